From an optimization exercise on the open Yosys and OpenROAD flow, aimed at small area; shortcuts taken in it are not production practice. At most, simulation tests tie the RTL to the original design; equivalence was not proved. The runs stand in the order in which they began. Some may have run side by side, so a run need not build on the results above it, and the first need not be the original design. Not every run is shown, and edits may drop behaviour that the tests do not exercise. Function not checked in runs 4 to 9: the RTL went through the layout flow alone. Power and IR drop assume default switching activity.

### flow/run.sh
#!/bin/bash
# synth_recipe.tcl (not shown) runs the flow's synth.tcl, then flattens the netlist and writes it again
# the make line also repeats each setting of config.mk as NAME=value (left out here)
make -C /OpenROAD-flow-scripts/flow DESIGN_CONFIG=/design/flow/config.mk WORK_HOME=/design/flow/orfs CLKGATE_MAP_FILE= SYNTH_SCRIPT=/design/flow/synth_recipe.tcl finish
### flow/config.mk
export PLATFORM = sky130hd
export DESIGN_NAME = mmu_top
export DESIGN_NICKNAME = mmu_top
export VERILOG_FILES = /design/flow/design.v
export SDC_FILE = /design/flow/constraint.sdc
export NUM_CORES = 4
export LEC_CHECK = 0
export CAP_MARGIN = 20
export CORE_MARGIN = 2
export CORE_UTILIZATION = 40
export SLEW_MARGIN = 20
### flow/constraint.sdc
create_clock -name core_clock -period 8.5 [get_ports {clk_i}]
set_input_delay 1.7000 -clock core_clock [delete_from_list [all_inputs] [get_ports {clk_i}]]
set_output_delay 1.7000 -clock core_clock [all_outputs]
set_load 0.01 [all_outputs]
### flow/design.v
package mmu_pkg;
  typedef logic [39-1:0]    vaddr_t;
  typedef logic [56-1:0]    paddr_t;
  typedef logic [44-1:0]    ppn_t;
  typedef logic [39-13:0]   vpn_t;
  typedef enum logic [1:0] {
    PRIV_LVL_U = 2'b00,
    PRIV_LVL_S = 2'b01,
    PRIV_LVL_M = 2'b11
  } priv_lvl_t;
  typedef struct packed {
    logic [9:0] rsvd;
    ppn_t       ppn;
    logic [1:0] rsw;
    logic       d;
    logic       a;
    logic       g;
    logic       u;
    logic       x;
    logic       w;
    logic       r;
    logic       v;
  } pte_t;
  typedef struct packed {
    logic valid;
    vpn_t vpn;
    pte_t pte;
    logic is_2m;
    logic is_1g;
  } tlb_entry_t;
  typedef struct packed {
    logic hit;
    pte_t pte;
    logic is_2m;
    logic is_1g;
  } tlb_rsp_t;
  typedef enum logic [3:0] {
    EXC_INSTR_ACCESS_FAULT = 4'd1,
    EXC_INSTR_PAGE_FAULT   = 4'd12,
    EXC_LOAD_PAGE_FAULT    = 4'd13,
    EXC_STORE_PAGE_FAULT   = 4'd15
  } exc_cause_t;
  typedef struct packed {
    logic        valid;
    exc_cause_t  cause;
    logic [63:0] tval;
  } exc_t;
  typedef struct packed {
    logic   valid;
    vaddr_t vaddr;
  } walk_req_t;
  typedef struct packed {
    logic       done;
    logic       error;
    vaddr_t     vaddr;
    tlb_entry_t entry;
  } walk_rsp_t;
  typedef enum logic [1:0] {
    IDLE,
    READ,
    WAIT,
    DONE
  } ptw_state_t;
  function automatic paddr_t merge_paddr(ppn_t ppn, vaddr_t vaddr, logic is_2m, logic is_1g);
    paddr_t paddr;
    paddr = {ppn, vaddr[11:0]};
    if (is_2m) begin
      paddr[20:12] = vaddr[20:12];
    end
    if (is_1g) begin
      paddr[29:12] = vaddr[29:12];
    end
    merge_paddr = paddr;
  endfunction
endpackage
`timescale 1ns/100ps
module mmu_tlb #(
  parameter int unsigned PW = 2
) (
  input  logic          clk_i,
  input  logic          rst_ni,
  input  logic          flush_i,
  input  logic [26:0]   lu_vpn_i,
  output logic [3:0]    lu_match_o,
  output logic [43:0]   lu_ppn_o,
  output logic          lu_m1_o,      
  output logic          lu_m0_o,      
  output logic [PW-1:0] lu_perm_o,
  input  logic          wr_i,
  input  logic [26:0]   wr_vpn_i,
  input  logic [43:0]   wr_ppn_i,
  input  logic          wr_m1_i,
  input  logic          wr_m0_i,
  input  logic [PW-1:0] wr_perm_i
);
  logic [3:0]    valid_q;
  logic [1:0]    victim_q;
  logic [26:0]   vpn_q  [4];
  logic [43:0]   ppn_q  [4];
  logic [PW-1:0] perm_q [4];
  logic [3:0]    m1_q;
  logic [3:0]    m0_q;
  logic [3:0] sel;
  always_comb begin
    for (int i = 0; i < 4; i++) begin
      lu_match_o[i] = valid_q[i] && (vpn_q[i][26:18] == lu_vpn_i[26:18])
                      && (m1_q[i] || (vpn_q[i][17:9] == lu_vpn_i[17:9]))
                      && (m0_q[i] || (vpn_q[i][8:0] == lu_vpn_i[8:0]));
    end
    sel[3] = lu_match_o[3];
    sel[2] = lu_match_o[2] && !lu_match_o[3];
    sel[1] = lu_match_o[1] && !lu_match_o[2] && !lu_match_o[3];
    sel[0] = lu_match_o[0] && !lu_match_o[1] && !lu_match_o[2] && !lu_match_o[3];
    lu_ppn_o  = '0;
    lu_m1_o   = 1'b0;
    lu_m0_o   = 1'b0;
    lu_perm_o = '0;
    for (int i = 0; i < 4; i++) begin
      lu_ppn_o  = lu_ppn_o  | ({44{sel[i]}} & ppn_q[i]);
      lu_m1_o   = lu_m1_o   | (sel[i] & m1_q[i]);
      lu_m0_o   = lu_m0_o   | (sel[i] & m0_q[i]);
      lu_perm_o = lu_perm_o | ({PW{sel[i]}} & perm_q[i]);
    end
  end
  always_ff @(posedge clk_i or negedge rst_ni) begin
    if (!rst_ni) begin
      valid_q  <= '0;
      victim_q <= '0;
    end else if (flush_i) begin
      valid_q <= '0;
    end else if (wr_i) begin
      valid_q[victim_q] <= 1'b1;
      victim_q          <= victim_q + 1'b1;
    end
  end
  always_ff @(posedge clk_i) begin
    if (wr_i) begin
      vpn_q[victim_q]  <= wr_vpn_i;
      ppn_q[victim_q]  <= wr_ppn_i;
      perm_q[victim_q] <= wr_perm_i;
      m1_q[victim_q]   <= wr_m1_i;
      m0_q[victim_q]   <= wr_m0_i;
    end
  end
endmodule
`timescale 1ns/100ps
module mmu_top (
  input  logic      clk_i,
  input  logic      rst_ni,
  input  logic      enable_translation_i,
  input  logic      flush_tlb_i,
  input  mmu_pkg::ppn_t      satp_ppn_i,
  input  mmu_pkg::priv_lvl_t priv_lvl_i,
  input  mmu_pkg::priv_lvl_t ld_st_priv_lvl_i,
  input  logic      sum_i,
  input  logic      fetch_req_i,
  input  mmu_pkg::vaddr_t    fetch_vaddr_i,
  output logic      fetch_valid_o,
  output mmu_pkg::paddr_t    fetch_paddr_o,
  output mmu_pkg::exc_t      fetch_exc_o,
  input  logic      lsu_req_i,
  input  logic      lsu_is_store_i,
  input  mmu_pkg::vaddr_t    lsu_vaddr_i,
  output logic      lsu_dtlb_hit_o,
  output mmu_pkg::ppn_t      lsu_dtlb_ppn_o,
  output logic      lsu_valid_o,
  output mmu_pkg::paddr_t    lsu_paddr_o,
  output mmu_pkg::exc_t      lsu_exc_o,
  output logic      mem_req_o,
  output mmu_pkg::paddr_t    mem_addr_o,
  input  logic      mem_rvalid_i,
  input  mmu_pkg::pte_t      mem_rdata_i
);
  localparam logic [1:0] IDLE = 2'd0, READ = 2'd1, WAIT = 2'd2, DONE = 2'd3;
  logic        en;
  assign en = enable_translation_i;
  logic [1:0]  state_q;
  logic [1:0]  level_q;
  logic        owner_d_q;
  logic        err_q;
  logic [43:0] ppn_q;
  logic [3:0]  pbits_q;    
  logic [38:0] dva_q;
  logic        ireq, dreq, grant;
  logic [38:0] wva;
  logic [8:0]  vpn_idx;
  logic        pte_leaf, pte_fault;
  logic        idone, ddone;
  assign grant   = (state_q == IDLE) && (ireq || dreq);
  assign wva     = owner_d_q ? dva_q : fetch_vaddr_i;
  assign vpn_idx = (level_q == 2'd2) ? wva[38:30] :
                   (level_q == 2'd1) ? wva[29:21] : wva[20:12];
  assign mem_req_o  = (state_q == READ);
  assign mem_addr_o = {(level_q == 2'd2) ? satp_ppn_i : ppn_q, vpn_idx, 3'b000};
  always_comb begin
    pte_leaf  = mem_rdata_i.r || mem_rdata_i.x;
    pte_fault = !mem_rdata_i.v || (mem_rdata_i.w && !mem_rdata_i.r);
    if (pte_leaf) begin
      if (!mem_rdata_i.a) pte_fault = 1'b1;
      if (level_q == 2'd2 && mem_rdata_i.ppn[17:0] != '0) pte_fault = 1'b1;
      if (level_q == 2'd1 && mem_rdata_i.ppn[8:0] != '0) pte_fault = 1'b1;
    end else if (level_q == 2'd0) begin
      pte_fault = 1'b1;
    end
  end
  always_ff @(posedge clk_i or negedge rst_ni) begin
    if (!rst_ni) begin
      state_q <= IDLE;
    end else begin
      case (state_q)
        IDLE: if (ireq || dreq) state_q <= READ;
        READ: state_q <= WAIT;
        WAIT: if (mem_rvalid_i) state_q <= (pte_fault || pte_leaf) ? DONE : READ;
        default: state_q <= IDLE;
      endcase
    end
  end
  always_ff @(posedge clk_i) begin
    ppn_q   <= mem_rdata_i.ppn;
    pbits_q <= {mem_rdata_i.u, mem_rdata_i.x, mem_rdata_i.w && mem_rdata_i.d, mem_rdata_i.r};
    if (grant) begin
      level_q   <= 2'd2;
      owner_d_q <= dreq;
    end else if (state_q == WAIT && mem_rvalid_i) begin
      if (!pte_leaf && !pte_fault) level_q <= level_q - 1'b1;
      err_q <= pte_fault;
    end
    if (grant && dreq) begin
      dva_q <= lsu_vaddr_i;
    end
  end
  assign idone = (state_q == DONE) && !owner_d_q;
  assign ddone = (state_q == DONE) && owner_d_q;
  logic [3:0]  imatch, dmatch;
  logic [43:0] ippn, dppn;
  logic        im1, im0, dm1, dm0;
  logic [1:0]  iperm;    
  logic [2:0]  dperm;    
  mmu_tlb #(.PW(2)) i_itlb (
    .clk_i, .rst_ni, .flush_i(flush_tlb_i),
    .lu_vpn_i(fetch_vaddr_i[38:12]), .lu_match_o(imatch), .lu_ppn_o(ippn),
    .lu_m1_o(im1), .lu_m0_o(im0), .lu_perm_o(iperm),
    .wr_i(idone && !err_q), .wr_vpn_i(fetch_vaddr_i[38:12]),
    .wr_ppn_i(ppn_q), .wr_m1_i(level_q == 2'd2), .wr_m0_i(level_q != 2'd0),
    .wr_perm_i(pbits_q[3:2])
  );
  mmu_tlb #(.PW(3)) i_dtlb (
    .clk_i, .rst_ni, .flush_i(flush_tlb_i),
    .lu_vpn_i(lsu_vaddr_i[38:12]), .lu_match_o(dmatch), .lu_ppn_o(dppn),
    .lu_m1_o(dm1), .lu_m0_o(dm0), .lu_perm_o(dperm),
    .wr_i(ddone && !err_q), .wr_vpn_i(dva_q[38:12]),
    .wr_ppn_i(ppn_q), .wr_m1_i(level_q == 2'd2), .wr_m0_i(level_q != 2'd0),
    .wr_perm_i({pbits_q[3], pbits_q[1:0]})
  );
  function automatic logic [43:0] merge_ppn(logic [43:0] ppn, logic [38:0] va,
                                            logic m1, logic m0);
    merge_ppn = {ppn[43:18], ppn[17:9] | ({9{m1}} & va[29:21]),
                 ppn[8:0] | ({9{m0}} & va[20:12])};
  endfunction
  logic ihit, canonical, ipriv_err, ibad;
  assign ihit      = fetch_req_i && (imatch != '0);
  assign canonical = (fetch_vaddr_i[38] == fetch_vaddr_i[37]);
  assign ibad      = fetch_req_i && !canonical;
  assign ipriv_err = ((priv_lvl_i == mmu_pkg::PRIV_LVL_U) && !iperm[1])
                     || ((priv_lvl_i == mmu_pkg::PRIV_LVL_S) && iperm[1]);
  assign ireq      = en && !ibad && !ihit && fetch_req_i;
  always_comb begin
    fetch_valid_o     = fetch_req_i;
    fetch_exc_o.valid = 1'b0;
    if (en) begin
      if (ibad) begin
        fetch_valid_o     = 1'b1;
        fetch_exc_o.valid = 1'b1;
      end else if (ihit) begin
        fetch_exc_o.valid = !iperm[0] || ipriv_err;
      end else begin
        fetch_valid_o     = idone && err_q;
        fetch_exc_o.valid = idone && err_q;
      end
    end
  end
  assign fetch_exc_o.cause = canonical ? mmu_pkg::EXC_INSTR_PAGE_FAULT
                                       : mmu_pkg::EXC_INSTR_ACCESS_FAULT;
  assign fetch_exc_o.tval  = 64'(fetch_vaddr_i);
  assign fetch_paddr_o     = en ? {merge_ppn(ippn, fetch_vaddr_i, im1, im0), fetch_vaddr_i[11:0]}
                                : mmu_pkg::paddr_t'(fetch_vaddr_i);
  logic        dhit, dpriv_err, dperm_err;
  logic        valid_q, exc_q, store_q;
  logic [55:0] res_q;    
  assign dhit      = (dmatch != '0);
  assign dreq      = lsu_req_i && en && !dhit;
  assign dpriv_err = ((ld_st_priv_lvl_i == mmu_pkg::PRIV_LVL_S) && dperm[2] && !sum_i)
                     || ((ld_st_priv_lvl_i == mmu_pkg::PRIV_LVL_U) && !dperm[2]);
  assign dperm_err = dpriv_err || (lsu_is_store_i ? !dperm[1] : !dperm[0]);
  assign lsu_dtlb_hit_o = lsu_req_i && (!en || dhit);
  assign lsu_dtlb_ppn_o = en ? merge_ppn(dppn, lsu_vaddr_i, dm1, dm0)
                             : mmu_pkg::ppn_t'(lsu_vaddr_i[38:12]);
  always_ff @(posedge clk_i or negedge rst_ni) begin
    if (!rst_ni) begin
      valid_q <= 1'b0;
    end else begin
      valid_q <= lsu_dtlb_hit_o;
    end
  end
  always_ff @(posedge clk_i) begin
    exc_q   <= en && dperm_err;
    store_q <= lsu_is_store_i;
    res_q   <= {(en && (!dhit || dperm_err)) ? mmu_pkg::ppn_t'(lsu_vaddr_i[38:12])
                                            : lsu_dtlb_ppn_o,
                lsu_vaddr_i[11:0]};
  end
  assign lsu_valid_o       = valid_q || (ddone && err_q);
  assign lsu_exc_o.valid   = (valid_q && exc_q) || (ddone && err_q);
  assign lsu_exc_o.cause   = store_q ? mmu_pkg::EXC_STORE_PAGE_FAULT : mmu_pkg::EXC_LOAD_PAGE_FAULT;
  assign lsu_exc_o.tval    = 64'((valid_q && exc_q) ? res_q[38:0] : dva_q);
  assign lsu_paddr_o       = res_q;
endmodule
==> qor.txt, run 1 <==
Worst setup SP type = input pin
die area = 0.08096 mm²
Synth cell types = 60
Sink Count = 768
Initial DRC Count = 1750
Buffers on Ports = 446
Fill cells = 6534
Layout Skew = 0.01787 ns
worst reg-to-reg path cell count = 11
Leak = 13.03 nW
Routed WL = 94250 µm
ranking of synthesized cells by area = edfxtp_1 (62%), dfxtp_1 (6.9%), mux2_2 (3.3%), xor2_1 (3.3%), xnor2_1 (2.8%)
total gr overflow = 0
Hold Fails Final Rpt = 0
Post-Syn Area = 0.03148 mm²
Syn. warnings = 5
CTS Hold Bufs = 0
GRT Total Usage = 22.87%
Synth area leader = edfxtp_1
Die W = 284.5 µm
Worst-Skew Late Latency = 0.62 ns
GRT met3 Usage = 4.727%
IR drop worst, VDD = 0.0001554 V
fin util = 50.56%
worst reg2reg endpoint = res_q[25]
pins over their slew limit = 0
setup tns final = 0 ns
GRT Max-Usage Layer = met2
CP startpoint = fetch_vaddr_i[21]
worst slew pin tran = 1.074 ns
area delta synth->final = 24.82%
number of flops mapped to enable cells by yosys = 645
Worst Hold Class = register to register
fraction of layout cells with a size suffix above 1 = 11.24%
Max H-tree Level = 3
# resized after CTS = 0
vias in the first global route = 19631
number of instances in the placed design = 3552
post-DP HPWL = 64880 µm
CTS buffer count = 84
Power Density = 229.4 mW/mm²
Max Cap Viol = 0
total number of vias = 19873
register bit total from synthesis = 768
post-synthesis mux area share = 4.745%
Worst setup endpoint = fetch_paddr_o[35]
combinational family with the most area after synthesis = compound AO/OA/AOI/OAI gates
Adder-Cell Fraction of Synth Area = 0.5167%
Simple-Gate Fraction of Synth Area = 6.927%
# Post-CTS Setup Buffers = 0
Clock Tree Root = clkbuf_16
initial antenna violation count = 8
grt met1 use = 29.99%
Top Ports = 553
gate count of the mapped netlist = 2214
gpl congestion = 0.8705
syn_area_per_cell = 14.22 µm²
critical path required time = 6.80 ns
antenna-violating nets left = 0
Layout Nets = 2811
pre-CTS setup slack = 0.7375 ns
post-route cell area = 0.03929 mm²
Achievable Freq = 0.1284 GHz
M2 GR Usage = 38.48%
R2R Path Start = i_dtlb.vpn_q[2][24]
flop-to-flop setup slack = 3.74 ns
DR vias/cell = 5.357
sequential share of the synthesized area = 69.58%
largest net degree at the start of global routing = 97
unrepaired setup endpoints after global routing = false
first-pass GRT wire length = 136100 µm
setup violators final = 0
Longest Clk Path Bufs = 3
initial core utilization = 40.51%
die height = 284.5 µm
DRC errors left = 0
Synth top area share = 61.52%
Worst EP arrival = 6.09 ns
post-route setup slack = 0.7134 ns
most used flip-flop cell after synthesis = edfxtp_1
final worst path period need = 7.787 ns
slew margin rel. = 27.90%
detailed-route wire length per cell = 25.40 µm
Final Non-Filler Cells = 3710
CP Class = input pin to output port
XOR/XNOR Fraction of Synth Area = 6.121%
Worst Path Max Fanout = 28
asr flop ratio synth = 1.953%
FP Rows = 102
Critical Path End Type = output port
Worst-path clk slew = 0.05 ns
CTS tree = done
fin crit share = 91.61%
status = timing/DRC/antenna clean
core area = 0.07772 mm²
Compound-Gate Fraction of Synth Area = 7.154%
post-placement cell area = 0.03659 mm²
DRT Pass-1 Iters = 6
## placed cells by master, fill, tap and decap left out, types with 10 or more instances in the layout
cell             Yosys  layout
a21o_1              12      12
a21oi_1            126     126
a221oi_1            79      79
a22o_1              10      10
a41oi_1             14      14
buf_4              111      54
clkbuf_1            92      22
clkbuf_16            0      85
clkdlybuf4s50_1      0     446
clkinv_1             0      20
conb_1               2      57
dfrtp_1             15      15
dfxtp_1            108     108
edfxtp_1           645     645
ha_1                13      12
inv_1               28      28
mux2_1              12      12
mux2_2              92      92
mux2i_1             12      12
nand2_1            151     150
nand3_1            101     101
nand4_1             21      21
nor2_1              70      70
nor3_1              53      48
nor4_1              28      27
o21ai_0             32      32
o2bb2ai_1           18      18
xnor2_1            102     102
xor2_1             118     118
## power by group
group          leakage, nW  internal (W)  total (W)  switching, W
combinational         4.84      0.000545    0.00112      0.000575
clock                 1.28       0.00206    0.00353       0.00147
sequential            6.91       0.00422    0.00436      0.000139
total                 13.0       0.00683    0.00901       0.00218
## Yosys cell counts, types with 70 or more instances
cell / number
nor2_1: 70
mux2_2: 92
edfxtp_1: 645
xor2_1: 118
a221oi_1: 79
nand2_1: 151
clkbuf_1: 92
buf_4: 111
xnor2_1: 102
dfxtp_1: 108
nand3_1: 101
a21oi_1: 126
## critical path, cell delays in order
cell             delay, ns
clkdlybuf4s50_1       0.72
xor2_1                0.29
nor4_1                0.40
a41oi_1               0.32
nor3_1                0.34
nor4b_4               0.39
buf_4                 0.44
a221oi_1              0.22
o21ai_0               0.57
clkdlybuf4s50_1       0.66
## final cells by class
type,count,area (µm²),area share [%]
clock buffer,111,2265,5.763
multi-input combinational,1211,8327,21.19
inverter,29,111.4,0.2834
sequential,768,21910,55.75
clock inverter,45,404.1,1.029
tap,1040,1301,3.312
antenna,1,2.502,0.006368
timing repair buffer,505,4977,12.67
## sequential cells by signal, summed over array words and instances, names as in the netlist, 12 cells and up
register	flops
i_dtlb.ppn_q	176
i_itlb.ppn_q	176
i_dtlb.vpn_q	108
i_itlb.vpn_q	108
res_q	56
ppn_q	44
dva_q	39
i_dtlb.perm_q	12
## stage by stage
stage	hold WS [ns]	total power (W)
6_report	0.5088	0.009013
5_1_grt	0.5269	0.009319
4_1_cts	0.5017	0.009094
3_5_place_dp	0.4809	0.005562
3_3_place_gp	0.4792	0.005544
2_1_floorplan	0.4383	0.004978
## layer usage
layer / part of all wire [%] / wire length (µm)
met5: 0.047 / 44
met4: 2.6 / 2410
met3: 7.4 / 6959
met2: 49 / 46060
met1: 41 / 38770
## cell families after synthesis
| logic type | after synthesis |
|---|---|
| flops | 768 |
| simple gates | 466 |
| compound gates | 330 |
| buf+inv | 290 |
| xor+xnor | 220 |
| mux | 125 |
| fa+ha+maj | 13 |
| other cells | 2 |
## how the worst min path moves through the flow
stage / from / endpoint / slack, ns / cells past startpoint
after global routing: i_itlb.valid_q[2] / i_itlb.valid_q[2] / 0.53 / 2
after detailed placement: pbits_q[0] / i_dtlb.perm_q[0][0] / 0.48 / 0
after floorplan: pbits_q[0] / i_dtlb.perm_q[0][0] / 0.44 / 0
after global placement: i_itlb.valid_q[0] / i_itlb.valid_q[0] / 0.48 / 2
after CTS: pbits_q[0] / i_dtlb.perm_q[0][0] / 0.50 / 0
final: i_itlb.valid_q[2] / i_itlb.valid_q[2] / 0.51 / 2
==> inputs of run 2 (changes only) <==
--- a/flow/config.mk
+++ b/flow/config.mk
@@ -7,5 +7,6 @@
 export LEC_CHECK = 0
 export CAP_MARGIN = 20
 export CORE_MARGIN = 2
-export CORE_UTILIZATION = 40
+export CORE_UTILIZATION = 60
+export CTS_BUF_LIST = sky130_fd_sc_hd__clkbuf_4
 export SLEW_MARGIN = 20
==> qor.txt, run 2 <==
status = timing/DRC/antenna clean
Max Cap Viol = 0 (unchanged)
Leak = 13.21 nW (+1.4%)
FP Rows = 83 (-19%)
CP max stage delay = 0.98 ns (+0.26 ns)
die height = 233.1 µm (-18%)
Achievable Freq = 0.1264 GHz (-1.6%)
ranking of synthesized cells by area = edfxtp_1 (62%), dfxtp_1 (6.9%), mux2_2 (3.3%), xor2_1 (3.3%), xnor2_1 (2.8%)
# resized after CTS = 0 (unchanged)
setup violators final = 0 (unchanged)
combinational family with the most area after synthesis = compound AO/OA/AOI/OAI gates
CP startpoint = fetch_vaddr_i[38]
sequential share of the synthesized area = 69.58% (unchanged)
slew margin rel. = 25.54% (-2.4 points)
initial core utilization = 60.99% (+20 points)
top-count cell post-synth = edfxtp_1
Compound-Gate Fraction of Synth Area = 7.154% (unchanged)
Worst Path Max Fanout = 44 (+57%)
fraction of layout cells with a size suffix above 1 = 16.66% (+5.4 points)
cells along the critical path = clkdlybuf4s50_1 -> xnor2_1 -> nand4_1 -> or3_1 -> nor3_1 -> nor4b_2 -> buf_12 -> a21oi_1 -> o21ai_1 -> nand2_1 -> o21ai_0 -> clkdlybuf4s50_1
commonest cells after routing, fill and taps aside = edfxtp_1 (645), clkdlybuf4s50_1 (446), clkbuf_4 (274)
pins over their slew limit = 0 (unchanged)
largest net degree at the start of global routing = 97 (unchanged)
Worst-Skew Late Latency = 1.03 ns (+0.41 ns)
die area = 0.05432 mm² (-33%)
Layout Nets = 2918 (+3.8%)
IR drop worst, VDD = 0.0001230 V (-21%)
Longest Clk Path Bufs = 3 (unchanged)
asr flop ratio synth = 1.953% (unchanged)
final worst path period need = 7.911 ns (+0.1243 ns)
Syn. warnings = 5 (unchanged)
worst reg-to-reg path cell count = 10 (-1)
post-DP HPWL = 56420 µm (-13%)
Sink Count = 768 (unchanged)
area delta synth->final = 22.86%
fin crit share = 93.07% (+1.5 points)
DRC errors left = 0 (unchanged)
slowest library cell on the worst path = clkdlybuf4s50_1
Synth area leader = edfxtp_1
Top Ports = 553 (unchanged)
total gr overflow = 0 (unchanged)
Buffers on Ports = 446 (unchanged)
Worst setup SP type = input pin
Commonest cells post-synth = edfxtp_1 (645), nand2_1 (151), a21oi_1 (126), xor2_1 (118), buf_4 (111)
Critical Path End Type = output port
gpl congestion = 0.9106 (+4.6%)
Simple-Gate Fraction of Synth Area = 6.927% (unchanged)
Worst EP arrival = 6.21 ns (+0.12 ns)
number of flops mapped to enable cells by yosys = 645 (unchanged)
unrepaired setup endpoints after global routing = false
register bit total from synthesis = 768 (unchanged)
Layout Skew = 0.04842 ns (+0.03055 ns)
most common cell after layout, fill and taps aside = edfxtp_1
CTS tree = done
first-pass GRT wire length = 123600 µm (-9.1%)
Fill cells = 3400 (-48%)
CTS Hold Bufs = 0 (unchanged)
Synth cell types = 60 (unchanged)
Worst Hold Class = register to register
total number of vias = 20771 (+4.5%)
Worst-path clk slew = 0.06 ns (about the same)
most used flip-flop cell after synthesis = edfxtp_1
Power Density = 218.1 mW/mm² (-4.9%)
post-placement cell area = 0.03616 mm² (-1.2%)
gate count of the mapped netlist = 2214 (unchanged)
Adder-Cell Fraction of Synth Area = 0.5167% (unchanged)
Synth top area share = 61.52% (unchanged)
worst hold start = pbits_q[1]
GRT Total Usage = 31.44% (+8.6 points)
CP most frequent cell = clkdlybuf4s50_1
Routed WL = 85880 µm (-8.9%)
R2R Path Start = i_dtlb.vpn_q[2][8]
antenna-violating nets left = 0 (unchanged)
syn_area_per_cell = 14.22 µm² (unchanged)
post-synthesis mux area share = 4.745% (unchanged)
Hold Path Depth = 0 (-2)
detailed-route wire length per cell = 24.19 µm (-4.8%)
Max H-tree Level = 4 (+1)
core area = 0.05161 mm² (-34%)
CTS buffer count = 186 (+120%)
XOR/XNOR Fraction of Synth Area = 6.121% (unchanged)
Die W = 233.1 µm (-18%)
vias in the first global route = 20034 (+2.1%)
Hold Fails Final Rpt = 0 (unchanged)
post-route cell area = 0.03868 mm² (-1.6%)
worst slew pin tran = 1.113 ns (+0.03910 ns)
critical path required time = 6.80 ns (about the same)
fin util = 74.94% (+24 points)
Clock Tree Root = clkbuf_4
DR vias/cell = 5.851 (+9.2%)
DRT Pass-1 Iters = 5 (-1)
CP Class = input pin to output port
Largest regs = i_dtlb.ppn_q (176), i_itlb.ppn_q (176)
# Post-CTS Setup Buffers = 0 (unchanged)
Initial DRC Count = 1928 (+10%)
initial antenna violation count = 3 (-5)
setup tns final = 0 ns (unchanged)
Post-Syn Area = 0.03148 mm² (unchanged)
[run 2: cell types whose count changed in the layout (fill, tap and decap cells not counted), moves of 4 or more]
cell,change
bufinv_16,-4
clkinvlp_4,-5
clkbuf_1,-22
inv_6,-4
inv_2,+6
clkinv_1,+44
clkbuf_8,-4
clkbuf_16,-85
buf_16,+4
clkbuf_4,+274
[run 2: path summary, 6_finish.rpt]
path                            slack (ns)                   to
worst max-delay path                  0.59    fetch_paddr_o[14]
worst min-delay path                  0.50  i_dtlb.perm_q[2][1]
worst max register to register        3.80            res_q[53]
worst min register to register        0.50  i_dtlb.perm_q[2][1]
max in group asynchronous             6.52   i_dtlb.victim_q[0]
min in group asynchronous             1.29    i_dtlb.valid_q[0]
[run 2: worst max-delay path, delay by kind of cell]
kind,cells,cell delay (ns)
buffers and inverters,3,1.95
AND/OR/NAND/NOR,5,1.55
AO/OA/AOI/OAI,3,0.81
XOR/XNOR,1,0.19
[run 2: layout make-up]
type,count,area (µm²),share of cell area [%]
flip-flops and latches,768,21910,56.64
multi-input cells,1211,8319,21.51
repair buffers,510,5082,13.14
clock buffers,274,2057,5.318
well taps,680,850.8,2.200
clock inverters,77,347.8,0.8993
inverters,29,111.4,0.2879
diodes,1,2.502,0.006470
[run 2: power by group]
part | switching (W) | internal, W | total (W) | leakage (nW)
combinational | 0.000541 | 0.000548 | 0.00109 | 4.87
sequential | 0.000134 | 0.00422 | 0.00435 | 6.91
clock | 0.00144 | 0.00155 | 0.00299 | 1.43
[run 2: layer usage]
| layer | wire, µm | GRT usage, % |
|---|---|---|
| met5 | 13 | 0 |
| met4 | 3321 | 14.31 |
| met3 | 8926 | 9.583 |
| met2 | 40300 | 47.69 |
| met1 | 33320 | 42.01 |
[run 2: stage by stage]
step | power [W] | setup slack, ns | instances | hold WS, ns
global route | 0.008753 | 0.4203 | 3550 | 0.5125
detailed placement | 0.005514 | 0.6214 | 3194 | 0.4785
floorplan | 0.004978 | 2.243 | 2269 | 0.4383
global placement | 0.005489 | 0.7127 | 3193 | 0.4590
finish | 0.008435 | 0.5890 | 3550 | 0.4959
CTS | 0.008477 | 0.6111 | 3545 | 0.4910
[run 2: kinds of logic (layout without fill, tap and decap cells)]
family / count (synthesis) / count (layout)
other: 2 / 58
DFF: 768 / 768
muxes: 125 / 125
and+or+nand+nor: 466 / 466
buffers and inverters: 290 / 890
adders and majority gates: 13 / 13
xor gates and xnor gates: 220 / 220
AOI/OAI and AO/OA: 330 / 330
==> inputs of run 3 (changes only) <==
==> flow/flow/run.sh (new file) <==
#!/bin/bash
# Standard layout, with the smallest buffer on the ports and no dummy clock loads.
set -euo pipefail
export BUFFER_PORTS_ARGS="-buffer_cell sky130_fd_sc_hd__buf_1"
export CTS_ARGS="-sink_clustering_enable -repair_clock_nets -dont_use_dummy_load"
bash standard.sh > standard_flow.log 2>&1
==> flow/standard.sh (new file) <==
#!/bin/bash
# synth_recipe.tcl (not shown) runs the flow's synth.tcl, then flattens the netlist and writes it again
# the make line also repeats each setting of config.mk as NAME=value (left out here)
make -C /OpenROAD-flow-scripts/flow DESIGN_CONFIG=/design/flow/config.mk WORK_HOME=/design/flow/orfs CLKGATE_MAP_FILE= SYNTH_SCRIPT=/design/flow/synth_recipe.tcl "${@:-finish}"
--- a/flow/config.mk
+++ b/flow/config.mk
@@ -7,6 +7,5 @@
 export LEC_CHECK = 0
 export CAP_MARGIN = 20
 export CORE_MARGIN = 2
-export CORE_UTILIZATION = 60
-export CTS_BUF_LIST = sky130_fd_sc_hd__clkbuf_4
+export CORE_UTILIZATION = 40
 export SLEW_MARGIN = 20
removed: flow/run.sh
==> qor.txt, run 3 <==
Top Layer Used = met5
Largest regs = i_dtlb.ppn_q (176), i_itlb.ppn_q (176)
Synth top area share = 61.52% (unchanged)
Power Density = 230.3 mW/mm² (+5.6%)
CTS buffer count = 84 (-55%)
gate count of the mapped netlist = 2214 (unchanged)
Worst-path clk slew = 0.05 ns (about the same)
Syn. warnings = 5 (unchanged)
GRT Total Usage = 22.73% (-8.7 points)
CTS Hold Bufs = 0 (unchanged)
top-count cell post-synth = edfxtp_1
ranking of synthesized cells by area = edfxtp_1 (62%), dfxtp_1 (6.9%), mux2_2 (3.3%), xor2_1 (3.3%), xnor2_1 (2.8%)
Compound-Gate Fraction of Synth Area = 7.154% (unchanged)
CTS tree = done
Fill cells = 6849 (+100%)
CP max stage delay = 0.86 ns (-0.12 ns)
Clock Tree Root = clkbuf_16
WL met1 = 37940 µm (+14%)
slowest library cell on the worst path = or3_2
critical path required time = 6.80 ns (about the same)
post-synthesis mux area share = 4.745% (unchanged)
syn_area_per_cell = 14.22 µm² (unchanged)
most used flip-flop cell after synthesis = edfxtp_1
largest net degree at the start of global routing = 97 (unchanged)
first-pass GRT wire length = 135100 µm (+9.3%)
total power = 0.008303 W (-1.6%)
Hold Fails Final Rpt = 0 (unchanged)
Layout Nets = 2834 (-2.9%)
Worst setup SP type = input pin
CP startpoint = lsu_vaddr_i[34]
Max Cap Viol = 0 (unchanged)
cells along the critical path = buf_1 -> xor2_1 -> nor4_1 -> nand4_1 -> or3_2 -> buf_4 -> nand3_1 -> a21oi_1 -> a221oi_1 -> o2bb2ai_1 -> buf_1
DRC errors left = 0 (unchanged)
Longest Clk Path Bufs = 3 (unchanged)
Initial DRC Count = 1482 (-23%)
pins over their slew limit = 0 (unchanged)
die area = 0.08096 mm² (+49%)
register bit total from synthesis = 768 (unchanged)
asr flop ratio synth = 1.953% (unchanged)
Leak = 11.70 nW (-11%)
Layout Skew = 0.04571 ns (-0.002707 ns)
CP Class = input pin to output port
Synth cell types = 60 (unchanged)
Worst Hold Class = register to register
Buffers & Inverters on Critical Path = 3 (unchanged)
Die W = 284.5 µm (+22%)
register area = 0.02191 mm² (unchanged)
Routed met3 length = 6732 µm (-25%)
FP Rows = 102 (+23%)
DR vias/cell = 5.358 (-8.4%)
Commonest cells post-synth = edfxtp_1 (645), nand2_1 (151), a21oi_1 (126), xor2_1 (118), buf_4 (111)
CP most frequent cell = buf_1
total number of vias = 19633 (-5.5%)
# Post-CTS Setup Buffers = 0 (unchanged)
Worst-Skew Late Latency = 0.62 ns (-0.41 ns)
Adder-Cell Fraction of Synth Area = 0.5167% (unchanged)
status = timing/DRC/antenna clean
core area = 0.07772 mm² (+51%)
die height = 284.5 µm (+22%)
Top Ports = 553 (unchanged)
Achievable Freq = 0.1408 GHz (+11%)
XOR/XNOR Fraction of Synth Area = 6.121% (unchanged)
Synth area leader = edfxtp_1
slew margin rel. = 26.77% (+1.2 points)
Buffers on Ports = 446 (unchanged)
pre-CTS setup slack = 1.411 ns (+0.7894 ns)
R2R Path Start = i_dtlb.vpn_q[2][24]
Multi-input gate area = 0.008322 mm² (about the same)
worst slew pin tran = 1.099 ns (-0.01487 ns)
setup tns final = 0 ns (unchanged)
Worst Path Max Fanout = 32 (-27%)
initial antenna violation count = 12 (+9)
number of flops mapped to enable cells by yosys = 645 (unchanged)
commonest cells after routing, fill and taps aside = edfxtp_1 (645), buf_1 (446), nand2_1 (150)
Worst EP arrival = 5.40 ns (-0.81 ns)
antenna-violating nets left = 0 (unchanged)
worst hold start = i_itlb.valid_q[3]
area delta synth->final = 14.53%
# resized after CTS = 0 (unchanged)
Simple-Gate Fraction of Synth Area = 6.927% (unchanged)
post-DP HPWL = 64000 µm (+13%)
final worst path period need = 7.102 ns (-0.8088 ns)
detailed-route wire length per cell = 25.42 µm (+5.1%)
gpl congestion = 0.8713 (-4.3%)
setup violators final = 0 (unchanged)
Max H-tree Level = 3 (-1)
fin crit share = 83.56% (-9.5 points)
Sink Count = 768 (unchanged)
DRT Pass-1 Iters = 5 (unchanged)
initial core utilization = 40.51% (-20 points)
sequential share of the synthesized area = 69.58% (unchanged)
fraction of layout cells with a size suffix above 1 = 11.18% (-5.5 points)
met2 WL = 45810 µm (+14%)
Post-Syn Area = 0.03148 mm² (unchanged)
unrepaired setup endpoints after global routing = false
Critical Path End Type = output port
CP delay by family, top = simple AND/OR/NAND/NOR gates
most common cell after layout, fill and taps aside = edfxtp_1
Routed WL = 93120 µm (+8.4%)
post-route setup slack = 1.398 ns (+0.8088 ns)
combinational family with the most area after synthesis = compound AO/OA/AOI/OAI gates
vias in the first global route = 19559 (-2.4%)
IR drop worst, VDD = 0.0001252 V (+1.8%)
total gr overflow = 0 (unchanged)
[run 3: cell types whose count changed in the layout (fill, tap and decap cells not counted), sizes merged]
cell / before / now
buf: 64 / 528
clkdlybuf4s50: 446 / 0
clkbuf: 274 / 84
clkinv: 69 / 0
inv: 35 / 29
diode: 1 / 4
bufinv: 2 / 0
[run 3: cell type report]
cell class	count	area share [%]
timing repair buffer	528	6.385
sequential	768	60.76
clock buffer	84	5.830
tap	1040	3.609
inverter	29	0.3089
antenna	4	0.02776
multi-input combinational	1211	23.08
[run 3: tightest hold or removal path, delay by kind of cell, from the launching register on]
family / cells / cell delay [ns]
AOI/OAI and AO/OA: 1 / 0.04
and+or+nand+nor: 1 / 0.07
DFF: 1 / 0.35
[run 3: final timing paths]
check / to / cells past startpoint / slack (ns)
max: lsu_dtlb_ppn_o[11] / 11 / 1.40
min: i_itlb.valid_q[3] / 2 / 0.50
max reg2reg: res_q[28] / 11 / 3.55
min reg2reg: i_itlb.valid_q[3] / 2 / 0.50
max in group asynchronous: valid_q / 2 / 7.14
min in group asynchronous: state_q[1] / 2 / 1.07
[run 3: stage by stage]
stage	utilization [%]	area (µm²)	hold WS, ns	instances
after floorplan	-	31690	0.4383	2269
after global routing	46.38	36040	0.5124	3660
after CTS	46.38	36040	0.5036	3660
after global placement	43.67	33940	0.4796	3576
final	46.39	36050	0.5026	3664
after detailed placement	43.67	33940	0.4874	3576
[run 3: logic make-up (layout without fill, tap and decap cells)]
family                     count (synthesis)  count (layout)
DFF                                      768             768
and+or+nand+nor                          466             466
AOI/OAI and AO/OA                        330             330
buffers and inverters                    290             641
xor gates and xnor gates                 220             220
muxes                                    125             125
adders and majority gates                 13              13
other                                      2              61
[run 3: power by group]
group          internal [W]  total [W]  switching (W)
clock               0.00172    0.00303        0.00131
combinational      0.000337   0.000913       0.000576
sequential          0.00423    0.00436       0.000133
[run 3: layer usage]
metal	GRT usage [%]	vias up
met4	6.658	8
met3	4.896	150
met2	38.51	773
li1	-	8824
met5	0	-
met1	29.30	9878
==> inputs of run 4 (changes only) <==
--- a/flow/design.v
+++ b/flow/design.v
@@ -80,11 +80,10 @@
   input  logic          clk_i,
   input  logic          rst_ni,
   input  logic          flush_i,
+  input  logic          en_i,         
   input  logic [26:0]   lu_vpn_i,
   output logic [3:0]    lu_match_o,
-  output logic [43:0]   lu_ppn_o,
-  output logic          lu_m1_o,      
-  output logic          lu_m0_o,      
+  output logic [43:0]   lu_ppn_o,     
   output logic [PW-1:0] lu_perm_o,
   input  logic          wr_i,
   input  logic [26:0]   wr_vpn_i,
@@ -98,11 +97,13 @@
   logic [26:0]   vpn_q  [4];
   logic [43:0]   ppn_q  [4];
   logic [PW-1:0] perm_q [4];
-  logic [3:0]    m1_q;
   logic [3:0]    m0_q;
-  logic [3:0] sel;
+  logic [3:0]    m1_q;
+  logic [3:0] sel, xsel;
+  logic       m1, m0;
   always_comb begin
     for (int i = 0; i < 4; i++) begin
+      m1_q[i] = m0_q[i] && vpn_q[i][0];
       lu_match_o[i] = valid_q[i] && (vpn_q[i][26:18] == lu_vpn_i[26:18])
                       && (m1_q[i] || (vpn_q[i][17:9] == lu_vpn_i[17:9]))
                       && (m0_q[i] || (vpn_q[i][8:0] == lu_vpn_i[8:0]));
@@ -111,16 +112,21 @@
     sel[2] = lu_match_o[2] && !lu_match_o[3];
     sel[1] = lu_match_o[1] && !lu_match_o[2] && !lu_match_o[3];
     sel[0] = lu_match_o[0] && !lu_match_o[1] && !lu_match_o[2] && !lu_match_o[3];
-    lu_ppn_o  = '0;
-    lu_m1_o   = 1'b0;
-    lu_m0_o   = 1'b0;
+    xsel      = sel & {4{en_i}};
+    m1        = 1'b0;
+    m0        = 1'b0;
     lu_perm_o = '0;
+    lu_ppn_o  = {17'b0, lu_vpn_i[26:18] & {9{!en_i}}, lu_vpn_i[17:0]};
     for (int i = 0; i < 4; i++) begin
-      lu_ppn_o  = lu_ppn_o  | ({44{sel[i]}} & ppn_q[i]);
-      lu_m1_o   = lu_m1_o   | (sel[i] & m1_q[i]);
-      lu_m0_o   = lu_m0_o   | (sel[i] & m0_q[i]);
+      m1        = m1 | (xsel[i] & m1_q[i]);
+      m0        = m0 | (xsel[i] & m0_q[i]);
       lu_perm_o = lu_perm_o | ({PW{sel[i]}} & perm_q[i]);
     end
+    lu_ppn_o[17:9] = lu_ppn_o[17:9] & {9{!en_i || m1}};
+    lu_ppn_o[8:0]  = lu_ppn_o[8:0] & {9{!en_i || m0}};
+    for (int i = 0; i < 4; i++) begin
+      lu_ppn_o = lu_ppn_o | ({44{xsel[i]}} & ppn_q[i]);
+    end
   end
   always_ff @(posedge clk_i or negedge rst_ni) begin
     if (!rst_ni) begin
@@ -135,10 +141,9 @@
   end
   always_ff @(posedge clk_i) begin
     if (wr_i) begin
-      vpn_q[victim_q]  <= wr_vpn_i;
+      vpn_q[victim_q]  <= {wr_vpn_i[26:1], wr_m0_i ? wr_m1_i : wr_vpn_i[0]};
       ppn_q[victim_q]  <= wr_ppn_i;
       perm_q[victim_q] <= wr_perm_i;
-      m1_q[victim_q]   <= wr_m1_i;
       m0_q[victim_q]   <= wr_m0_i;
     end
   end
@@ -233,30 +238,24 @@
   assign ddone = (state_q == DONE) && owner_d_q;
   logic [3:0]  imatch, dmatch;
   logic [43:0] ippn, dppn;
-  logic        im1, im0, dm1, dm0;
   logic [1:0]  iperm;    
   logic [2:0]  dperm;    
   mmu_tlb #(.PW(2)) i_itlb (
-    .clk_i, .rst_ni, .flush_i(flush_tlb_i),
+    .clk_i, .rst_ni, .flush_i(flush_tlb_i), .en_i(en),
     .lu_vpn_i(fetch_vaddr_i[38:12]), .lu_match_o(imatch), .lu_ppn_o(ippn),
-    .lu_m1_o(im1), .lu_m0_o(im0), .lu_perm_o(iperm),
+    .lu_perm_o(iperm),
     .wr_i(idone && !err_q), .wr_vpn_i(fetch_vaddr_i[38:12]),
     .wr_ppn_i(ppn_q), .wr_m1_i(level_q == 2'd2), .wr_m0_i(level_q != 2'd0),
     .wr_perm_i(pbits_q[3:2])
   );
   mmu_tlb #(.PW(3)) i_dtlb (
-    .clk_i, .rst_ni, .flush_i(flush_tlb_i),
+    .clk_i, .rst_ni, .flush_i(flush_tlb_i), .en_i(en),
     .lu_vpn_i(lsu_vaddr_i[38:12]), .lu_match_o(dmatch), .lu_ppn_o(dppn),
-    .lu_m1_o(dm1), .lu_m0_o(dm0), .lu_perm_o(dperm),
+    .lu_perm_o(dperm),
     .wr_i(ddone && !err_q), .wr_vpn_i(dva_q[38:12]),
     .wr_ppn_i(ppn_q), .wr_m1_i(level_q == 2'd2), .wr_m0_i(level_q != 2'd0),
     .wr_perm_i({pbits_q[3], pbits_q[1:0]})
   );
-  function automatic logic [43:0] merge_ppn(logic [43:0] ppn, logic [38:0] va,
-                                            logic m1, logic m0);
-    merge_ppn = {ppn[43:18], ppn[17:9] | ({9{m1}} & va[29:21]),
-                 ppn[8:0] | ({9{m0}} & va[20:12])};
-  endfunction
   logic ihit, canonical, ipriv_err, ibad;
   assign ihit      = fetch_req_i && (imatch != '0);
   assign canonical = (fetch_vaddr_i[38] == fetch_vaddr_i[37]);
@@ -282,8 +281,7 @@
   assign fetch_exc_o.cause = canonical ? mmu_pkg::EXC_INSTR_PAGE_FAULT
                                        : mmu_pkg::EXC_INSTR_ACCESS_FAULT;
   assign fetch_exc_o.tval  = 64'(fetch_vaddr_i);
-  assign fetch_paddr_o     = en ? {merge_ppn(ippn, fetch_vaddr_i, im1, im0), fetch_vaddr_i[11:0]}
-                                : mmu_pkg::paddr_t'(fetch_vaddr_i);
+  assign fetch_paddr_o     = {ippn, fetch_vaddr_i[11:0]};
   logic        dhit, dpriv_err, dperm_err;
   logic        valid_q, exc_q, store_q;
   logic [55:0] res_q;    
@@ -293,8 +291,7 @@
                      || ((ld_st_priv_lvl_i == mmu_pkg::PRIV_LVL_U) && !dperm[2]);
   assign dperm_err = dpriv_err || (lsu_is_store_i ? !dperm[1] : !dperm[0]);
   assign lsu_dtlb_hit_o = lsu_req_i && (!en || dhit);
-  assign lsu_dtlb_ppn_o = en ? merge_ppn(dppn, lsu_vaddr_i, dm1, dm0)
-                             : mmu_pkg::ppn_t'(lsu_vaddr_i[38:12]);
+  assign lsu_dtlb_ppn_o = dppn;
   always_ff @(posedge clk_i or negedge rst_ni) begin
     if (!rst_ni) begin
       valid_q <= 1'b0;
--- a/flow/config.mk
+++ b/flow/config.mk
@@ -8,4 +8,7 @@
 export CAP_MARGIN = 20
 export CORE_MARGIN = 2
 export CORE_UTILIZATION = 40
+export CTS_BUF_LIST = sky130_fd_sc_hd__clkbuf_8
+export CTS_CLUSTER_DIAMETER = 40
+export CTS_CLUSTER_SIZE = 20
 export SLEW_MARGIN = 20
==> qor.txt, run 4 <==
Compound-Gate Fraction of Synth Area = 6.618% (-0.54 points)
status = timing/DRC/antenna clean
sequential share of the synthesized area = 70.65% (+1.1 points)
Longest Clk Path Bufs = 3 (unchanged)
WHS = 0.4714 ns (-0.03116 ns)
Worst Hold Class = register to register
Leak = 11.93 nW (+2.0%)
most used flip-flop cell after synthesis = edfxtp_1
Top Ports = 553 (unchanged)
met2 WL = 41940 µm (-8.4%)
antenna-violating nets left = 0 (unchanged)
Routed met3 length = 6278 µm (-6.7%)
Largest regs = i_dtlb.ppn_q (176), i_itlb.ppn_q (176)
CTS tree = done
fraction of layout cells with a size suffix above 1 = 11.16% (-0.027 points)
initial antenna violation count = 7 (-5)
commonest cells after routing, fill and taps aside = edfxtp_1 (637), buf_1 (446), nand2_1 (173)
detailed-route wire length per cell = 24.63 µm (-3.1%)
register bit total from synthesis = 760 (-1.0%)
syn_area_per_cell = 15.00 µm² (+5.5%)
Achievable Freq = 0.1330 GHz (-5.5%)
Routed WL = 85900 µm (-7.8%)
fin crit share = 88.44% (+4.9 points)
CP Class = input pin to output port
gate count of the mapped netlist = 2044 (-7.7%)
setup tns final = 0 ns (unchanged)
Synth area leader = edfxtp_1
post-DP HPWL = 59270 µm (-7.4%)
Worst Path Max Fanout = 45 (+41%)
XOR/XNOR Fraction of Synth Area = 6.283% (+0.16 points)
Layout Nets = 2670 (-5.8%)
IR drop worst, VDD = 0.0001355 V (+8.2%)
Worst EP arrival = 5.82 ns (+0.42 ns)
largest net degree at the start of global routing = 65 (-33%)
slew margin rel. = 28.70% (+1.9 points)
Clock Tree Root = clkbuf_16
# resized after CTS = 0 (unchanged)
Die W = 280.9 µm (-1.3%)
FP Rows = 101 (-0.98%)
Commonest cells post-synth = edfxtp_1 (637), nand2_1 (174), xor2_1 (130), buf_4 (112), dfxtp_1 (108)
vias in the first global route = 18063 (-7.6%)
Syn. warnings = 5 (unchanged)
unrepaired setup endpoints after global routing = false
CTS buffer count = 83 (-1.2%)
Initial DRC Count = 1422 (-4.0%)
worst slew pin tran = 1.061 ns (-0.03717 ns)
top-count cell post-synth = edfxtp_1
asr flop ratio synth = 1.974% (+0.021 points)
GRT Total Usage = 21.37% (-1.4 points)
Critical Path End Type = output port
pins over their slew limit = 0 (unchanged)
Top Layer Used = met5
final worst path period need = 7.518 ns (+0.4156 ns)
Max H-tree Level = 3 (unchanged)
first-pass GRT wire length = 121800 µm (-9.9%)
Simple-Gate Fraction of Synth Area = 6.234% (-0.69 points)
initial core utilization = 40.38% (-0.13 points)
total number of vias = 18335 (-6.6%)
Worst setup SP type = input pin
Synth top area share = 62.37% (+0.85 points)
setup violators final = 0 (unchanged)
DRT Pass-1 Iters = 7 (+2)
Worst-path clk slew = 0.06 ns (about the same)
total gr overflow = 0 (unchanged)
Adder-Cell Fraction of Synth Area = 0.5304% (+0.014 points)
Power Density = 231.7 mW/mm² (+0.61%)
die height = 280.9 µm (-1.3%)
Hold Fails Final Rpt = 0 (unchanged)
post-synthesis mux area share = 4.810% (+0.065 points)
ranking of synthesized cells by area = edfxtp_1 (62%), dfxtp_1 (7.1%), xor2_1 (3.7%), mux2_2 (3.1%), buf_4 (2.7%)
Sink Count = 760 (-1.0%)
Post-Syn Area = 0.03067 mm² (-2.6%)
DRC errors left = 0 (unchanged)
WL met1 = 34900 µm (-8.0%)
Synth cell types = 68 (+13%)
combinational family with the most area after synthesis = compound AO/OA/AOI/OAI gates
CTS Hold Bufs = 0 (unchanged)
number of flops mapped to enable cells by yosys = 637 (-1.2%)
# Post-CTS Setup Buffers = 0 (unchanged)
die area = 0.07890 mm² (-2.5%)
most common cell after layout, fill and taps aside = edfxtp_1
area delta synth->final = 14.37%
Buffers on Ports = 446 (unchanged)
Max Cap Viol = 0 (unchanged)
core area = 0.07595 mm² (-2.3%)
gpl congestion = 0.8244 (-5.4%)
DR vias/cell = 5.257 (-1.9%)
critical path required time = 6.80 ns (about the same)
Worst-Skew Late Latency = 0.64 ns (+0.02 ns)
Layout Skew = 0.07228 ns (+0.02657 ns)
## run 4: changes by cell type in the layout (fill, tap and decap cells not counted), moves of 13 or more
cell      delta
nor3_1      -16
buf_4       -25
a22oi_1     +49
nor2_1      -14
a222oi_1    +26
nand3_1     -61
o21ai_0     -14
a41oi_1     -13
nand2_1     +23
a221oi_1    -72
a221o_1     +32
a21oi_1     -92
## run 4: area by class of cell
cell class,instances,area (µm²)
tap,1030,1289
multi-input combinational,1080,7804
timing repair buffer,503,2122
antenna,2,5.005
fill,6638,40870
inverter,30,112.6
sequential,760,21670
clock buffer,83,2077
## run 4: path summary, 6_finish.rpt
check	startpoint	to	slack [ns]	depth (start not counted)
setup / recovery	fetch_vaddr_i[29]	fetch_paddr_o[19]	0.98	12
hold / removal	pbits_q[0]	i_dtlb.perm_q[2][0]	0.47	0
setup reg to reg	i_dtlb.vpn_q[0][17]	res_q[30]	4.46	11
hold reg to reg	pbits_q[0]	i_dtlb.perm_q[2][0]	0.47	0
max in group asynchronous	rst_ni	valid_q	7.22	2
min in group asynchronous	rst_ni	i_itlb.victim_q[1]	1.06	2
## run 4: stage by stage
| stage | total power [W] | utilization [%] | setup WS (ns) | cell area [µm²] | std cells |
|---|---|---|---|---|---|
| finish | 0.008127 | 46.18 | 0.9822 | 35070 | 3488 |
| global route | 0.008418 | 46.18 | 0.7989 | 35070 | 3487 |
| CTS | 0.008211 | 46.14 | 0.9546 | 35040 | 3485 |
| detailed placement | 0.005216 | 43.40 | 0.9537 | 32970 | 3402 |
| global placement | 0.005196 | 43.40 | 0.8833 | 32960 | 3402 |
| floorplan | 0.004891 | - | 2.407 | 30870 | 2099 |
## run 4: power breakdown
group | internal [W] | switching [W]
combinational | 0.000312 | 0.000524
clock | 0.00170 | 0.00129
sequential | 0.00418 | 0.000115
total | 0.00620 | 0.00193
## run 4: kinds of logic after synthesis
| logic type | after synthesis |
|---|---|
| DFF | 760 |
| and+or+nand+nor | 409 |
| AOI/OAI and AO/OA | 259 |
| buffers and inverters | 259 |
| xor gates and xnor gates | 220 |
| muxes | 122 |
| adders and majority gates | 13 |
| other | 2 |
## run 4: worst max-delay path, cell delays in order
cell and delay [ns]:
buf_1 0.52, xor2_1 0.16, nor4_1 0.47, a31oi_1 0.16
o22ai_1 0.39, nand4_1 0.20, nor4_1 0.51, and2_2 0.26
buf_4 0.52, a21o_1 0.51, a221o_1 0.24, buf_1 0.16
## run 4: layer usage
layer  vias to the layer above  global-route usage, %
li1                       8224                      -
met1                      9207                  27.60
met2                       751                  35.90
met3                       149                  4.348
met4                         4                  7.281
met5                         -                      0
==> inputs of run 5 (changes only) <==
--- a/flow/config.mk
+++ b/flow/config.mk
@@ -8,7 +8,7 @@
 export CAP_MARGIN = 20
 export CORE_MARGIN = 2
 export CORE_UTILIZATION = 40
-export CTS_BUF_LIST = sky130_fd_sc_hd__clkbuf_8
-export CTS_CLUSTER_DIAMETER = 40
-export CTS_CLUSTER_SIZE = 20
+export CTS_BUF_LIST = sky130_fd_sc_hd__clkbuf_16
+export CTS_CLUSTER_DIAMETER = 60
+export CTS_CLUSTER_SIZE = 30
 export SLEW_MARGIN = 20
==> qor.txt, run 5 <==
Worst setup SP type = input pin
asr flop ratio synth = 1.974% (unchanged)
die area = 0.07890 mm² (unchanged)
Routed met3 length = 6278 µm (unchanged)
worst hold start = pbits_q[0]
IR drop worst, VDD = 0.0001355 V (unchanged)
Critical Path End Type = output port
CTS Hold Bufs = 0 (unchanged)
number of flops mapped to enable cells by yosys = 637 (unchanged)
R2R Path Start = i_dtlb.vpn_q[0][17]
Power Density = 231.7 mW/mm² (unchanged)
most common cell after layout, fill and taps aside = edfxtp_1
Top Ports = 553 (unchanged)
Longest Clk Path Bufs = 3 (unchanged)
Switching Fraction = 23.77% (unchanged)
pins over their slew limit = 0 (unchanged)
slowest library cell on the worst path = buf_1
Seq pwr share = 52.9% (about the same)
Initial DRC Count = 1422 (unchanged)
post-route cell area = 0.03507 mm² (unchanged)
Post-Syn Area = 0.03067 mm² (unchanged)
initial antenna violation count = 7 (unchanged)
CP delay by family, top = simple AND/OR/NAND/NOR gates
most used flip-flop cell after synthesis = edfxtp_1
top-count cell post-synth = edfxtp_1
area delta synth->final = 14.37% (unchanged)
fraction of layout cells with a size suffix above 1 = 11.16% (unchanged)
# resized after CTS = 0 (unchanged)
Synth cell types = 68 (unchanged)
critical path required time = 6.80 ns (about the same)
# Post-CTS Setup Buffers = 0 (unchanged)
total gr overflow = 0 (unchanged)
syn_area_per_cell = 15.00 µm² (unchanged)
DRC errors left = 0 (unchanged)
CP Class = input pin to output port
status = timing/DRC/antenna clean
sequential share of the synthesized area = 70.65% (unchanged)
core area = 0.07595 mm² (unchanged)
Layout Skew = 0.07228 ns (unchanged)
logic gate share of total power = 10.3% (about the same)
Worst-Skew Late Latency = 0.64 ns (about the same)
Clock Tree Root = clkbuf_16
antenna-violating nets left = 0 (unchanged)
final worst path period need = 7.518 ns (unchanged)
Largest regs = i_dtlb.ppn_q (176), i_itlb.ppn_q (176)
CP max stage delay = 0.52 ns (about the same)
Buffers on Ports = 446 (unchanged)
vias in the first global route = 18063 (unchanged)
setup violators final = 0 (unchanged)
Leak = 11.93 nW (unchanged)
ranking of synthesized cells by area = edfxtp_1 (62%), dfxtp_1 (7.1%), xor2_1 (3.7%), mux2_2 (3.1%), buf_4 (2.7%)
gate count of the mapped netlist = 2044 (unchanged)
post-placement cell area = 0.03297 mm² (unchanged)
Worst EP arrival = 5.82 ns (about the same)
Max Cap Viol = 0 (unchanged)
Hold Path Depth = 0 (unchanged)
total number of vias = 18335 (unchanged)
NetSw = 0.001931 W (unchanged)
FP Rows = 101 (unchanged)
Internal Power = 0.006195 W (unchanged)
Hold Fails Final Rpt = 0 (unchanged)
Worst-path clk slew = 0.06 ns (about the same)
largest net degree at the start of global routing = 65 (unchanged)
Hold EP = i_dtlb.perm_q[2][0]
WL met1 = 34900 µm (unchanged)
DR vias/cell = 5.257 (unchanged)
DRT Pass-1 Iters = 7 (unchanged)
Achievable Freq = 0.1330 GHz (unchanged)
Worst Path Max Fanout = 45 (unchanged)
CTS buffer count = 83 (unchanged)
Die W = 280.9 µm (unchanged)
Sink Count = 760 (unchanged)
register bit total from synthesis = 760 (unchanged)
flop-to-flop setup slack = 4.46 ns (about the same)
cells along the critical path = buf_1 -> xor2_1 -> nor4_1 -> a31oi_1 -> o22ai_1 -> nand4_1 -> nor4_1 -> and2_2 -> buf_4 -> a21o_1 -> a221o_1 -> buf_1
Synth top area share = 62.37% (unchanged)
post-DP HPWL = 59270 µm (unchanged)
unrepaired setup endpoints after global routing = false
gpl congestion = 0.8244 (unchanged)
Layout Nets = 2670 (unchanged)
detailed-route wire length per cell = 24.63 µm (unchanged)
Top Layer Used = met5
Worst Hold Class = register to register
slew margin rel. = 28.70% (unchanged)
setup tns final = 0 ns (unchanged)
worst reg2reg endpoint = res_q[30]
Syn. warnings = 5 (unchanged)
worst slew pin tran = 1.061 ns (unchanged)
Routed WL = 85900 µm (unchanged)
Synth area leader = edfxtp_1
Commonest cells post-synth = edfxtp_1 (637), nand2_1 (174), xor2_1 (130), buf_4 (112), dfxtp_1 (108)
met2 WL = 41940 µm (unchanged)
worst reg-to-reg path cell count = 11 (unchanged)
CTS tree = done
Clock Power Share = 36.9% (about the same)
commonest cells after routing, fill and taps aside = edfxtp_1 (637), buf_1 (446), nand2_1 (173)
first-pass GRT wire length = 121800 µm (unchanged)
initial core utilization = 40.38% (unchanged)
Max H-tree Level = 3 (unchanged)
fin crit share = 88.44% (unchanged)
Buffers & Inverters on Critical Path = 3 (unchanged)
GRT Total Usage = 21.37% (unchanged)
die height = 280.9 µm (unchanged)
[run 5: power by group through the flow]
stage / Sequential (W) / Combinational, W / Clock [W]
floorplan: 0.00433 / 0.000566 / 0
global placement: 0.00436 / 0.000832 / 0
detailed placement: 0.00437 / 0.000846 / 0
CTS: 0.00430 / 0.000851 / 0.00306
global route: 0.00431 / 0.000912 / 0.00320
finish: 0.00430 / 0.000836 / 0.00300
[run 5: worst max-delay path by stage]
stage                            startpoint                 end  depth (start not counted)
final                     fetch_vaddr_i[29]   fetch_paddr_o[19]                         12
after global routing      fetch_vaddr_i[29]   fetch_paddr_o[20]                         12
after CTS                 fetch_vaddr_i[29]   fetch_paddr_o[14]                         12
after detailed placement  fetch_vaddr_i[29]   fetch_paddr_o[14]                         12
after global placement      lsu_vaddr_i[27]  lsu_dtlb_ppn_o[12]                         12
after floorplan             lsu_vaddr_i[26]            dva_q[0]                         10
[run 5: final cells by class]
type	count	area [µm²]
repair buffers	503	2122
well taps	1030	1289
clock buffers	83	2077
fillers	6638	40870
flip-flops and latches	760	21670
diodes	2	5.005
inverters	30	112.6
multi-input cells	1080	7804
[run 5: worst register-to-register path, delay by kind of cell (launching register included)]
family / cells / cell delay (ns)
xor+xnor: 1 / 0.17
compound gates: 6 / 1.75
flops: 1 / 0.38
simple gates: 2 / 0.78
buf+inv: 1 / 0.41
mux: 1 / 0.43
[run 5: cells by family after synthesis]
group                      share of synthesized area [%]
AOI/OAI and AO/OA                                  6.618
xor gates and xnor gates                           6.283
adders and majority gates                         0.5304
buffers and inverters                              4.851
DFF                                                70.65
muxes                                              4.810
other                                            0.02449
and+or+nand+nor                                    6.234
[run 5: stage by stage]
step	total power [W]	cells	util, %	setup slack (ns)	hold slack, ns
6_report	0.008127	3488	46.18	0.9822	0.4714
5_1_grt	0.008418	3487	46.18	0.7989	0.4959
3_3_place_gp	0.005196	3402	43.40	0.8833	0.4444
3_5_place_dp	0.005216	3402	43.40	0.9537	0.4598
4_1_cts	0.008211	3485	46.14	0.9546	0.4731
2_1_floorplan	0.004891	2099	-	2.407	0.4383
[run 5: layer usage]
| metal | global-route usage (%) | vias to the layer above |
|---|---|---|
| met3 | 4.348 | 149 |
| met2 | 35.90 | 751 |
| met5 | 0 | - |
| met4 | 7.281 | 4 |
| li1 | - | 8224 |
| met1 | 27.60 | 9207 |
==> inputs of run 6 (changes only) <==
==> flow/flow/run.sh (replaced) <==
#!/bin/bash
# Standard layout, with the smallest buffer on the ports, no dummy clock loads
# and larger clock sink clusters.
set -euo pipefail
export BUFFER_PORTS_ARGS="-buffer_cell sky130_fd_sc_hd__buf_1"
export CTS_ARGS="-sink_clustering_enable -repair_clock_nets -dont_use_dummy_load -buf_list sky130_fd_sc_hd__clkbuf_8 -sink_clustering_size 20 -sink_clustering_max_diameter 40"
bash standard.sh > standard_flow.log 2>&1
--- a/flow/config.mk
+++ b/flow/config.mk
@@ -8,7 +8,4 @@
 export CAP_MARGIN = 20
 export CORE_MARGIN = 2
 export CORE_UTILIZATION = 40
-export CTS_BUF_LIST = sky130_fd_sc_hd__clkbuf_16
-export CTS_CLUSTER_DIAMETER = 60
-export CTS_CLUSTER_SIZE = 30
 export SLEW_MARGIN = 20
==> qor.txt, run 6 <==
status = timing/DRC/antenna clean
Top Ports = 553 (unchanged)
Longest Clk Path Bufs = 3 (unchanged)
logic gate share of total power = 11.1% (+0.8 points)
Internal Power = 0.005630 W (-9.1%)
Largest regs = i_dtlb.ppn_q (176), i_itlb.ppn_q (176)
critical path required time = 6.80 ns (about the same)
fin crit share = 87.15% (-1.3 points)
Initial DRC Count = 1341 (-5.7%)
top-count cell post-synth = edfxtp_1
Clock Power Share = 31.6% (-5.3 points)
DR vias/cell = 5.234 (-0.44%)
detailed-route wire length per cell = 24.55 µm (-0.32%)
Hold Fails Final Rpt = 0 (unchanged)
Layout Skew = 0.09467 ns (+0.02238 ns)
initial core utilization = 40.38% (unchanged)
Die W = 280.9 µm (unchanged)
post-placement cell area = 0.03297 mm² (unchanged)
worst reg2reg endpoint = res_q[30]
R2R Path Start = i_dtlb.vpn_q[0][17]
Worst setup endpoint = fetch_paddr_o[14]
Synth area leader = edfxtp_1
WHS = 0.4744 ns (+0.002916 ns)
worst slew pin tran = 1.061 ns (-0.0006178 ns)
gate count of the mapped netlist = 2044 (unchanged)
slew margin rel. = 28.74% (+0.041 points)
Max Cap Viol = 0 (unchanged)
Worst setup SP type = input pin
largest net degree at the start of global routing = 65 (unchanged)
Worst Path Max Fanout = 45 (unchanged)
GRT Total Usage = 21.38% (about the same)
die height = 280.9 µm (unchanged)
Synth cell types = 68 (unchanged)
CTS tree = done
# Post-CTS Setup Buffers = 0 (unchanged)
core area = 0.07595 mm² (unchanged)
Critical Path End Type = output port
post-route cell area = 0.03453 mm² (-1.6%)
FP Rows = 101 (unchanged)
sequential share of the synthesized area = 70.65% (unchanged)
Multi-input gate area = 0.007804 mm² (unchanged)
total number of vias = 18412 (+0.42%)
syn_area_per_cell = 15.00 µm² (unchanged)
Commonest cells post-synth = edfxtp_1 (637), nand2_1 (174), xor2_1 (130), buf_4 (112), dfxtp_1 (108)
worst hold start = pbits_q[0]
number of flops mapped to enable cells by yosys = 637 (unchanged)
DRC errors left = 0 (unchanged)
Achievable Freq = 0.1350 GHz (+1.5%)
Seq pwr share = 57.3% (+4.4 points)
Routed WL = 86370 µm (+0.54%)
Worst EP arrival = 5.71 ns (-0.11 ns)
Syn. warnings = 5 (unchanged)
Leak = 11.70 nW (-1.9%)
CP Class = input pin to output port
unrepaired setup endpoints after global routing = false
fraction of layout cells with a size suffix above 1 = 12.16% (+1.0 points)
flop-to-flop setup slack = 4.40 ns (-0.06 ns)
most used flip-flop cell after synthesis = edfxtp_1
Worst-Skew Late Latency = 0.73 ns (+0.09 ns)
area delta synth->final = 12.60%
# resized after CTS = 0 (unchanged)
CTS buffer count = 111 (+34%)
Post-Syn Area = 0.03067 mm² (unchanged)
DRT Pass-1 Iters = 6 (-1)
Sink Count = 760 (unchanged)
register bit total from synthesis = 760 (unchanged)
vias in the first global route = 18270 (+1.1%)
post-DP HPWL = 59270 µm (unchanged)
pre-CTS setup slack = 0.9537 ns (unchanged)
IR drop worst, VDD = 0.0001274 V (-5.9%)
setup tns final = 0 ns (unchanged)
setup violators final = 0 (unchanged)
asr flop ratio synth = 1.974% (unchanged)
CP startpoint = fetch_vaddr_i[29]
total gr overflow = 0 (unchanged)
Power Density = 217.2 mW/mm² (-6.2%)
initial antenna violation count = 10 (+3)
first-pass GRT wire length = 122300 µm (+0.37%)
commonest cells after routing, fill and taps aside = edfxtp_1 (637), buf_1 (446), nand2_1 (173)
post-route setup slack = 1.092 ns (+0.1102 ns)
pins over their slew limit = 0 (unchanged)
register area = 0.02167 mm² (unchanged)
NetSw = 0.001870 W (-3.2%)
CTS Hold Bufs = 0 (unchanged)
gpl congestion = 0.8244 (unchanged)
Switching Fraction = 24.93% (+1.2 points)
most common cell after layout, fill and taps aside = edfxtp_1
Worst-path clk slew = 0.06 ns (about the same)
Max H-tree Level = 3 (unchanged)
antenna-violating nets left = 0 (unchanged)
Worst Hold Class = register to register
ranking of synthesized cells by area = edfxtp_1 (62%), dfxtp_1 (7.1%), xor2_1 (3.7%), mux2_2 (3.1%), buf_4 (2.7%)
final worst path period need = 7.408 ns (-0.1102 ns)
Buffers on Ports = 446 (unchanged)
Fill cells = 6733 (+1.4%)
worst reg-to-reg path cell count = 11 (unchanged)
Layout Nets = 2698 (+1.0%)
Clock Tree Root = clkbuf_8
die area = 0.07890 mm² (unchanged)
Synth top area share = 62.37% (unchanged)
run 6: cell counts after synthesis:
No cell type changed its count.
run 6: area by class of cell:
class	count	share of cell area, %
antenna	4	0.02899
clock buffer	111	4.424
inverter	30	0.3261
multi-input combinational	1080	22.60
sequential	760	62.74
tap	1030	3.732
timing repair buffer	503	6.145
run 6: metrics by stage:
step                      power [W]  utilization, %  instances
after floorplan            0.004891               -       2099
after global placement     0.005196           43.40       3402
after detailed placement   0.005216           43.40       3402
after CTS                  0.007583           45.42       3513
after global routing       0.007790           45.46       3516
final                      0.007501           45.47       3518
run 6: how the worst min path moves through the flow:
stage | endpoint | cells past startpoint
3_3_place_gp | i_dtlb.perm_q[2][0] | 0
4_1_cts | i_dtlb.perm_q[2][0] | 0
3_5_place_dp | i_dtlb.perm_q[2][0] | 0
2_1_floorplan | i_dtlb.perm_q[0][0] | 0
5_1_grt | i_dtlb.perm_q[2][0] | 0
6_report | i_dtlb.perm_q[2][0] | 0
run 6: power groups by stage:
stage                     clock network, W  registers, W  logic (W)
final                              0.00237       0.00429   0.000836
after global routing               0.00257       0.00431   0.000910
after CTS                          0.00244       0.00429   0.000850
after detailed placement                 0       0.00437   0.000846
after global placement                   0       0.00436   0.000832
after floorplan                          0       0.00433   0.000566
run 6: cells by family (layout without fill, tap and decap cells):
logic type,after synthesis,after routing,share of synthesized area [%]
DFF,760,760,70.65
and+or+nand+nor,409,409,6.234
AOI/OAI and AO/OA,259,259,6.618
buffers and inverters,259,644,4.851
xor gates and xnor gates,220,220,6.283
muxes,122,122,4.810
adders and majority gates,13,13,0.5304
other,2,61,0.02449
run 6: critical path, cell delays in order:
cell,delay [ns]
buf_1,0.52
xor2_1,0.15
nor4_1,0.46
a31oi_1,0.16
o22ai_1,0.35
nand4_1,0.19
nor4_1,0.47
and2_2,0.25
buf_4,0.51
a21o_1,0.51
a221o_1,0.24
buf_1,0.16
run 6: layer usage:
layer	vias to the layer above	wire, µm	GRT usage (%)
met5	-	34	0
met2	740	42090	35.95
met4	6	2566	7.953
met3	148	6125	4.207
li1	8265	-	-
met1	9253	35550	27.41
==> inputs of run 7 (changes only) <==
==> flow/flow/run.sh (replaced) <==
#!/bin/bash
# Standard layout, with the smallest buffer on the ports, no dummy clock loads
# and larger clock sink clusters.
set -euo pipefail
export BUFFER_PORTS_ARGS="-buffer_cell sky130_fd_sc_hd__buf_1"
export CTS_ARGS="-sink_clustering_enable -repair_clock_nets -dont_use_dummy_load -buf_list sky130_fd_sc_hd__clkbuf_16 -sink_clustering_size 30 -sink_clustering_max_diameter 60"
bash standard.sh > standard_flow.log 2>&1
==> qor.txt, run 7 <==
initial core utilization = 40.38% (unchanged)
top-count cell post-synth = edfxtp_1
Synth area leader = edfxtp_1
Longest Clk Path Bufs = 3 (unchanged)
IR drop worst, VDD = 0.0001528 V (+20%)
grt met1 use = 27.66% (+0.25 points)
Internal Power = 0.005659 W (+0.51%)
# resized after CTS = 0 (unchanged)
gate count of the mapped netlist = 2044 (unchanged)
DRC errors left = 0 (unchanged)
Clock Power Share = 31.5% (about the same)
pins over their slew limit = 0 (unchanged)
Largest regs = i_dtlb.ppn_q (176), i_itlb.ppn_q (176)
CTS tree = done
sequential share of the synthesized area = 70.65% (unchanged)
syn_area_per_cell = 15.00 µm² (unchanged)
die height = 280.9 µm (unchanged)
vias in the first global route = 17728 (-3.0%)
first-pass GRT wire length = 121100 µm (-0.91%)
worst reg2reg endpoint = res_q[30]
core area = 0.07595 mm² (unchanged)
Layout Skew = 0.06034 ns (-0.03433 ns)
Worst setup endpoint = fetch_paddr_o[19]
Buffers on Ports = 446 (unchanged)
Worst EP arrival = 5.75 ns (+0.04 ns)
worst reg-to-reg path cell count = 11 (unchanged)
Achievable Freq = 0.1342 GHz (-0.61%)
CP max stage delay = 0.52 ns (about the same)
initial antenna violation count = 6 (-4)
DR vias/cell = 5.227 (-0.13%)
fraction of layout cells with a size suffix above 1 = 10.21% (-2.0 points)
total number of vias = 18101 (-1.7%)
Switching Fraction = 24.34% (-0.59 points)
GRT Total Usage = 21.18% (-0.21 points)
Worst-path clk slew = 0.07 ns (about the same)
GRT met3 Usage = 4.049% (-0.16 points)
ranking of synthesized cells by area = edfxtp_1 (62%), dfxtp_1 (7.1%), xor2_1 (3.7%), mux2_2 (3.1%), buf_4 (2.7%)
CTS buffer count = 57 (-49%)
number of flops mapped to enable cells by yosys = 637 (unchanged)
# Post-CTS Setup Buffers = 0 (unchanged)
number of instances in the placed design = 3402 (unchanged)
Leak = 11.61 nW (-0.82%)
setup tns final = 0 ns (unchanged)
CTS Hold Bufs = 0 (unchanged)
detailed-route wire length per cell = 24.65 µm (+0.40%)
cells along the critical path = buf_1 -> xor2_1 -> nor4_1 -> a31oi_1 -> o22ai_1 -> nand4_1 -> nor4_1 -> and2_2 -> buf_4 -> a21o_1 -> a221o_1 -> buf_1
GRT Max-Usage Layer = met2
antenna-violating nets left = 0 (unchanged)
largest net degree at the start of global routing = 65 (unchanged)
die area = 0.07890 mm² (unchanged)
Synth cell types = 68 (unchanged)
FP Rows = 101 (unchanged)
Seq pwr share = 57.3% (about the same)
Final Non-Filler Cells = 3463 (-1.6%)
Initial DRC Count = 1340 (-0.075%)
Power Density = 217.3 mW/mm² (about the same)
Layout Nets = 2644 (-2.0%)
asr flop ratio synth = 1.974% (unchanged)
logic gate share of total power = 11.2% (about the same)
Worst Hold Class = register to register
Commonest cells post-synth = edfxtp_1 (637), nand2_1 (174), xor2_1 (130), buf_4 (112), dfxtp_1 (108)
post-DP HPWL = 59270 µm (unchanged)
commonest cells after routing, fill and taps aside = edfxtp_1 (637), buf_1 (446), nand2_1 (173)
Worst setup SP type = input pin
Synth top area share = 62.37% (unchanged)
slowest library cell on the worst path = buf_1
slew margin rel. = 27.20% (-1.5 points)
total gr overflow = 0 (unchanged)
status = timing/DRC/antenna clean
Max H-tree Level = 2 (-1)
Post-Syn Area = 0.03067 mm² (unchanged)
register bit total from synthesis = 760 (unchanged)
CP Class = input pin to output port
DRT Pass-1 Iters = 6 (unchanged)
Hold Fails Final Rpt = 0 (unchanged)
M2 GR Usage = 35.72% (-0.23 points)
most common cell after layout, fill and taps aside = edfxtp_1
most used flip-flop cell after synthesis = edfxtp_1
NetSw = 0.001821 W (-2.7%)
R2R Path Start = i_dtlb.vpn_q[0][17]
Die W = 280.9 µm (unchanged)
Max Cap Viol = 0 (unchanged)
Syn. warnings = 5 (unchanged)
area delta synth->final = 12.26%
Clock Tree Root = clkbuf_16
gpl congestion = 0.8244 (unchanged)
Sink Count = 760 (unchanged)
setup violators final = 0 (unchanged)
Routed WL = 85360 µm (-1.2%)
final worst path period need = 7.453 ns (+0.04568 ns)
Worst-Skew Late Latency = 0.65 ns (-0.08 ns)
fin crit share = 87.69% (+0.54 points)
flop-to-flop setup slack = 4.38 ns (-0.02 ns)
CP startpoint = fetch_vaddr_i[29]
Critical Path End Type = output port
fin util = 45.33% (-0.14 points)
Worst Path Max Fanout = 45 (unchanged)
Top Ports = 553 (unchanged)
worst slew pin tran = 1.084 ns (+0.02289 ns)
unrepaired setup endpoints after global routing = false
critical path required time = 6.80 ns (about the same)
WHS = 0.4753 ns (+0.0009830 ns)
==> run 7: cell counts after synthesis <==
No cell type changed its count.
==> run 7: logic make-up (layout without fill, tap and decap cells) <==
| kind of cell | after synthesis | after routing | share of synthesized area, % |
|---|---|---|---|
| simple gates | 409 | 409 | 6.234 |
| compound gates | 259 | 259 | 6.618 |
| flops | 760 | 760 | 70.65 |
| mux | 122 | 122 | 4.810 |
| buf+inv | 259 | 590 | 4.851 |
| xor+xnor | 220 | 220 | 6.283 |
| other cells | 2 | 60 | 0.02449 |
| fa+ha+maj | 13 | 13 | 0.5304 |
==> run 7: cell type report <==
| type | count | area (µm²) |
|---|---|---|
| clock buffer | 57 | 1426 |
| inverter | 30 | 112.6 |
| multi-input combinational | 1080 | 7804 |
| antenna | 3 | 7.507 |
| tap | 1030 | 1289 |
| sequential | 760 | 21670 |
| fill | 6699 | 41520 |
| timing repair buffer | 503 | 2122 |
==> run 7: layer usage <==
layer  share of wire, %  vias to the layer above
met4                3.0                        4
li1                   -                     8165
met5              0.023                        -
met2                 49                      690
met1                 41                     9120
met3                7.2                      122
==> run 7: power groups by stage <==
| stage | logic (W) | clock network, W | registers [W] |
|---|---|---|---|
| after global routing | 0.000911 | 0.00254 | 0.00430 |
| after floorplan | 0.000566 | 0 | 0.00433 |
| after detailed placement | 0.000846 | 0 | 0.00437 |
| final | 0.000837 | 0.00235 | 0.00429 |
| after CTS | 0.000851 | 0.00242 | 0.00429 |
| after global placement | 0.000832 | 0 | 0.00436 |
==> run 7: critical path, delay by kind of cell <==
family          cells  cell delay, ns
simple gates        4            1.39
compound gates      4            1.28
buf+inv             3            1.20
xor+xnor            1            0.15
==> run 7: per-stage QoR <==
| step | total power, W | worst slack (ns) | instance area, µm² |
|---|---|---|---|
| after global routing | 0.007755 | 0.8054 | 34420 |
| after global placement | 0.005196 | 0.8833 | 32960 |
| after CTS | 0.007557 | 0.9565 | 34390 |
| final | 0.007480 | 1.047 | 34430 |
| after detailed placement | 0.005216 | 0.9537 | 32970 |
| after floorplan | 0.004891 | 2.407 | 30870 |
==> run 7: how the worst min path moves through the flow <==
stage,end,start,slack [ns],cells past startpoint
finish,i_dtlb.perm_q[1][0],pbits_q[0],0.48,0
global placement,i_dtlb.perm_q[2][0],pbits_q[0],0.44,0
CTS,i_dtlb.perm_q[1][0],pbits_q[0],0.48,0
floorplan,i_dtlb.perm_q[0][0],pbits_q[0],0.44,0
global route,i_dtlb.perm_q[2][0],pbits_q[0],0.50,0
detailed placement,i_dtlb.perm_q[2][0],pbits_q[0],0.46,0
==> inputs of run 8 (changes only) <==
==> flow/flow/run.sh (replaced) <==
#!/bin/bash
# Standard layout, with the smallest buffer on the ports, no dummy clock loads
# and larger clock sink clusters.
set -euo pipefail
export BUFFER_PORTS_ARGS="-buffer_cell sky130_fd_sc_hd__buf_1"
export CTS_ARGS="-sink_clustering_enable -repair_clock_nets -dont_use_dummy_load -buf_list sky130_fd_sc_hd__clkbuf_16 -sink_clustering_size 32 -sink_clustering_max_diameter 60"
bash standard.sh > standard_flow.log 2>&1
--- a/flow/config.mk
+++ b/flow/config.mk
@@ -7,5 +7,5 @@
 export LEC_CHECK = 0
 export CAP_MARGIN = 20
 export CORE_MARGIN = 2
-export CORE_UTILIZATION = 40
+export CORE_UTILIZATION = 70
 export SLEW_MARGIN = 20
==> qor.txt, run 8 <==
Synth area leader = edfxtp_1
initial antenna violation count = 1 (-5)
fraction of layout cells with a size suffix above 1 = 9.352% (-0.85 points)
worst hold start = pbits_q[1]
register bit total from synthesis = 760 (unchanged)
CTS buffer count = 42 (-26%)
Worst EP arrival = 5.72 ns (-0.03 ns)
R2R Path Start = i_dtlb.vpn_q[3][17]
Max Cap Viol = 0 (unchanged)
CP startpoint = fetch_vaddr_i[26]
Die W = 213.3 µm (-24%)
Max H-tree Level = 2 (unchanged)
Layout Skew = 0.05213 ns (-0.008215 ns)
initial core utilization = 71.04% (+31 points)
commonest cells after routing, fill and taps aside = edfxtp_1 (637), buf_1 (445), nand2_1 (173)
top-count cell post-synth = edfxtp_1
FP Rows = 76 (-25%)
Largest regs = i_dtlb.ppn_q (176), i_itlb.ppn_q (176)
total power = 0.007066 W (-5.5%)
Post-Syn Area = 0.03067 mm² (unchanged)
# resized after CTS = 0 (unchanged)
Internal Power = 0.005362 W (-5.2%)
Worst-Skew Late Latency = 0.61 ns (-0.04 ns)
pins over their slew limit = 0 (unchanged)
Buffers on Ports = 446 (unchanged)
Clock Tree Root = clkbuf_16
Layout Nets = 2620 (-0.91%)
Longest Clk Path Bufs = 3 (unchanged)
asr flop ratio synth = 1.974% (unchanged)
gpl congestion = 0.9423 (+14%)
Hold Fails Final Rpt = 0 (unchanged)
worst slew pin tran = 1.109 ns (+0.02566 ns)
syn_area_per_cell = 15.00 µm² (unchanged)
Achievable Freq = 0.1348 GHz (+0.46%)
Worst Path Max Fanout = 23 (-49%)
gate count of the mapped netlist = 2044 (unchanged)
CP Class = input pin to output port
setup tns final = 0 ns (unchanged)
Synth cell types = 68 (unchanged)
vias in the first global route = 17300 (-2.4%)
IR drop worst, VDD = 0.0001827 V (+20%)
CTS Hold Bufs = 0 (unchanged)
core area = 0.04317 mm² (-43%)
total number of vias = 18556 (+2.5%)
CTS tree = done
Top Ports = 553 (unchanged)
Routed WL = 75340 µm (-12%)
Ant. Diodes = 0 (-3)
Seq pwr share = 60.6% (+3.3 points)
GRT Total Usage = 32.80% (+12 points)
Leak = 11.39 nW (-1.9%)
Clock Power Share = 27.8% (-3.7 points)
Fill cells = 2684 (-60%)
status = timing/DRC/antenna clean
most used flip-flop cell after synthesis = edfxtp_1
die height = 213.3 µm (-24%)
Worst-path clk slew = 0.10 ns (+0.03 ns)
largest net degree at the start of global routing = 75 (+15%)
Switching Fraction = 24.11% (-0.23 points)
area delta synth->final = 9.098%
most common cell after layout, fill and taps aside = edfxtp_1
die area = 0.04550 mm² (-42%)
WHS = 0.4824 ns (+0.007034 ns)
DRT Pass-1 Iters = 6 (unchanged)
antenna-violating nets left = 0 (unchanged)
setup violators final = 0 (unchanged)
number of flops mapped to enable cells by yosys = 637 (unchanged)
NetSw = 0.001704 W (-6.4%)
detailed-route wire length per cell = 25.19 µm (+2.2%)
# Post-CTS Setup Buffers = 0 (unchanged)
critical path required time = 6.80 ns (about the same)
Initial DRC Count = 2155 (+61%)
total gr overflow = 0 (unchanged)
DRC errors left = 0 (unchanged)
ranking of synthesized cells by area = edfxtp_1 (62%), dfxtp_1 (7.1%), xor2_1 (3.7%), mux2_2 (3.1%), buf_4 (2.7%)
slew margin rel. = 26.05% (-1.2 points)
fin crit share = 87.29% (-0.40 points)
Critical Path End Type = output port
Worst setup SP type = input pin
Commonest cells post-synth = edfxtp_1 (637), nand2_1 (174), xor2_1 (130), buf_4 (112), dfxtp_1 (108)
logic gate share of total power = 11.6% (+0.4 points)
Synth top area share = 62.37% (unchanged)
DR vias/cell = 6.204 (+19%)
sequential share of the synthesized area = 70.65% (unchanged)
first-pass GRT wire length = 107400 µm (-11%)
unrepaired setup endpoints after global routing = false
Sink Count = 760 (unchanged)
Syn. warnings = 5 (unchanged)
final worst path period need = 7.419 ns (-0.03398 ns)
Worst Hold Class = register to register
Power Density = 211.2 mW/mm² (-2.8%)
post-DP HPWL = 50230 µm (-15%)
[run 8: kinds of logic after synthesis]
| logic type | Yosys count | share of synthesized area [%] |
|---|---|---|
| AOI/OAI and AO/OA | 259 | 6.618 |
| xor gates and xnor gates | 220 | 6.283 |
| adders and majority gates | 13 | 0.5304 |
| buffers and inverters | 259 | 4.851 |
| muxes | 122 | 4.810 |
| and+or+nand+nor | 409 | 6.234 |
| other | 2 | 0.02449 |
| DFF | 760 | 70.65 |
[run 8: worst max-delay path, stage by stage]
cell,delay (ns)
buf_1,0.65
xnor2_1,0.17
nand3_1,0.17
nor3_1,0.07
a32oi_1,0.48
nor2_1,0.09
buf_4,0.23
nor4_1,0.49
and2_2,0.63
nand3_1,0.14
nand3_1,0.41
a221o_1,0.30
buf_1,0.16
[run 8: worst paths after layout]
check | end | slack [ns] | cells past startpoint
worst max-delay path | fetch_paddr_o[27] | 1.08 | 13
worst min-delay path | i_dtlb.perm_q[3][1] | 0.48 | 0
worst max register to register | res_q[13] | 4.06 | 11
worst min register to register | i_dtlb.perm_q[3][1] | 0.48 | 0
max in group asynchronous | valid_q | 7.09 | 1
min in group asynchronous | i_dtlb.valid_q[0] | 1.05 | 1
[run 8: power by group through the flow]
stage | Sequential, W | Clock (W) | Combinational, W
after floorplan | 0.00433 | 0 | 0.000566
after CTS | 0.00428 | 0.00198 | 0.000819
final | 0.00428 | 0.00196 | 0.000819
after global routing | 0.00429 | 0.00209 | 0.000890
after detailed placement | 0.00436 | 0 | 0.000815
after global placement | 0.00436 | 0 | 0.000797
[run 8: cell type report]
type	count	area [µm²]	share of cell area (%)
sequential	760	21670	64.76
multi-input combinational	1080	7807	23.34
timing repair buffer	494	2088	6.242
clock buffer	42	1051	3.141
tap	585	732.0	2.188
inverter	30	112.6	0.3366
[run 8: layer usage]
layer | global-route usage (%) | share of wire, %
met5 | 0 | 0.025
met4 | 12.33 | 3.5
met3 | 4.457 | 9.0
met2 | 51.74 | 48
met1 | 47.52 | 40
[run 8: through the flow]
stage                     area [µm²]  utilization [%]  instances  setup WS (ns)
after floorplan                30870                -       2099          2.407
after global routing           33460            77.50       2991         0.9119
after CTS                      33370            77.30       2988          1.112
final                          33460            77.50       2991          1.081
after detailed placement       32320            74.86       2946          1.144
after global placement         32320            74.86       2946          1.200
==> inputs of run 9 (changes only) <==
==> flow/flow/run.sh (replaced) <==
#!/bin/bash
# Standard layout, with the smallest buffer on the ports, no dummy clock loads
# and larger clock sink clusters.
set -euo pipefail
export BUFFER_PORTS_ARGS="-buffer_cell sky130_fd_sc_hd__buf_1"
export CTS_ARGS="-sink_clustering_enable -repair_clock_nets -dont_use_dummy_load -buf_list sky130_fd_sc_hd__clkbuf_8 -sink_clustering_size 18 -sink_clustering_max_diameter 50"
bash standard.sh > standard_flow.log 2>&1
==> qor.txt, run 9 <==
Leak = 11.26 nW (-1.1%)
Die W = 213.3 µm (unchanged)
Worst setup SP type = input pin
detailed-route wire length per cell = 25.02 µm (-0.65%)
R2R Path Start = i_dtlb.vpn_q[3][17]
setup tns final = 0 ns (unchanged)
Synth area leader = edfxtp_1
antenna-violating nets left = 0 (unchanged)
fin util = 76.79% (-0.71 points)
Layout Nets = 2632 (+0.46%)
pins over their slew limit = 0 (unchanged)
worst hold start = pbits_q[2]
vias in the first global route = 17533 (+1.3%)
Clock Tree Root = clkbuf_8
Critical Path End Type = output port
largest net degree at the start of global routing = 75 (unchanged)
sequential share of the synthesized area = 70.65% (unchanged)
DRC errors left = 0 (unchanged)
top-count cell post-synth = edfxtp_1
# Post-CTS Setup Buffers = 0 (unchanged)
Power Density = 203.2 mW/mm² (-3.8%)
CTS Hold Bufs = 0 (unchanged)
fraction of layout cells with a size suffix above 1 = 9.801% (+0.45 points)
Hold EP = i_itlb.perm_q[2][0]
setup violators final = 0 (unchanged)
number of flops mapped to enable cells by yosys = 637 (unchanged)
Synth cell types = 68 (unchanged)
total gr overflow = 0 (unchanged)
DRT Pass-1 Iters = 6 (unchanged)
Hold Fails Final Rpt = 0 (unchanged)
fin crit share = 87.69% (+0.40 points)
# resized after CTS = 0 (unchanged)
Post-Syn Area = 0.03067 mm² (unchanged)
Worst-path clk slew = 0.11 ns (about the same)
Routed WL = 75150 µm (-0.25%)
DR vias/cell = 6.163 (-0.67%)
register bit total from synthesis = 760 (unchanged)
Max Cap Viol = 0 (unchanged)
critical path required time = 6.80 ns (about the same)
gate count of the mapped netlist = 2044 (unchanged)
number of instances in the placed design = 2946 (unchanged)
ranking of synthesized cells by area = edfxtp_1 (62%), dfxtp_1 (7.1%), xor2_1 (3.7%), mux2_2 (3.1%), buf_4 (2.7%)
Buffers on Ports = 446 (unchanged)
slew margin rel. = 27.05% (+1.0 points)
worst reg2reg endpoint = res_q[25]
worst reg-to-reg path cell count = 11 (unchanged)
Worst EP arrival = 5.75 ns (+0.03 ns)
die height = 213.3 µm (unchanged)
initial core utilization = 71.04% (unchanged)
Final Non-Filler Cells = 3003 (+0.40%)
IR drop worst, VDD = 0.0001658 V (-9.3%)
gpl congestion = 0.9423 (unchanged)
worst slew pin tran = 1.094 ns (-0.01503 ns)
final worst path period need = 7.454 ns (+0.03429 ns)
GRT Total Usage = 32.71% (-0.091 points)
Commonest cells post-synth = edfxtp_1 (637), nand2_1 (174), xor2_1 (130), buf_4 (112), dfxtp_1 (108)
Largest regs = i_dtlb.ppn_q (176), i_itlb.ppn_q (176)
Top Ports = 553 (unchanged)
FP Rows = 76 (unchanged)
CTS tree = done
most common cell after layout, fill and taps aside = edfxtp_1
CTS buffer count = 54 (+29%)
commonest cells after routing, fill and taps aside = edfxtp_1 (637), buf_1 (445), nand2_1 (173)
syn_area_per_cell = 15.00 µm² (unchanged)
Ant. Diodes = 0 (unchanged)
asr flop ratio synth = 1.974% (unchanged)
first-pass GRT wire length = 107500 µm (about the same)
CP Class = input pin to output port
post-DP HPWL = 50230 µm (unchanged)
Worst-Skew Late Latency = 0.69 ns (+0.08 ns)
Worst Hold Class = register to register
Achievable Freq = 0.1342 GHz (-0.46%)
flop-to-flop setup slack = 4.05 ns (about the same)
most used flip-flop cell after synthesis = edfxtp_1
die area = 0.04550 mm² (unchanged)
Initial DRC Count = 2166 (+0.51%)
unrepaired setup endpoints after global routing = false
Synth top area share = 62.37% (unchanged)
core area = 0.04317 mm² (unchanged)
Layout Skew = 0.06189 ns (+0.009763 ns)
Fill cells = 2712 (+1.0%)
Worst Path Max Fanout = 21 (-8.7%)
Max H-tree Level = 2 (unchanged)
Syn. warnings = 5 (unchanged)
initial antenna violation count = 1 (unchanged)
Hold Path Depth = 0 (unchanged)
Longest Clk Path Bufs = 3 (unchanged)
Sink Count = 760 (unchanged)
total number of vias = 18506 (-0.27%)
status = timing/DRC/antenna clean
area delta synth->final = 8.095%
run 9: cell types whose count changed in the layout (fill, tap and decap cells not counted), sizes merged:
cell    change
clkbuf     +12
run 9: cells by family (layout without fill, tap and decap cells):
logic type / after synthesis / after routing / synth area share (%)
DFF: 760 / 760 / 70.65
other: 2 / 57 / 0.02449
and+or+nand+nor: 409 / 409 / 6.234
xor gates and xnor gates: 220 / 220 / 6.283
AOI/OAI and AO/OA: 259 / 259 / 6.618
adders and majority gates: 13 / 13 / 0.5304
buffers and inverters: 259 / 578 / 4.851
muxes: 122 / 122 / 4.810
run 9: critical path, cell delays in order:
cell and delay, ns:
buf_1 0.42, xnor2_1 0.18, nand4_1 0.29, or3_1 0.47
o32ai_2 0.29, buf_4 0.32, or2_2 0.21, nor3b_4 0.12
buf_4 0.21, a222oi_1 0.32, a21boi_0 0.87, nand2_1 0.17
buf_1 0.17
run 9: worst max-delay path by stage:
stage / start / end / slack (ns) / cells after the start
floorplan: lsu_vaddr_i[26] / dva_q[0] / 2.41 / 10
global placement: fetch_vaddr_i[26] / fetch_paddr_o[27] / 1.20 / 13
detailed placement: fetch_vaddr_i[26] / fetch_paddr_o[27] / 1.14 / 13
CTS: fetch_vaddr_i[26] / fetch_paddr_o[27] / 1.11 / 13
global route: fetch_vaddr_i[26] / fetch_paddr_o[27] / 0.90 / 13
finish: lsu_vaddr_i[34] / lsu_dtlb_ppn_o[8] / 1.05 / 13
run 9: area by class of cell:
class	instances	area, µm²	share of cell area [%]
Clock buffer	54	743.2	2.242
Timing Repair Buffer	494	2088	6.300
Sequential cell	760	21670	65.36
Tap cell	585	732.0	2.208
Multi-Input combinational cell	1080	7807	23.55
Inverter	30	112.6	0.3397
run 9: power breakdown:
part	switching [W]	internal, W
clock network	0.00107	0.000568
registers	0.000112	0.00417
logic	0.000508	0.000311
total	0.00169	0.00505
run 9: per-stage QoR:
step                      hold slack (ns)  power (W)  setup slack (ns)  instance area, µm²
after floorplan                    0.4383   0.004891             2.407               30870
after global placement             0.4497   0.005153             1.200               32320
after detailed placement           0.4686   0.005178             1.144               32320
after CTS                          0.4840   0.006741             1.113               33060
after global routing               0.5128   0.006942            0.9027               33150
final                              0.4977   0.006737             1.046               33150
run 9: routing by layer:
metal | global-route usage (%) | vias up | share of wire [%] | routed length, µm
li1 | - | 8136 | - | -
met1 | 46.71 | 9159 | 40 | 29880
met2 | 51.63 | 1067 | 48 | 35860
met3 | 5.457 | 142 | 9.4 | 7048
met4 | 12.09 | 2 | 3.1 | 2347
met5 | 0 | - | 0.015 | 11
==> inputs of run 10 (changes only) <==
--- a/flow/design.v
+++ b/flow/design.v
@@ -148,6 +148,101 @@
     end
   end
 endmodule
+module mmu_itlb (
+  input  logic        clk_i,
+  input  logic        rst_ni,
+  input  logic        flush_i,
+  input  logic        en_i,         
+  input  logic [26:0] lu_vpn_i,     
+  output logic        lu_hit_o,
+  output logic [43:0] lu_ppn_o,     
+  output logic [1:0]  lu_perm_o,
+  input  logic        wr_early_i,   
+  input  logic [43:0] wr_early_ppn_i,
+  input  logic [1:0]  wr_early_perm_i,
+  input  logic        wr_commit_i,  
+  input  logic [43:0] wr_late_ppn_i,
+  input  logic [1:0]  wr_late_perm_i,
+  input  logic        wr_m1_i,
+  input  logic        wr_m0_i
+);
+  logic [3:0]  valid_q;
+  logic [1:0]  vpos_q;      
+  logic        early_q;     
+  logic [26:0] vpn_q  [4];
+  logic [43:0] ppn_q  [4];
+  logic [1:0]  perm_q [4];
+  logic [3:0]  m0_q;
+  logic [3:0]  m1_q;
+  logic [3:0]  match;
+  logic        m1, m0;
+  logic        ins_early, ins;
+  logic [26:0] wr_vpn;
+  logic [43:0] wr_ppn;
+  logic [1:0]  wr_perm;
+  always_comb begin
+    for (int i = 0; i < 4; i++) begin
+      m1_q[i]  = m0_q[i] && vpn_q[i][0];
+      match[i] = valid_q[i] && (vpn_q[i][26:18] == lu_vpn_i[26:18])
+                 && (m1_q[i] || (vpn_q[i][17:9] == lu_vpn_i[17:9]))
+                 && (m0_q[i] || (vpn_q[i][8:0] == lu_vpn_i[8:0]));
+    end
+    lu_hit_o  = (match != '0);
+    m1        = 1'b0;
+    m0        = 1'b0;
+    lu_perm_o = '0;
+    for (int i = 0; i < 4; i++) begin
+      m1        = m1 | (match[i] & m1_q[i]);
+      m0        = m0 | (match[i] & m0_q[i]);
+      lu_perm_o = lu_perm_o | ({2{match[i]}} & perm_q[i]);
+    end
+    lu_ppn_o = {17'b0, lu_vpn_i[26:18] & {9{!en_i}},
+                lu_vpn_i[17:9] & {9{!en_i || m1}}, lu_vpn_i[8:0] & {9{!en_i || m0}}};
+    for (int i = 0; i < 4; i++) begin
+      lu_ppn_o = lu_ppn_o | ({44{match[i] && en_i}} & ppn_q[i]);
+    end
+  end
+  assign ins_early = wr_early_i && vpos_q[0];
+  assign ins       = ins_early || (wr_commit_i && !early_q);
+  assign wr_vpn    = {lu_vpn_i[26:1], wr_m0_i ? wr_m1_i : lu_vpn_i[0]};
+  assign wr_ppn    = wr_early_i ? wr_early_ppn_i : wr_late_ppn_i;
+  assign wr_perm   = wr_early_i ? wr_early_perm_i : wr_late_perm_i;
+  always_ff @(posedge clk_i or negedge rst_ni) begin
+    if (!rst_ni) begin
+      valid_q <= '0;
+      vpos_q  <= '0;
+    end else begin
+      for (int i = 0; i < 4; i++) begin
+        if (flush_i) begin
+          valid_q[(i + 1) % 4] <= 1'b0;
+        end else if (vpos_q == 2'(i) && ins_early) begin
+          valid_q[(i + 1) % 4] <= 1'b0;
+        end else if (vpos_q == 2'(i) && wr_commit_i) begin
+          valid_q[(i + 1) % 4] <= 1'b1;
+        end else begin
+          valid_q[(i + 1) % 4] <= valid_q[i];
+        end
+      end
+      vpos_q <= vpos_q + ((wr_commit_i && !flush_i) ? 2'd2 : 2'd1);
+    end
+  end
+  always_ff @(posedge clk_i) begin
+    early_q <= ins_early;
+    for (int i = 0; i < 4; i++) begin
+      if (i % 2 == 1 && ins && vpos_q == 2'(i)) begin
+        vpn_q[(i + 1) % 4]  <= wr_vpn;
+        ppn_q[(i + 1) % 4]  <= wr_ppn;
+        perm_q[(i + 1) % 4] <= wr_perm;
+        m0_q[(i + 1) % 4]   <= wr_m0_i;
+      end else begin
+        vpn_q[(i + 1) % 4]  <= vpn_q[i];
+        ppn_q[(i + 1) % 4]  <= ppn_q[i];
+        perm_q[(i + 1) % 4] <= perm_q[i];
+        m0_q[(i + 1) % 4]   <= m0_q[i];
+      end
+    end
+  end
+endmodule
 `timescale 1ns/100ps
 module mmu_top (
   input  logic      clk_i,
@@ -236,17 +331,22 @@
   end
   assign idone = (state_q == DONE) && !owner_d_q;
   assign ddone = (state_q == DONE) && owner_d_q;
-  logic [3:0]  imatch, dmatch;
+  logic        ihit_raw;
+  logic [3:0]  dmatch;
   logic [43:0] ippn, dppn;
   logic [1:0]  iperm;    
   logic [2:0]  dperm;    
-  mmu_tlb #(.PW(2)) i_itlb (
+  logic pte_ok;
+  assign pte_ok = (state_q == WAIT) && mem_rvalid_i && pte_leaf && !pte_fault;
+  mmu_itlb i_itlb (
     .clk_i, .rst_ni, .flush_i(flush_tlb_i), .en_i(en),
-    .lu_vpn_i(fetch_vaddr_i[38:12]), .lu_match_o(imatch), .lu_ppn_o(ippn),
+    .lu_vpn_i(fetch_vaddr_i[38:12]), .lu_hit_o(ihit_raw), .lu_ppn_o(ippn),
     .lu_perm_o(iperm),
-    .wr_i(idone && !err_q), .wr_vpn_i(fetch_vaddr_i[38:12]),
-    .wr_ppn_i(ppn_q), .wr_m1_i(level_q == 2'd2), .wr_m0_i(level_q != 2'd0),
-    .wr_perm_i(pbits_q[3:2])
+    .wr_early_i(pte_ok && !owner_d_q),
+    .wr_early_ppn_i(mem_rdata_i.ppn), .wr_early_perm_i({mem_rdata_i.u, mem_rdata_i.x}),
+    .wr_commit_i(idone && !err_q),
+    .wr_late_ppn_i(ppn_q), .wr_late_perm_i(pbits_q[3:2]),
+    .wr_m1_i(level_q == 2'd2), .wr_m0_i(level_q != 2'd0)
   );
   mmu_tlb #(.PW(3)) i_dtlb (
     .clk_i, .rst_ni, .flush_i(flush_tlb_i), .en_i(en),
@@ -257,7 +357,7 @@
     .wr_perm_i({pbits_q[3], pbits_q[1:0]})
   );
   logic ihit, canonical, ipriv_err, ibad;
-  assign ihit      = fetch_req_i && (imatch != '0);
+  assign ihit      = fetch_req_i && ihit_raw;
   assign canonical = (fetch_vaddr_i[38] == fetch_vaddr_i[37]);
   assign ibad      = fetch_req_i && !canonical;
   assign ipriv_err = ((priv_lvl_i == mmu_pkg::PRIV_LVL_U) && !iperm[1])
==> flow/flow/run.sh (replaced) <==
#!/bin/bash
# Standard layout, with the smallest buffer on the ports, no dummy clock loads
# and larger clock sink clusters.
set -euo pipefail
export BUFFER_PORTS_ARGS="-buffer_cell sky130_fd_sc_hd__buf_1"
export CTS_ARGS="-sink_clustering_enable -repair_clock_nets -dont_use_dummy_load -buf_list sky130_fd_sc_hd__clkbuf_16 -sink_clustering_size 32 -sink_clustering_max_diameter 60"
bash standard.sh > standard_flow.log 2>&1
==> qor.txt, run 10 <==
combinational family with the most area after synthesis = simple AND/OR/NAND/NOR gates
XOR/XNOR Fraction of Synth Area = 6.522% (+0.24 points)
slowest library cell on the worst path = and2_2
post-route setup slack = 1.365 ns (+0.3182 ns)
Worst EP arrival = 5.44 ns (-0.31 ns)
DR vias/cell = 6.102 (-0.98%)
pre-CTS setup slack = 1.443 ns (+0.2989 ns)
CTS buffer count = 39 (-28%)
Leak = 12.05 nW (+7.0%)
CP max stage delay = 0.80 ns (-0.07 ns)
ranking of synthesized cells by area = edfxtp_1 (35%), dfxtp_1 (27%), xnor2_1 (5.3%), nand2_1 (5.1%), mux2_2 (3.3%)
Worst Hold Class = register to register
syn_area_per_cell = 12.18 µm² (-19%)
critical path required time = 6.80 ns (about the same)
most common cell after layout, fill and taps aside = buf_1
post-synthesis mux area share = 6.551% (+1.7 points)
antenna-violating nets left = 0 (unchanged)
commonest cells after routing, fill and taps aside = buf_1 (444), dfxtp_1 (405), nand2_1 (402)
Initial DRC Count = 2158 (-0.37%)
Die W = 209.9 µm (-1.6%)
Longest Clk Path Bufs = 3 (unchanged)
Simple-Gate Fraction of Synth Area = 9.190% (+3.0 points)
die height = 209.9 µm (-1.6%)
gpl congestion = 0.9136 (-3.0%)
CP Class = input pin to output port
Worst setup SP type = input pin
FP Rows = 75 (-1.3%)
vias in the first global route = 19362 (+10%)
core area = 0.04185 mm² (-3.1%)
Synth cell types = 68 (unchanged)
register bit total from synthesis = 761 (+0.13%)
DRC errors left = 0 (unchanged)
pins over their slew limit = 0 (unchanged)
Max H-tree Level = 2 (unchanged)
GRT Total Usage = 34.55% (+1.8 points)
Critical Path End Type = output port
Compound-Gate Fraction of Synth Area = 8.790% (+2.2 points)
Achievable Freq = 0.1401 GHz (+4.5%)
sequential share of the synthesized area = 63.08% (-7.6 points)
first-pass GRT wire length = 113600 µm (+5.6%)
detailed-route wire length per cell = 23.55 µm (-5.9%)
Hold Fails Final Rpt = 0 (unchanged)
area delta synth->final = 7.803%
total gr overflow = 0 (unchanged)
Commonest cells post-synth = dfxtp_1 (405), nand2_1 (404), edfxtp_1 (341), xnor2_1 (178), buf_4 (119)
Clock Tree Root = clkbuf_16
most used flip-flop cell after synthesis = dfxtp_1
Power Density = 238.2 mW/mm² (+17%)
slew margin rel. = 24.63% (-2.4 points)
die area = 0.04406 mm² (-3.2%)
Syn. warnings = 8 (+3)
initial core utilization = 70.91% (-0.12 points)
post-DP HPWL = 54320 µm (+8.1%)
Top Ports = 553 (unchanged)
unrepaired setup endpoints after global routing = false
largest net degree at the start of global routing = 85 (+13%)
Worst-path clk slew = 0.11 ns (about the same)
CTS Hold Bufs = 0 (unchanged)
Final Non-Filler Cells = 3284 (+9.4%)
Routed WL = 77330 µm (+2.9%)
Worst-Skew Late Latency = 0.62 ns (-0.07 ns)
Layout Skew = 0.05747 ns (-0.004416 ns)
total number of vias = 20039 (+8.3%)
number of instances in the placed design = 3244 (+10%)
Layout Nets = 2954 (+12%)
Synth top area share = 34.50% (-28 points)
IR drop worst, VDD = 0.0002390 V (+44%)
asr flop ratio synth = 1.971% (-0.0026 points)
setup violators final = 0 (unchanged)
initial antenna violation count = 3 (+2)
fraction of layout cells with a size suffix above 1 = 7.471% (-2.3 points)
Synth area leader = edfxtp_1
DRT Pass-1 Iters = 9 (+3)
CTS tree = done
Adder-Cell Fraction of Synth Area = 0.3794% (-0.15 points)
gate count of the mapped netlist = 2436 (+19%)
# Post-CTS Setup Buffers = 0 (unchanged)
cells along the critical path = buf_1 -> xnor2_1 -> nand3_1 -> nor4_1 -> o21ai_0 -> a21boi_0 -> and2_2 -> buf_4 -> a221o_1 -> buf_1
status = timing/DRC/antenna clean
final worst path period need = 7.135 ns (-0.3182 ns)
number of flops mapped to enable cells by yosys = 341 (-46%)
setup tns final = 0 ns (unchanged)
Sink Count = 761 (+0.13%)
top-count cell post-synth = dfxtp_1
Largest regs = i_dtlb.ppn_q (176), i_itlb.ppn_q (176)
Buffers on Ports = 446 (unchanged)
Max Cap Viol = 0 (unchanged)
CP most frequent cell = buf_1
Worst Path Max Fanout = 28 (+33%)
fin crit share = 83.95% (-3.7 points)
worst slew pin tran = 1.129 ns (+0.03516 ns)
# resized after CTS = 0 (unchanged)
Post-Syn Area = 0.02968 mm² (-3.2%)
-- run 10: cell count changes after synthesis, sizes merged, moves of 15 or more --
cell	before	now
nand3	40	21
o2bb2ai	15	0
a22o	20	46
o21ai	20	104
clkbuf	42	108
edfxtp	637	341
xor2	130	43
buf	187	158
xnor2	90	178
a221o	33	9
dfxtp	108	405
mux2i	21	66
nand2	174	404
a22oi	51	66
-- run 10: cell type report --
class	instances	area, µm²
clock buffer	39	975.9
sequential	761	18720
antenna	1	2.502
timing repair buffer	480	1936
multi-input combinational	1445	9613
tap	539	674.4
fill	2800	9857
inverter	19	71.32
-- run 10: power by group --
part	internal (W)	switching, W
sequential	0.00434	0.000348
combinational	0.000438	0.000612
clock	0.000822	0.00106
-- run 10: cells by family (layout without fill, tap and decap cells) --
group,Yosys count,in the layout
mux,171,171
other cells,2,58
fa+ha+maj,9,9
simple gates,625,625
flops,761,761
compound gates,362,362
buf+inv,285,538
xor+xnor,221,221
-- run 10: path summary, 6_finish.rpt --
check                              startpoint            endpoint  slack [ns]  cells after the start
max                         fetch_vaddr_i[27]   fetch_paddr_o[31]        1.36                     10
min                        i_itlb.ppn_q[0][2]  i_itlb.ppn_q[1][2]        0.32                      0
max reg2reg                        level_q[1]  i_itlb.ppn_q[0][7]        4.13                     11
min reg2reg                i_itlb.ppn_q[0][2]  i_itlb.ppn_q[1][2]        0.32                      0
max in group asynchronous              rst_ni    i_itlb.vpos_q[1]        7.08                      1
min in group asynchronous              rst_ni   i_itlb.valid_q[0]        1.05                      1
-- run 10: worst max-delay path: cells and delay by family --
family | cells | cell delay (ns)
and+or+nand+nor | 3 | 1.46
buffers and inverters | 3 | 1.04
AOI/OAI and AO/OA | 3 | 1.00
xor gates and xnor gates | 1 | 0.19
-- run 10: per-layer routing --
| layer | wire length [µm] | global-route usage (%) | vias to the layer above |
|---|---|---|---|
| li1 | - | - | 9019 |
| met1 | 31190 | 48.19 | 9836 |
| met2 | 36210 | 54.47 | 1025 |
| met3 | 6761 | 5.492 | 155 |
| met4 | 3139 | 14.89 | 4 |
| met5 | 30 | 0 | - |
-- run 10: through the flow --
step	utilization [%]	hold WS [ns]	power [W]	cell area [µm²]
after detailed placement	74.10	0.3363	0.005792	31010
after floorplan	-	0.3311	0.005410	29890
final	76.45	0.3188	0.007623	32000
after global placement	74.10	0.3332	0.005725	31010
after global routing	76.45	0.3279	0.007897	32000
after CTS	76.43	0.3268	0.007623	31990
==> inputs of run 11 (changes only) <==
==> flow/flow/run.sh (replaced) <==
#!/bin/bash
# Standard layout, with the smallest buffer on the ports, no dummy clock loads
# and larger clock sink clusters.
set -euo pipefail
export BUFFER_PORTS_ARGS="-buffer_cell sky130_fd_sc_hd__buf_1"
export CTS_ARGS="-sink_clustering_enable -repair_clock_nets -dont_use_dummy_load -buf_list sky130_fd_sc_hd__clkbuf_8 -sink_clustering_size 16 -sink_clustering_max_diameter 45"
bash standard.sh > standard_flow.log 2>&1
==> qor.txt, run 11 <==
number of instances in the placed design = 3244 (unchanged)
sequential share of the synthesized area = 63.08% (unchanged)
Largest regs = i_dtlb.ppn_q (176), i_itlb.ppn_q (176)
Worst EP arrival = 5.48 ns (+0.04 ns)
unrepaired setup endpoints after global routing = false
cells along the critical path = buf_1 -> xnor2_1 -> nand3_1 -> nor4_1 -> o21ai_0 -> a21boi_0 -> and2_2 -> buf_4 -> a221o_1 -> buf_1
gpl congestion = 0.9136 (unchanged)
pre-CTS setup slack = 1.443 ns (unchanged)
commonest cells after routing, fill and taps aside = buf_1 (444), dfxtp_1 (405), nand2_1 (402)
Top Ports = 553 (unchanged)
# Post-CTS Setup Buffers = 0 (unchanged)
total number of vias = 20166 (+0.63%)
fraction of layout cells with a size suffix above 1 = 8.439% (+0.97 points)
Commonest cells post-synth = dfxtp_1 (405), nand2_1 (404), edfxtp_1 (341), xnor2_1 (178), buf_4 (119)
setup tns final = 0 ns (unchanged)
DRT Pass-1 Iters = 8 (-1)
Layout Nets = 2983 (+0.98%)
Post-Syn Area = 0.02968 mm² (unchanged)
slowest library cell on the worst path = and2_2
post-route cell area = 0.03196 mm² (-0.11%)
grt met1 use = 48.64% (+0.46 points)
register bit total from synthesis = 761 (unchanged)
post-DP HPWL = 54320 µm (unchanged)
detailed-route wire length per cell = 23.35 µm (-0.85%)
CTS Hold Bufs = 0 (unchanged)
Buffers on Ports = 446 (unchanged)
area delta synth->final = 7.685%
GRT Max-Usage Layer = met2
DRC errors left = 0 (unchanged)
Worst-path clk slew = 0.10 ns (about the same)
final worst path period need = 7.182 ns (+0.04705 ns)
Leak = 12.05 nW (about the same)
largest net degree at the start of global routing = 85 (unchanged)
CP delay by family, top = simple AND/OR/NAND/NOR gates
fin crit share = 84.50% (+0.55 points)
first-pass GRT wire length = 114100 µm (+0.45%)
CP Class = input pin to output port
Max Cap Viol = 0 (unchanged)
Power Density = 235.9 mW/mm² (-0.97%)
Die W = 209.9 µm (unchanged)
most common cell after layout, fill and taps aside = buf_1
CTS buffer count = 68 (+74%)
IR drop worst, VDD = 0.0001971 V (-18%)
CTS tree = done
Synth area leader = edfxtp_1
initial antenna violation count = 2 (-1)
critical path required time = 6.80 ns (about the same)
Worst Path Max Fanout = 28 (unchanged)
total gr overflow = 0 (unchanged)
die area = 0.04406 mm² (unchanged)
Fill cells = 2824 (+0.86%)
WHS = 0.3107 ns (-0.008161 ns)
Hold Fails Final Rpt = 0 (unchanged)
CP max stage delay = 0.82 ns (+0.02 ns)
Worst setup SP type = input pin
Critical Path End Type = output port
slew margin rel. = 23.99% (-0.63 points)
GRT Total Usage = 34.55% (unchanged)
top-count cell post-synth = dfxtp_1
gate count of the mapped netlist = 2436 (unchanged)
Multi-input gate area = 0.009613 mm² (unchanged)
Synth top area share = 34.50% (unchanged)
Achievable Freq = 0.1392 GHz (-0.66%)
Clock Tree Root = clkbuf_8
Routed WL = 77400 µm (about the same)
post-route setup slack = 1.318 ns (-0.04705 ns)
Buffers & Inverters on Critical Path = 3 (unchanged)
Longest Clk Path Bufs = 3 (unchanged)
initial core utilization = 70.91% (unchanged)
Sink Count = 761 (unchanged)
post-placement cell area = 0.03101 mm² (unchanged)
Worst-Skew Late Latency = 0.65 ns (+0.03 ns)
pins over their slew limit = 0 (unchanged)
register area = 0.01872 mm² (unchanged)
asr flop ratio synth = 1.971% (unchanged)
status = timing/DRC/antenna clean
GRT met3 Usage = 5.432% (-0.060 points)
syn_area_per_cell = 12.18 µm² (unchanged)
DR vias/cell = 6.083 (-0.31%)
Initial DRC Count = 1992 (-7.7%)
CP most frequent cell = buf_1
Max H-tree Level = 3 (+1)
Syn. warnings = 8 (unchanged)
FP Rows = 75 (unchanged)
# resized after CTS = 0 (unchanged)
Synth cell types = 68 (unchanged)
M2 GR Usage = 55.30% (+0.82 points)
worst slew pin tran = 1.139 ns (+0.009454 ns)
number of flops mapped to enable cells by yosys = 341 (unchanged)
most used flip-flop cell after synthesis = dfxtp_1
Worst Hold Class = register to register
Layout Skew = 0.05096 ns (-0.006517 ns)
Final Non-Filler Cells = 3315 (+0.94%)
setup violators final = 0 (unchanged)
ranking of synthesized cells by area = edfxtp_1 (35%), dfxtp_1 (27%), xnor2_1 (5.3%), nand2_1 (5.1%), mux2_2 (3.3%)
antenna-violating nets left = 0 (unchanged)
core area = 0.04185 mm² (unchanged)
vias in the first global route = 19529 (+0.86%)
die height = 209.9 µm (unchanged)
[run 11: cell types whose count changed in the layout (fill, tap and decap cells not counted), sizes merged]
cell / before / now
clkbuf: 41 / 70
diode: 1 / 3
[run 11: path summary, 6_finish.rpt]
path	startpoint	end	slack, ns	cells past startpoint
max	fetch_vaddr_i[27]	fetch_paddr_o[31]	1.32	10
min	i_itlb.perm_q[2][1]	i_itlb.perm_q[3][1]	0.31	0
max reg2reg	level_q[1]	i_itlb.ppn_q[0][7]	4.09	11
min reg2reg	i_itlb.perm_q[2][1]	i_itlb.perm_q[3][1]	0.31	0
max in group asynchronous	rst_ni	i_itlb.vpos_q[0]	7.11	1
min in group asynchronous	rst_ni	valid_q	1.01	1
[run 11: logic make-up (layout without fill, tap and decap cells)]
kind of cell / after synthesis / in the layout / synth area share, %
flip-flops: 761 / 761 / 63.08
AND/OR/NAND/NOR: 625 / 625 / 9.190
AO/OA/AOI/OAI: 362 / 362 / 8.790
buffers and inverters: 285 / 567 / 5.459
XOR/XNOR: 221 / 221 / 6.522
multiplexers: 171 / 171 / 6.551
adder cells (fa/ha/maj): 9 / 9 / 0.3794
other: 2 / 60 / 0.02530
[run 11: per-layer routing]
layer	vias to the layer above	wire length [µm]	share of wire (%)
met1	9955	31580	41
li1	9064	-	-
met2	1014	36630	47
met4	0	2182	2.8
met5	-	0	0
met3	133	7006	9.1
[run 11: layout make-up]
| cell class | instances | share of cell area (%) |
|---|---|---|
| multi-input combinational | 1445 | 30.08 |
| timing repair buffer | 480 | 6.056 |
| antenna | 3 | 0.02349 |
| sequential | 761 | 58.58 |
| inverter | 19 | 0.2231 |
| clock buffer | 68 | 2.928 |
| tap | 539 | 2.110 |
[run 11: where the power goes]
| part | leakage (nW) | total, W | switching (W) | internal [W] |
|---|---|---|---|---|
| clock network | 0.489 | 0.00180 | 0.00109 | 0.000717 |
| logic | 4.96 | 0.00105 | 0.000610 | 0.000438 |
| registers | 6.60 | 0.00469 | 0.000348 | 0.00434 |
| total | 12.1 | 0.00754 | 0.00204 | 0.00550 |
[run 11: worst register-to-register path, stage by stage, from the launching register on]
cell and delay, ns:
dfxtp_1 0.34, inv_1 0.08, ha_1 0.49, a21o_1 0.18
o21ai_0 0.13, o2111ai_1 0.16, or4_2 0.16, buf_4 0.71
o21ai_1 0.44, nand3_4 0.49, buf_4 0.82, o21ai_0 0.26
[run 11: stage by stage]
| stage | power (W) | util [%] |
|---|---|---|
| after floorplan | 0.005410 | - |
| after global placement | 0.005725 | 74.10 |
| after detailed placement | 0.005792 | 74.10 |
| after CTS | 0.007551 | 76.33 |
| after global routing | 0.007824 | 76.35 |
| final | 0.007541 | 76.36 |
==> inputs of run 12 (changes only) <==
--- a/flow/config.mk
+++ b/flow/config.mk
@@ -5,7 +5,8 @@
 export SDC_FILE = /design/flow/constraint.sdc
 export NUM_CORES = 4
 export LEC_CHECK = 0
-export CAP_MARGIN = 20
+export CAP_MARGIN = 5
 export CORE_MARGIN = 2
 export CORE_UTILIZATION = 70
-export SLEW_MARGIN = 20
+export GPL_TIMING_DRIVEN = 0
+export SLEW_MARGIN = 5
==> qor.txt, run 12 <==
Critical Path End Type = output port
critical path required time = 6.80 ns (about the same)
Die W = 209.9 µm (unchanged)
CP max stage delay = 0.55 ns (-0.27 ns)
Power Density = 230.3 mW/mm² (-2.4%)
# resized after CTS = 0 (unchanged)
top-count cell post-synth = dfxtp_1
M2 GR Usage = 60.64% (+5.3 points)
die height = 209.9 µm (unchanged)
CTS Hold Bufs = 0 (unchanged)
die area = 0.04406 mm² (unchanged)
commonest cells after routing, fill and taps aside = buf_1 (448), dfxtp_1 (405), nand2_1 (404)
GRT Total Usage = 37.83% (+3.3 points)
Commonest cells post-synth = dfxtp_1 (405), nand2_1 (404), edfxtp_1 (341), xnor2_1 (178), buf_4 (119)
Adder-Cell Fraction of Synth Area = 0.3794% (unchanged)
XOR/XNOR Fraction of Synth Area = 6.522% (unchanged)
Compound-Gate Fraction of Synth Area = 8.790% (unchanged)
CP delay by family, top = buffers and inverters
Largest regs = i_dtlb.ppn_q (176), i_itlb.ppn_q (176)
Routed WL = 84810 µm (+9.6%)
Worst Path Max Fanout = 10 (-64%)
cells along the critical path = clkbuf_1 -> xnor2_1 -> nand4_1 -> nor4_1 -> nand4_1 -> a21boi_0 -> and2_1 -> clkbuf_1 -> buf_2 -> buf_1 -> a22oi_1 -> nand2_1 -> buf_1
Achievable Freq = 0.1350 GHz (-3.0%)
Simple-Gate Fraction of Synth Area = 9.190% (unchanged)
gpl congestion = 0.9431 (+3.2%)
Top Ports = 553 (unchanged)
total number of vias = 21679 (+7.5%)
Buffers & Inverters on Critical Path = 5 (+2)
CTS buffer count = 69 (+1.5%)
Max H-tree Level = 3 (unchanged)
syn_area_per_cell = 12.18 µm² (unchanged)
register area = 0.01872 mm² (unchanged)
# Post-CTS Setup Buffers = 0 (unchanged)
initial antenna violation count = 3 (+1)
FP Rows = 75 (unchanged)
pins over their slew limit = 0 (unchanged)
Layout Nets = 3222 (+8.0%)
GRT Max-Usage Layer = met2
first-pass GRT wire length = 124500 µm (+9.1%)
area delta synth->final = 12.40%
status = timing/DRC/antenna clean
Layout Skew = 0.06699 ns (+0.01603 ns)
Fill cells = 2604 (-7.8%)
GRT met3 Usage = 6.255% (+0.82 points)
DR vias/cell = 6.103 (+0.33%)
grt met1 use = 51.71% (+3.1 points)
slowest library cell on the worst path = nor4_1
antenna-violating nets left = 0 (unchanged)
post-route setup slack = 1.095 ns (-0.2228 ns)
post-synthesis mux area share = 6.551% (unchanged)
post-DP HPWL = 62840 µm (+16%)
sequential share of the synthesized area = 63.08% (unchanged)
Longest Clk Path Bufs = 3 (unchanged)
Buffers on Ports = 442 (-0.90%)
CP Class = input pin to output port
most common cell after layout, fill and taps aside = buf_1
initial core utilization = 70.91% (unchanged)
core area = 0.04185 mm² (unchanged)
DRT Pass-1 Iters = 7 (-1)
Synth area leader = edfxtp_1
setup tns final = 0 ns (unchanged)
largest net degree at the start of global routing = 50 (-41%)
Syn. warnings = 8 (unchanged)
total gr overflow = 0 (unchanged)
IR drop worst, VDD = 0.0001827 V (-7.3%)
setup violators final = 0 (unchanged)
Synth cell types = 68 (unchanged)
Worst Hold Class = register to register
ranking of synthesized cells by area = edfxtp_1 (35%), dfxtp_1 (27%), xnor2_1 (5.3%), nand2_1 (5.1%), mux2_2 (3.3%)
number of flops mapped to enable cells by yosys = 341 (unchanged)
fin crit share = 87.12% (+2.6 points)
gate count of the mapped netlist = 2436 (unchanged)
slew margin rel. = 16.11% (-7.9 points)
asr flop ratio synth = 1.971% (unchanged)
Worst-Skew Late Latency = 0.66 ns (about the same)
DRC errors left = 0 (unchanged)
final worst path period need = 7.405 ns (+0.2228 ns)
detailed-route wire length per cell = 23.88 µm (+2.3%)
Post-Syn Area = 0.02968 mm² (unchanged)
most used flip-flop cell after synthesis = dfxtp_1
fin util = 79.71% (+3.3 points)
Hold Fails Final Rpt = 0 (unchanged)
fraction of layout cells with a size suffix above 1 = 11.65% (+3.2 points)
Worst EP arrival = 5.71 ns (+0.23 ns)
Multi-input gate area = 0.009575 mm² (-0.39%)
vias in the first global route = 20995 (+7.5%)
Leak = 12.83 nW (+6.4%)
unrepaired setup endpoints after global routing = false
register bit total from synthesis = 761 (unchanged)
worst slew pin tran = 1.258 ns (+0.1195 ns)
combinational family with the most area after synthesis = simple AND/OR/NAND/NOR gates
Max Cap Viol = 0 (unchanged)
number of instances in the placed design = 3482 (+7.3%)
pre-CTS setup slack = 1.166 ns (-0.2763 ns)
Final Non-Filler Cells = 3552 (+7.1%)
Worst setup SP type = input pin
Synth top area share = 34.50% (unchanged)
Sink Count = 761 (unchanged)
CTS tree = done
Worst-path clk slew = 0.09 ns (about the same)
Clock Tree Root = clkbuf_8
Initial DRC Count = 2569 (+29%)
## run 12: path summary, 6_finish.rpt
check | startpoint | to | depth (start not counted) | slack, ns
worst max-delay path | fetch_vaddr_i[21] | fetch_paddr_o[53] | 13 | 1.09
worst min-delay path | i_itlb.ppn_q[0][16] | i_itlb.ppn_q[1][16] | 0 | 0.33
worst max register to register | i_dtlb.vpn_q[1][7] | res_q[29] | 9 | 4.71
worst min register to register | i_itlb.ppn_q[0][16] | i_itlb.ppn_q[1][16] | 0 | 0.33
max in group asynchronous | rst_ni | i_dtlb.victim_q[0] | 1 | 6.65
min in group asynchronous | rst_ni | i_dtlb.valid_q[2] | 1 | 1.20
## run 12: layer usage
| layer | routed length, µm | share of wire (%) |
|---|---|---|
| met1 | 32600 | 38 |
| met2 | 40260 | 47 |
| met4 | 3546 | 4.2 |
| met3 | 8386 | 9.9 |
| met5 | 13 | 0.015 |
## run 12: cells by family (layout without fill, tap and decap cells)
logic type / Yosys count / in the layout
DFF: 761 / 761
buffers and inverters: 285 / 806
AOI/OAI and AO/OA: 362 / 362
and+or+nand+nor: 625 / 625
adders and majority gates: 9 / 9
other: 2 / 58
muxes: 171 / 171
xor gates and xnor gates: 221 / 221
## run 12: through the flow
| stage | power [W] | hold slack, ns | area [µm²] |
|---|---|---|---|
| 2_1_floorplan | 0.005410 | 0.3311 | 29890 |
| 3_3_place_gp | 0.005805 | 0.3321 | 32220 |
| 3_5_place_dp | 0.005885 | 0.3369 | 32400 |
| 4_1_cts | 0.007650 | 0.3305 | 33350 |
| 5_1_grt | 0.007929 | 0.3283 | 33360 |
| 6_report | 0.007683 | 0.3303 | 33360 |
## run 12: power breakdown
group / total (W) / leakage [nW] / internal [W] / switching (W)
Combinational: 0.00116 / 5.73 / 0.000490 / 0.000668
Sequential: 0.00468 / 6.60 / 0.00434 / 0.000344
Clock: 0.00184 / 0.496 / 0.000728 / 0.00111
Total: 0.00768 / 12.8 / 0.00556 / 0.00213
## run 12: area by class of cell
class | count | share of cell area, %
antenna | 1 | 0.007501
buffer | 266 | 4.643
clock buffer | 69 | 2.847
timing repair buffer | 452 | 5.438
tap | 539 | 2.022
multi-input combinational | 1445 | 28.70
inverter | 19 | 0.2138
sequential | 761 | 56.12
==> inputs of run 13 (changes only) <==
==> flow/config.mk (replaced) <==
export PLATFORM = sky130hd
export DESIGN_NAME = mmu_top
export DESIGN_NICKNAME = mmu_top
export VERILOG_FILES = /design/flow/design.v
export SDC_FILE = /design/flow/constraint.sdc
export NUM_CORES = 4
export LEC_CHECK = 0
export CAP_MARGIN = 0
export CORE_MARGIN = 2
export CORE_UTILIZATION = 70
export SLEW_MARGIN = 0
==> qor.txt, run 13 <==
status = timing/DRC/antenna clean
IR drop worst, VDD = 0.0001967 V (+7.7%)
fin util = 76.35% (-3.4 points)
CTS tree = done
Switching Fraction = 27.11% (-0.55 points)
Clock Power Share = 23.9% (about the same)
unrepaired setup endpoints after global routing = false
Internal Power = 0.005496 W (-1.1%)
Syn. warnings = 8 (unchanged)
CP max stage delay = 0.80 ns (+0.25 ns)
Buffers & Inverters on Critical Path = 3 (-2)
Worst Hold Class = register to register
initial antenna violation count = 2 (-1)
Max Cap Viol = 0 (unchanged)
Buffers on Ports = 446 (+0.90%)
top-count cell post-synth = dfxtp_1
slew margin rel. = 21.53% (+5.4 points)
total number of vias = 20149 (-7.1%)
setup tns final = 0 ns (unchanged)
Sink Count = 761 (unchanged)
fraction of layout cells with a size suffix above 1 = 8.402% (-3.3 points)
Max H-tree Level = 3 (unchanged)
cells along the critical path = buf_1 -> xnor2_1 -> nand3_1 -> nor4_1 -> o21ai_0 -> a21boi_0 -> and2_2 -> buf_4 -> a221o_1 -> buf_1
logic gate share of total power = 13.9% (-1.2 points)
ranking of synthesized cells by area = edfxtp_1 (35%), dfxtp_1 (27%), xnor2_1 (5.3%), nand2_1 (5.1%), mux2_2 (3.3%)
Die W = 209.9 µm (unchanged)
DR vias/cell = 6.080 (-0.38%)
final worst path period need = 7.186 ns (-0.2188 ns)
pre-CTS setup slack = 1.443 ns (+0.2763 ns)
Worst-Skew Late Latency = 0.63 ns (-0.03 ns)
Worst-path clk slew = 0.10 ns (about the same)
Top Ports = 553 (unchanged)
CTS buffer count = 68 (-1.4%)
DRT Pass-1 Iters = 8 (+1)
post-DP HPWL = 54320 µm (-14%)
DRC errors left = 0 (unchanged)
Seq pwr share = 62.2% (+1.2 points)
commonest cells after routing, fill and taps aside = buf_1 (445), dfxtp_1 (405), nand2_1 (402)
Worst EP arrival = 5.49 ns (-0.22 ns)
worst slew pin tran = 1.176 ns (-0.08260 ns)
number of flops mapped to enable cells by yosys = 341 (unchanged)
largest net degree at the start of global routing = 85 (+70%)
# resized after CTS = 0 (unchanged)
CTS Hold Bufs = 0 (unchanged)
die area = 0.04406 mm² (unchanged)
first-pass GRT wire length = 114100 µm (-8.4%)
critical path required time = 6.80 ns (about the same)
Worst Path Max Fanout = 28 (+18)
Synth top area share = 34.50% (unchanged)
pins over their slew limit = 0 (unchanged)
die height = 209.9 µm (unchanged)
Multi-input gate area = 0.009613 mm² (+0.39%)
Clock Tree Root = clkbuf_8
sequential share of the synthesized area = 63.08% (unchanged)
area delta synth->final = 7.660%
detailed-route wire length per cell = 23.35 µm (-2.2%)
syn_area_per_cell = 12.18 µm² (unchanged)
Hold Fails Final Rpt = 0 (unchanged)
Worst setup SP type = input pin
NetSw = 0.002044 W (-3.8%)
Post-Syn Area = 0.02968 mm² (unchanged)
GRT Total Usage = 34.55% (-3.3 points)
CP Class = input pin to output port
most used flip-flop cell after synthesis = dfxtp_1
fin crit share = 84.55% (-2.6 points)
Longest Clk Path Bufs = 3 (unchanged)
Routed WL = 77370 µm (-8.8%)
Synth area leader = edfxtp_1
total gr overflow = 0 (unchanged)
Initial DRC Count = 2019 (-21%)
FP Rows = 75 (unchanged)
initial core utilization = 70.91% (unchanged)
post-route setup slack = 1.314 ns (+0.2188 ns)
Layout Nets = 2983 (-7.4%)
antenna-violating nets left = 0 (unchanged)
slowest library cell on the worst path = and2_2
flop-to-flop setup slack = 4.13 ns (-0.58 ns)
Power Density = 235.9 mW/mm² (+2.4%)
Layout Skew = 0.04576 ns (-0.02123 ns)
# Post-CTS Setup Buffers = 0 (unchanged)
gate count of the mapped netlist = 2436 (unchanged)
Commonest cells post-synth = dfxtp_1 (405), nand2_1 (404), edfxtp_1 (341), xnor2_1 (178), buf_4 (119)
asr flop ratio synth = 1.971% (unchanged)
Leak = 12.05 nW (-6.1%)
setup violators final = 0 (unchanged)
Fill cells = 2820 (+8.3%)
Achievable Freq = 0.1392 GHz (+3.0%)
core area = 0.04185 mm² (unchanged)
CP delay by family, top = simple AND/OR/NAND/NOR gates
CP most frequent cell = buf_1
register area = 0.01872 mm² (unchanged)
most common cell after layout, fill and taps aside = buf_1
register bit total from synthesis = 761 (unchanged)
gpl congestion = 0.9136 (-3.1%)
Largest regs = i_dtlb.ppn_q (176), i_itlb.ppn_q (176)
Critical Path End Type = output port
vias in the first global route = 19529 (-7.0%)
Synth cell types = 68 (unchanged)
## run 13: layout make-up
type	count	area share, %
Multi-Input combinational cell	1445	30.08
Timing Repair Buffer	480	6.042
Clock buffer	68	2.929
Antenna cell	2	0.01566
Inverter	19	0.2232
Sequential cell	761	58.60
Tap cell	539	2.111
## run 13: power groups by stage
stage                     combinational, W  sequential, W  clock [W]
after detailed placement           0.00103        0.00476          0
after global routing               0.00113        0.00474    0.00195
final                              0.00105        0.00469    0.00180
after floorplan                   0.000768        0.00464          0
after global placement             0.00101        0.00472          0
after CTS                          0.00104        0.00468    0.00183
## run 13: metrics by stage
step | instance area [µm²] | total power, W | instances | hold WS, ns
global route | 31950 | 0.007824 | 3313 | 0.3188
floorplan | 29890 | 0.005410 | 2491 | 0.3311
finish | 31950 | 0.007539 | 3314 | 0.3126
detailed placement | 31010 | 0.005792 | 3244 | 0.3363
global placement | 31010 | 0.005725 | 3244 | 0.3332
CTS | 31950 | 0.007551 | 3312 | 0.3164
## run 13: routing by layer
| metal | vias up | GRT usage (%) | share of wire (%) |
|---|---|---|---|
| li1 | 9073 | - | - |
| met1 | 9903 | 48.64 | 41 |
| met2 | 1036 | 55.30 | 47 |
| met3 | 137 | 5.432 | 9.0 |
| met4 | 0 | 12.15 | 2.9 |
| met5 | - | 0 | 0 |
## run 13: final timing paths
kind	startpoint	end	depth (start not counted)
min in group asynchronous	rst_ni	valid_q	1
max reg2reg	level_q[1]	i_itlb.ppn_q[0][7]	11
min reg2reg	i_itlb.perm_q[2][1]	i_itlb.perm_q[3][1]	0
min	i_itlb.perm_q[2][1]	i_itlb.perm_q[3][1]	0
max	fetch_vaddr_i[27]	fetch_paddr_o[31]	10
max in group asynchronous	rst_ni	i_itlb.valid_q[2]	1
## run 13: logic make-up (layout without fill, tap and decap cells)
| family | after synthesis | in the layout | share of synthesized area (%) |
|---|---|---|---|
| AND/OR/NAND/NOR | 625 | 625 | 9.190 |
| XOR/XNOR | 221 | 221 | 6.522 |
| multiplexers | 171 | 171 | 6.551 |
| buffers and inverters | 285 | 567 | 5.459 |
| adder cells (fa/ha/maj) | 9 | 9 | 0.3794 |
| flip-flops | 761 | 761 | 63.08 |
| AO/OA/AOI/OAI | 362 | 362 | 8.790 |
| other | 2 | 59 | 0.02530 |
==> inputs of run 14 (changes only) <==
==> flow/flow/run.sh (replaced) <==
#!/bin/bash
# Standard layout, with the smallest buffer on the ports, no dummy clock loads
# and larger clock sink clusters.
set -euo pipefail
export BUFFER_PORTS_ARGS="-buffer_cell sky130_fd_sc_hd__buf_1"
export CTS_ARGS="-sink_clustering_enable -repair_clock_nets -dont_use_dummy_load -buf_list {sky130_fd_sc_hd__clkbuf_4 sky130_fd_sc_hd__clkbuf_8} -sink_clustering_size 12 -sink_clustering_max_diameter 40"
bash standard.sh > standard_flow.log 2>&1
--- a/flow/config.mk
+++ b/flow/config.mk
@@ -5,7 +5,7 @@
 export SDC_FILE = /design/flow/constraint.sdc
 export NUM_CORES = 4
 export LEC_CHECK = 0
-export CAP_MARGIN = 0
+export CAP_MARGIN = 20
 export CORE_MARGIN = 2
 export CORE_UTILIZATION = 70
-export SLEW_MARGIN = 0
+export SLEW_MARGIN = 20
==> qor.txt, run 14 <==
Max H-tree Level = 3 (unchanged)
# Post-CTS Setup Buffers = 0 (unchanged)
Worst-Skew Late Latency = 0.67 ns (+0.04 ns)
DRC errors left = 0 (unchanged)
setup violators final = 0 (unchanged)
syn_area_per_cell = 12.18 µm² (unchanged)
gpl congestion = 0.9136 (unchanged)
number of instances in the placed design = 3244 (unchanged)
FP Rows = 75 (unchanged)
# resized after CTS = 0 (unchanged)
total number of vias = 20251 (+0.51%)
most common cell after layout, fill and taps aside = buf_1
core area = 0.04185 mm² (unchanged)
Clock Tree Root = clkbuf_8
critical path required time = 6.80 ns (about the same)
CTS buffer count = 87 (+28%)
Commonest cells post-synth = dfxtp_1 (405), nand2_1 (404), edfxtp_1 (341), xnor2_1 (178), buf_4 (119)
Power Density = 241.5 mW/mm² (+2.4%)
post-route setup slack = 1.361 ns (+0.04723 ns)
Leak = 12.19 nW (+1.2%)
Post-Syn Area = 0.02968 mm² (unchanged)
worst reg2reg endpoint = i_itlb.ppn_q[0][7]
area delta synth->final = 8.558%
register bit total from synthesis = 761 (unchanged)
final worst path period need = 7.139 ns (-0.04723 ns)
pins over their slew limit = 0 (unchanged)
Die W = 209.9 µm (unchanged)
flop-to-flop setup slack = 4.07 ns (-0.06 ns)
IR drop worst, VDD = 0.0001865 V (-5.2%)
total gr overflow = 0 (unchanged)
R2R Path Start = level_q[1]
CTS tree = done
Layout Nets = 3002 (+0.64%)
Worst EP arrival = 5.44 ns (-0.05 ns)
initial core utilization = 70.91% (unchanged)
setup tns final = 0 ns (unchanged)
Hold Path Depth = 0 (unchanged)
pre-CTS setup slack = 1.443 ns (unchanged)
Worst Hold Class = register to register
initial antenna violation count = 2 (unchanged)
CP Class = input pin to output port
Synth cell types = 68 (unchanged)
Worst setup SP type = input pin
slew margin rel. = 21.86% (+0.33 points)
fin crit share = 83.99% (-0.56 points)
CTS Hold Bufs = 0 (unchanged)
worst hold start = i_itlb.ppn_q[0][14]
post-DP HPWL = 54320 µm (unchanged)
Syn. warnings = 8 (unchanged)
antenna-violating nets left = 0 (unchanged)
Max Cap Viol = 0 (unchanged)
Hold EP = i_itlb.ppn_q[1][14]
unrepaired setup endpoints after global routing = false
worst reg-to-reg path cell count = 11 (unchanged)
commonest cells after routing, fill and taps aside = buf_1 (444), dfxtp_1 (405), nand2_1 (402)
asr flop ratio synth = 1.971% (unchanged)
worst slew pin tran = 1.171 ns (-0.004982 ns)
Largest regs = i_dtlb.ppn_q (176), i_itlb.ppn_q (176)
Final Non-Filler Cells = 3333 (+0.57%)
vias in the first global route = 19726 (+1.0%)
top-count cell post-synth = dfxtp_1
Sink Count = 761 (unchanged)
GRT Total Usage = 34.81% (+0.26 points)
DR vias/cell = 6.076 (about the same)
DRT Pass-1 Iters = 7 (-1)
Worst Path Max Fanout = 28 (unchanged)
gate count of the mapped netlist = 2436 (unchanged)
Initial DRC Count = 2272 (+13%)
Buffers on Ports = 446 (unchanged)
number of flops mapped to enable cells by yosys = 341 (unchanged)
fraction of layout cells with a size suffix above 1 = 9.062% (+0.66 points)
Routed WL = 77930 µm (+0.73%)
Top Ports = 553 (unchanged)
Layout Skew = 0.06691 ns (+0.02115 ns)
die area = 0.04406 mm² (unchanged)
largest net degree at the start of global routing = 85 (unchanged)
detailed-route wire length per cell = 23.38 µm (+0.15%)
first-pass GRT wire length = 115000 µm (+0.77%)
Hold Fails Final Rpt = 0 (unchanged)
die height = 209.9 µm (unchanged)
Critical Path End Type = output port
sequential share of the synthesized area = 63.08% (unchanged)
fin util = 76.98% (+0.64 points)
most used flip-flop cell after synthesis = dfxtp_1
status = timing/DRC/antenna clean
Worst-path clk slew = 0.08 ns (-0.02 ns)
Longest Clk Path Bufs = 3 (unchanged)
Synth top area share = 34.50% (unchanged)
Achievable Freq = 0.1401 GHz (+0.66%)
Synth area leader = edfxtp_1
ranking of synthesized cells by area = edfxtp_1 (35%), dfxtp_1 (27%), xnor2_1 (5.3%), nand2_1 (5.1%), mux2_2 (3.3%)
[run 14: final cells by class]
type	count	area, µm²
clock buffer	87	1197
tap	539	674.4
inverter	19	71.32
antenna	2	5.005
multi-input combinational	1445	9613
sequential	761	18720
timing repair buffer	480	1936
fill	2782	9633
[run 14: metrics by stage]
step / hold slack (ns) / area, µm² / total power [W]
after floorplan: 0.3311 / 29890 / 0.005410
after global placement: 0.3332 / 31010 / 0.005725
after detailed placement: 0.3363 / 31010 / 0.005792
after CTS: 0.3335 / 32210 / 0.007788
after global routing: 0.3353 / 32220 / 0.008080
final: 0.3288 / 32220 / 0.007782
[run 14: cell families after synthesis]
group | after synthesis | share of synthesized area, %
multiplexers | 171 | 6.551
buffers and inverters | 285 | 5.459
other | 2 | 0.02530
AO/OA/AOI/OAI | 362 | 8.790
AND/OR/NAND/NOR | 625 | 9.190
flip-flops | 761 | 63.08
XOR/XNOR | 221 | 6.522
adder cells (fa/ha/maj) | 9 | 0.3794
[run 14: layer usage]
layer	share of wire (%)	wire (µm)	track usage [%]	up-vias
li1	-	-	-	9104
met1	41	31610	48.69	9904
met2	47	36850	55.48	1097
met3	9.1	7108	5.836	146
met4	3.0	2361	12.91	0
met5	0	0	0	-
[run 14: worst max-delay path by stage]
stage,cells past startpoint,end,startpoint
after global routing,10,fetch_paddr_o[31],fetch_vaddr_i[22]
final,10,fetch_paddr_o[31],fetch_vaddr_i[27]
after CTS,10,fetch_paddr_o[31],fetch_vaddr_i[27]
after global placement,10,fetch_paddr_o[31],fetch_vaddr_i[22]
after floorplan,10,dva_q[0],lsu_vaddr_i[24]
after detailed placement,10,fetch_paddr_o[31],fetch_vaddr_i[27]
[run 14: critical path, stage by stage]
cell and delay (ns):
buf_1 0.53, xnor2_1 0.19, nand3_1 0.13, nor4_1 0.52
o21ai_0 0.19, a21boi_0 0.51, and2_2 0.80, buf_4 0.32
a221o_1 0.32, buf_1 0.19
[run 14: where the power goes]
part | leakage (nW) | internal, W | switching (W)
Clock | 0.626 | 0.000907 | 0.00114
Combinational | 4.96 | 0.000438 | 0.000611
Sequential | 6.60 | 0.00434 | 0.000346
Total | 12.2 | 0.00569 | 0.00209
==> inputs of run 15 (changes only) <==
==> flow/flow/run.sh (replaced) <==
#!/bin/bash
# Standard layout, with the smallest buffer on the ports, no dummy clock loads
# and larger clock sink clusters.
set -euo pipefail
export BUFFER_PORTS_ARGS="-buffer_cell sky130_fd_sc_hd__buf_1"
export CTS_ARGS="-sink_clustering_enable -repair_clock_nets -dont_use_dummy_load -buf_list sky130_fd_sc_hd__clkbuf_8 -sink_clustering_size 16 -sink_clustering_max_diameter 45"
bash standard.sh > standard_flow.log 2>&1
--- a/flow/config.mk
+++ b/flow/config.mk
@@ -7,5 +7,5 @@
 export LEC_CHECK = 0
 export CAP_MARGIN = 20
 export CORE_MARGIN = 2
-export CORE_UTILIZATION = 70
+export CORE_UTILIZATION = 88
 export SLEW_MARGIN = 20
==> qor.txt, run 15 <==
Power Density = 244.6 mW/mm² (+1.3%)
cells along the critical path = buf_1 -> xnor2_1 -> nand2_1 -> o31ai_1 -> and3_4 -> a31o_2 -> nor4_1 -> nor2b_2 -> nand2_1 -> nand2_1 -> a21o_1 -> buf_1
WL met1 = 29400 µm (-7.0%)
DRC errors left = 0 (unchanged)
post-route cell area = 0.03170 mm² (-1.6%)
commonest cells after routing, fill and taps aside = buf_1 (445), dfxtp_1 (405), nand2_1 (402)
die area = 0.03521 mm² (-20%)
IR drop worst, VDD = 0.0002328 V (+25%)
met2 WL = 45040 µm (+22%)
pins over their slew limit = 0 (unchanged)
slew margin rel. = 14.03% (-7.8 points)
Die W = 187.7 µm (-11%)
Adder-Cell Fraction of Synth Area = 0.3794% (unchanged)
most common cell after layout, fill and taps aside = buf_1
Compound-Gate Fraction of Synth Area = 8.790% (unchanged)
Buffers & Inverters on Critical Path = 2 (-1)
CTS buffer count = 57 (-34%)
Worst Path Max Fanout = 18 (-36%)
CTS Hold Bufs = 0 (unchanged)
detailed-route wire length per cell = 32.92 µm (+41%)
register bit total from synthesis = 761 (unchanged)
FP Rows = 67 (-11%)
total power = 0.007755 W (-0.35%)
Routed met3 length = 19010 µm (+170%)
sequential share of the synthesized area = 63.08% (unchanged)
worst slew pin tran = 1.288 ns (+0.1173 ns)
gate count of the mapped netlist = 2436 (unchanged)
post-synthesis mux area share = 6.551% (unchanged)
syn_area_per_cell = 12.18 µm² (unchanged)
Clock Tree Root = clkbuf_8
DRT Pass-1 Iters = 13 (+6)
asr flop ratio synth = 1.971% (unchanged)
flop-to-flop setup slack = 3.44 ns (-0.63 ns)
post-DP HPWL = 57340 µm (+5.6%)
Worst Hold Class = register to register
area delta synth->final = 6.813%
first-pass GRT wire length = 141300 µm (+23%)
Synth area leader = edfxtp_1
slowest library cell on the worst path = nor2b_2
ranking of synthesized cells by area = edfxtp_1 (35%), dfxtp_1 (27%), xnor2_1 (5.3%), nand2_1 (5.1%), mux2_2 (3.3%)
total number of vias = 24884 (+23%)
Longest Clk Path Bufs = 3 (unchanged)
number of flops mapped to enable cells by yosys = 341 (unchanged)
Routed WL = 105600 µm (+36%)
top-count cell post-synth = dfxtp_1
CP most frequent cell = nand2_1
Initial DRC Count = 5868 (+160%)
Achievable Freq = 0.1297 GHz (-7.4%)
# resized after CTS = 0 (unchanged)
Syn. warnings = 8 (unchanged)
Largest regs = i_dtlb.ppn_q (176), i_itlb.ppn_q (176)
Max Cap Viol = 0 (unchanged)
Leak = 11.94 nW (-2.0%)
Worst-path clk slew = 0.10 ns (+0.02 ns)
Layout Nets = 2962 (-1.3%)
antenna-violating nets left = 0 (unchanged)
status = timing/DRC/antenna clean
setup violators final = 0 (unchanged)
Buffers on Ports = 446 (unchanged)
CP Class = input pin to output port
largest net degree at the start of global routing = 99 (+16%)
Layout Skew = 0.05488 ns (-0.01203 ns)
Fill cells = 864 (-69%)
CP delay by family, top = simple AND/OR/NAND/NOR gates
XOR/XNOR Fraction of Synth Area = 6.522% (unchanged)
DR vias/cell = 7.757 (+28%)
core area = 0.03336 mm² (-20%)
critical path required time = 6.80 ns (about the same)
CP max stage delay = 1.03 ns (+0.23 ns)
Synth top area share = 34.50% (unchanged)
Worst setup SP type = input pin
initial core utilization = 88.96% (+18 points)
gpl congestion = 0.9686 (+6.0%)
setup tns final = 0 ns (unchanged)
unrepaired setup endpoints after global routing = false
Synth cell types = 68 (unchanged)
Critical Path End Type = output port
Sink Count = 761 (unchanged)
vias in the first global route = 23372 (+18%)
total gr overflow = 0 (unchanged)
initial antenna violation count = 8 (+6)
Post-Syn Area = 0.02968 mm² (unchanged)
die height = 187.7 µm (-11%)
Simple-Gate Fraction of Synth Area = 9.190% (unchanged)
# Post-CTS Setup Buffers = 0 (unchanged)
GRT Total Usage = 53.98% (+19 points)
Worst EP arrival = 6.01 ns (+0.57 ns)
fin crit share = 90.68% (+6.7 points)
final worst path period need = 7.708 ns (+0.5686 ns)
Max H-tree Level = 2 (-1)
most used flip-flop cell after synthesis = dfxtp_1
Hold Fails Final Rpt = 0 (unchanged)
combinational family with the most area after synthesis = simple AND/OR/NAND/NOR gates
Worst-Skew Late Latency = 0.73 ns (+0.06 ns)
Top Ports = 553 (unchanged)
Commonest cells post-synth = dfxtp_1 (405), nand2_1 (404), edfxtp_1 (341), xnor2_1 (178), buf_4 (119)
fraction of layout cells with a size suffix above 1 = 7.667% (-1.4 points)
CTS tree = done
Top Layer Used = met5
post-placement cell area = 0.03078 mm² (-0.75%)
run 15: stage by stage:
step	utilization [%]	hold WS [ns]	std cells	setup WS, ns
after CTS	94.61	0.3178	3195	1.298
after floorplan	-	0.3311	2491	2.148
after detailed placement	92.26	0.3382	3138	1.517
after global routing	94.96	0.3017	3201	0.6747
after global placement	92.26	0.3332	3138	1.603
final	95.02	0.3267	3208	0.7922
run 15: layer usage:
metal  track usage, %  vias up
li1                 -     9037
met1            64.70    11145
met2            82.96     3481
met3            17.74     1219
met4            38.46        2
met5           0.5495        -
run 15: layout make-up:
type	count	area [µm²]	share of cell area, %
clock buffers	57	784.5	2.475
flip-flops and latches	761	18720	59.06
repair buffers	470	1933	6.098
well taps	448	560.5	1.768
diodes	8	20.02	0.06315
inverters	19	71.32	0.2250
multi-input cells	1445	9609	30.31
run 15: cell families (layout without fill, tap and decap cells):
| family | after synthesis | count (layout) |
|---|---|---|
| XOR/XNOR | 221 | 221 |
| adder cells (fa/ha/maj) | 9 | 9 |
| flip-flops | 761 | 761 |
| other | 2 | 65 |
| AO/OA/AOI/OAI | 362 | 362 |
| multiplexers | 171 | 171 |
| AND/OR/NAND/NOR | 625 | 625 |
| buffers and inverters | 285 | 546 |
run 15: report_power, final:
group,internal [W],switching [W]
Combinational,0.000444,0.000773
Clock,0.000599,0.00117
Sequential,0.00434,0.000430
Total,0.00538,0.00237
run 15: path summary, 6_finish.rpt:
kind | cells after the start | startpoint | to
min reg2reg | 0 | i_itlb.ppn_q[2][30] | i_itlb.ppn_q[3][30]
max | 12 | lsu_vaddr_i[24] | lsu_dtlb_ppn_o[13]
max reg2reg | 12 | level_q[1] | i_itlb.ppn_q[0][17]
min in group asynchronous | 1 | rst_ni | i_dtlb.valid_q[1]
min | 0 | i_itlb.ppn_q[2][30] | i_itlb.ppn_q[3][30]
max in group asynchronous | 1 | rst_ni | i_itlb.vpos_q[1]
run 15: worst reg2reg max path, delay by kind of cell (launching register included):
family / cells / cell delay [ns]
AND/OR/NAND/NOR: 3 / 1.03
AO/OA/AOI/OAI: 5 / 1.31
buffers and inverters: 3 / 1.71
flip-flops: 1 / 0.35
adder cells (fa/ha/maj): 1 / 0.58
==> inputs of run 16 (changes only) <==
==> flow/flow/run.sh (replaced) <==
#!/bin/bash
# Standard layout, with the smallest buffer on the ports, no dummy clock loads
# and larger clock sink clusters.
set -euo pipefail
export BUFFER_PORTS_ARGS="-buffer_cell sky130_fd_sc_hd__buf_1"
export CTS_ARGS="-sink_clustering_enable -repair_clock_nets -dont_use_dummy_load -buf_list sky130_fd_sc_hd__clkbuf_16 -sink_clustering_size 28 -sink_clustering_max_diameter 45"
bash standard.sh > standard_flow.log 2>&1
--- a/flow/config.mk
+++ b/flow/config.mk
@@ -7,5 +7,5 @@
 export LEC_CHECK = 0
 export CAP_MARGIN = 20
 export CORE_MARGIN = 2
-export CORE_UTILIZATION = 88
+export CORE_UTILIZATION = 80
 export SLEW_MARGIN = 20
==> qor.txt, run 16 <==
flop-to-flop setup slack = 4.01 ns (+0.57 ns)
Buffers & Inverters on Critical Path = 2 (unchanged)
# Post-CTS Setup Buffers = 0 (unchanged)
initial core utilization = 81.07% (-7.9 points)
CP delay by family, top = simple AND/OR/NAND/NOR gates
top-count cell post-synth = dfxtp_1
fraction of layout cells with a size suffix above 1 = 7.437% (-0.23 points)
commonest cells after routing, fill and taps aside = buf_1 (445), dfxtp_1 (405), nand2_1 (402)
ranking of synthesized cells by area = edfxtp_1 (35%), dfxtp_1 (27%), xnor2_1 (5.3%), nand2_1 (5.1%), mux2_2 (3.3%)
Synth top area share = 34.50% (unchanged)
Power Density = 247.0 mW/mm² (+0.98%)
gate count of the mapped netlist = 2436 (unchanged)
Compound-Gate Fraction of Synth Area = 8.790% (unchanged)
vias in the first global route = 20530 (-12%)
die height = 196.6 µm (+4.8%)
DRC errors left = 0 (unchanged)
CP most frequent cell = buf_1
Sink Count = 761 (unchanged)
Worst Hold Class = register to register
GRT Total Usage = 40.88% (-13 points)
Worst-path clk slew = 0.10 ns (about the same)
Layout Nets = 2953 (-0.30%)
Worst EP arrival = 5.46 ns (-0.55 ns)
sequential share of the synthesized area = 63.08% (unchanged)
IR drop worst, VDD = 0.0002318 V (-0.42%)
die area = 0.03866 mm² (+9.8%)
Max Cap Viol = 0 (unchanged)
Synth cell types = 68 (unchanged)
post-placement cell area = 0.03087 mm² (+0.28%)
XOR/XNOR Fraction of Synth Area = 6.522% (unchanged)
Largest regs = i_dtlb.ppn_q (176), i_itlb.ppn_q (176)
pins over their slew limit = 0 (unchanged)
total gr overflow = 0 (unchanged)
core area = 0.03661 mm² (+9.7%)
Routed WL = 80220 µm (-24%)
Post-Syn Area = 0.02968 mm² (unchanged)
most common cell after layout, fill and taps aside = buf_1
detailed-route wire length per cell = 24.97 µm (-24%)
met2 WL = 38590 µm (-14%)
DRT Pass-1 Iters = 10 (-3)
fin util = 87.80% (-7.2 points)
Levels on crit path = 10 (-2)
Simple-Gate Fraction of Synth Area = 9.190% (unchanged)
Die W = 196.6 µm (+4.8%)
Hold Fails Final Rpt = 0 (unchanged)
DR vias/cell = 6.484 (-16%)
worst reg-to-reg path cell count = 11 (-1)
unrepaired setup endpoints after global routing = false
asr flop ratio synth = 1.971% (unchanged)
setup violators final = 0 (unchanged)
Worst-Skew Late Latency = 0.61 ns (-0.12 ns)
post-synthesis mux area share = 6.551% (unchanged)
status = timing/DRC/antenna clean
CTS tree = done
FP Rows = 70 (+4.5%)
post-DP HPWL = 54090 µm (-5.7%)
Longest Clk Path Bufs = 3 (unchanged)
Worst setup SP type = input pin
Syn. warnings = 8 (unchanged)
antenna-violating nets left = 0 (unchanged)
slew margin rel. = 24.29% (+10 points)
worst slew pin tran = 1.134 ns (-0.1537 ns)
Hold Path Depth = 0 (unchanged)
Max H-tree Level = 2 (unchanged)
Routed met3 length = 9476 µm (-50%)
critical path required time = 6.80 ns (about the same)
fin crit share = 84.28% (-6.4 points)
Initial DRC Count = 2461 (-58%)
number of flops mapped to enable cells by yosys = 341 (unchanged)
slowest library cell on the worst path = and2_2
CP max stage delay = 1.01 ns (-0.02 ns)
Worst Path Max Fanout = 44 (+26)
combinational family with the most area after synthesis = simple AND/OR/NAND/NOR gates
most used flip-flop cell after synthesis = dfxtp_1
WL met1 = 28660 µm (-2.5%)
post-route cell area = 0.03214 mm² (+1.4%)
Top Ports = 553 (unchanged)
CTS buffer count = 50 (-12%)
Leak = 12.13 nW (+1.6%)
Achievable Freq = 0.1396 GHz (+7.6%)
first-pass GRT wire length = 118200 µm (-16%)
Commonest cells post-synth = dfxtp_1 (405), nand2_1 (404), edfxtp_1 (341), xnor2_1 (178), buf_4 (119)
Synth area leader = edfxtp_1
Critical Path End Type = output port
CTS Hold Bufs = 0 (unchanged)
syn_area_per_cell = 12.18 µm² (unchanged)
gpl congestion = 0.9363 (-3.3%)
setup tns final = 0 ns (unchanged)
CP Class = input pin to output port
Buffers on Ports = 446 (unchanged)
Clock Tree Root = clkbuf_16
final worst path period need = 7.163 ns (-0.5444 ns)
# resized after CTS = 0 (unchanged)
total number of vias = 20832 (-16%)
area delta synth->final = 8.301%
register bit total from synthesis = 761 (unchanged)
Layout Skew = 0.04083 ns (-0.01405 ns)
cells along the critical path = buf_1 -> xnor2_1 -> nand3_1 -> nor4_1 -> nand4_1 -> a21boi_0 -> and2_2 -> a22oi_1 -> nand2_1 -> buf_1
largest net degree at the start of global routing = 95 (-4.0%)
initial antenna violation count = 3 (-5)
Adder-Cell Fraction of Synth Area = 0.3794% (unchanged)
Top Layer Used = met4
-- run 16: cell types whose count changed in the layout (fill, tap and decap cells not counted), sizes merged --
cell	delta
buf	-2
diode	-6
clkbuf	-7
-- run 16: metal layers --
metal  GRT usage [%]  up-vias
met2           67.05     1483
met1           53.46    10066
met5               0        -
met4           17.96        0
met3           8.522      259
li1                -     9024
-- run 16: worst paths after layout --
check / startpoint / endpoint
max in group asynchronous: rst_ni / i_itlb.vpos_q[0]
worst max-delay path: fetch_vaddr_i[27] / fetch_paddr_o[46]
worst min register to register: i_itlb.vpn_q[0][10] / i_itlb.vpn_q[1][10]
worst max register to register: level_q[1] / i_itlb.ppn_q[0][1]
min in group asynchronous: rst_ni / i_itlb.valid_q[0]
worst min-delay path: i_itlb.vpn_q[0][10] / i_itlb.vpn_q[1][10]
-- run 16: kinds of logic after synthesis --
group	after synthesis
flops	761
other cells	2
mux	171
buf+inv	285
simple gates	625
xor+xnor	221
fa+ha+maj	9
compound gates	362
-- run 16: cell type report --
class	count	area, µm²
inverters	19	71.32
repair buffers	468	1893
fillers	1752	4467
clock buffers	50	1251
flip-flops and latches	761	18720
well taps	468	585.6
multi-input cells	1445	9614
diodes	2	5.005
-- run 16: metrics by stage --
step / hold slack, ns / worst slack (ns) / power [W] / cells
after floorplan: 0.3311 / 2.148 / 0.005410 / 2491
after global placement: 0.3324 / 1.583 / 0.005701 / 3158
after detailed placement: 0.3368 / 1.483 / 0.005800 / 3160
after CTS: 0.3291 / 1.455 / 0.007898 / 3210
after global routing: 0.3348 / 1.185 / 0.008168 / 3213
final: 0.3272 / 1.337 / 0.007940 / 3213
-- run 16: power breakdown --
part	leakage, nW	switching [W]	internal [W]
clock network	0.616	0.00113	0.00104
logic	4.92	0.000625	0.000440
registers	6.60	0.000366	0.00434
==> inputs of run 17 (changes only) <==
==> flow/flow/run.sh (replaced) <==
#!/bin/bash
# Standard layout, with the smallest buffer on the ports, no dummy clock loads
# and larger clock sink clusters.
set -euo pipefail
export BUFFER_PORTS_ARGS="-buffer_cell sky130_fd_sc_hd__buf_1"
export CTS_ARGS="-sink_clustering_enable -repair_clock_nets -dont_use_dummy_load -buf_list sky130_fd_sc_hd__clkbuf_8 -sink_clustering_size 16 -sink_clustering_max_diameter 45"
bash standard.sh > standard_flow.log 2>&1
==> qor.txt, run 17 <==
Internal Power = 0.005387 W (-7.5%)
pins over their slew limit = 0 (unchanged)
Worst-Skew Late Latency = 0.69 ns (+0.08 ns)
largest net degree at the start of global routing = 95 (unchanged)
FP Rows = 70 (unchanged)
NetSw = 0.002056 W (-3.0%)
Worst-path clk slew = 0.10 ns (about the same)
syn_area_per_cell = 12.18 µm² (unchanged)
Largest regs = i_dtlb.ppn_q (176), i_itlb.ppn_q (176)
IR drop worst, VDD = 0.0002140 V (-7.7%)
area delta synth->final = 6.728%
XOR/XNOR Fraction of Synth Area = 6.522% (unchanged)
Power Density = 235.0 mW/mm² (-4.9%)
critical path required time = 6.80 ns (about the same)
Layout Skew = 0.04611 ns (+0.005277 ns)
Worst setup SP type = input pin
worst hold start = i_itlb.ppn_q[2][16]
vias in the first global route = 20281 (-1.2%)
setup tns final = 0 ns (unchanged)
Layout Nets = 2960 (+0.24%)
Max Cap Viol = 0 (unchanged)
asr flop ratio synth = 1.971% (unchanged)
Fill cells = 1897 (+8.3%)
worst reg-to-reg path cell count = 11 (unchanged)
Compound-Gate Fraction of Synth Area = 8.790% (unchanged)
ranking of synthesized cells by area = edfxtp_1 (35%), dfxtp_1 (27%), xnor2_1 (5.3%), nand2_1 (5.1%), mux2_2 (3.3%)
most used flip-flop cell after synthesis = dfxtp_1
status = timing/DRC/antenna clean
Max H-tree Level = 2 (unchanged)
Multi-input gate area = 0.009614 mm² (unchanged)
Routed WL = 78110 µm (-2.6%)
CTS Hold Bufs = 0 (unchanged)
top-count cell post-synth = dfxtp_1
# Post-CTS Setup Buffers = 0 (unchanged)
Synth cell types = 68 (unchanged)
DRC errors left = 0 (unchanged)
Synth top area share = 34.50% (unchanged)
CTS tree = done
post-DP HPWL = 54090 µm (unchanged)
Clock Tree Root = clkbuf_8
DR vias/cell = 6.459 (-0.39%)
first-pass GRT wire length = 115100 µm (-2.6%)
Die W = 196.6 µm (unchanged)
Critical Path End Type = output port
Simple-Gate Fraction of Synth Area = 9.190% (unchanged)
Clock Power Share = 22.7% (-4.6 points)
Worst Hold Class = register to register
flop-to-flop setup slack = 3.98 ns (-0.03 ns)
die height = 196.6 µm (unchanged)
gpl congestion = 0.9363 (unchanged)
Commonest cells post-synth = dfxtp_1 (405), nand2_1 (404), edfxtp_1 (341), xnor2_1 (178), buf_4 (119)
Adder-Cell Fraction of Synth Area = 0.3794% (unchanged)
gate count of the mapped netlist = 2436 (unchanged)
Worst Path Max Fanout = 44 (unchanged)
Initial DRC Count = 2370 (-3.7%)
register bit total from synthesis = 761 (unchanged)
Synth area leader = edfxtp_1
post-synthesis mux area share = 6.551% (unchanged)
antenna-violating nets left = 0 (unchanged)
Post-Syn Area = 0.02968 mm² (unchanged)
Top Ports = 553 (unchanged)
sequential share of the synthesized area = 63.08% (unchanged)
Hold Fails Final Rpt = 0 (unchanged)
Achievable Freq = 0.1401 GHz (+0.39%)
Seq pwr share = 63.1% (+3.8 points)
die area = 0.03866 mm² (unchanged)
fraction of layout cells with a size suffix above 1 = 7.673% (+0.24 points)
DRT Pass-1 Iters = 8 (-2)
most common cell after layout, fill and taps aside = buf_1
slew margin rel. = 22.75% (-1.5 points)
setup violators final = 0 (unchanged)
detailed-route wire length per cell = 24.25 µm (-2.9%)
total number of vias = 20803 (-0.14%)
initial core utilization = 81.07% (unchanged)
CP Class = input pin to output port
WHS = 0.3312 ns (+0.004018 ns)
CTS buffer count = 58 (+16%)
total gr overflow = 0 (unchanged)
final worst path period need = 7.136 ns (-0.02760 ns)
total power = 0.007443 W (-6.3%)
register area = 0.01872 mm² (unchanged)
Syn. warnings = 8 (unchanged)
unrepaired setup endpoints after global routing = false
combinational family with the most area after synthesis = simple AND/OR/NAND/NOR gates
Leak = 11.93 nW (-1.7%)
worst slew pin tran = 1.154 ns (+0.01921 ns)
Hold EP = i_itlb.ppn_q[3][16]
core area = 0.03661 mm² (unchanged)
logic gate share of total power = 14.2% (+0.8 points)
initial antenna violation count = 3 (unchanged)
Longest Clk Path Bufs = 3 (unchanged)
R2R Path Start = level_q[1]
worst reg2reg endpoint = i_itlb.ppn_q[0][2]
# resized after CTS = 0 (unchanged)
Worst EP arrival = 5.44 ns (-0.02 ns)
Switching Fraction = 27.62% (+0.94 points)
GRT Total Usage = 39.75% (-1.1 points)
Sink Count = 761 (unchanged)
commonest cells after routing, fill and taps aside = buf_1 (445), dfxtp_1 (405), nand2_1 (402)
fin crit share = 83.95% (-0.32 points)
Hold Path Depth = 0 (unchanged)
Buffers on Ports = 446 (unchanged)
number of flops mapped to enable cells by yosys = 341 (unchanged)
[run 17: worst max path at each step]
stage                            from           endpoint  slack, ns  cells past startpoint
floorplan             lsu_vaddr_i[24]           dva_q[0]       2.15                     10
global placement    fetch_vaddr_i[27]  fetch_paddr_o[43]       1.58                     10
detailed placement  fetch_vaddr_i[21]  fetch_paddr_o[46]       1.48                     10
global route        fetch_vaddr_i[26]  fetch_paddr_o[46]       1.19                     10
CTS                 fetch_vaddr_i[21]  fetch_paddr_o[46]       1.48                     10
finish              fetch_vaddr_i[28]  fetch_paddr_o[46]       1.36                     10
[run 17: power groups by stage]
stage          clock network [W]  registers, W  logic, W
2_1_floorplan                  0       0.00464  0.000768
3_3_place_gp                   0       0.00472  0.000984
3_5_place_dp                   0       0.00476   0.00104
4_1_cts                  0.00168       0.00469   0.00105
5_1_grt                  0.00180       0.00474   0.00113
6_report                 0.00169       0.00470   0.00106
[run 17: worst max-delay path, cell delays in order]
cell,delay [ns]
buf_1,0.52
xnor2_1,0.19
nand4_1,0.13
nor4_1,0.56
nand4_1,0.22
a21boi_0,0.48
and2_2,0.99
a22oi_1,0.24
nand2_1,0.20
buf_1,0.17
[run 17: kinds of logic (layout without fill, tap and decap cells)]
logic type / after synthesis / in the layout
compound gates: 362 / 362
xor+xnor: 221 / 221
fa+ha+maj: 9 / 9
buf+inv: 285 / 544
flops: 761 / 761
mux: 171 / 171
other cells: 2 / 60
simple gates: 625 / 625
[run 17: routing by layer]
layer / up-vias / share of wire, % / GRT usage (%)
met5: - / 0.017 / 0
met4: 2 / 3.8 / 15.32
met3: 234 / 12 / 9.172
met2: 1442 / 48 / 64.87
met1: 10106 / 37 / 52.59
li1: 9019 / - / -
[run 17: layout make-up]
class,instances,area share (%)
clock buffers,58,2.520
inverters,19,0.2251
well taps,468,1.849
repair buffers,467,5.925
diodes,3,0.02370
flip-flops and latches,761,59.11
multi-input cells,1445,30.35
[run 17: per-stage QoR]
step / cells / worst slack (ns) / instance area (µm²) / util (%)
6_report: 3221 / 1.364 / 31680 / 86.52
3_5_place_dp: 3160 / 1.483 / 30870 / 84.31
2_1_floorplan: 2491 / 2.148 / 29890 / -
4_1_cts: 3218 / 1.482 / 31660 / 86.49
3_3_place_gp: 3158 / 1.583 / 30810 / 84.16
5_1_grt: 3220 / 1.189 / 31670 / 86.52
==> inputs of run 18 (changes only) <==
--- a/flow/config.mk
+++ b/flow/config.mk
@@ -7,5 +7,5 @@
 export LEC_CHECK = 0
 export CAP_MARGIN = 20
 export CORE_MARGIN = 2
-export CORE_UTILIZATION = 80
+export CORE_UTILIZATION = 84
 export SLEW_MARGIN = 20
==> qor.txt, run 18 <==
status = timing/DRC/antenna clean
DRT Pass-1 Iters = 19 (+11)
Top Ports = 553 (unchanged)
die area = 0.03685 mm² (-4.7%)
Commonest cells post-synth = dfxtp_1 (405), nand2_1 (404), edfxtp_1 (341), xnor2_1 (178), buf_4 (119)
Syn. warnings = 8 (unchanged)
fin crit share = 83.90% (about the same)
Synth cell types = 68 (unchanged)
critical path required time = 6.80 ns (about the same)
Switching Fraction = 28.00% (+0.38 points)
initial core utilization = 85.71% (+4.6 points)
grt met1 use = 58.39% (+5.8 points)
syn_area_per_cell = 12.18 µm² (unchanged)
Buffers on Ports = 446 (unchanged)
total gr overflow = 0 (unchanged)
FP Rows = 68 (-2.9%)
Worst EP arrival = 5.43 ns (about the same)
Initial DRC Count = 3097 (+31%)
# resized after CTS = 0 (unchanged)
slew margin rel. = 22.52% (-0.23 points)
CP Class = input pin to output port
worst slew pin tran = 1.157 ns (+0.003366 ns)
pins over their slew limit = 0 (unchanged)
Achievable Freq = 0.1402 GHz (about the same)
total power = 0.007467 W (+0.31%)
CTS Hold Bufs = 0 (unchanged)
Worst Hold Class = register to register
DRC errors left = 0 (unchanged)
post-DP HPWL = 55340 µm (+2.3%)
Hold Fails Final Rpt = 0 (unchanged)
NetSw = 0.002091 W (+1.7%)
Post-Syn Area = 0.02968 mm² (unchanged)
final worst path period need = 7.132 ns (-0.004240 ns)
# Post-CTS Setup Buffers = 0 (unchanged)
Clock Power Share = 22.4% (-0.3 points)
top-count cell post-synth = dfxtp_1
core area = 0.03463 mm² (-5.4%)
area delta synth->final = 6.682% (about the same)
sequential share of the synthesized area = 63.08% (unchanged)
Max Cap Viol = 0 (unchanged)
Worst setup SP type = input pin
asr flop ratio synth = 1.971% (unchanged)
fraction of layout cells with a size suffix above 1 = 7.600% (-0.073 points)
Critical Path End Type = output port
Ant. Diodes = 0 (-3)
Die W = 192.0 µm (-2.4%)
initial antenna violation count = 0 (-3)
gate count of the mapped netlist = 2436 (unchanged)
Worst Path Max Fanout = 18 (-59%)
Clock Tree Root = clkbuf_8
detailed-route wire length per cell = 25.91 µm (+6.8%)
Layout Nets = 2960 (unchanged)
vias in the first global route = 20829 (+2.7%)
Max H-tree Level = 2 (unchanged)
Fill cells = 1327 (-30%)
Worst-Skew Late Latency = 0.68 ns (about the same)
Worst-path clk slew = 0.09 ns (about the same)
Power Density = 235.8 mW/mm² (+0.36%)
GRT Max-Usage Layer = met2
die height = 192.0 µm (-2.4%)
register bit total from synthesis = 761 (unchanged)
Largest regs = i_dtlb.ppn_q (176), i_itlb.ppn_q (176)
setup tns final = 0 ns (unchanged)
ranking of synthesized cells by area = edfxtp_1 (35%), dfxtp_1 (27%), xnor2_1 (5.3%), nand2_1 (5.1%), mux2_2 (3.3%)
IR drop worst, VDD = 0.0002259 V (+5.6%)
number of flops mapped to enable cells by yosys = 341 (unchanged)
most used flip-flop cell after synthesis = dfxtp_1
Synth top area share = 34.50% (unchanged)
antenna-violating nets left = 0 (unchanged)
total number of vias = 21617 (+3.9%)
Sink Count = 761 (unchanged)
most common cell after layout, fill and taps aside = buf_1
worst reg-to-reg path cell count = 12 (+1)
M2 GR Usage = 70.59% (+5.7 points)
Hold Path Depth = 0 (unchanged)
setup violators final = 0 (unchanged)
Synth area leader = edfxtp_1
Layout Skew = 0.06525 ns (+0.01914 ns)
GRT Total Usage = 43.80% (+4.0 points)
WHS = 0.2867 ns (-0.04444 ns)
logic gate share of total power = 14.5% (+0.3 points)
largest net degree at the start of global routing = 76 (-20%)
gpl congestion = 0.9476 (+1.2%)
Internal Power = 0.005376 W (-0.21%)
DR vias/cell = 6.745 (+4.4%)
commonest cells after routing, fill and taps aside = buf_1 (445), dfxtp_1 (405), nand2_1 (402)
Routed WL = 83050 µm (+6.3%)
unrepaired setup endpoints after global routing = false
Longest Clk Path Bufs = 3 (unchanged)
Seq pwr share = 63.0% (about the same)
GRT met3 Usage = 8.368% (-0.80 points)
CTS tree = done
CTS buffer count = 57 (-1.7%)
first-pass GRT wire length = 119600 µm (+3.9%)
Leak = 11.93 nW (about the same)
[run 18: cell counts after synthesis]
Identical to the previous run, type by type.
[run 18: worst paths after layout]
check | startpoint | endpoint | slack, ns
hold reg to reg | i_itlb.ppn_q[2][8] | i_itlb.ppn_q[3][8] | 0.29
min in group asynchronous | rst_ni | i_dtlb.victim_q[1] | 1.13
setup reg to reg | level_q[1] | i_itlb.ppn_q[0][8] | 3.82
max in group asynchronous | rst_ni | i_dtlb.valid_q[2] | 6.78
setup / recovery | lsu_vaddr_i[30] | lsu_dtlb_ppn_o[8] | 1.37
hold / removal | i_itlb.ppn_q[2][8] | i_itlb.ppn_q[3][8] | 0.29
[run 18: cell type report]
| class | count | area [µm²] | area share, % |
|---|---|---|---|
| clock buffer | 57 | 784.5 | 2.478 |
| tap | 455 | 569.3 | 1.798 |
| multi-input combinational | 1445 | 9609 | 30.35 |
| timing repair buffer | 468 | 1906 | 6.018 |
| inverter | 19 | 71.32 | 0.2252 |
| sequential | 761 | 18720 | 59.13 |
[run 18: kinds of logic after synthesis]
kind of cell / share of synthesized area (%)
xor+xnor: 6.522
simple gates: 9.190
buf+inv: 5.459
fa+ha+maj: 0.3794
compound gates: 8.790
mux: 6.551
other cells: 0.02530
flops: 63.08
[run 18: routing by layer]
| metal | vias to the layer above | routed length [µm] |
|---|---|---|
| li1 | 9012 | - |
| met1 | 10264 | 28150 |
| met2 | 1971 | 39140 |
| met3 | 370 | 11230 |
| met4 | 0 | 4525 |
| met5 | - | 0 |
[run 18: metrics by stage]
| stage | utilization [%] | cell area (µm²) | setup WS (ns) | instances |
|---|---|---|---|---|
| global placement | 88.89 | 30780 | 1.478 | 3144 |
| global route | 91.44 | 31660 | 1.223 | 3205 |
| detailed placement | 88.89 | 30780 | 1.618 | 3144 |
| finish | 91.44 | 31660 | 1.368 | 3205 |
| CTS | 91.16 | 31570 | 1.550 | 3201 |
| floorplan | - | 29890 | 2.148 | 2491 |
[run 18: power by group through the flow]
stage	Combinational [W]	Clock, W	Sequential, W
6_report	0.00108	0.00168	0.00471
5_1_grt	0.00116	0.00178	0.00475
4_1_cts	0.00105	0.00165	0.00468
3_5_place_dp	0.00104	0	0.00476
3_3_place_gp	0.000984	0	0.00471
2_1_floorplan	0.000768	0	0.00464
[run 18: worst max-delay path, cell delays in order]
cell and delay (ns):
buf_1 0.46, xnor2_1 0.16, nand4_1 0.22, nor3_4 0.11
and3_4 0.20, a31o_2 0.40, nor4_1 0.40, nor2b_2 1.00
nand2_1 0.11, nand2_1 0.24, a21o_1 0.16, buf_1 0.23
==> inputs of run 19 (changes only) <==
==> flow/flow/run.sh (replaced) <==
#!/bin/bash
# Standard layout, with the smallest buffer on the ports, no dummy clock loads
# and larger clock sink clusters.
set -euo pipefail
export BUFFER_PORTS_ARGS="-buffer_cell sky130_fd_sc_hd__buf_1"
export CTS_ARGS="-sink_clustering_enable -repair_clock_nets -dont_use_dummy_load -buf_list sky130_fd_sc_hd__clkbuf_8 -sink_clustering_size 20 -sink_clustering_max_diameter 45"
bash standard.sh > standard_flow.log 2>&1
--- a/flow/config.mk
+++ b/flow/config.mk
@@ -7,5 +7,5 @@
 export LEC_CHECK = 0
 export CAP_MARGIN = 20
 export CORE_MARGIN = 2
-export CORE_UTILIZATION = 84
+export CORE_UTILIZATION = 80
 export SLEW_MARGIN = 20
==> qor.txt, run 19 <==
top-count cell post-synth = dfxtp_1
Top Ports = 553 (unchanged)
Fill cells = 1897 (+43%)
flop-to-flop setup slack = 4.00 ns (+0.18 ns)
CP Class = input pin to output port
worst slew pin tran = 1.151 ns (-0.006214 ns)
Multi-input gate area = 0.009614 mm² (about the same)
Worst setup SP type = input pin
Routed WL = 78240 µm (-5.8%)
Max H-tree Level = 2 (unchanged)
Synth top area share = 34.50% (unchanged)
first-pass GRT wire length = 115200 µm (-3.7%)
vias in the first global route = 20208 (-3.0%)
pins over their slew limit = 0 (unchanged)
Buffers on Ports = 446 (unchanged)
fraction of layout cells with a size suffix above 1 = 7.505% (-0.095 points)
core area = 0.03661 mm² (+5.7%)
fin crit share = 84.18% (+0.28 points)
DRC errors left = 0 (unchanged)
die height = 196.6 µm (+2.4%)
IR drop worst, VDD = 0.0001868 V (-17%)
Hold Path Depth = 0 (unchanged)
GRT met3 Usage = 7.598% (-0.77 points)
die area = 0.03866 mm² (+4.9%)
R2R Path Start = level_q[1]
Syn. warnings = 8 (unchanged)
sequential share of the synthesized area = 63.08% (unchanged)
Worst Path Max Fanout = 44 (+26)
ranking of synthesized cells by area = edfxtp_1 (35%), dfxtp_1 (27%), xnor2_1 (5.3%), nand2_1 (5.1%), mux2_2 (3.3%)
commonest cells after routing, fill and taps aside = buf_1 (445), dfxtp_1 (405), nand2_1 (402)
final worst path period need = 7.155 ns (+0.02385 ns)
post-placement cell area = 0.03087 mm² (+0.27%)
worst reg2reg endpoint = i_itlb.ppn_q[0][6]
setup violators final = 0 (unchanged)
critical path required time = 6.80 ns (about the same)
number of instances in the placed design = 3160 (+0.51%)
M2 GR Usage = 64.80% (-5.8 points)
Post-Syn Area = 0.02968 mm² (unchanged)
Worst-Skew Late Latency = 0.68 ns (about the same)
number of flops mapped to enable cells by yosys = 341 (unchanged)
register bit total from synthesis = 761 (unchanged)
asr flop ratio synth = 1.971% (unchanged)
register area = 0.01872 mm² (unchanged)
Layout Skew = 0.04789 ns (-0.01736 ns)
gpl congestion = 0.9363 (-1.2%)
most used flip-flop cell after synthesis = dfxtp_1
Die W = 196.6 µm (+2.4%)
CP max stage delay = 1.00 ns (about the same)
CTS buffer count = 53 (-7.0%)
Max Cap Viol = 0 (unchanged)
most common cell after layout, fill and taps aside = buf_1
total gr overflow = 0 (unchanged)
Worst EP arrival = 5.46 ns (+0.03 ns)
Synth area leader = edfxtp_1
setup tns final = 0 ns (unchanged)
largest net degree at the start of global routing = 95 (+25%)
FP Rows = 70 (+2.9%)
Critical Path End Type = output port
syn_area_per_cell = 12.18 µm² (unchanged)
Synth cell types = 68 (unchanged)
Initial DRC Count = 2390 (-23%)
Commonest cells post-synth = dfxtp_1 (405), nand2_1 (404), edfxtp_1 (341), xnor2_1 (178), buf_4 (119)
Sink Count = 761 (unchanged)
initial antenna violation count = 3 (+3)
worst reg-to-reg path cell count = 11 (-1)
GRT Total Usage = 39.72% (-4.1 points)
detailed-route wire length per cell = 24.32 µm (-6.1%)
CTS tree = done
unrepaired setup endpoints after global routing = false
worst hold start = i_itlb.ppn_q[0][25]
fin util = 86.34% (-5.1 points)
Clock Tree Root = clkbuf_8
Worst Hold Class = register to register
Final Non-Filler Cells = 3217 (+0.37%)
# Post-CTS Setup Buffers = 0 (unchanged)
Hold EP = i_itlb.ppn_q[1][25]
total power = 0.007375 W (-1.2%)
CTS Hold Bufs = 0 (unchanged)
# resized after CTS = 0 (unchanged)
Layout Nets = 2955 (-0.17%)
initial core utilization = 81.07% (-4.6 points)
Worst-path clk slew = 0.11 ns (+0.02 ns)
cells along the critical path = buf_1 -> xnor2_1 -> nand4_1 -> nor4_1 -> nand4_1 -> a21boi_0 -> and2_2 -> a22oi_1 -> nand2_1 -> buf_1
Hold Fails Final Rpt = 0 (unchanged)
area delta synth->final = 6.505%
grt met1 use = 52.70% (-5.7 points)
gate count of the mapped netlist = 2436 (unchanged)
slowest library cell on the worst path = and2_2
Largest regs = i_dtlb.ppn_q (176), i_itlb.ppn_q (176)
total number of vias = 20801 (-3.8%)
Leak = 11.89 nW (-0.32%)
post-DP HPWL = 54090 µm (-2.2%)
DR vias/cell = 6.466 (-4.1%)
post-route cell area = 0.03161 mm² (-0.17%)
status = timing/DRC/antenna clean
slew margin rel. = 22.94% (+0.42 points)
antenna-violating nets left = 0 (unchanged)
Power Density = 233.3 mW/mm² (-1.1%)
Longest Clk Path Bufs = 3 (unchanged)
DRT Pass-1 Iters = 9 (-10)
GRT Max-Usage Layer = met2
Achievable Freq = 0.1398 GHz (-0.33%)
run 19: cell counts after synthesis:
Identical to the previous run, type by type.
run 19: where the power goes:
part	switching (W)	internal, W	total, W
clock network	0.00106	0.000559	0.00162
registers	0.000358	0.00434	0.00470
logic	0.000620	0.000439	0.00106
total	0.00204	0.00534	0.00737
run 19: area by class of cell:
type,count,area share [%]
tap,468,1.852
multi-input combinational,1445,30.41
inverter,19,0.2256
antenna,4,0.03167
timing repair buffer,467,5.937
clock buffer,53,2.308
sequential,761,59.23
run 19: layer usage:
metal,share of wire (%),vias to the layer above,wire (µm)
li1,-,9007,-
met1,37,10152,28610
met2,48,1408,37530
met3,11,234,8807
met4,4.2,0,3292
met5,0,-,0
run 19: per-stage QoR:
step	worst slack, ns	hold slack [ns]
5_1_grt	1.174	0.3360
6_report	1.345	0.3389
3_3_place_gp	1.583	0.3324
4_1_cts	1.459	0.3302
2_1_floorplan	2.148	0.3311
3_5_place_dp	1.483	0.3368
run 19: worst max path at each step:
stage | from | end | cells past startpoint
2_1_floorplan | lsu_vaddr_i[24] | dva_q[0] | 10
3_3_place_gp | fetch_vaddr_i[27] | fetch_paddr_o[43] | 10
3_5_place_dp | fetch_vaddr_i[21] | fetch_paddr_o[46] | 10
4_1_cts | fetch_vaddr_i[26] | fetch_paddr_o[46] | 10
5_1_grt | fetch_vaddr_i[26] | fetch_paddr_o[52] | 10
6_report | fetch_vaddr_i[24] | fetch_paddr_o[46] | 10
run 19: cell families (layout without fill, tap and decap cells):
family | Yosys count | in the layout | share of synthesized area, %
AOI/OAI and AO/OA | 362 | 362 | 8.790
xor gates and xnor gates | 221 | 221 | 6.522
adders and majority gates | 9 | 9 | 0.3794
buffers and inverters | 285 | 539 | 5.459
DFF | 761 | 761 | 63.08
muxes | 171 | 171 | 6.551
other | 2 | 61 | 0.02530
and+or+nand+nor | 625 | 625 | 9.190
run 19: worst max-delay path, delay by kind of cell:
kind | cells | cell delay [ns]
and+or+nand+nor | 5 | 2.12
AOI/OAI and AO/OA | 2 | 0.72
buffers and inverters | 2 | 0.70
xor gates and xnor gates | 1 | 0.19
==> inputs of run 20 (changes only) <==
==> flow/run.sh (new file) <==
#!/bin/bash
# synth_recipe.tcl (not shown) runs the flow's synth.tcl, then flattens the netlist and writes it again
# the make line also repeats each setting of config.mk as NAME=value (left out here)
make -C /OpenROAD-flow-scripts/flow DESIGN_CONFIG=/design/flow/config.mk WORK_HOME=/design/flow/orfs CLKGATE_MAP_FILE= SYNTH_SCRIPT=/design/flow/synth_recipe.tcl finish
--- a/flow/config.mk
+++ b/flow/config.mk
@@ -8,4 +8,7 @@
 export CAP_MARGIN = 20
 export CORE_MARGIN = 2
 export CORE_UTILIZATION = 80
+export CTS_BUF_LIST = sky130_fd_sc_hd__clkbuf_8
+export CTS_CLUSTER_DIAMETER = 45
+export CTS_CLUSTER_SIZE = 16
 export SLEW_MARGIN = 20
removed: flow/flow/run.sh
removed: flow/standard.sh
==> qor.txt, run 20 <==
status = timing/DRC/antenna clean
detailed-route wire length per cell = 32.29 µm (+33%)
register bit total from synthesis = 761 (unchanged)
number of instances in the placed design = 3167 (+0.22%)
die height = 196.6 µm (unchanged)
Clock Tree Root = clkbuf_8
worst reg2reg endpoint = i_itlb.ppn_q[0][39]
final worst path period need = 8.279 ns (+1.123 ns)
Critical Path End Type = output port
Synth area leader = edfxtp_1
antenna-violating nets left = 0 (unchanged)
most common cell after layout, fill and taps aside = clkdlybuf4s50_1
Power Density = 233.8 mW/mm² (+0.22%)
syn_area_per_cell = 12.18 µm² (unchanged)
post-DP HPWL = 60610 µm (+12%)
post-route setup slack = 0.2211 ns (-1.123 ns)
flop-to-flop setup slack = 3.88 ns (-0.12 ns)
total number of vias = 24177 (+16%)
Max Cap Viol = 0 (unchanged)
Sink Count = 761 (unchanged)
Top Ports = 553 (unchanged)
gate count of the mapped netlist = 2436 (unchanged)
worst reg-to-reg path cell count = 11 (unchanged)
DR vias/cell = 7.371 (+14%)
Hold Fails Final Rpt = 0 (unchanged)
CTS Hold Bufs = 0 (unchanged)
Worst EP arrival = 6.58 ns (+1.12 ns)
CTS tree = done
Layout Nets = 2972 (+0.58%)
Achievable Freq = 0.1208 GHz (-14%)
core area = 0.03661 mm² (unchanged)
largest net degree at the start of global routing = 76 (-20%)
CP Class = input pin to output port
Hold Path Depth = 0 (unchanged)
setup tns final = 0 ns (unchanged)
Syn. warnings = 8 (unchanged)
Worst setup SP type = input pin
R2R Path Start = level_q[1]
Buffers on Ports = 446 (unchanged)
Top Layer Used = met5
DRT Pass-1 Iters = 14 (+5)
Layout Skew = 0.02942 ns (-0.01847 ns)
unrepaired setup endpoints after global routing = false
CTS buffer count = 58 (+9.4%)
# Post-CTS Setup Buffers = 0 (unchanged)
number of flops mapped to enable cells by yosys = 341 (unchanged)
most used flip-flop cell after synthesis = dfxtp_1
worst slew pin tran = 1.204 ns (+0.05364 ns)
Synth cell types = 68 (unchanged)
ranking of synthesized cells by area = edfxtp_1 (35%), dfxtp_1 (27%), xnor2_1 (5.3%), nand2_1 (5.1%), mux2_2 (3.3%)
vias in the first global route = 23362 (+16%)
gpl congestion = 0.9490 (+1.4%)
GRT Total Usage = 50.07% (+10 points)
Routed WL = 105900 µm (+35%)
met2 WL = 47770 µm (+27%)
commonest cells after routing, fill and taps aside = clkdlybuf4s50_1 (446), dfxtp_1 (405), nand2_1 (402)
die area = 0.03866 mm² (unchanged)
Leak = 13.40 nW (+13%)
Hold EP = i_itlb.ppn_q[1][8]
FP Rows = 70 (unchanged)
setup violators final = 0 (unchanged)
critical path required time = 6.80 ns (about the same)
# resized after CTS = 0 (unchanged)
Commonest cells post-synth = dfxtp_1 (405), nand2_1 (404), edfxtp_1 (341), xnor2_1 (178), buf_4 (119)
Worst Path Max Fanout = 20 (-55%)
pins over their slew limit = 0 (unchanged)
total gr overflow = 0 (unchanged)
fraction of layout cells with a size suffix above 1 = 8.443% (+0.94 points)
initial antenna violation count = 6 (+3)
Worst-Skew Late Latency = 0.72 ns (+0.04 ns)
initial core utilization = 81.07% (unchanged)
DRC errors left = 0 (unchanged)
pre-CTS setup slack = 0.9623 ns (-0.5209 ns)
area delta synth->final = 17.41%
Max H-tree Level = 2 (unchanged)
Worst-path clk slew = 0.10 ns (about the same)
asr flop ratio synth = 1.971% (unchanged)
Final Non-Filler Cells = 3280 (+2.0%)
first-pass GRT wire length = 142500 µm (+24%)
Post-Syn Area = 0.02968 mm² (unchanged)
worst hold start = i_itlb.ppn_q[0][8]
Routed met3 length = 16740 µm (+90%)
slew margin rel. = 19.62% (-3.3 points)
Longest Clk Path Bufs = 3 (unchanged)
Die W = 196.6 µm (unchanged)
top-count cell post-synth = dfxtp_1
sequential share of the synthesized area = 63.08% (unchanged)
IR drop worst, VDD = 0.0002141 V (+15%)
Initial DRC Count = 4827 (+100%)
Largest regs = i_dtlb.ppn_q (176), i_itlb.ppn_q (176)
fin crit share = 97.40% (+13 points)
WL met1 = 31640 µm (+11%)
Synth top area share = 34.50% (unchanged)
Worst Hold Class = register to register
run 20: cell counts after synthesis:
No cell type changed its count.
run 20: worst max path at each step:
stage	start	end	cells after the start
2_1_floorplan	lsu_vaddr_i[24]	dva_q[0]	10
4_1_cts	fetch_vaddr_i[29]	fetch_paddr_o[19]	12
3_3_place_gp	fetch_vaddr_i[29]	fetch_paddr_o[19]	11
3_5_place_dp	fetch_vaddr_i[22]	fetch_paddr_o[19]	12
6_report	fetch_vaddr_i[29]	fetch_paddr_o[19]	12
5_1_grt	fetch_vaddr_i[29]	fetch_paddr_o[19]	12
run 20: cells by family (layout without fill, tap and decap cells):
logic type / Yosys count / after routing / synth area share [%]
other cells: 2 / 62 / 0.02530
simple gates: 625 / 625 / 9.190
flops: 761 / 761 / 63.08
compound gates: 362 / 362 / 8.790
xor+xnor: 221 / 221 / 6.522
mux: 171 / 171 / 6.551
fa+ha+maj: 9 / 9 / 0.3794
buf+inv: 285 / 601 / 5.459
run 20: worst max-delay path, stage by stage:
cell	delay, ns
clkdlybuf4s50_1	0.75
xnor2_1	0.56
nand4_1	0.24
nor4_1	0.45
nand4_1	0.16
a21boi_0	0.67
and2_2	0.64
buf_4	0.39
a22o_1	0.23
a21oi_1	0.08
nand2_1	0.09
clkdlybuf4s50_1	0.58
run 20: where the power goes:
group / internal (W) / leakage (nW) / switching, W
Combinational: 0.000666 / 6.15 / 0.000756
Sequential: 0.00434 / 6.60 / 0.000418
Clock: 0.000701 / 0.652 / 0.00127
run 20: final cells by class:
type | count | area, µm²
timing repair buffer | 479 | 4782
tap | 468 | 585.6
sequential | 761 | 18720
antenna | 5 | 12.51
multi-input combinational | 1445 | 9598
fill | 883 | 1764
inverter | 19 | 71.32
clock inverter | 40 | 206.4
clock buffer | 63 | 867.1
run 20: metrics by stage:
step / total power [W] / util, % / instance area, µm² / hold WS, ns
3_5_place_dp: 0.006055 / 91.91 / 33650 / 0.3368
6_report: 0.008148 / 95.18 / 34850 / 0.3468
5_1_grt: 0.008265 / 95.16 / 34840 / 0.3493
3_3_place_gp: 0.005923 / 91.91 / 33650 / 0.3339
4_1_cts: 0.007926 / 94.84 / 34720 / 0.3512
2_1_floorplan: 0.005410 / - / 29890 / 0.3311
run 20: metal layers:
layer | GRT usage (%) | vias to the layer above
met5 | 0 | -
met3 | 14.58 | 884
met2 | 80.55 | 3039
met4 | 29.96 | 4
met1 | 60.56 | 11149
li1 | - | 9101

-- re-timing with driven ports --
How much do the figures lean on ideal ports? The routed layouts below were timed once more, with nothing changed but the port constraints.
Step 1 (the two cells are an assumption about what drives the block):
set clk [get_ports {clk_i}]
set_driving_cell -lib_cell sky130_fd_sc_hd__clkbuf_16 $clk
set_driving_cell -lib_cell sky130_fd_sc_hd__buf_2 [delete_from_list [all_inputs] $clk]
Step 2 also shifts input and output timing later by t, the mid clock arrival at the registers, as if the neighbouring blocks saw the same clock.
a / b / c = ideal ports / drivers / drivers and shift; a / b = the first two.
| run | t (ns) | setup WS [ns] | slew at the worst register clock pin (ns) |
|---|---|---|---|
| run 1 | 0.682 | 0.713 / 0.661 / 0.661 | 0.06 / 0.06 |
| run 2 | 1.061 | 0.589 / 0.565 / 0.565 | 0.08 / 0.08 |
| run 3 | 0.661 | 1.398 / 1.368 / 1.368 | 0.06 / 0.06 |
| run 4 | 0.672 | 0.982 / 0.957 / 0.957 | 0.06 / 0.06 |
| run 5 | 0.672 | 0.982 / 0.957 / 0.957 | 0.06 / 0.06 |
| run 6 | 0.744 | 1.092 / 1.059 / 1.059 | 0.08 / 0.08 |
| run 7 | 0.677 | 1.047 / 1.022 / 1.022 | 0.10 / 0.10 |
| run 8 | 0.641 | 1.081 / 1.054 / 1.054 | 0.11 / 0.11 |
| run 9 | 0.723 | 1.046 / 1.021 / 1.021 | 0.12 / 0.12 |
| run 10 | 0.650 | 1.365 / 1.340 / 1.340 | 0.11 / 0.11 |
| run 11 | 0.669 | 1.318 / 1.293 / 1.293 | 0.10 / 0.10 |
| run 12 | 0.681 | 1.095 / 1.049 / 1.049 | 0.10 / 0.10 |
| run 13 | 0.669 | 1.314 / 1.289 / 1.289 | 0.10 / 0.10 |
| run 14 | 0.685 | 1.361 / 1.335 / 1.335 | 0.08 / 0.08 |
| run 15 | 0.752 | 0.792 / 0.760 / 0.760 | 0.11 / 0.11 |
| run 16 | 0.652 | 1.337 / 1.308 / 1.308 | 0.10 / 0.10 |
| run 17 | 0.728 | 1.364 / 1.340 / 1.340 | 0.10 / 0.10 |
| run 18 | 0.704 | 1.368 / 1.337 / 1.337 | 0.11 / 0.11 |
| run 19 | 0.707 | 1.345 / 1.317 / 1.317 | 0.12 / 0.12 |
| run 20 | 0.762 | 0.221 / 0.192 / 0.192 | 0.12 / 0.12 |
After both steps setup and hold are still met in every run listed. The setup slack of run 1, which loses most, moves by -0.052 ns with the drivers and by -0.052 ns with both steps.
